Background: an optimization exercise with open tools, aiming at a short achievable clock period and few clock cycles per item. Do not read the settings as production practice. Where RTL was checked, it was by simulation tests only, not by an equivalence proof against the original. Order is by start time. A run may have started before the one above it ended, and the first run may already hold edits. Not every run is shown, and edits may drop behaviour that the tests do not exercise. The RTL of run 1 was laid out without a check of its function. Power and IR drop assume default switching activity.

### flow/config.mk
export PLATFORM = sky130hd
export DESIGN_NAME = ex_stage
export DESIGN_NICKNAME = ex_stage
export VERILOG_FILES = /design/flow/design.v
export SDC_FILE = /design/flow/constraint.sdc
export NUM_CORES = 4
export LEC_CHECK = 0
export CAP_MARGIN = 20
export CORE_MARGIN = 2
export CORE_UTILIZATION = 40
export SETUP_SLACK_MARGIN = 0.5
export SLEW_MARGIN = 20
### flow/constraint.sdc
create_clock -name core_clock -period 16.0 [get_ports {clk}]
set_input_delay 3.2000 -clock core_clock [delete_from_list [all_inputs] [get_ports {clk}]]
set_output_delay 3.2000 -clock core_clock [all_outputs]
set_load 0.01 [all_outputs]
### flow/design.v
`default_nettype none
package ex_stage_pkg;
  typedef enum logic [4:0] {
    EX_NOP    = 5'd0,
    EX_ADD    = 5'd1,
    EX_SUB    = 5'd2,
    EX_SLL    = 5'd3,
    EX_SLT    = 5'd4,
    EX_SLTU   = 5'd5,
    EX_XOR    = 5'd6,
    EX_SRL    = 5'd7,
    EX_SRA    = 5'd8,
    EX_OR     = 5'd9,
    EX_AND    = 5'd10,
    EX_LUI    = 5'd11,
    EX_AUIPC  = 5'd12,
    EX_JAL    = 5'd13,
    EX_JALR   = 5'd14,
    EX_BEQ    = 5'd15,
    EX_BNE    = 5'd16,
    EX_BLT    = 5'd17,
    EX_BGE    = 5'd18,
    EX_BLTU   = 5'd19,
    EX_BGEU   = 5'd20,
    EX_LOAD   = 5'd21,
    EX_STORE  = 5'd22,
    EX_MUL    = 5'd23,
    EX_MULH   = 5'd24,
    EX_MULHSU = 5'd25,
    EX_MULHU  = 5'd26,
    EX_DIV    = 5'd27,
    EX_DIVU   = 5'd28,
    EX_REM    = 5'd29,
    EX_REMU   = 5'd30
  } exec_e;
  localparam logic [31:0] c_zero32 = 32'h0000_0000;
  localparam logic [4:0]  c_zero5  = 5'd0;
  typedef enum logic [1:0] {
    DIV_IDLE = 2'd0,
    DIV_BUSY = 2'd1,
    DIV_DONE = 2'd2
  } div_state_e;
endpackage
`default_nettype wire
`default_nettype none
module ex_divider (
  input  logic        clk,
  input  logic        rst,
  input  logic        start,
  input  logic        is_signed,
  input  logic        want_rem,
  input  logic [31:0] a,
  input  logic [31:0] b,
  input  logic        hold,
  output logic        busy,
  output logic        done,
  output logic [31:0] result
);
  ex_stage_pkg::div_state_e r_state;
  ex_stage_pkg::div_state_e w_next;
  logic [2:0]  r_cnt;        
  logic [31:0] r_q;          
  logic [31:0] r_r;          
  logic [31:0] r_den;        
  logic [33:0] r_den3;       
  logic        r_neg_q;
  logic        r_neg_r;
  logic        r_want_rem;
  logic        w_div_zero;
  logic [31:0] w_mag_a;
  logic [31:0] w_mag_b;
  logic [3:0]  w_fits;       
  logic [2:0]  w_c;
  logic [31:0] w_r0;
  logic [31:0] w_q0;
  assign w_div_zero = (b == 32'd0);
  assign w_mag_a    = (is_signed && a[31]) ? (32'd0 - a) : a;
  assign w_mag_b    = (is_signed && b[31]) ? (32'd0 - b) : b;
  always_comb begin
    for (int c = 0; c < 4; c++) w_fits[c] = (w_mag_a >> (8 * c)) < w_mag_b;
    if (w_fits[0] || w_div_zero) w_c = 3'd0;
    else if (w_fits[1])          w_c = 3'd1;
    else if (w_fits[2])          w_c = 3'd2;
    else if (w_fits[3])          w_c = 3'd3;
    else                         w_c = 3'd4;
    case (w_c)
      3'd0:    begin w_r0 = w_mag_a;                w_q0 = w_div_zero ? 32'hFFFF_FFFF : 32'd0; end
      3'd1:    begin w_r0 = {8'd0,  w_mag_a[31:8]};  w_q0 = {w_mag_a[7:0],  24'd0}; end
      3'd2:    begin w_r0 = {16'd0, w_mag_a[31:16]}; w_q0 = {w_mag_a[15:0], 16'd0}; end
      3'd3:    begin w_r0 = {24'd0, w_mag_a[31:24]}; w_q0 = {w_mag_a[23:0], 8'd0};  end
      default: begin w_r0 = 32'd0;                   w_q0 = w_mag_a; end
    endcase
  end
  logic [31:0] w_rs [0:4];
  logic [31:0] w_qs [0:4];
  always_comb begin
    logic [33:0] rr;
    logic [34:0] t1, t2, t3;
    w_rs[0] = r_r;
    w_qs[0] = r_q;
    for (int s = 0; s < 4; s++) begin
      rr = {w_rs[s], w_qs[s][31:30]};
      t1 = {1'b0, rr} - {3'b0, r_den};
      t2 = {1'b0, rr} - {2'b0, r_den, 1'b0};
      t3 = {1'b0, rr} - {1'b0, r_den3};
      if (!t3[34])      begin w_rs[s+1] = t3[31:0]; w_qs[s+1] = {w_qs[s][29:0], 2'd3}; end
      else if (!t2[34]) begin w_rs[s+1] = t2[31:0]; w_qs[s+1] = {w_qs[s][29:0], 2'd2}; end
      else if (!t1[34]) begin w_rs[s+1] = t1[31:0]; w_qs[s+1] = {w_qs[s][29:0], 2'd1}; end
      else              begin w_rs[s+1] = rr[31:0]; w_qs[s+1] = {w_qs[s][29:0], 2'd0}; end
    end
  end
  always_comb begin
    w_next = r_state;
    case (r_state)
      ex_stage_pkg::DIV_IDLE: if (start) w_next = (w_c == 3'd0) ? ex_stage_pkg::DIV_DONE : ex_stage_pkg::DIV_BUSY;
      ex_stage_pkg::DIV_BUSY: if (r_cnt == 3'd1) w_next = ex_stage_pkg::DIV_DONE;
      ex_stage_pkg::DIV_DONE: if (!hold) w_next = ex_stage_pkg::DIV_IDLE;
      default:  w_next = ex_stage_pkg::DIV_IDLE;
    endcase
  end
  always_ff @(posedge clk) begin
    if (rst) r_state <= ex_stage_pkg::DIV_IDLE;
    else     r_state <= w_next;
  end
  always_ff @(posedge clk) begin
    case (r_state)
      ex_stage_pkg::DIV_IDLE: begin
        r_want_rem <= want_rem;
        r_cnt      <= w_c;
        r_r        <= w_r0;
        r_q        <= w_q0;
        r_den      <= w_mag_b;
        r_den3     <= {2'b0, w_mag_b} + {1'b0, w_mag_b, 1'b0};
        r_neg_q    <= is_signed && (a[31] ^ b[31]) && !w_div_zero;
        r_neg_r    <= is_signed && a[31];
      end
      ex_stage_pkg::DIV_BUSY: begin
        r_cnt <= r_cnt - 3'd1;
        r_r   <= w_rs[4];
        r_q   <= w_qs[4];
      end
      default: ;
    endcase
  end
  assign busy   = ((r_state == ex_stage_pkg::DIV_IDLE) && start) || (r_state == ex_stage_pkg::DIV_BUSY);
  assign done   = (r_state == ex_stage_pkg::DIV_DONE);
  assign result = r_want_rem ? (r_neg_r ? (32'd0 - r_r) : r_r)
                             : (r_neg_q ? (32'd0 - r_q) : r_q);
endmodule
`default_nettype wire
`default_nettype none
module ex_stage (
  input  logic        clk,
  input  logic        rst,
  input  logic        stall_hold,
  input  logic [4:0]  exec_in,
  input  logic [2:0]  funct3_in,
  input  logic [4:0]  rdest_in,
  input  logic [31:0] rs1_in,
  input  logic [31:0] rs2_in,
  input  logic [31:0] imm_in,
  input  logic [31:0] addr_in,
  input  logic        we_in,
  input  logic        mux_in,
  output logic [4:0]  ex_rdest_out,
  output logic [31:0] ex_wdata_out,
  output logic        ex_we_out,
  output logic        mem_re_out,
  output logic        mem_we_out,
  output logic [31:0] mem_addr_out,
  output logic [31:0] mem_wdata_out,
  output logic [2:0]  mem_funct3_out,
  output logic        branch_taken_out,
  output logic [31:0] branch_target_out,
  output logic        stall_req_out
);
  ex_stage_pkg::exec_e w_op;
  logic [31:0] w_op2;
  logic [4:0]  w_shamt;
  logic [31:0] w_agen;
  logic [31:0] w_pc_imm;
  logic [31:0] w_pc_4;
  logic        w_mul_op;
  logic        w_mul_hi;
  logic [32:0] w_mul_a;
  logic [32:0] w_mul_b;
  logic [63:0] w_prod;
  logic        r_mul_done;
  logic        w_div_op;
  logic        w_div_busy;
  logic        w_div_done;
  logic [31:0] w_div_result;
  logic [31:0] w_wdata;
  logic        w_we;
  logic        w_re;
  logic        w_mwe;
  logic        w_taken;
  logic [31:0] w_target;
  assign w_op     = ex_stage_pkg::exec_e'(exec_in);
  assign w_op2    = mux_in ? imm_in : rs2_in;
  assign w_shamt  = w_op2[4:0];
  assign w_agen   = rs1_in + imm_in;
  assign w_pc_imm = addr_in + imm_in;
  assign w_pc_4   = addr_in + 32'd4;
  assign w_mul_op = (w_op == ex_stage_pkg::EX_MUL) || (w_op == ex_stage_pkg::EX_MULH) ||
                    (w_op == ex_stage_pkg::EX_MULHSU) || (w_op == ex_stage_pkg::EX_MULHU);
  assign w_mul_hi = (w_op == ex_stage_pkg::EX_MULH) || (w_op == ex_stage_pkg::EX_MULHSU) ||
                    (w_op == ex_stage_pkg::EX_MULHU);
  assign w_mul_a  = {((w_op == ex_stage_pkg::EX_MULH) || (w_op == ex_stage_pkg::EX_MULHSU)) && rs1_in[31], rs1_in};
  assign w_mul_b  = {(w_op == ex_stage_pkg::EX_MULH) && w_op2[31], w_op2};
  ex_mul_csa u_mul (
    .clk  (clk),
    .a    (w_mul_a),
    .b    (w_mul_b),
    .prod (w_prod)
  );
  always_ff @(posedge clk) begin
    if (rst)                              r_mul_done <= 1'b0;
    else if (!r_mul_done && w_mul_op)     r_mul_done <= 1'b1;
    else if (r_mul_done && !stall_hold)   r_mul_done <= 1'b0;
  end
  assign w_div_op = (w_op == ex_stage_pkg::EX_DIV) || (w_op == ex_stage_pkg::EX_DIVU) ||
                    (w_op == ex_stage_pkg::EX_REM) || (w_op == ex_stage_pkg::EX_REMU);
  ex_divider u_divider (
    .clk       (clk),
    .rst       (rst),
    .start     (w_div_op),
    .is_signed ((w_op == ex_stage_pkg::EX_DIV) || (w_op == ex_stage_pkg::EX_REM)),
    .want_rem  ((w_op == ex_stage_pkg::EX_REM) || (w_op == ex_stage_pkg::EX_REMU)),
    .a         (rs1_in),
    .b         (w_op2),
    .hold      (stall_hold),
    .busy      (w_div_busy),
    .done      (w_div_done),
    .result    (w_div_result)
  );
  always_comb begin
    w_wdata  = 32'd0;
    w_we     = we_in;
    w_re     = 1'b0;
    w_mwe    = 1'b0;
    w_taken  = 1'b0;
    w_target = 32'd0;
    case (w_op)
      ex_stage_pkg::EX_ADD:    w_wdata = rs1_in + w_op2;
      ex_stage_pkg::EX_SUB:    w_wdata = rs1_in - w_op2;
      ex_stage_pkg::EX_SLL:    w_wdata = rs1_in << w_shamt;
      ex_stage_pkg::EX_SLT:    w_wdata = {31'd0, $signed(rs1_in) < $signed(w_op2)};
      ex_stage_pkg::EX_SLTU:   w_wdata = {31'd0, rs1_in < w_op2};
      ex_stage_pkg::EX_XOR:    w_wdata = rs1_in ^ w_op2;
      ex_stage_pkg::EX_SRL:    w_wdata = rs1_in >> w_shamt;
      ex_stage_pkg::EX_SRA:    w_wdata = $signed(rs1_in) >>> w_shamt;
      ex_stage_pkg::EX_OR:     w_wdata = rs1_in | w_op2;
      ex_stage_pkg::EX_AND:    w_wdata = rs1_in & w_op2;
      ex_stage_pkg::EX_LUI:    w_wdata = imm_in;
      ex_stage_pkg::EX_AUIPC:  w_wdata = w_pc_imm;
      ex_stage_pkg::EX_JAL: begin
        w_wdata  = w_pc_4;
        w_taken  = 1'b1;
        w_target = w_pc_imm;
      end
      ex_stage_pkg::EX_JALR: begin
        w_wdata  = w_pc_4;
        w_taken  = 1'b1;
        w_target = w_agen & 32'hFFFF_FFFE;
      end
      ex_stage_pkg::EX_BEQ, ex_stage_pkg::EX_BNE, ex_stage_pkg::EX_BLT, ex_stage_pkg::EX_BGE, ex_stage_pkg::EX_BLTU, ex_stage_pkg::EX_BGEU: begin
        w_we     = 1'b0;
        w_target = w_pc_imm;
        case (w_op)
          ex_stage_pkg::EX_BEQ:  w_taken = (rs1_in == rs2_in);
          ex_stage_pkg::EX_BNE:  w_taken = (rs1_in != rs2_in);
          ex_stage_pkg::EX_BLT:  w_taken = ($signed(rs1_in) <  $signed(rs2_in));
          ex_stage_pkg::EX_BGE:  w_taken = ($signed(rs1_in) >= $signed(rs2_in));
          ex_stage_pkg::EX_BLTU: w_taken = (rs1_in <  rs2_in);
          default: w_taken = (rs1_in >= rs2_in);
        endcase
      end
      ex_stage_pkg::EX_LOAD:   w_re = 1'b1;
      ex_stage_pkg::EX_STORE: begin
        w_mwe = 1'b1;
        w_we  = 1'b0;
      end
      ex_stage_pkg::EX_MUL:    w_wdata = w_prod[31:0];
      ex_stage_pkg::EX_MULH, ex_stage_pkg::EX_MULHSU, ex_stage_pkg::EX_MULHU: w_wdata = w_prod[63:32];
      ex_stage_pkg::EX_DIV, ex_stage_pkg::EX_DIVU, ex_stage_pkg::EX_REM, ex_stage_pkg::EX_REMU:
                 w_wdata = w_div_result;
      default:   w_we = 1'b0;    
    endcase
  end
  assign ex_rdest_out      = rst ? 5'd0  : rdest_in;
  assign ex_wdata_out      = rst ? 32'd0 : w_wdata;
  assign ex_we_out         = rst ? 1'b0  : w_we;
  assign mem_re_out        = rst ? 1'b0  : w_re;
  assign mem_we_out        = rst ? 1'b0  : w_mwe;
  assign mem_addr_out      = rst ? 32'd0 : w_agen;
  assign mem_wdata_out     = rst ? 32'd0 : rs2_in;
  assign mem_funct3_out    = rst ? 3'd0  : funct3_in;
  assign branch_taken_out  = rst ? 1'b0  : w_taken;
  assign branch_target_out = rst ? 32'd0 : w_target;
  assign stall_req_out     = rst ? 1'b0  : ((w_mul_op && !r_mul_done) || w_div_busy);
endmodule
`default_nettype wire
`default_nettype none
module ex_mul_csa (
  input  logic        clk,
  input  logic [32:0] a,       
  input  logic [32:0] b,       
  output logic [63:0] prod     
);
  logic [34:0] bx;
  logic [33:0] ax;
  logic [16:0] neg, one, two;
  assign bx = {b[32], b, 1'b0};
  assign ax = {a[32], a};
  logic [33:0] pp0;
  logic [33:0] pp1;
  logic [33:0] pp2;
  logic [33:0] pp3;
  logic [33:0] pp4;
  logic [33:0] pp5;
  logic [33:0] pp6;
  logic [33:0] pp7;
  logic [33:0] pp8;
  logic [33:0] pp9;
  logic [33:0] pp10;
  logic [33:0] pp11;
  logic [33:0] pp12;
  logic [33:0] pp13;
  logic [33:0] pp14;
  logic [33:0] pp15;
  logic [33:0] pp16;
  always_comb begin
    neg[0] = bx[2];
    one[0] = bx[1] ^ bx[0];
    two[0] = (bx[2] & ~bx[1] & ~bx[0]) | (~bx[2] & bx[1] & bx[0]);
    pp0 = (({34{one[0]}} & ax) | ({34{two[0]}} & {ax[32:0], 1'b0})) ^ {34{neg[0]}};
    neg[1] = bx[4];
    one[1] = bx[3] ^ bx[2];
    two[1] = (bx[4] & ~bx[3] & ~bx[2]) | (~bx[4] & bx[3] & bx[2]);
    pp1 = (({34{one[1]}} & ax) | ({34{two[1]}} & {ax[32:0], 1'b0})) ^ {34{neg[1]}};
    neg[2] = bx[6];
    one[2] = bx[5] ^ bx[4];
    two[2] = (bx[6] & ~bx[5] & ~bx[4]) | (~bx[6] & bx[5] & bx[4]);
    pp2 = (({34{one[2]}} & ax) | ({34{two[2]}} & {ax[32:0], 1'b0})) ^ {34{neg[2]}};
    neg[3] = bx[8];
    one[3] = bx[7] ^ bx[6];
    two[3] = (bx[8] & ~bx[7] & ~bx[6]) | (~bx[8] & bx[7] & bx[6]);
    pp3 = (({34{one[3]}} & ax) | ({34{two[3]}} & {ax[32:0], 1'b0})) ^ {34{neg[3]}};
    neg[4] = bx[10];
    one[4] = bx[9] ^ bx[8];
    two[4] = (bx[10] & ~bx[9] & ~bx[8]) | (~bx[10] & bx[9] & bx[8]);
    pp4 = (({34{one[4]}} & ax) | ({34{two[4]}} & {ax[32:0], 1'b0})) ^ {34{neg[4]}};
    neg[5] = bx[12];
    one[5] = bx[11] ^ bx[10];
    two[5] = (bx[12] & ~bx[11] & ~bx[10]) | (~bx[12] & bx[11] & bx[10]);
    pp5 = (({34{one[5]}} & ax) | ({34{two[5]}} & {ax[32:0], 1'b0})) ^ {34{neg[5]}};
    neg[6] = bx[14];
    one[6] = bx[13] ^ bx[12];
    two[6] = (bx[14] & ~bx[13] & ~bx[12]) | (~bx[14] & bx[13] & bx[12]);
    pp6 = (({34{one[6]}} & ax) | ({34{two[6]}} & {ax[32:0], 1'b0})) ^ {34{neg[6]}};
    neg[7] = bx[16];
    one[7] = bx[15] ^ bx[14];
    two[7] = (bx[16] & ~bx[15] & ~bx[14]) | (~bx[16] & bx[15] & bx[14]);
    pp7 = (({34{one[7]}} & ax) | ({34{two[7]}} & {ax[32:0], 1'b0})) ^ {34{neg[7]}};
    neg[8] = bx[18];
    one[8] = bx[17] ^ bx[16];
    two[8] = (bx[18] & ~bx[17] & ~bx[16]) | (~bx[18] & bx[17] & bx[16]);
    pp8 = (({34{one[8]}} & ax) | ({34{two[8]}} & {ax[32:0], 1'b0})) ^ {34{neg[8]}};
    neg[9] = bx[20];
    one[9] = bx[19] ^ bx[18];
    two[9] = (bx[20] & ~bx[19] & ~bx[18]) | (~bx[20] & bx[19] & bx[18]);
    pp9 = (({34{one[9]}} & ax) | ({34{two[9]}} & {ax[32:0], 1'b0})) ^ {34{neg[9]}};
    neg[10] = bx[22];
    one[10] = bx[21] ^ bx[20];
    two[10] = (bx[22] & ~bx[21] & ~bx[20]) | (~bx[22] & bx[21] & bx[20]);
    pp10 = (({34{one[10]}} & ax) | ({34{two[10]}} & {ax[32:0], 1'b0})) ^ {34{neg[10]}};
    neg[11] = bx[24];
    one[11] = bx[23] ^ bx[22];
    two[11] = (bx[24] & ~bx[23] & ~bx[22]) | (~bx[24] & bx[23] & bx[22]);
    pp11 = (({34{one[11]}} & ax) | ({34{two[11]}} & {ax[32:0], 1'b0})) ^ {34{neg[11]}};
    neg[12] = bx[26];
    one[12] = bx[25] ^ bx[24];
    two[12] = (bx[26] & ~bx[25] & ~bx[24]) | (~bx[26] & bx[25] & bx[24]);
    pp12 = (({34{one[12]}} & ax) | ({34{two[12]}} & {ax[32:0], 1'b0})) ^ {34{neg[12]}};
    neg[13] = bx[28];
    one[13] = bx[27] ^ bx[26];
    two[13] = (bx[28] & ~bx[27] & ~bx[26]) | (~bx[28] & bx[27] & bx[26]);
    pp13 = (({34{one[13]}} & ax) | ({34{two[13]}} & {ax[32:0], 1'b0})) ^ {34{neg[13]}};
    neg[14] = bx[30];
    one[14] = bx[29] ^ bx[28];
    two[14] = (bx[30] & ~bx[29] & ~bx[28]) | (~bx[30] & bx[29] & bx[28]);
    pp14 = (({34{one[14]}} & ax) | ({34{two[14]}} & {ax[32:0], 1'b0})) ^ {34{neg[14]}};
    neg[15] = bx[32];
    one[15] = bx[31] ^ bx[30];
    two[15] = (bx[32] & ~bx[31] & ~bx[30]) | (~bx[32] & bx[31] & bx[30]);
    pp15 = (({34{one[15]}} & ax) | ({34{two[15]}} & {ax[32:0], 1'b0})) ^ {34{neg[15]}};
    neg[16] = bx[34];
    one[16] = bx[33] ^ bx[32];
    two[16] = (bx[34] & ~bx[33] & ~bx[32]) | (~bx[34] & bx[33] & bx[32]);
    pp16 = (({34{one[16]}} & ax) | ({34{two[16]}} & {ax[32:0], 1'b0})) ^ {34{neg[16]}};
  end
  logic ts1, tc2;
  assign ts1 = pp0[24] ^ pp1[22];
  assign tc2 = pp0[24] & pp1[22];
  logic ts3, tc4;
  assign ts3 = pp0[25] ^ pp1[23];
  assign tc4 = pp0[25] & pp1[23];
  logic ts5, tc6;
  assign ts5 = pp0[26] ^ pp1[24] ^ pp2[22];
  assign tc6 = (pp0[26] & pp1[24]) | (pp0[26] & pp2[22]) | (pp1[24] & pp2[22]);
  logic ts7, tc8;
  assign ts7 = pp3[20] ^ pp4[18];
  assign tc8 = pp3[20] & pp4[18];
  logic ts9, tc10;
  assign ts9 = pp0[27] ^ pp1[25] ^ pp2[23];
  assign tc10 = (pp0[27] & pp1[25]) | (pp0[27] & pp2[23]) | (pp1[25] & pp2[23]);
  logic ts11, tc12;
  assign ts11 = pp3[21] ^ pp4[19];
  assign tc12 = pp3[21] & pp4[19];
  logic ts13, tc14;
  assign ts13 = pp0[28] ^ pp1[26] ^ pp2[24];
  assign tc14 = (pp0[28] & pp1[26]) | (pp0[28] & pp2[24]) | (pp1[26] & pp2[24]);
  logic ts15, tc16;
  assign ts15 = pp3[22] ^ pp4[20] ^ pp5[18];
  assign tc16 = (pp3[22] & pp4[20]) | (pp3[22] & pp5[18]) | (pp4[20] & pp5[18]);
  logic ts17, tc18;
  assign ts17 = pp6[16] ^ pp7[14];
  assign tc18 = pp6[16] & pp7[14];
  logic ts19, tc20;
  assign ts19 = pp0[29] ^ pp1[27] ^ pp2[25];
  assign tc20 = (pp0[29] & pp1[27]) | (pp0[29] & pp2[25]) | (pp1[27] & pp2[25]);
  logic ts21, tc22;
  assign ts21 = pp3[23] ^ pp4[21] ^ pp5[19];
  assign tc22 = (pp3[23] & pp4[21]) | (pp3[23] & pp5[19]) | (pp4[21] & pp5[19]);
  logic ts23, tc24;
  assign ts23 = pp6[17] ^ pp7[15];
  assign tc24 = pp6[17] & pp7[15];
  logic ts25, tc26;
  assign ts25 = pp0[30] ^ pp1[28] ^ pp2[26];
  assign tc26 = (pp0[30] & pp1[28]) | (pp0[30] & pp2[26]) | (pp1[28] & pp2[26]);
  logic ts27, tc28;
  assign ts27 = pp3[24] ^ pp4[22] ^ pp5[20];
  assign tc28 = (pp3[24] & pp4[22]) | (pp3[24] & pp5[20]) | (pp4[22] & pp5[20]);
  logic ts29, tc30;
  assign ts29 = pp6[18] ^ pp7[16] ^ pp8[14];
  assign tc30 = (pp6[18] & pp7[16]) | (pp6[18] & pp8[14]) | (pp7[16] & pp8[14]);
  logic ts31, tc32;
  assign ts31 = pp9[12] ^ pp10[10];
  assign tc32 = pp9[12] & pp10[10];
  logic ts33, tc34;
  assign ts33 = pp0[31] ^ pp1[29] ^ pp2[27];
  assign tc34 = (pp0[31] & pp1[29]) | (pp0[31] & pp2[27]) | (pp1[29] & pp2[27]);
  logic ts35, tc36;
  assign ts35 = pp3[25] ^ pp4[23] ^ pp5[21];
  assign tc36 = (pp3[25] & pp4[23]) | (pp3[25] & pp5[21]) | (pp4[23] & pp5[21]);
  logic ts37, tc38;
  assign ts37 = pp6[19] ^ pp7[17] ^ pp8[15];
  assign tc38 = (pp6[19] & pp7[17]) | (pp6[19] & pp8[15]) | (pp7[17] & pp8[15]);
  logic ts39, tc40;
  assign ts39 = pp9[13] ^ pp10[11];
  assign tc40 = pp9[13] & pp10[11];
  logic ts41, tc42;
  assign ts41 = pp0[32] ^ pp1[30] ^ pp2[28];
  assign tc42 = (pp0[32] & pp1[30]) | (pp0[32] & pp2[28]) | (pp1[30] & pp2[28]);
  logic ts43, tc44;
  assign ts43 = pp3[26] ^ pp4[24] ^ pp5[22];
  assign tc44 = (pp3[26] & pp4[24]) | (pp3[26] & pp5[22]) | (pp4[24] & pp5[22]);
  logic ts45, tc46;
  assign ts45 = pp6[20] ^ pp7[18] ^ pp8[16];
  assign tc46 = (pp6[20] & pp7[18]) | (pp6[20] & pp8[16]) | (pp7[18] & pp8[16]);
  logic ts47, tc48;
  assign ts47 = pp9[14] ^ pp10[12] ^ pp11[10];
  assign tc48 = (pp9[14] & pp10[12]) | (pp9[14] & pp11[10]) | (pp10[12] & pp11[10]);
  logic ts49, tc50;
  assign ts49 = pp12[8] ^ pp13[6];
  assign tc50 = pp12[8] & pp13[6];
  logic ts51, tc52;
  assign ts51 = ~pp0[33] ^ pp1[31] ^ pp2[29];
  assign tc52 = (~pp0[33] & pp1[31]) | (~pp0[33] & pp2[29]) | (pp1[31] & pp2[29]);
  logic ts53, tc54;
  assign ts53 = pp3[27] ^ pp4[25] ^ pp5[23];
  assign tc54 = (pp3[27] & pp4[25]) | (pp3[27] & pp5[23]) | (pp4[25] & pp5[23]);
  logic ts55, tc56;
  assign ts55 = pp6[21] ^ pp7[19] ^ pp8[17];
  assign tc56 = (pp6[21] & pp7[19]) | (pp6[21] & pp8[17]) | (pp7[19] & pp8[17]);
  logic ts57, tc58;
  assign ts57 = pp9[15] ^ pp10[13] ^ pp11[11];
  assign tc58 = (pp9[15] & pp10[13]) | (pp9[15] & pp11[11]) | (pp10[13] & pp11[11]);
  logic ts59, tc60;
  assign ts59 = pp12[9] ^ pp13[7] ^ pp14[5];
  assign tc60 = (pp12[9] & pp13[7]) | (pp12[9] & pp14[5]) | (pp13[7] & pp14[5]);
  logic ts61, tc62;
  assign ts61 = pp1[32] ^ pp2[30] ^ pp3[28];
  assign tc62 = (pp1[32] & pp2[30]) | (pp1[32] & pp3[28]) | (pp2[30] & pp3[28]);
  logic ts63, tc64;
  assign ts63 = pp4[26] ^ pp5[24] ^ pp6[22];
  assign tc64 = (pp4[26] & pp5[24]) | (pp4[26] & pp6[22]) | (pp5[24] & pp6[22]);
  logic ts65, tc66;
  assign ts65 = pp7[20] ^ pp8[18] ^ pp9[16];
  assign tc66 = (pp7[20] & pp8[18]) | (pp7[20] & pp9[16]) | (pp8[18] & pp9[16]);
  logic ts67, tc68;
  assign ts67 = pp10[14] ^ pp11[12] ^ pp12[10];
  assign tc68 = (pp10[14] & pp11[12]) | (pp10[14] & pp12[10]) | (pp11[12] & pp12[10]);
  logic ts69, tc70;
  assign ts69 = pp13[8] ^ pp14[6];
  assign tc70 = pp13[8] & pp14[6];
  logic ts71, tc72;
  assign ts71 = ~pp1[33] ^ pp2[31] ^ pp3[29];
  assign tc72 = (~pp1[33] & pp2[31]) | (~pp1[33] & pp3[29]) | (pp2[31] & pp3[29]);
  logic ts73, tc74;
  assign ts73 = pp4[27] ^ pp5[25] ^ pp6[23];
  assign tc74 = (pp4[27] & pp5[25]) | (pp4[27] & pp6[23]) | (pp5[25] & pp6[23]);
  logic ts75, tc76;
  assign ts75 = pp7[21] ^ pp8[19] ^ pp9[17];
  assign tc76 = (pp7[21] & pp8[19]) | (pp7[21] & pp9[17]) | (pp8[19] & pp9[17]);
  logic ts77, tc78;
  assign ts77 = pp10[15] ^ pp11[13] ^ pp12[11];
  assign tc78 = (pp10[15] & pp11[13]) | (pp10[15] & pp12[11]) | (pp11[13] & pp12[11]);
  logic ts79, tc80;
  assign ts79 = pp2[32] ^ pp3[30] ^ pp4[28];
  assign tc80 = (pp2[32] & pp3[30]) | (pp2[32] & pp4[28]) | (pp3[30] & pp4[28]);
  logic ts81, tc82;
  assign ts81 = pp5[26] ^ pp6[24] ^ pp7[22];
  assign tc82 = (pp5[26] & pp6[24]) | (pp5[26] & pp7[22]) | (pp6[24] & pp7[22]);
  logic ts83, tc84;
  assign ts83 = pp8[20] ^ pp9[18] ^ pp10[16];
  assign tc84 = (pp8[20] & pp9[18]) | (pp8[20] & pp10[16]) | (pp9[18] & pp10[16]);
  logic ts85, tc86;
  assign ts85 = pp11[14] ^ pp12[12];
  assign tc86 = pp11[14] & pp12[12];
  logic ts87, tc88;
  assign ts87 = ~pp2[33] ^ pp3[31] ^ pp4[29];
  assign tc88 = (~pp2[33] & pp3[31]) | (~pp2[33] & pp4[29]) | (pp3[31] & pp4[29]);
  logic ts89, tc90;
  assign ts89 = pp5[27] ^ pp6[25] ^ pp7[23];
  assign tc90 = (pp5[27] & pp6[25]) | (pp5[27] & pp7[23]) | (pp6[25] & pp7[23]);
  logic ts91, tc92;
  assign ts91 = pp8[21] ^ pp9[19] ^ pp10[17];
  assign tc92 = (pp8[21] & pp9[19]) | (pp8[21] & pp10[17]) | (pp9[19] & pp10[17]);
  logic ts93, tc94;
  assign ts93 = pp3[32] ^ pp4[30] ^ pp5[28];
  assign tc94 = (pp3[32] & pp4[30]) | (pp3[32] & pp5[28]) | (pp4[30] & pp5[28]);
  logic ts95, tc96;
  assign ts95 = pp6[26] ^ pp7[24] ^ pp8[22];
  assign tc96 = (pp6[26] & pp7[24]) | (pp6[26] & pp8[22]) | (pp7[24] & pp8[22]);
  logic ts97, tc98;
  assign ts97 = pp9[20] ^ pp10[18];
  assign tc98 = pp9[20] & pp10[18];
  logic ts99, tc100;
  assign ts99 = ~pp3[33] ^ pp4[31] ^ pp5[29];
  assign tc100 = (~pp3[33] & pp4[31]) | (~pp3[33] & pp5[29]) | (pp4[31] & pp5[29]);
  logic ts101, tc102;
  assign ts101 = pp6[27] ^ pp7[25] ^ pp8[23];
  assign tc102 = (pp6[27] & pp7[25]) | (pp6[27] & pp8[23]) | (pp7[25] & pp8[23]);
  logic ts103, tc104;
  assign ts103 = pp4[32] ^ pp5[30] ^ pp6[28];
  assign tc104 = (pp4[32] & pp5[30]) | (pp4[32] & pp6[28]) | (pp5[30] & pp6[28]);
  logic ts105, tc106;
  assign ts105 = pp7[26] ^ pp8[24];
  assign tc106 = pp7[26] & pp8[24];
  logic ts107, tc108;
  assign ts107 = ~pp4[33] ^ pp5[31] ^ pp6[29];
  assign tc108 = (~pp4[33] & pp5[31]) | (~pp4[33] & pp6[29]) | (pp5[31] & pp6[29]);
  logic ts109, tc110;
  assign ts109 = pp5[32] ^ pp6[30];
  assign tc110 = pp5[32] & pp6[30];
  logic ts111, tc112;
  assign ts111 = pp0[16] ^ pp1[14];
  assign tc112 = pp0[16] & pp1[14];
  logic ts113, tc114;
  assign ts113 = pp0[17] ^ pp1[15];
  assign tc114 = pp0[17] & pp1[15];
  logic ts115, tc116;
  assign ts115 = pp0[18] ^ pp1[16] ^ pp2[14];
  assign tc116 = (pp0[18] & pp1[16]) | (pp0[18] & pp2[14]) | (pp1[16] & pp2[14]);
  logic ts117, tc118;
  assign ts117 = pp3[12] ^ pp4[10];
  assign tc118 = pp3[12] & pp4[10];
  logic ts119, tc120;
  assign ts119 = pp0[19] ^ pp1[17] ^ pp2[15];
  assign tc120 = (pp0[19] & pp1[17]) | (pp0[19] & pp2[15]) | (pp1[17] & pp2[15]);
  logic ts121, tc122;
  assign ts121 = pp3[13] ^ pp4[11];
  assign tc122 = pp3[13] & pp4[11];
  logic ts123, tc124;
  assign ts123 = pp0[20] ^ pp1[18] ^ pp2[16];
  assign tc124 = (pp0[20] & pp1[18]) | (pp0[20] & pp2[16]) | (pp1[18] & pp2[16]);
  logic ts125, tc126;
  assign ts125 = pp3[14] ^ pp4[12] ^ pp5[10];
  assign tc126 = (pp3[14] & pp4[12]) | (pp3[14] & pp5[10]) | (pp4[12] & pp5[10]);
  logic ts127, tc128;
  assign ts127 = pp6[8] ^ pp7[6];
  assign tc128 = pp6[8] & pp7[6];
  logic ts129, tc130;
  assign ts129 = pp0[21] ^ pp1[19] ^ pp2[17];
  assign tc130 = (pp0[21] & pp1[19]) | (pp0[21] & pp2[17]) | (pp1[19] & pp2[17]);
  logic ts131, tc132;
  assign ts131 = pp3[15] ^ pp4[13] ^ pp5[11];
  assign tc132 = (pp3[15] & pp4[13]) | (pp3[15] & pp5[11]) | (pp4[13] & pp5[11]);
  logic ts133, tc134;
  assign ts133 = pp6[9] ^ pp7[7];
  assign tc134 = pp6[9] & pp7[7];
  logic ts135, tc136;
  assign ts135 = pp0[22] ^ pp1[20] ^ pp2[18];
  assign tc136 = (pp0[22] & pp1[20]) | (pp0[22] & pp2[18]) | (pp1[20] & pp2[18]);
  logic ts137, tc138;
  assign ts137 = pp3[16] ^ pp4[14] ^ pp5[12];
  assign tc138 = (pp3[16] & pp4[14]) | (pp3[16] & pp5[12]) | (pp4[14] & pp5[12]);
  logic ts139, tc140;
  assign ts139 = pp6[10] ^ pp7[8] ^ pp8[6];
  assign tc140 = (pp6[10] & pp7[8]) | (pp6[10] & pp8[6]) | (pp7[8] & pp8[6]);
  logic ts141, tc142;
  assign ts141 = pp9[4] ^ pp10[2];
  assign tc142 = pp9[4] & pp10[2];
  logic ts143, tc144;
  assign ts143 = pp0[23] ^ pp1[21] ^ pp2[19];
  assign tc144 = (pp0[23] & pp1[21]) | (pp0[23] & pp2[19]) | (pp1[21] & pp2[19]);
  logic ts145, tc146;
  assign ts145 = pp3[17] ^ pp4[15] ^ pp5[13];
  assign tc146 = (pp3[17] & pp4[15]) | (pp3[17] & pp5[13]) | (pp4[15] & pp5[13]);
  logic ts147, tc148;
  assign ts147 = pp6[11] ^ pp7[9] ^ pp8[7];
  assign tc148 = (pp6[11] & pp7[9]) | (pp6[11] & pp8[7]) | (pp7[9] & pp8[7]);
  logic ts149, tc150;
  assign ts149 = pp9[5] ^ pp10[3];
  assign tc150 = pp9[5] & pp10[3];
  logic ts151, tc152;
  assign ts151 = ts1 ^ pp2[20] ^ pp3[18];
  assign tc152 = (ts1 & pp2[20]) | (ts1 & pp3[18]) | (pp2[20] & pp3[18]);
  logic ts153, tc154;
  assign ts153 = pp4[16] ^ pp5[14] ^ pp6[12];
  assign tc154 = (pp4[16] & pp5[14]) | (pp4[16] & pp6[12]) | (pp5[14] & pp6[12]);
  logic ts155, tc156;
  assign ts155 = pp7[10] ^ pp8[8] ^ pp9[6];
  assign tc156 = (pp7[10] & pp8[8]) | (pp7[10] & pp9[6]) | (pp8[8] & pp9[6]);
  logic ts157, tc158;
  assign ts157 = pp10[4] ^ pp11[2] ^ pp12[0];
  assign tc158 = (pp10[4] & pp11[2]) | (pp10[4] & pp12[0]) | (pp11[2] & pp12[0]);
  logic ts159, tc160;
  assign ts159 = tc2 ^ ts3 ^ pp2[21];
  assign tc160 = (tc2 & ts3) | (tc2 & pp2[21]) | (ts3 & pp2[21]);
  logic ts161, tc162;
  assign ts161 = pp3[19] ^ pp4[17] ^ pp5[15];
  assign tc162 = (pp3[19] & pp4[17]) | (pp3[19] & pp5[15]) | (pp4[17] & pp5[15]);
  logic ts163, tc164;
  assign ts163 = pp6[13] ^ pp7[11] ^ pp8[9];
  assign tc164 = (pp6[13] & pp7[11]) | (pp6[13] & pp8[9]) | (pp7[11] & pp8[9]);
  logic ts165, tc166;
  assign ts165 = pp9[7] ^ pp10[5] ^ pp11[3];
  assign tc166 = (pp9[7] & pp10[5]) | (pp9[7] & pp11[3]) | (pp10[5] & pp11[3]);
  logic ts167, tc168;
  assign ts167 = tc4 ^ ts5 ^ ts7;
  assign tc168 = (tc4 & ts5) | (tc4 & ts7) | (ts5 & ts7);
  logic ts169, tc170;
  assign ts169 = pp5[16] ^ pp6[14] ^ pp7[12];
  assign tc170 = (pp5[16] & pp6[14]) | (pp5[16] & pp7[12]) | (pp6[14] & pp7[12]);
  logic ts171, tc172;
  assign ts171 = pp8[10] ^ pp9[8] ^ pp10[6];
  assign tc172 = (pp8[10] & pp9[8]) | (pp8[10] & pp10[6]) | (pp9[8] & pp10[6]);
  logic ts173, tc174;
  assign ts173 = pp11[4] ^ pp12[2] ^ pp13[0];
  assign tc174 = (pp11[4] & pp12[2]) | (pp11[4] & pp13[0]) | (pp12[2] & pp13[0]);
  logic ts175, tc176;
  assign ts175 = tc6 ^ tc8 ^ ts9;
  assign tc176 = (tc6 & tc8) | (tc6 & ts9) | (tc8 & ts9);
  logic ts177, tc178;
  assign ts177 = ts11 ^ pp5[17] ^ pp6[15];
  assign tc178 = (ts11 & pp5[17]) | (ts11 & pp6[15]) | (pp5[17] & pp6[15]);
  logic ts179, tc180;
  assign ts179 = pp7[13] ^ pp8[11] ^ pp9[9];
  assign tc180 = (pp7[13] & pp8[11]) | (pp7[13] & pp9[9]) | (pp8[11] & pp9[9]);
  logic ts181, tc182;
  assign ts181 = pp10[7] ^ pp11[5] ^ pp12[3];
  assign tc182 = (pp10[7] & pp11[5]) | (pp10[7] & pp12[3]) | (pp11[5] & pp12[3]);
  logic ts183, tc184;
  assign ts183 = tc10 ^ tc12 ^ ts13;
  assign tc184 = (tc10 & tc12) | (tc10 & ts13) | (tc12 & ts13);
  logic ts185, tc186;
  assign ts185 = ts15 ^ ts17 ^ pp8[12];
  assign tc186 = (ts15 & ts17) | (ts15 & pp8[12]) | (ts17 & pp8[12]);
  logic ts187, tc188;
  assign ts187 = pp9[10] ^ pp10[8] ^ pp11[6];
  assign tc188 = (pp9[10] & pp10[8]) | (pp9[10] & pp11[6]) | (pp10[8] & pp11[6]);
  logic ts189, tc190;
  assign ts189 = pp12[4] ^ pp13[2] ^ pp14[0];
  assign tc190 = (pp12[4] & pp13[2]) | (pp12[4] & pp14[0]) | (pp13[2] & pp14[0]);
  logic ts191, tc192;
  assign ts191 = tc14 ^ tc16 ^ tc18;
  assign tc192 = (tc14 & tc16) | (tc14 & tc18) | (tc16 & tc18);
  logic ts193, tc194;
  assign ts193 = ts19 ^ ts21 ^ ts23;
  assign tc194 = (ts19 & ts21) | (ts19 & ts23) | (ts21 & ts23);
  logic ts195, tc196;
  assign ts195 = pp8[13] ^ pp9[11] ^ pp10[9];
  assign tc196 = (pp8[13] & pp9[11]) | (pp8[13] & pp10[9]) | (pp9[11] & pp10[9]);
  logic ts197, tc198;
  assign ts197 = pp11[7] ^ pp12[5] ^ pp13[3];
  assign tc198 = (pp11[7] & pp12[5]) | (pp11[7] & pp13[3]) | (pp12[5] & pp13[3]);
  logic ts199, tc200;
  assign ts199 = tc20 ^ tc22 ^ tc24;
  assign tc200 = (tc20 & tc22) | (tc20 & tc24) | (tc22 & tc24);
  logic ts201, tc202;
  assign ts201 = ts25 ^ ts27 ^ ts29;
  assign tc202 = (ts25 & ts27) | (ts25 & ts29) | (ts27 & ts29);
  logic ts203, tc204;
  assign ts203 = ts31 ^ pp11[8] ^ pp12[6];
  assign tc204 = (ts31 & pp11[8]) | (ts31 & pp12[6]) | (pp11[8] & pp12[6]);
  logic ts205, tc206;
  assign ts205 = pp13[4] ^ pp14[2] ^ pp15[0];
  assign tc206 = (pp13[4] & pp14[2]) | (pp13[4] & pp15[0]) | (pp14[2] & pp15[0]);
  logic ts207, tc208;
  assign ts207 = tc26 ^ tc28 ^ tc30;
  assign tc208 = (tc26 & tc28) | (tc26 & tc30) | (tc28 & tc30);
  logic ts209, tc210;
  assign ts209 = tc32 ^ ts33 ^ ts35;
  assign tc210 = (tc32 & ts33) | (tc32 & ts35) | (ts33 & ts35);
  logic ts211, tc212;
  assign ts211 = ts37 ^ ts39 ^ pp11[9];
  assign tc212 = (ts37 & ts39) | (ts37 & pp11[9]) | (ts39 & pp11[9]);
  logic ts213, tc214;
  assign ts213 = pp12[7] ^ pp13[5] ^ pp14[3];
  assign tc214 = (pp12[7] & pp13[5]) | (pp12[7] & pp14[3]) | (pp13[5] & pp14[3]);
  logic ts215, tc216;
  assign ts215 = tc34 ^ tc36 ^ tc38;
  assign tc216 = (tc34 & tc36) | (tc34 & tc38) | (tc36 & tc38);
  logic ts217, tc218;
  assign ts217 = tc40 ^ ts41 ^ ts43;
  assign tc218 = (tc40 & ts41) | (tc40 & ts43) | (ts41 & ts43);
  logic ts219, tc220;
  assign ts219 = ts45 ^ ts47 ^ ts49;
  assign tc220 = (ts45 & ts47) | (ts45 & ts49) | (ts47 & ts49);
  logic ts221, tc222;
  assign ts221 = pp14[4] ^ pp15[2] ^ pp16[0];
  assign tc222 = (pp14[4] & pp15[2]) | (pp14[4] & pp16[0]) | (pp15[2] & pp16[0]);
  logic ts223, tc224;
  assign ts223 = tc42 ^ tc44 ^ tc46;
  assign tc224 = (tc42 & tc44) | (tc42 & tc46) | (tc44 & tc46);
  logic ts225, tc226;
  assign ts225 = tc48 ^ tc50 ^ ts51;
  assign tc226 = (tc48 & tc50) | (tc48 & ts51) | (tc50 & ts51);
  logic ts227, tc228;
  assign ts227 = ts53 ^ ts55 ^ ts57;
  assign tc228 = (ts53 & ts55) | (ts53 & ts57) | (ts55 & ts57);
  logic ts229, tc230;
  assign ts229 = ts59 ^ pp15[3] ^ pp16[1];
  assign tc230 = (ts59 & pp15[3]) | (ts59 & pp16[1]) | (pp15[3] & pp16[1]);
  logic ts231, tc232;
  assign ts231 = tc52 ^ tc54 ^ tc56;
  assign tc232 = (tc52 & tc54) | (tc52 & tc56) | (tc54 & tc56);
  logic ts233, tc234;
  assign ts233 = tc58 ^ tc60 ^ ts61;
  assign tc234 = (tc58 & tc60) | (tc58 & ts61) | (tc60 & ts61);
  logic ts235, tc236;
  assign ts235 = ts63 ^ ts65 ^ ts67;
  assign tc236 = (ts63 & ts65) | (ts63 & ts67) | (ts65 & ts67);
  logic ts237, tc238;
  assign ts237 = ts69 ^ pp15[4] ^ pp16[2];
  assign tc238 = (ts69 & pp15[4]) | (ts69 & pp16[2]) | (pp15[4] & pp16[2]);
  logic ts239, tc240;
  assign ts239 = tc62 ^ tc64 ^ tc66;
  assign tc240 = (tc62 & tc64) | (tc62 & tc66) | (tc64 & tc66);
  logic ts241, tc242;
  assign ts241 = tc68 ^ tc70 ^ ts71;
  assign tc242 = (tc68 & tc70) | (tc68 & ts71) | (tc70 & ts71);
  logic ts243, tc244;
  assign ts243 = ts73 ^ ts75 ^ ts77;
  assign tc244 = (ts73 & ts75) | (ts73 & ts77) | (ts75 & ts77);
  logic ts245, tc246;
  assign ts245 = pp13[9] ^ pp14[7] ^ pp15[5];
  assign tc246 = (pp13[9] & pp14[7]) | (pp13[9] & pp15[5]) | (pp14[7] & pp15[5]);
  logic ts247, tc248;
  assign ts247 = tc72 ^ tc74 ^ tc76;
  assign tc248 = (tc72 & tc74) | (tc72 & tc76) | (tc74 & tc76);
  logic ts249, tc250;
  assign ts249 = tc78 ^ ts79 ^ ts81;
  assign tc250 = (tc78 & ts79) | (tc78 & ts81) | (ts79 & ts81);
  logic ts251, tc252;
  assign ts251 = ts83 ^ ts85 ^ pp13[10];
  assign tc252 = (ts83 & ts85) | (ts83 & pp13[10]) | (ts85 & pp13[10]);
  logic ts253, tc254;
  assign ts253 = pp14[8] ^ pp15[6] ^ pp16[4];
  assign tc254 = (pp14[8] & pp15[6]) | (pp14[8] & pp16[4]) | (pp15[6] & pp16[4]);
  logic ts255, tc256;
  assign ts255 = tc80 ^ tc82 ^ tc84;
  assign tc256 = (tc80 & tc82) | (tc80 & tc84) | (tc82 & tc84);
  logic ts257, tc258;
  assign ts257 = tc86 ^ ts87 ^ ts89;
  assign tc258 = (tc86 & ts87) | (tc86 & ts89) | (ts87 & ts89);
  logic ts259, tc260;
  assign ts259 = ts91 ^ pp11[15] ^ pp12[13];
  assign tc260 = (ts91 & pp11[15]) | (ts91 & pp12[13]) | (pp11[15] & pp12[13]);
  logic ts261, tc262;
  assign ts261 = pp13[11] ^ pp14[9] ^ pp15[7];
  assign tc262 = (pp13[11] & pp14[9]) | (pp13[11] & pp15[7]) | (pp14[9] & pp15[7]);
  logic ts263, tc264;
  assign ts263 = tc88 ^ tc90 ^ tc92;
  assign tc264 = (tc88 & tc90) | (tc88 & tc92) | (tc90 & tc92);
  logic ts265, tc266;
  assign ts265 = ts93 ^ ts95 ^ ts97;
  assign tc266 = (ts93 & ts95) | (ts93 & ts97) | (ts95 & ts97);
  logic ts267, tc268;
  assign ts267 = pp11[16] ^ pp12[14] ^ pp13[12];
  assign tc268 = (pp11[16] & pp12[14]) | (pp11[16] & pp13[12]) | (pp12[14] & pp13[12]);
  logic ts269, tc270;
  assign ts269 = pp14[10] ^ pp15[8] ^ pp16[6];
  assign tc270 = (pp14[10] & pp15[8]) | (pp14[10] & pp16[6]) | (pp15[8] & pp16[6]);
  logic ts271, tc272;
  assign ts271 = tc94 ^ tc96 ^ tc98;
  assign tc272 = (tc94 & tc96) | (tc94 & tc98) | (tc96 & tc98);
  logic ts273, tc274;
  assign ts273 = ts99 ^ ts101 ^ pp9[21];
  assign tc274 = (ts99 & ts101) | (ts99 & pp9[21]) | (ts101 & pp9[21]);
  logic ts275, tc276;
  assign ts275 = pp10[19] ^ pp11[17] ^ pp12[15];
  assign tc276 = (pp10[19] & pp11[17]) | (pp10[19] & pp12[15]) | (pp11[17] & pp12[15]);
  logic ts277, tc278;
  assign ts277 = pp13[13] ^ pp14[11] ^ pp15[9];
  assign tc278 = (pp13[13] & pp14[11]) | (pp13[13] & pp15[9]) | (pp14[11] & pp15[9]);
  logic ts279, tc280;
  assign ts279 = tc100 ^ tc102 ^ ts103;
  assign tc280 = (tc100 & tc102) | (tc100 & ts103) | (tc102 & ts103);
  logic ts281, tc282;
  assign ts281 = ts105 ^ pp9[22] ^ pp10[20];
  assign tc282 = (ts105 & pp9[22]) | (ts105 & pp10[20]) | (pp9[22] & pp10[20]);
  logic ts283, tc284;
  assign ts283 = pp11[18] ^ pp12[16] ^ pp13[14];
  assign tc284 = (pp11[18] & pp12[16]) | (pp11[18] & pp13[14]) | (pp12[16] & pp13[14]);
  logic ts285, tc286;
  assign ts285 = pp14[12] ^ pp15[10] ^ pp16[8];
  assign tc286 = (pp14[12] & pp15[10]) | (pp14[12] & pp16[8]) | (pp15[10] & pp16[8]);
  logic ts287, tc288;
  assign ts287 = tc104 ^ tc106 ^ ts107;
  assign tc288 = (tc104 & tc106) | (tc104 & ts107) | (tc106 & ts107);
  logic ts289, tc290;
  assign ts289 = pp7[27] ^ pp8[25] ^ pp9[23];
  assign tc290 = (pp7[27] & pp8[25]) | (pp7[27] & pp9[23]) | (pp8[25] & pp9[23]);
  logic ts291, tc292;
  assign ts291 = pp10[21] ^ pp11[19] ^ pp12[17];
  assign tc292 = (pp10[21] & pp11[19]) | (pp10[21] & pp12[17]) | (pp11[19] & pp12[17]);
  logic ts293, tc294;
  assign ts293 = pp13[15] ^ pp14[13] ^ pp15[11];
  assign tc294 = (pp13[15] & pp14[13]) | (pp13[15] & pp15[11]) | (pp14[13] & pp15[11]);
  logic ts295, tc296;
  assign ts295 = tc108 ^ ts109 ^ pp7[28];
  assign tc296 = (tc108 & ts109) | (tc108 & pp7[28]) | (ts109 & pp7[28]);
  logic ts297, tc298;
  assign ts297 = pp8[26] ^ pp9[24] ^ pp10[22];
  assign tc298 = (pp8[26] & pp9[24]) | (pp8[26] & pp10[22]) | (pp9[24] & pp10[22]);
  logic ts299, tc300;
  assign ts299 = pp11[20] ^ pp12[18] ^ pp13[16];
  assign tc300 = (pp11[20] & pp12[18]) | (pp11[20] & pp13[16]) | (pp12[18] & pp13[16]);
  logic ts301, tc302;
  assign ts301 = pp14[14] ^ pp15[12] ^ pp16[10];
  assign tc302 = (pp14[14] & pp15[12]) | (pp14[14] & pp16[10]) | (pp15[12] & pp16[10]);
  logic ts303, tc304;
  assign ts303 = tc110 ^ ~pp5[33] ^ pp6[31];
  assign tc304 = (tc110 & ~pp5[33]) | (tc110 & pp6[31]) | (~pp5[33] & pp6[31]);
  logic ts305, tc306;
  assign ts305 = pp7[29] ^ pp8[27] ^ pp9[25];
  assign tc306 = (pp7[29] & pp8[27]) | (pp7[29] & pp9[25]) | (pp8[27] & pp9[25]);
  logic ts307, tc308;
  assign ts307 = pp10[23] ^ pp11[21] ^ pp12[19];
  assign tc308 = (pp10[23] & pp11[21]) | (pp10[23] & pp12[19]) | (pp11[21] & pp12[19]);
  logic ts309, tc310;
  assign ts309 = pp13[17] ^ pp14[15] ^ pp15[13];
  assign tc310 = (pp13[17] & pp14[15]) | (pp13[17] & pp15[13]) | (pp14[15] & pp15[13]);
  logic ts311, tc312;
  assign ts311 = pp6[32] ^ pp7[30] ^ pp8[28];
  assign tc312 = (pp6[32] & pp7[30]) | (pp6[32] & pp8[28]) | (pp7[30] & pp8[28]);
  logic ts313, tc314;
  assign ts313 = pp9[26] ^ pp10[24] ^ pp11[22];
  assign tc314 = (pp9[26] & pp10[24]) | (pp9[26] & pp11[22]) | (pp10[24] & pp11[22]);
  logic ts315, tc316;
  assign ts315 = pp12[20] ^ pp13[18] ^ pp14[16];
  assign tc316 = (pp12[20] & pp13[18]) | (pp12[20] & pp14[16]) | (pp13[18] & pp14[16]);
  logic ts317, tc318;
  assign ts317 = pp15[14] ^ pp16[12];
  assign tc318 = pp15[14] & pp16[12];
  logic ts319, tc320;
  assign ts319 = ~pp6[33] ^ pp7[31] ^ pp8[29];
  assign tc320 = (~pp6[33] & pp7[31]) | (~pp6[33] & pp8[29]) | (pp7[31] & pp8[29]);
  logic ts321, tc322;
  assign ts321 = pp9[27] ^ pp10[25] ^ pp11[23];
  assign tc322 = (pp9[27] & pp10[25]) | (pp9[27] & pp11[23]) | (pp10[25] & pp11[23]);
  logic ts323, tc324;
  assign ts323 = pp12[21] ^ pp13[19] ^ pp14[17];
  assign tc324 = (pp12[21] & pp13[19]) | (pp12[21] & pp14[17]) | (pp13[19] & pp14[17]);
  logic ts325, tc326;
  assign ts325 = pp7[32] ^ pp8[30] ^ pp9[28];
  assign tc326 = (pp7[32] & pp8[30]) | (pp7[32] & pp9[28]) | (pp8[30] & pp9[28]);
  logic ts327, tc328;
  assign ts327 = pp10[26] ^ pp11[24] ^ pp12[22];
  assign tc328 = (pp10[26] & pp11[24]) | (pp10[26] & pp12[22]) | (pp11[24] & pp12[22]);
  logic ts329, tc330;
  assign ts329 = pp13[20] ^ pp14[18];
  assign tc330 = pp13[20] & pp14[18];
  logic ts331, tc332;
  assign ts331 = ~pp7[33] ^ pp8[31] ^ pp9[29];
  assign tc332 = (~pp7[33] & pp8[31]) | (~pp7[33] & pp9[29]) | (pp8[31] & pp9[29]);
  logic ts333, tc334;
  assign ts333 = pp10[27] ^ pp11[25] ^ pp12[23];
  assign tc334 = (pp10[27] & pp11[25]) | (pp10[27] & pp12[23]) | (pp11[25] & pp12[23]);
  logic ts335, tc336;
  assign ts335 = pp8[32] ^ pp9[30] ^ pp10[28];
  assign tc336 = (pp8[32] & pp9[30]) | (pp8[32] & pp10[28]) | (pp9[30] & pp10[28]);
  logic ts337, tc338;
  assign ts337 = pp11[26] ^ pp12[24];
  assign tc338 = pp11[26] & pp12[24];
  logic ts339, tc340;
  assign ts339 = ~pp8[33] ^ pp9[31] ^ pp10[29];
  assign tc340 = (~pp8[33] & pp9[31]) | (~pp8[33] & pp10[29]) | (pp9[31] & pp10[29]);
  logic ts341, tc342;
  assign ts341 = pp9[32] ^ pp10[30];
  assign tc342 = pp9[32] & pp10[30];
  logic ts343, tc344;
  assign ts343 = pp0[10] ^ pp1[8];
  assign tc344 = pp0[10] & pp1[8];
  logic ts345, tc346;
  assign ts345 = pp0[11] ^ pp1[9];
  assign tc346 = pp0[11] & pp1[9];
  logic ts347, tc348;
  assign ts347 = pp0[12] ^ pp1[10] ^ pp2[8];
  assign tc348 = (pp0[12] & pp1[10]) | (pp0[12] & pp2[8]) | (pp1[10] & pp2[8]);
  logic ts349, tc350;
  assign ts349 = pp3[6] ^ pp4[4];
  assign tc350 = pp3[6] & pp4[4];
  logic ts351, tc352;
  assign ts351 = pp0[13] ^ pp1[11] ^ pp2[9];
  assign tc352 = (pp0[13] & pp1[11]) | (pp0[13] & pp2[9]) | (pp1[11] & pp2[9]);
  logic ts353, tc354;
  assign ts353 = pp3[7] ^ pp4[5];
  assign tc354 = pp3[7] & pp4[5];
  logic ts355, tc356;
  assign ts355 = pp0[14] ^ pp1[12] ^ pp2[10];
  assign tc356 = (pp0[14] & pp1[12]) | (pp0[14] & pp2[10]) | (pp1[12] & pp2[10]);
  logic ts357, tc358;
  assign ts357 = pp3[8] ^ pp4[6] ^ pp5[4];
  assign tc358 = (pp3[8] & pp4[6]) | (pp3[8] & pp5[4]) | (pp4[6] & pp5[4]);
  logic ts359, tc360;
  assign ts359 = pp6[2] ^ pp7[0];
  assign tc360 = pp6[2] & pp7[0];
  logic ts361, tc362;
  assign ts361 = pp0[15] ^ pp1[13] ^ pp2[11];
  assign tc362 = (pp0[15] & pp1[13]) | (pp0[15] & pp2[11]) | (pp1[13] & pp2[11]);
  logic ts363, tc364;
  assign ts363 = pp3[9] ^ pp4[7] ^ pp5[5];
  assign tc364 = (pp3[9] & pp4[7]) | (pp3[9] & pp5[5]) | (pp4[7] & pp5[5]);
  logic ts365, tc366;
  assign ts365 = pp6[3] ^ pp7[1];
  assign tc366 = pp6[3] & pp7[1];
  logic ts367, tc368;
  assign ts367 = ts111 ^ pp2[12] ^ pp3[10];
  assign tc368 = (ts111 & pp2[12]) | (ts111 & pp3[10]) | (pp2[12] & pp3[10]);
  logic ts369, tc370;
  assign ts369 = pp4[8] ^ pp5[6] ^ pp6[4];
  assign tc370 = (pp4[8] & pp5[6]) | (pp4[8] & pp6[4]) | (pp5[6] & pp6[4]);
  logic ts371, tc372;
  assign ts371 = pp7[2] ^ pp8[0] ^ neg[8];
  assign tc372 = (pp7[2] & pp8[0]) | (pp7[2] & neg[8]) | (pp8[0] & neg[8]);
  logic ts373, tc374;
  assign ts373 = tc112 ^ ts113 ^ pp2[13];
  assign tc374 = (tc112 & ts113) | (tc112 & pp2[13]) | (ts113 & pp2[13]);
  logic ts375, tc376;
  assign ts375 = pp3[11] ^ pp4[9] ^ pp5[7];
  assign tc376 = (pp3[11] & pp4[9]) | (pp3[11] & pp5[7]) | (pp4[9] & pp5[7]);
  logic ts377, tc378;
  assign ts377 = pp6[5] ^ pp7[3] ^ pp8[1];
  assign tc378 = (pp6[5] & pp7[3]) | (pp6[5] & pp8[1]) | (pp7[3] & pp8[1]);
  logic ts379, tc380;
  assign ts379 = tc114 ^ ts115 ^ ts117;
  assign tc380 = (tc114 & ts115) | (tc114 & ts117) | (ts115 & ts117);
  logic ts381, tc382;
  assign ts381 = pp5[8] ^ pp6[6] ^ pp7[4];
  assign tc382 = (pp5[8] & pp6[6]) | (pp5[8] & pp7[4]) | (pp6[6] & pp7[4]);
  logic ts383, tc384;
  assign ts383 = pp8[2] ^ pp9[0] ^ neg[9];
  assign tc384 = (pp8[2] & pp9[0]) | (pp8[2] & neg[9]) | (pp9[0] & neg[9]);
  logic ts385, tc386;
  assign ts385 = tc116 ^ tc118 ^ ts119;
  assign tc386 = (tc116 & tc118) | (tc116 & ts119) | (tc118 & ts119);
  logic ts387, tc388;
  assign ts387 = ts121 ^ pp5[9] ^ pp6[7];
  assign tc388 = (ts121 & pp5[9]) | (ts121 & pp6[7]) | (pp5[9] & pp6[7]);
  logic ts389, tc390;
  assign ts389 = pp7[5] ^ pp8[3] ^ pp9[1];
  assign tc390 = (pp7[5] & pp8[3]) | (pp7[5] & pp9[1]) | (pp8[3] & pp9[1]);
  logic ts391, tc392;
  assign ts391 = tc120 ^ tc122 ^ ts123;
  assign tc392 = (tc120 & tc122) | (tc120 & ts123) | (tc122 & ts123);
  logic ts393, tc394;
  assign ts393 = ts125 ^ ts127 ^ pp8[4];
  assign tc394 = (ts125 & ts127) | (ts125 & pp8[4]) | (ts127 & pp8[4]);
  logic ts395, tc396;
  assign ts395 = pp9[2] ^ pp10[0] ^ neg[10];
  assign tc396 = (pp9[2] & pp10[0]) | (pp9[2] & neg[10]) | (pp10[0] & neg[10]);
  logic ts397, tc398;
  assign ts397 = tc124 ^ tc126 ^ tc128;
  assign tc398 = (tc124 & tc126) | (tc124 & tc128) | (tc126 & tc128);
  logic ts399, tc400;
  assign ts399 = ts129 ^ ts131 ^ ts133;
  assign tc400 = (ts129 & ts131) | (ts129 & ts133) | (ts131 & ts133);
  logic ts401, tc402;
  assign ts401 = pp8[5] ^ pp9[3] ^ pp10[1];
  assign tc402 = (pp8[5] & pp9[3]) | (pp8[5] & pp10[1]) | (pp9[3] & pp10[1]);
  logic ts403, tc404;
  assign ts403 = tc130 ^ tc132 ^ tc134;
  assign tc404 = (tc130 & tc132) | (tc130 & tc134) | (tc132 & tc134);
  logic ts405, tc406;
  assign ts405 = ts135 ^ ts137 ^ ts139;
  assign tc406 = (ts135 & ts137) | (ts135 & ts139) | (ts137 & ts139);
  logic ts407, tc408;
  assign ts407 = ts141 ^ pp11[0] ^ neg[11];
  assign tc408 = (ts141 & pp11[0]) | (ts141 & neg[11]) | (pp11[0] & neg[11]);
  logic ts409, tc410;
  assign ts409 = tc136 ^ tc138 ^ tc140;
  assign tc410 = (tc136 & tc138) | (tc136 & tc140) | (tc138 & tc140);
  logic ts411, tc412;
  assign ts411 = tc142 ^ ts143 ^ ts145;
  assign tc412 = (tc142 & ts143) | (tc142 & ts145) | (ts143 & ts145);
  logic ts413, tc414;
  assign ts413 = ts147 ^ ts149 ^ pp11[1];
  assign tc414 = (ts147 & ts149) | (ts147 & pp11[1]) | (ts149 & pp11[1]);
  logic ts415, tc416;
  assign ts415 = tc144 ^ tc146 ^ tc148;
  assign tc416 = (tc144 & tc146) | (tc144 & tc148) | (tc146 & tc148);
  logic ts417, tc418;
  assign ts417 = tc150 ^ ts151 ^ ts153;
  assign tc418 = (tc150 & ts151) | (tc150 & ts153) | (ts151 & ts153);
  logic ts419, tc420;
  assign ts419 = ts155 ^ ts157 ^ neg[12];
  assign tc420 = (ts155 & ts157) | (ts155 & neg[12]) | (ts157 & neg[12]);
  logic ts421, tc422;
  assign ts421 = tc152 ^ tc154 ^ tc156;
  assign tc422 = (tc152 & tc154) | (tc152 & tc156) | (tc154 & tc156);
  logic ts423, tc424;
  assign ts423 = tc158 ^ ts159 ^ ts161;
  assign tc424 = (tc158 & ts159) | (tc158 & ts161) | (ts159 & ts161);
  logic ts425, tc426;
  assign ts425 = ts163 ^ ts165 ^ pp12[1];
  assign tc426 = (ts163 & ts165) | (ts163 & pp12[1]) | (ts165 & pp12[1]);
  logic ts427, tc428;
  assign ts427 = tc160 ^ tc162 ^ tc164;
  assign tc428 = (tc160 & tc162) | (tc160 & tc164) | (tc162 & tc164);
  logic ts429, tc430;
  assign ts429 = tc166 ^ ts167 ^ ts169;
  assign tc430 = (tc166 & ts167) | (tc166 & ts169) | (ts167 & ts169);
  logic ts431, tc432;
  assign ts431 = ts171 ^ ts173 ^ neg[13];
  assign tc432 = (ts171 & ts173) | (ts171 & neg[13]) | (ts173 & neg[13]);
  logic ts433, tc434;
  assign ts433 = tc168 ^ tc170 ^ tc172;
  assign tc434 = (tc168 & tc170) | (tc168 & tc172) | (tc170 & tc172);
  logic ts435, tc436;
  assign ts435 = tc174 ^ ts175 ^ ts177;
  assign tc436 = (tc174 & ts175) | (tc174 & ts177) | (ts175 & ts177);
  logic ts437, tc438;
  assign ts437 = ts179 ^ ts181 ^ pp13[1];
  assign tc438 = (ts179 & ts181) | (ts179 & pp13[1]) | (ts181 & pp13[1]);
  logic ts439, tc440;
  assign ts439 = tc176 ^ tc178 ^ tc180;
  assign tc440 = (tc176 & tc178) | (tc176 & tc180) | (tc178 & tc180);
  logic ts441, tc442;
  assign ts441 = tc182 ^ ts183 ^ ts185;
  assign tc442 = (tc182 & ts183) | (tc182 & ts185) | (ts183 & ts185);
  logic ts443, tc444;
  assign ts443 = ts187 ^ ts189 ^ neg[14];
  assign tc444 = (ts187 & ts189) | (ts187 & neg[14]) | (ts189 & neg[14]);
  logic ts445, tc446;
  assign ts445 = tc184 ^ tc186 ^ tc188;
  assign tc446 = (tc184 & tc186) | (tc184 & tc188) | (tc186 & tc188);
  logic ts447, tc448;
  assign ts447 = tc190 ^ ts191 ^ ts193;
  assign tc448 = (tc190 & ts191) | (tc190 & ts193) | (ts191 & ts193);
  logic ts449, tc450;
  assign ts449 = ts195 ^ ts197 ^ pp14[1];
  assign tc450 = (ts195 & ts197) | (ts195 & pp14[1]) | (ts197 & pp14[1]);
  logic ts451, tc452;
  assign ts451 = tc192 ^ tc194 ^ tc196;
  assign tc452 = (tc192 & tc194) | (tc192 & tc196) | (tc194 & tc196);
  logic ts453, tc454;
  assign ts453 = tc198 ^ ts199 ^ ts201;
  assign tc454 = (tc198 & ts199) | (tc198 & ts201) | (ts199 & ts201);
  logic ts455, tc456;
  assign ts455 = ts203 ^ ts205 ^ neg[15];
  assign tc456 = (ts203 & ts205) | (ts203 & neg[15]) | (ts205 & neg[15]);
  logic ts457, tc458;
  assign ts457 = tc200 ^ tc202 ^ tc204;
  assign tc458 = (tc200 & tc202) | (tc200 & tc204) | (tc202 & tc204);
  logic ts459, tc460;
  assign ts459 = tc206 ^ ts207 ^ ts209;
  assign tc460 = (tc206 & ts207) | (tc206 & ts209) | (ts207 & ts209);
  logic ts461, tc462;
  assign ts461 = ts211 ^ ts213 ^ pp15[1];
  assign tc462 = (ts211 & ts213) | (ts211 & pp15[1]) | (ts213 & pp15[1]);
  logic ts463, tc464;
  assign ts463 = tc208 ^ tc210 ^ tc212;
  assign tc464 = (tc208 & tc210) | (tc208 & tc212) | (tc210 & tc212);
  logic ts465, tc466;
  assign ts465 = tc214 ^ ts215 ^ ts217;
  assign tc466 = (tc214 & ts215) | (tc214 & ts217) | (ts215 & ts217);
  logic ts467, tc468;
  assign ts467 = ts219 ^ ts221 ^ neg[16];
  assign tc468 = (ts219 & ts221) | (ts219 & neg[16]) | (ts221 & neg[16]);
  logic ts469, tc470;
  assign ts469 = tc216 ^ tc218 ^ tc220;
  assign tc470 = (tc216 & tc218) | (tc216 & tc220) | (tc218 & tc220);
  logic ts471, tc472;
  assign ts471 = tc222 ^ ts223 ^ ts225;
  assign tc472 = (tc222 & ts223) | (tc222 & ts225) | (ts223 & ts225);
  logic ts473, tc474;
  assign ts473 = ts227 ^ ts229 ^ 1'b1;
  assign tc474 = (ts227 & ts229) | (ts227 & 1'b1) | (ts229 & 1'b1);
  logic ts475, tc476;
  assign ts475 = tc224 ^ tc226 ^ tc228;
  assign tc476 = (tc224 & tc226) | (tc224 & tc228) | (tc226 & tc228);
  logic ts477, tc478;
  assign ts477 = tc230 ^ ts231 ^ ts233;
  assign tc478 = (tc230 & ts231) | (tc230 & ts233) | (ts231 & ts233);
  logic ts479, tc480;
  assign ts479 = ts235 ^ ts237 ^ 1'b1;
  assign tc480 = (ts235 & ts237) | (ts235 & 1'b1) | (ts237 & 1'b1);
  logic ts481, tc482;
  assign ts481 = tc232 ^ tc234 ^ tc236;
  assign tc482 = (tc232 & tc234) | (tc232 & tc236) | (tc234 & tc236);
  logic ts483, tc484;
  assign ts483 = tc238 ^ ts239 ^ ts241;
  assign tc484 = (tc238 & ts239) | (tc238 & ts241) | (ts239 & ts241);
  logic ts485, tc486;
  assign ts485 = ts243 ^ ts245 ^ pp16[3];
  assign tc486 = (ts243 & ts245) | (ts243 & pp16[3]) | (ts245 & pp16[3]);
  logic ts487, tc488;
  assign ts487 = tc240 ^ tc242 ^ tc244;
  assign tc488 = (tc240 & tc242) | (tc240 & tc244) | (tc242 & tc244);
  logic ts489, tc490;
  assign ts489 = tc246 ^ ts247 ^ ts249;
  assign tc490 = (tc246 & ts247) | (tc246 & ts249) | (ts247 & ts249);
  logic ts491, tc492;
  assign ts491 = ts251 ^ ts253 ^ 1'b1;
  assign tc492 = (ts251 & ts253) | (ts251 & 1'b1) | (ts253 & 1'b1);
  logic ts493, tc494;
  assign ts493 = tc248 ^ tc250 ^ tc252;
  assign tc494 = (tc248 & tc250) | (tc248 & tc252) | (tc250 & tc252);
  logic ts495, tc496;
  assign ts495 = tc254 ^ ts255 ^ ts257;
  assign tc496 = (tc254 & ts255) | (tc254 & ts257) | (ts255 & ts257);
  logic ts497, tc498;
  assign ts497 = ts259 ^ ts261 ^ pp16[5];
  assign tc498 = (ts259 & ts261) | (ts259 & pp16[5]) | (ts261 & pp16[5]);
  logic ts499, tc500;
  assign ts499 = tc256 ^ tc258 ^ tc260;
  assign tc500 = (tc256 & tc258) | (tc256 & tc260) | (tc258 & tc260);
  logic ts501, tc502;
  assign ts501 = tc262 ^ ts263 ^ ts265;
  assign tc502 = (tc262 & ts263) | (tc262 & ts265) | (ts263 & ts265);
  logic ts503, tc504;
  assign ts503 = ts267 ^ ts269 ^ 1'b1;
  assign tc504 = (ts267 & ts269) | (ts267 & 1'b1) | (ts269 & 1'b1);
  logic ts505, tc506;
  assign ts505 = tc264 ^ tc266 ^ tc268;
  assign tc506 = (tc264 & tc266) | (tc264 & tc268) | (tc266 & tc268);
  logic ts507, tc508;
  assign ts507 = tc270 ^ ts271 ^ ts273;
  assign tc508 = (tc270 & ts271) | (tc270 & ts273) | (ts271 & ts273);
  logic ts509, tc510;
  assign ts509 = ts275 ^ ts277 ^ pp16[7];
  assign tc510 = (ts275 & ts277) | (ts275 & pp16[7]) | (ts277 & pp16[7]);
  logic ts511, tc512;
  assign ts511 = tc272 ^ tc274 ^ tc276;
  assign tc512 = (tc272 & tc274) | (tc272 & tc276) | (tc274 & tc276);
  logic ts513, tc514;
  assign ts513 = tc278 ^ ts279 ^ ts281;
  assign tc514 = (tc278 & ts279) | (tc278 & ts281) | (ts279 & ts281);
  logic ts515, tc516;
  assign ts515 = ts283 ^ ts285 ^ 1'b1;
  assign tc516 = (ts283 & ts285) | (ts283 & 1'b1) | (ts285 & 1'b1);
  logic ts517, tc518;
  assign ts517 = tc280 ^ tc282 ^ tc284;
  assign tc518 = (tc280 & tc282) | (tc280 & tc284) | (tc282 & tc284);
  logic ts519, tc520;
  assign ts519 = tc286 ^ ts287 ^ ts289;
  assign tc520 = (tc286 & ts287) | (tc286 & ts289) | (ts287 & ts289);
  logic ts521, tc522;
  assign ts521 = ts291 ^ ts293 ^ pp16[9];
  assign tc522 = (ts291 & ts293) | (ts291 & pp16[9]) | (ts293 & pp16[9]);
  logic ts523, tc524;
  assign ts523 = tc288 ^ tc290 ^ tc292;
  assign tc524 = (tc288 & tc290) | (tc288 & tc292) | (tc290 & tc292);
  logic ts525, tc526;
  assign ts525 = tc294 ^ ts295 ^ ts297;
  assign tc526 = (tc294 & ts295) | (tc294 & ts297) | (ts295 & ts297);
  logic ts527, tc528;
  assign ts527 = ts299 ^ ts301 ^ 1'b1;
  assign tc528 = (ts299 & ts301) | (ts299 & 1'b1) | (ts301 & 1'b1);
  logic ts529, tc530;
  assign ts529 = tc296 ^ tc298 ^ tc300;
  assign tc530 = (tc296 & tc298) | (tc296 & tc300) | (tc298 & tc300);
  logic ts531, tc532;
  assign ts531 = tc302 ^ ts303 ^ ts305;
  assign tc532 = (tc302 & ts303) | (tc302 & ts305) | (ts303 & ts305);
  logic ts533, tc534;
  assign ts533 = ts307 ^ ts309 ^ pp16[11];
  assign tc534 = (ts307 & ts309) | (ts307 & pp16[11]) | (ts309 & pp16[11]);
  logic ts535, tc536;
  assign ts535 = tc304 ^ tc306 ^ tc308;
  assign tc536 = (tc304 & tc306) | (tc304 & tc308) | (tc306 & tc308);
  logic ts537, tc538;
  assign ts537 = tc310 ^ ts311 ^ ts313;
  assign tc538 = (tc310 & ts311) | (tc310 & ts313) | (ts311 & ts313);
  logic ts539, tc540;
  assign ts539 = ts315 ^ ts317 ^ 1'b1;
  assign tc540 = (ts315 & ts317) | (ts315 & 1'b1) | (ts317 & 1'b1);
  logic ts541, tc542;
  assign ts541 = tc312 ^ tc314 ^ tc316;
  assign tc542 = (tc312 & tc314) | (tc312 & tc316) | (tc314 & tc316);
  logic ts543, tc544;
  assign ts543 = tc318 ^ ts319 ^ ts321;
  assign tc544 = (tc318 & ts319) | (tc318 & ts321) | (ts319 & ts321);
  logic ts545, tc546;
  assign ts545 = ts323 ^ pp15[15] ^ pp16[13];
  assign tc546 = (ts323 & pp15[15]) | (ts323 & pp16[13]) | (pp15[15] & pp16[13]);
  logic ts547, tc548;
  assign ts547 = tc320 ^ tc322 ^ tc324;
  assign tc548 = (tc320 & tc322) | (tc320 & tc324) | (tc322 & tc324);
  logic ts549, tc550;
  assign ts549 = ts325 ^ ts327 ^ ts329;
  assign tc550 = (ts325 & ts327) | (ts325 & ts329) | (ts327 & ts329);
  logic ts551, tc552;
  assign ts551 = pp15[16] ^ pp16[14] ^ 1'b1;
  assign tc552 = (pp15[16] & pp16[14]) | (pp15[16] & 1'b1) | (pp16[14] & 1'b1);
  logic ts553, tc554;
  assign ts553 = tc326 ^ tc328 ^ tc330;
  assign tc554 = (tc326 & tc328) | (tc326 & tc330) | (tc328 & tc330);
  logic ts555, tc556;
  assign ts555 = ts331 ^ ts333 ^ pp13[21];
  assign tc556 = (ts331 & ts333) | (ts331 & pp13[21]) | (ts333 & pp13[21]);
  logic ts557, tc558;
  assign ts557 = pp14[19] ^ pp15[17] ^ pp16[15];
  assign tc558 = (pp14[19] & pp15[17]) | (pp14[19] & pp16[15]) | (pp15[17] & pp16[15]);
  logic ts559, tc560;
  assign ts559 = tc332 ^ tc334 ^ ts335;
  assign tc560 = (tc332 & tc334) | (tc332 & ts335) | (tc334 & ts335);
  logic ts561, tc562;
  assign ts561 = ts337 ^ pp13[22] ^ pp14[20];
  assign tc562 = (ts337 & pp13[22]) | (ts337 & pp14[20]) | (pp13[22] & pp14[20]);
  logic ts563, tc564;
  assign ts563 = pp15[18] ^ pp16[16] ^ 1'b1;
  assign tc564 = (pp15[18] & pp16[16]) | (pp15[18] & 1'b1) | (pp16[16] & 1'b1);
  logic ts565, tc566;
  assign ts565 = tc336 ^ tc338 ^ ts339;
  assign tc566 = (tc336 & tc338) | (tc336 & ts339) | (tc338 & ts339);
  logic ts567, tc568;
  assign ts567 = pp11[27] ^ pp12[25] ^ pp13[23];
  assign tc568 = (pp11[27] & pp12[25]) | (pp11[27] & pp13[23]) | (pp12[25] & pp13[23]);
  logic ts569, tc570;
  assign ts569 = pp14[21] ^ pp15[19] ^ pp16[17];
  assign tc570 = (pp14[21] & pp15[19]) | (pp14[21] & pp16[17]) | (pp15[19] & pp16[17]);
  logic ts571, tc572;
  assign ts571 = tc340 ^ ts341 ^ pp11[28];
  assign tc572 = (tc340 & ts341) | (tc340 & pp11[28]) | (ts341 & pp11[28]);
  logic ts573, tc574;
  assign ts573 = pp12[26] ^ pp13[24] ^ pp14[22];
  assign tc574 = (pp12[26] & pp13[24]) | (pp12[26] & pp14[22]) | (pp13[24] & pp14[22]);
  logic ts575, tc576;
  assign ts575 = pp15[20] ^ pp16[18] ^ 1'b1;
  assign tc576 = (pp15[20] & pp16[18]) | (pp15[20] & 1'b1) | (pp16[18] & 1'b1);
  logic ts577, tc578;
  assign ts577 = tc342 ^ ~pp9[33] ^ pp10[31];
  assign tc578 = (tc342 & ~pp9[33]) | (tc342 & pp10[31]) | (~pp9[33] & pp10[31]);
  logic ts579, tc580;
  assign ts579 = pp11[29] ^ pp12[27] ^ pp13[25];
  assign tc580 = (pp11[29] & pp12[27]) | (pp11[29] & pp13[25]) | (pp12[27] & pp13[25]);
  logic ts581, tc582;
  assign ts581 = pp14[23] ^ pp15[21] ^ pp16[19];
  assign tc582 = (pp14[23] & pp15[21]) | (pp14[23] & pp16[19]) | (pp15[21] & pp16[19]);
  logic ts583, tc584;
  assign ts583 = pp10[32] ^ pp11[30] ^ pp12[28];
  assign tc584 = (pp10[32] & pp11[30]) | (pp10[32] & pp12[28]) | (pp11[30] & pp12[28]);
  logic ts585, tc586;
  assign ts585 = pp13[26] ^ pp14[24] ^ pp15[22];
  assign tc586 = (pp13[26] & pp14[24]) | (pp13[26] & pp15[22]) | (pp14[24] & pp15[22]);
  logic ts587, tc588;
  assign ts587 = pp16[20] ^ 1'b1;
  assign tc588 = pp16[20] & 1'b1;
  logic ts589, tc590;
  assign ts589 = ~pp10[33] ^ pp11[31] ^ pp12[29];
  assign tc590 = (~pp10[33] & pp11[31]) | (~pp10[33] & pp12[29]) | (pp11[31] & pp12[29]);
  logic ts591, tc592;
  assign ts591 = pp13[27] ^ pp14[25] ^ pp15[23];
  assign tc592 = (pp13[27] & pp14[25]) | (pp13[27] & pp15[23]) | (pp14[25] & pp15[23]);
  logic ts593, tc594;
  assign ts593 = pp11[32] ^ pp12[30] ^ pp13[28];
  assign tc594 = (pp11[32] & pp12[30]) | (pp11[32] & pp13[28]) | (pp12[30] & pp13[28]);
  logic ts595, tc596;
  assign ts595 = pp14[26] ^ pp15[24];
  assign tc596 = pp14[26] & pp15[24];
  logic ts597, tc598;
  assign ts597 = ~pp11[33] ^ pp12[31] ^ pp13[29];
  assign tc598 = (~pp11[33] & pp12[31]) | (~pp11[33] & pp13[29]) | (pp12[31] & pp13[29]);
  logic ts599, tc600;
  assign ts599 = pp12[32] ^ pp13[30];
  assign tc600 = pp12[32] & pp13[30];
  logic ts601, tc602;
  assign ts601 = pp0[6] ^ pp1[4];
  assign tc602 = pp0[6] & pp1[4];
  logic ts603, tc604;
  assign ts603 = pp0[7] ^ pp1[5];
  assign tc604 = pp0[7] & pp1[5];
  logic ts605, tc606;
  assign ts605 = pp0[8] ^ pp1[6] ^ pp2[4];
  assign tc606 = (pp0[8] & pp1[6]) | (pp0[8] & pp2[4]) | (pp1[6] & pp2[4]);
  logic ts607, tc608;
  assign ts607 = pp3[2] ^ pp4[0];
  assign tc608 = pp3[2] & pp4[0];
  logic ts609, tc610;
  assign ts609 = pp0[9] ^ pp1[7] ^ pp2[5];
  assign tc610 = (pp0[9] & pp1[7]) | (pp0[9] & pp2[5]) | (pp1[7] & pp2[5]);
  logic ts611, tc612;
  assign ts611 = pp3[3] ^ pp4[1];
  assign tc612 = pp3[3] & pp4[1];
  logic ts613, tc614;
  assign ts613 = ts343 ^ pp2[6] ^ pp3[4];
  assign tc614 = (ts343 & pp2[6]) | (ts343 & pp3[4]) | (pp2[6] & pp3[4]);
  logic ts615, tc616;
  assign ts615 = pp4[2] ^ pp5[0] ^ neg[5];
  assign tc616 = (pp4[2] & pp5[0]) | (pp4[2] & neg[5]) | (pp5[0] & neg[5]);
  logic ts617, tc618;
  assign ts617 = tc344 ^ ts345 ^ pp2[7];
  assign tc618 = (tc344 & ts345) | (tc344 & pp2[7]) | (ts345 & pp2[7]);
  logic ts619, tc620;
  assign ts619 = pp3[5] ^ pp4[3] ^ pp5[1];
  assign tc620 = (pp3[5] & pp4[3]) | (pp3[5] & pp5[1]) | (pp4[3] & pp5[1]);
  logic ts621, tc622;
  assign ts621 = tc346 ^ ts347 ^ ts349;
  assign tc622 = (tc346 & ts347) | (tc346 & ts349) | (ts347 & ts349);
  logic ts623, tc624;
  assign ts623 = pp5[2] ^ pp6[0] ^ neg[6];
  assign tc624 = (pp5[2] & pp6[0]) | (pp5[2] & neg[6]) | (pp6[0] & neg[6]);
  logic ts625, tc626;
  assign ts625 = tc348 ^ tc350 ^ ts351;
  assign tc626 = (tc348 & tc350) | (tc348 & ts351) | (tc350 & ts351);
  logic ts627, tc628;
  assign ts627 = ts353 ^ pp5[3] ^ pp6[1];
  assign tc628 = (ts353 & pp5[3]) | (ts353 & pp6[1]) | (pp5[3] & pp6[1]);
  logic ts629, tc630;
  assign ts629 = tc352 ^ tc354 ^ ts355;
  assign tc630 = (tc352 & tc354) | (tc352 & ts355) | (tc354 & ts355);
  logic ts631, tc632;
  assign ts631 = ts357 ^ ts359 ^ neg[7];
  assign tc632 = (ts357 & ts359) | (ts357 & neg[7]) | (ts359 & neg[7]);
  logic ts633, tc634;
  assign ts633 = tc356 ^ tc358 ^ tc360;
  assign tc634 = (tc356 & tc358) | (tc356 & tc360) | (tc358 & tc360);
  logic ts635, tc636;
  assign ts635 = ts361 ^ ts363 ^ ts365;
  assign tc636 = (ts361 & ts363) | (ts361 & ts365) | (ts363 & ts365);
  logic ts637, tc638;
  assign ts637 = tc362 ^ tc364 ^ tc366;
  assign tc638 = (tc362 & tc364) | (tc362 & tc366) | (tc364 & tc366);
  logic ts639, tc640;
  assign ts639 = ts367 ^ ts369 ^ ts371;
  assign tc640 = (ts367 & ts369) | (ts367 & ts371) | (ts369 & ts371);
  logic ts641, tc642;
  assign ts641 = tc368 ^ tc370 ^ tc372;
  assign tc642 = (tc368 & tc370) | (tc368 & tc372) | (tc370 & tc372);
  logic ts643, tc644;
  assign ts643 = ts373 ^ ts375 ^ ts377;
  assign tc644 = (ts373 & ts375) | (ts373 & ts377) | (ts375 & ts377);
  logic ts645, tc646;
  assign ts645 = tc374 ^ tc376 ^ tc378;
  assign tc646 = (tc374 & tc376) | (tc374 & tc378) | (tc376 & tc378);
  logic ts647, tc648;
  assign ts647 = ts379 ^ ts381 ^ ts383;
  assign tc648 = (ts379 & ts381) | (ts379 & ts383) | (ts381 & ts383);
  logic ts649, tc650;
  assign ts649 = tc380 ^ tc382 ^ tc384;
  assign tc650 = (tc380 & tc382) | (tc380 & tc384) | (tc382 & tc384);
  logic ts651, tc652;
  assign ts651 = ts385 ^ ts387 ^ ts389;
  assign tc652 = (ts385 & ts387) | (ts385 & ts389) | (ts387 & ts389);
  logic ts653, tc654;
  assign ts653 = tc386 ^ tc388 ^ tc390;
  assign tc654 = (tc386 & tc388) | (tc386 & tc390) | (tc388 & tc390);
  logic ts655, tc656;
  assign ts655 = ts391 ^ ts393 ^ ts395;
  assign tc656 = (ts391 & ts393) | (ts391 & ts395) | (ts393 & ts395);
  logic ts657, tc658;
  assign ts657 = tc392 ^ tc394 ^ tc396;
  assign tc658 = (tc392 & tc394) | (tc392 & tc396) | (tc394 & tc396);
  logic ts659, tc660;
  assign ts659 = ts397 ^ ts399 ^ ts401;
  assign tc660 = (ts397 & ts399) | (ts397 & ts401) | (ts399 & ts401);
  logic ts661, tc662;
  assign ts661 = tc398 ^ tc400 ^ tc402;
  assign tc662 = (tc398 & tc400) | (tc398 & tc402) | (tc400 & tc402);
  logic ts663, tc664;
  assign ts663 = ts403 ^ ts405 ^ ts407;
  assign tc664 = (ts403 & ts405) | (ts403 & ts407) | (ts405 & ts407);
  logic ts665, tc666;
  assign ts665 = tc404 ^ tc406 ^ tc408;
  assign tc666 = (tc404 & tc406) | (tc404 & tc408) | (tc406 & tc408);
  logic ts667, tc668;
  assign ts667 = ts409 ^ ts411 ^ ts413;
  assign tc668 = (ts409 & ts411) | (ts409 & ts413) | (ts411 & ts413);
  logic ts669, tc670;
  assign ts669 = tc410 ^ tc412 ^ tc414;
  assign tc670 = (tc410 & tc412) | (tc410 & tc414) | (tc412 & tc414);
  logic ts671, tc672;
  assign ts671 = ts415 ^ ts417 ^ ts419;
  assign tc672 = (ts415 & ts417) | (ts415 & ts419) | (ts417 & ts419);
  logic ts673, tc674;
  assign ts673 = tc416 ^ tc418 ^ tc420;
  assign tc674 = (tc416 & tc418) | (tc416 & tc420) | (tc418 & tc420);
  logic ts675, tc676;
  assign ts675 = ts421 ^ ts423 ^ ts425;
  assign tc676 = (ts421 & ts423) | (ts421 & ts425) | (ts423 & ts425);
  logic ts677, tc678;
  assign ts677 = tc422 ^ tc424 ^ tc426;
  assign tc678 = (tc422 & tc424) | (tc422 & tc426) | (tc424 & tc426);
  logic ts679, tc680;
  assign ts679 = ts427 ^ ts429 ^ ts431;
  assign tc680 = (ts427 & ts429) | (ts427 & ts431) | (ts429 & ts431);
  logic ts681, tc682;
  assign ts681 = tc428 ^ tc430 ^ tc432;
  assign tc682 = (tc428 & tc430) | (tc428 & tc432) | (tc430 & tc432);
  logic ts683, tc684;
  assign ts683 = ts433 ^ ts435 ^ ts437;
  assign tc684 = (ts433 & ts435) | (ts433 & ts437) | (ts435 & ts437);
  logic ts685, tc686;
  assign ts685 = tc434 ^ tc436 ^ tc438;
  assign tc686 = (tc434 & tc436) | (tc434 & tc438) | (tc436 & tc438);
  logic ts687, tc688;
  assign ts687 = ts439 ^ ts441 ^ ts443;
  assign tc688 = (ts439 & ts441) | (ts439 & ts443) | (ts441 & ts443);
  logic ts689, tc690;
  assign ts689 = tc440 ^ tc442 ^ tc444;
  assign tc690 = (tc440 & tc442) | (tc440 & tc444) | (tc442 & tc444);
  logic ts691, tc692;
  assign ts691 = ts445 ^ ts447 ^ ts449;
  assign tc692 = (ts445 & ts447) | (ts445 & ts449) | (ts447 & ts449);
  logic ts693, tc694;
  assign ts693 = tc446 ^ tc448 ^ tc450;
  assign tc694 = (tc446 & tc448) | (tc446 & tc450) | (tc448 & tc450);
  logic ts695, tc696;
  assign ts695 = ts451 ^ ts453 ^ ts455;
  assign tc696 = (ts451 & ts453) | (ts451 & ts455) | (ts453 & ts455);
  logic ts697, tc698;
  assign ts697 = tc452 ^ tc454 ^ tc456;
  assign tc698 = (tc452 & tc454) | (tc452 & tc456) | (tc454 & tc456);
  logic ts699, tc700;
  assign ts699 = ts457 ^ ts459 ^ ts461;
  assign tc700 = (ts457 & ts459) | (ts457 & ts461) | (ts459 & ts461);
  logic ts701, tc702;
  assign ts701 = tc458 ^ tc460 ^ tc462;
  assign tc702 = (tc458 & tc460) | (tc458 & tc462) | (tc460 & tc462);
  logic ts703, tc704;
  assign ts703 = ts463 ^ ts465 ^ ts467;
  assign tc704 = (ts463 & ts465) | (ts463 & ts467) | (ts465 & ts467);
  logic ts705, tc706;
  assign ts705 = tc464 ^ tc466 ^ tc468;
  assign tc706 = (tc464 & tc466) | (tc464 & tc468) | (tc466 & tc468);
  logic ts707, tc708;
  assign ts707 = ts469 ^ ts471 ^ ts473;
  assign tc708 = (ts469 & ts471) | (ts469 & ts473) | (ts471 & ts473);
  logic ts709, tc710;
  assign ts709 = tc470 ^ tc472 ^ tc474;
  assign tc710 = (tc470 & tc472) | (tc470 & tc474) | (tc472 & tc474);
  logic ts711, tc712;
  assign ts711 = ts475 ^ ts477 ^ ts479;
  assign tc712 = (ts475 & ts477) | (ts475 & ts479) | (ts477 & ts479);
  logic ts713, tc714;
  assign ts713 = tc476 ^ tc478 ^ tc480;
  assign tc714 = (tc476 & tc478) | (tc476 & tc480) | (tc478 & tc480);
  logic ts715, tc716;
  assign ts715 = ts481 ^ ts483 ^ ts485;
  assign tc716 = (ts481 & ts483) | (ts481 & ts485) | (ts483 & ts485);
  logic ts717, tc718;
  assign ts717 = tc482 ^ tc484 ^ tc486;
  assign tc718 = (tc482 & tc484) | (tc482 & tc486) | (tc484 & tc486);
  logic ts719, tc720;
  assign ts719 = ts487 ^ ts489 ^ ts491;
  assign tc720 = (ts487 & ts489) | (ts487 & ts491) | (ts489 & ts491);
  logic ts721, tc722;
  assign ts721 = tc488 ^ tc490 ^ tc492;
  assign tc722 = (tc488 & tc490) | (tc488 & tc492) | (tc490 & tc492);
  logic ts723, tc724;
  assign ts723 = ts493 ^ ts495 ^ ts497;
  assign tc724 = (ts493 & ts495) | (ts493 & ts497) | (ts495 & ts497);
  logic ts725, tc726;
  assign ts725 = tc494 ^ tc496 ^ tc498;
  assign tc726 = (tc494 & tc496) | (tc494 & tc498) | (tc496 & tc498);
  logic ts727, tc728;
  assign ts727 = ts499 ^ ts501 ^ ts503;
  assign tc728 = (ts499 & ts501) | (ts499 & ts503) | (ts501 & ts503);
  logic ts729, tc730;
  assign ts729 = tc500 ^ tc502 ^ tc504;
  assign tc730 = (tc500 & tc502) | (tc500 & tc504) | (tc502 & tc504);
  logic ts731, tc732;
  assign ts731 = ts505 ^ ts507 ^ ts509;
  assign tc732 = (ts505 & ts507) | (ts505 & ts509) | (ts507 & ts509);
  logic ts733, tc734;
  assign ts733 = tc506 ^ tc508 ^ tc510;
  assign tc734 = (tc506 & tc508) | (tc506 & tc510) | (tc508 & tc510);
  logic ts735, tc736;
  assign ts735 = ts511 ^ ts513 ^ ts515;
  assign tc736 = (ts511 & ts513) | (ts511 & ts515) | (ts513 & ts515);
  logic ts737, tc738;
  assign ts737 = tc512 ^ tc514 ^ tc516;
  assign tc738 = (tc512 & tc514) | (tc512 & tc516) | (tc514 & tc516);
  logic ts739, tc740;
  assign ts739 = ts517 ^ ts519 ^ ts521;
  assign tc740 = (ts517 & ts519) | (ts517 & ts521) | (ts519 & ts521);
  logic ts741, tc742;
  assign ts741 = tc518 ^ tc520 ^ tc522;
  assign tc742 = (tc518 & tc520) | (tc518 & tc522) | (tc520 & tc522);
  logic ts743, tc744;
  assign ts743 = ts523 ^ ts525 ^ ts527;
  assign tc744 = (ts523 & ts525) | (ts523 & ts527) | (ts525 & ts527);
  logic ts745, tc746;
  assign ts745 = tc524 ^ tc526 ^ tc528;
  assign tc746 = (tc524 & tc526) | (tc524 & tc528) | (tc526 & tc528);
  logic ts747, tc748;
  assign ts747 = ts529 ^ ts531 ^ ts533;
  assign tc748 = (ts529 & ts531) | (ts529 & ts533) | (ts531 & ts533);
  logic ts749, tc750;
  assign ts749 = tc530 ^ tc532 ^ tc534;
  assign tc750 = (tc530 & tc532) | (tc530 & tc534) | (tc532 & tc534);
  logic ts751, tc752;
  assign ts751 = ts535 ^ ts537 ^ ts539;
  assign tc752 = (ts535 & ts537) | (ts535 & ts539) | (ts537 & ts539);
  logic ts753, tc754;
  assign ts753 = tc536 ^ tc538 ^ tc540;
  assign tc754 = (tc536 & tc538) | (tc536 & tc540) | (tc538 & tc540);
  logic ts755, tc756;
  assign ts755 = ts541 ^ ts543 ^ ts545;
  assign tc756 = (ts541 & ts543) | (ts541 & ts545) | (ts543 & ts545);
  logic ts757, tc758;
  assign ts757 = tc542 ^ tc544 ^ tc546;
  assign tc758 = (tc542 & tc544) | (tc542 & tc546) | (tc544 & tc546);
  logic ts759, tc760;
  assign ts759 = ts547 ^ ts549 ^ ts551;
  assign tc760 = (ts547 & ts549) | (ts547 & ts551) | (ts549 & ts551);
  logic ts761, tc762;
  assign ts761 = tc548 ^ tc550 ^ tc552;
  assign tc762 = (tc548 & tc550) | (tc548 & tc552) | (tc550 & tc552);
  logic ts763, tc764;
  assign ts763 = ts553 ^ ts555 ^ ts557;
  assign tc764 = (ts553 & ts555) | (ts553 & ts557) | (ts555 & ts557);
  logic ts765, tc766;
  assign ts765 = tc554 ^ tc556 ^ tc558;
  assign tc766 = (tc554 & tc556) | (tc554 & tc558) | (tc556 & tc558);
  logic ts767, tc768;
  assign ts767 = ts559 ^ ts561 ^ ts563;
  assign tc768 = (ts559 & ts561) | (ts559 & ts563) | (ts561 & ts563);
  logic ts769, tc770;
  assign ts769 = tc560 ^ tc562 ^ tc564;
  assign tc770 = (tc560 & tc562) | (tc560 & tc564) | (tc562 & tc564);
  logic ts771, tc772;
  assign ts771 = ts565 ^ ts567 ^ ts569;
  assign tc772 = (ts565 & ts567) | (ts565 & ts569) | (ts567 & ts569);
  logic ts773, tc774;
  assign ts773 = tc566 ^ tc568 ^ tc570;
  assign tc774 = (tc566 & tc568) | (tc566 & tc570) | (tc568 & tc570);
  logic ts775, tc776;
  assign ts775 = ts571 ^ ts573 ^ ts575;
  assign tc776 = (ts571 & ts573) | (ts571 & ts575) | (ts573 & ts575);
  logic ts777, tc778;
  assign ts777 = tc572 ^ tc574 ^ tc576;
  assign tc778 = (tc572 & tc574) | (tc572 & tc576) | (tc574 & tc576);
  logic ts779, tc780;
  assign ts779 = ts577 ^ ts579 ^ ts581;
  assign tc780 = (ts577 & ts579) | (ts577 & ts581) | (ts579 & ts581);
  logic ts781, tc782;
  assign ts781 = tc578 ^ tc580 ^ tc582;
  assign tc782 = (tc578 & tc580) | (tc578 & tc582) | (tc580 & tc582);
  logic ts783, tc784;
  assign ts783 = ts583 ^ ts585 ^ ts587;
  assign tc784 = (ts583 & ts585) | (ts583 & ts587) | (ts585 & ts587);
  logic ts785, tc786;
  assign ts785 = tc584 ^ tc586 ^ tc588;
  assign tc786 = (tc584 & tc586) | (tc584 & tc588) | (tc586 & tc588);
  logic ts787, tc788;
  assign ts787 = ts589 ^ ts591 ^ pp16[21];
  assign tc788 = (ts589 & ts591) | (ts589 & pp16[21]) | (ts591 & pp16[21]);
  logic ts789, tc790;
  assign ts789 = tc590 ^ tc592 ^ ts593;
  assign tc790 = (tc590 & tc592) | (tc590 & ts593) | (tc592 & ts593);
  logic ts791, tc792;
  assign ts791 = ts595 ^ pp16[22] ^ 1'b1;
  assign tc792 = (ts595 & pp16[22]) | (ts595 & 1'b1) | (pp16[22] & 1'b1);
  logic ts793, tc794;
  assign ts793 = tc594 ^ tc596 ^ ts597;
  assign tc794 = (tc594 & tc596) | (tc594 & ts597) | (tc596 & ts597);
  logic ts795, tc796;
  assign ts795 = pp14[27] ^ pp15[25] ^ pp16[23];
  assign tc796 = (pp14[27] & pp15[25]) | (pp14[27] & pp16[23]) | (pp15[25] & pp16[23]);
  logic ts797, tc798;
  assign ts797 = tc598 ^ ts599 ^ pp14[28];
  assign tc798 = (tc598 & ts599) | (tc598 & pp14[28]) | (ts599 & pp14[28]);
  logic ts799, tc800;
  assign ts799 = pp15[26] ^ pp16[24] ^ 1'b1;
  assign tc800 = (pp15[26] & pp16[24]) | (pp15[26] & 1'b1) | (pp16[24] & 1'b1);
  logic ts801, tc802;
  assign ts801 = tc600 ^ ~pp12[33] ^ pp13[31];
  assign tc802 = (tc600 & ~pp12[33]) | (tc600 & pp13[31]) | (~pp12[33] & pp13[31]);
  logic ts803, tc804;
  assign ts803 = pp14[29] ^ pp15[27] ^ pp16[25];
  assign tc804 = (pp14[29] & pp15[27]) | (pp14[29] & pp16[25]) | (pp15[27] & pp16[25]);
  logic ts805, tc806;
  assign ts805 = pp13[32] ^ pp14[30] ^ pp15[28];
  assign tc806 = (pp13[32] & pp14[30]) | (pp13[32] & pp15[28]) | (pp14[30] & pp15[28]);
  logic ts807, tc808;
  assign ts807 = pp16[26] ^ 1'b1;
  assign tc808 = pp16[26] & 1'b1;
  logic ts809, tc810;
  assign ts809 = ~pp13[33] ^ pp14[31] ^ pp15[29];
  assign tc810 = (~pp13[33] & pp14[31]) | (~pp13[33] & pp15[29]) | (pp14[31] & pp15[29]);
  logic ts811, tc812;
  assign ts811 = pp14[32] ^ pp15[30];
  assign tc812 = pp14[32] & pp15[30];
  logic ts813, tc814;
  assign ts813 = pp0[4] ^ pp1[2];
  assign tc814 = pp0[4] & pp1[2];
  logic ts815, tc816;
  assign ts815 = pp0[5] ^ pp1[3];
  assign tc816 = pp0[5] & pp1[3];
  logic ts817, tc818;
  assign ts817 = ts601 ^ pp2[2] ^ pp3[0];
  assign tc818 = (ts601 & pp2[2]) | (ts601 & pp3[0]) | (pp2[2] & pp3[0]);
  logic ts819, tc820;
  assign ts819 = tc602 ^ ts603 ^ pp2[3];
  assign tc820 = (tc602 & ts603) | (tc602 & pp2[3]) | (ts603 & pp2[3]);
  logic ts821, tc822;
  assign ts821 = tc604 ^ ts605 ^ ts607;
  assign tc822 = (tc604 & ts605) | (tc604 & ts607) | (ts605 & ts607);
  logic ts823, tc824;
  assign ts823 = tc606 ^ tc608 ^ ts609;
  assign tc824 = (tc606 & tc608) | (tc606 & ts609) | (tc608 & ts609);
  logic ts825, tc826;
  assign ts825 = tc610 ^ tc612 ^ ts613;
  assign tc826 = (tc610 & tc612) | (tc610 & ts613) | (tc612 & ts613);
  logic ts827, tc828;
  assign ts827 = tc614 ^ tc616 ^ ts617;
  assign tc828 = (tc614 & tc616) | (tc614 & ts617) | (tc616 & ts617);
  logic ts829, tc830;
  assign ts829 = tc618 ^ tc620 ^ ts621;
  assign tc830 = (tc618 & tc620) | (tc618 & ts621) | (tc620 & ts621);
  logic ts831, tc832;
  assign ts831 = tc622 ^ tc624 ^ ts625;
  assign tc832 = (tc622 & tc624) | (tc622 & ts625) | (tc624 & ts625);
  logic ts833, tc834;
  assign ts833 = tc626 ^ tc628 ^ ts629;
  assign tc834 = (tc626 & tc628) | (tc626 & ts629) | (tc628 & ts629);
  logic ts835, tc836;
  assign ts835 = tc630 ^ tc632 ^ ts633;
  assign tc836 = (tc630 & tc632) | (tc630 & ts633) | (tc632 & ts633);
  logic ts837, tc838;
  assign ts837 = tc634 ^ tc636 ^ ts637;
  assign tc838 = (tc634 & tc636) | (tc634 & ts637) | (tc636 & ts637);
  logic ts839, tc840;
  assign ts839 = tc638 ^ tc640 ^ ts641;
  assign tc840 = (tc638 & tc640) | (tc638 & ts641) | (tc640 & ts641);
  logic ts841, tc842;
  assign ts841 = tc642 ^ tc644 ^ ts645;
  assign tc842 = (tc642 & tc644) | (tc642 & ts645) | (tc644 & ts645);
  logic ts843, tc844;
  assign ts843 = tc646 ^ tc648 ^ ts649;
  assign tc844 = (tc646 & tc648) | (tc646 & ts649) | (tc648 & ts649);
  logic ts845, tc846;
  assign ts845 = tc650 ^ tc652 ^ ts653;
  assign tc846 = (tc650 & tc652) | (tc650 & ts653) | (tc652 & ts653);
  logic ts847, tc848;
  assign ts847 = tc654 ^ tc656 ^ ts657;
  assign tc848 = (tc654 & tc656) | (tc654 & ts657) | (tc656 & ts657);
  logic ts849, tc850;
  assign ts849 = tc658 ^ tc660 ^ ts661;
  assign tc850 = (tc658 & tc660) | (tc658 & ts661) | (tc660 & ts661);
  logic ts851, tc852;
  assign ts851 = tc662 ^ tc664 ^ ts665;
  assign tc852 = (tc662 & tc664) | (tc662 & ts665) | (tc664 & ts665);
  logic ts853, tc854;
  assign ts853 = tc666 ^ tc668 ^ ts669;
  assign tc854 = (tc666 & tc668) | (tc666 & ts669) | (tc668 & ts669);
  logic ts855, tc856;
  assign ts855 = tc670 ^ tc672 ^ ts673;
  assign tc856 = (tc670 & tc672) | (tc670 & ts673) | (tc672 & ts673);
  logic ts857, tc858;
  assign ts857 = tc674 ^ tc676 ^ ts677;
  assign tc858 = (tc674 & tc676) | (tc674 & ts677) | (tc676 & ts677);
  logic ts859, tc860;
  assign ts859 = tc678 ^ tc680 ^ ts681;
  assign tc860 = (tc678 & tc680) | (tc678 & ts681) | (tc680 & ts681);
  logic ts861, tc862;
  assign ts861 = tc682 ^ tc684 ^ ts685;
  assign tc862 = (tc682 & tc684) | (tc682 & ts685) | (tc684 & ts685);
  logic ts863, tc864;
  assign ts863 = tc686 ^ tc688 ^ ts689;
  assign tc864 = (tc686 & tc688) | (tc686 & ts689) | (tc688 & ts689);
  logic ts865, tc866;
  assign ts865 = tc690 ^ tc692 ^ ts693;
  assign tc866 = (tc690 & tc692) | (tc690 & ts693) | (tc692 & ts693);
  logic ts867, tc868;
  assign ts867 = tc694 ^ tc696 ^ ts697;
  assign tc868 = (tc694 & tc696) | (tc694 & ts697) | (tc696 & ts697);
  logic ts869, tc870;
  assign ts869 = tc698 ^ tc700 ^ ts701;
  assign tc870 = (tc698 & tc700) | (tc698 & ts701) | (tc700 & ts701);
  logic ts871, tc872;
  assign ts871 = tc702 ^ tc704 ^ ts705;
  assign tc872 = (tc702 & tc704) | (tc702 & ts705) | (tc704 & ts705);
  logic ts873, tc874;
  assign ts873 = tc706 ^ tc708 ^ ts709;
  assign tc874 = (tc706 & tc708) | (tc706 & ts709) | (tc708 & ts709);
  logic ts875, tc876;
  assign ts875 = tc710 ^ tc712 ^ ts713;
  assign tc876 = (tc710 & tc712) | (tc710 & ts713) | (tc712 & ts713);
  logic ts877, tc878;
  assign ts877 = tc714 ^ tc716 ^ ts717;
  assign tc878 = (tc714 & tc716) | (tc714 & ts717) | (tc716 & ts717);
  logic ts879, tc880;
  assign ts879 = tc718 ^ tc720 ^ ts721;
  assign tc880 = (tc718 & tc720) | (tc718 & ts721) | (tc720 & ts721);
  logic ts881, tc882;
  assign ts881 = tc722 ^ tc724 ^ ts725;
  assign tc882 = (tc722 & tc724) | (tc722 & ts725) | (tc724 & ts725);
  logic ts883, tc884;
  assign ts883 = tc726 ^ tc728 ^ ts729;
  assign tc884 = (tc726 & tc728) | (tc726 & ts729) | (tc728 & ts729);
  logic ts885, tc886;
  assign ts885 = tc730 ^ tc732 ^ ts733;
  assign tc886 = (tc730 & tc732) | (tc730 & ts733) | (tc732 & ts733);
  logic ts887, tc888;
  assign ts887 = tc734 ^ tc736 ^ ts737;
  assign tc888 = (tc734 & tc736) | (tc734 & ts737) | (tc736 & ts737);
  logic ts889, tc890;
  assign ts889 = tc738 ^ tc740 ^ ts741;
  assign tc890 = (tc738 & tc740) | (tc738 & ts741) | (tc740 & ts741);
  logic ts891, tc892;
  assign ts891 = tc742 ^ tc744 ^ ts745;
  assign tc892 = (tc742 & tc744) | (tc742 & ts745) | (tc744 & ts745);
  logic ts893, tc894;
  assign ts893 = tc746 ^ tc748 ^ ts749;
  assign tc894 = (tc746 & tc748) | (tc746 & ts749) | (tc748 & ts749);
  logic ts895, tc896;
  assign ts895 = tc750 ^ tc752 ^ ts753;
  assign tc896 = (tc750 & tc752) | (tc750 & ts753) | (tc752 & ts753);
  logic ts897, tc898;
  assign ts897 = tc754 ^ tc756 ^ ts757;
  assign tc898 = (tc754 & tc756) | (tc754 & ts757) | (tc756 & ts757);
  logic ts899, tc900;
  assign ts899 = tc758 ^ tc760 ^ ts761;
  assign tc900 = (tc758 & tc760) | (tc758 & ts761) | (tc760 & ts761);
  logic ts901, tc902;
  assign ts901 = tc762 ^ tc764 ^ ts765;
  assign tc902 = (tc762 & tc764) | (tc762 & ts765) | (tc764 & ts765);
  logic ts903, tc904;
  assign ts903 = tc766 ^ tc768 ^ ts769;
  assign tc904 = (tc766 & tc768) | (tc766 & ts769) | (tc768 & ts769);
  logic ts905, tc906;
  assign ts905 = tc770 ^ tc772 ^ ts773;
  assign tc906 = (tc770 & tc772) | (tc770 & ts773) | (tc772 & ts773);
  logic ts907, tc908;
  assign ts907 = tc774 ^ tc776 ^ ts777;
  assign tc908 = (tc774 & tc776) | (tc774 & ts777) | (tc776 & ts777);
  logic ts909, tc910;
  assign ts909 = tc778 ^ tc780 ^ ts781;
  assign tc910 = (tc778 & tc780) | (tc778 & ts781) | (tc780 & ts781);
  logic ts911, tc912;
  assign ts911 = tc782 ^ tc784 ^ ts785;
  assign tc912 = (tc782 & tc784) | (tc782 & ts785) | (tc784 & ts785);
  logic ts913, tc914;
  assign ts913 = tc786 ^ tc788 ^ ts789;
  assign tc914 = (tc786 & tc788) | (tc786 & ts789) | (tc788 & ts789);
  logic ts915, tc916;
  assign ts915 = tc790 ^ tc792 ^ ts793;
  assign tc916 = (tc790 & tc792) | (tc790 & ts793) | (tc792 & ts793);
  logic ts917, tc918;
  assign ts917 = tc794 ^ tc796 ^ ts797;
  assign tc918 = (tc794 & tc796) | (tc794 & ts797) | (tc796 & ts797);
  logic ts919, tc920;
  assign ts919 = tc798 ^ tc800 ^ ts801;
  assign tc920 = (tc798 & tc800) | (tc798 & ts801) | (tc800 & ts801);
  logic ts921, tc922;
  assign ts921 = tc802 ^ tc804 ^ ts805;
  assign tc922 = (tc802 & tc804) | (tc802 & ts805) | (tc804 & ts805);
  logic ts923, tc924;
  assign ts923 = tc806 ^ tc808 ^ ts809;
  assign tc924 = (tc806 & tc808) | (tc806 & ts809) | (tc808 & ts809);
  logic ts925, tc926;
  assign ts925 = tc810 ^ ts811 ^ pp16[28];
  assign tc926 = (tc810 & ts811) | (tc810 & pp16[28]) | (ts811 & pp16[28]);
  logic ts927, tc928;
  assign ts927 = tc812 ^ ~pp14[33] ^ pp15[31];
  assign tc928 = (tc812 & ~pp14[33]) | (tc812 & pp15[31]) | (~pp14[33] & pp15[31]);
  logic ts929, tc930;
  assign ts929 = pp15[32] ^ pp16[30];
  assign tc930 = pp15[32] & pp16[30];
  logic [63:0] r_row [0:2];
  logic [63:0] w_row [0:2];
  always_comb begin
    w_row[0] = 64'd0;
    w_row[1] = 64'd0;
    w_row[2] = 64'd0;
    w_row[0][0] = pp0[0];
    w_row[1][0] = neg[0];
    w_row[0][1] = pp0[1];
    w_row[0][2] = pp0[2];
    w_row[1][2] = pp1[0];
    w_row[2][2] = neg[1];
    w_row[0][3] = pp0[3];
    w_row[1][3] = pp1[1];
    w_row[0][4] = ts813;
    w_row[1][4] = pp2[0];
    w_row[2][4] = neg[2];
    w_row[0][5] = tc814;
    w_row[1][5] = ts815;
    w_row[2][5] = pp2[1];
    w_row[0][6] = tc816;
    w_row[1][6] = ts817;
    w_row[2][6] = neg[3];
    w_row[0][7] = tc818;
    w_row[1][7] = ts819;
    w_row[2][7] = pp3[1];
    w_row[0][8] = tc820;
    w_row[1][8] = ts821;
    w_row[2][8] = neg[4];
    w_row[0][9] = tc822;
    w_row[1][9] = ts823;
    w_row[2][9] = ts611;
    w_row[0][10] = tc824;
    w_row[1][10] = ts825;
    w_row[2][10] = ts615;
    w_row[0][11] = tc826;
    w_row[1][11] = ts827;
    w_row[2][11] = ts619;
    w_row[0][12] = tc828;
    w_row[1][12] = ts829;
    w_row[2][12] = ts623;
    w_row[0][13] = tc830;
    w_row[1][13] = ts831;
    w_row[2][13] = ts627;
    w_row[0][14] = tc832;
    w_row[1][14] = ts833;
    w_row[2][14] = ts631;
    w_row[0][15] = tc834;
    w_row[1][15] = ts835;
    w_row[2][15] = ts635;
    w_row[0][16] = tc836;
    w_row[1][16] = ts837;
    w_row[2][16] = ts639;
    w_row[0][17] = tc838;
    w_row[1][17] = ts839;
    w_row[2][17] = ts643;
    w_row[0][18] = tc840;
    w_row[1][18] = ts841;
    w_row[2][18] = ts647;
    w_row[0][19] = tc842;
    w_row[1][19] = ts843;
    w_row[2][19] = ts651;
    w_row[0][20] = tc844;
    w_row[1][20] = ts845;
    w_row[2][20] = ts655;
    w_row[0][21] = tc846;
    w_row[1][21] = ts847;
    w_row[2][21] = ts659;
    w_row[0][22] = tc848;
    w_row[1][22] = ts849;
    w_row[2][22] = ts663;
    w_row[0][23] = tc850;
    w_row[1][23] = ts851;
    w_row[2][23] = ts667;
    w_row[0][24] = tc852;
    w_row[1][24] = ts853;
    w_row[2][24] = ts671;
    w_row[0][25] = tc854;
    w_row[1][25] = ts855;
    w_row[2][25] = ts675;
    w_row[0][26] = tc856;
    w_row[1][26] = ts857;
    w_row[2][26] = ts679;
    w_row[0][27] = tc858;
    w_row[1][27] = ts859;
    w_row[2][27] = ts683;
    w_row[0][28] = tc860;
    w_row[1][28] = ts861;
    w_row[2][28] = ts687;
    w_row[0][29] = tc862;
    w_row[1][29] = ts863;
    w_row[2][29] = ts691;
    w_row[0][30] = tc864;
    w_row[1][30] = ts865;
    w_row[2][30] = ts695;
    w_row[0][31] = tc866;
    w_row[1][31] = ts867;
    w_row[2][31] = ts699;
    w_row[0][32] = tc868;
    w_row[1][32] = ts869;
    w_row[2][32] = ts703;
    w_row[0][33] = tc870;
    w_row[1][33] = ts871;
    w_row[2][33] = ts707;
    w_row[0][34] = tc872;
    w_row[1][34] = ts873;
    w_row[2][34] = ts711;
    w_row[0][35] = tc874;
    w_row[1][35] = ts875;
    w_row[2][35] = ts715;
    w_row[0][36] = tc876;
    w_row[1][36] = ts877;
    w_row[2][36] = ts719;
    w_row[0][37] = tc878;
    w_row[1][37] = ts879;
    w_row[2][37] = ts723;
    w_row[0][38] = tc880;
    w_row[1][38] = ts881;
    w_row[2][38] = ts727;
    w_row[0][39] = tc882;
    w_row[1][39] = ts883;
    w_row[2][39] = ts731;
    w_row[0][40] = tc884;
    w_row[1][40] = ts885;
    w_row[2][40] = ts735;
    w_row[0][41] = tc886;
    w_row[1][41] = ts887;
    w_row[2][41] = ts739;
    w_row[0][42] = tc888;
    w_row[1][42] = ts889;
    w_row[2][42] = ts743;
    w_row[0][43] = tc890;
    w_row[1][43] = ts891;
    w_row[2][43] = ts747;
    w_row[0][44] = tc892;
    w_row[1][44] = ts893;
    w_row[2][44] = ts751;
    w_row[0][45] = tc894;
    w_row[1][45] = ts895;
    w_row[2][45] = ts755;
    w_row[0][46] = tc896;
    w_row[1][46] = ts897;
    w_row[2][46] = ts759;
    w_row[0][47] = tc898;
    w_row[1][47] = ts899;
    w_row[2][47] = ts763;
    w_row[0][48] = tc900;
    w_row[1][48] = ts901;
    w_row[2][48] = ts767;
    w_row[0][49] = tc902;
    w_row[1][49] = ts903;
    w_row[2][49] = ts771;
    w_row[0][50] = tc904;
    w_row[1][50] = ts905;
    w_row[2][50] = ts775;
    w_row[0][51] = tc906;
    w_row[1][51] = ts907;
    w_row[2][51] = ts779;
    w_row[0][52] = tc908;
    w_row[1][52] = ts909;
    w_row[2][52] = ts783;
    w_row[0][53] = tc910;
    w_row[1][53] = ts911;
    w_row[2][53] = ts787;
    w_row[0][54] = tc912;
    w_row[1][54] = ts913;
    w_row[2][54] = ts791;
    w_row[0][55] = tc914;
    w_row[1][55] = ts915;
    w_row[2][55] = ts795;
    w_row[0][56] = tc916;
    w_row[1][56] = ts917;
    w_row[2][56] = ts799;
    w_row[0][57] = tc918;
    w_row[1][57] = ts919;
    w_row[2][57] = ts803;
    w_row[0][58] = tc920;
    w_row[1][58] = ts921;
    w_row[2][58] = ts807;
    w_row[0][59] = tc922;
    w_row[1][59] = ts923;
    w_row[2][59] = pp16[27];
    w_row[0][60] = tc924;
    w_row[1][60] = ts925;
    w_row[2][60] = 1'b1;
    w_row[0][61] = tc926;
    w_row[1][61] = ts927;
    w_row[2][61] = pp16[29];
    w_row[0][62] = tc928;
    w_row[1][62] = ts929;
    w_row[2][62] = 1'b1;
    w_row[0][63] = tc930;
    w_row[1][63] = ~pp15[33];
    w_row[2][63] = pp16[31];
  end
  always_ff @(posedge clk) begin
    r_row[0] <= w_row[0];
    r_row[1] <= w_row[1];
    r_row[2] <= w_row[2];
  end
  logic us931, uc932;
  assign us931 = r_row[0][2] ^ r_row[1][2];
  assign uc932 = r_row[0][2] & r_row[1][2];
  logic us933, uc934;
  assign us933 = r_row[0][3] ^ r_row[1][3];
  assign uc934 = r_row[0][3] & r_row[1][3];
  logic us935, uc936;
  assign us935 = r_row[0][4] ^ r_row[1][4] ^ r_row[2][4];
  assign uc936 = (r_row[0][4] & r_row[1][4]) | (r_row[0][4] & r_row[2][4]) | (r_row[1][4] & r_row[2][4]);
  logic us937, uc938;
  assign us937 = r_row[0][5] ^ r_row[1][5] ^ r_row[2][5];
  assign uc938 = (r_row[0][5] & r_row[1][5]) | (r_row[0][5] & r_row[2][5]) | (r_row[1][5] & r_row[2][5]);
  logic us939, uc940;
  assign us939 = r_row[0][6] ^ r_row[1][6] ^ r_row[2][6];
  assign uc940 = (r_row[0][6] & r_row[1][6]) | (r_row[0][6] & r_row[2][6]) | (r_row[1][6] & r_row[2][6]);
  logic us941, uc942;
  assign us941 = r_row[0][7] ^ r_row[1][7] ^ r_row[2][7];
  assign uc942 = (r_row[0][7] & r_row[1][7]) | (r_row[0][7] & r_row[2][7]) | (r_row[1][7] & r_row[2][7]);
  logic us943, uc944;
  assign us943 = r_row[0][8] ^ r_row[1][8] ^ r_row[2][8];
  assign uc944 = (r_row[0][8] & r_row[1][8]) | (r_row[0][8] & r_row[2][8]) | (r_row[1][8] & r_row[2][8]);
  logic us945, uc946;
  assign us945 = r_row[0][9] ^ r_row[1][9] ^ r_row[2][9];
  assign uc946 = (r_row[0][9] & r_row[1][9]) | (r_row[0][9] & r_row[2][9]) | (r_row[1][9] & r_row[2][9]);
  logic us947, uc948;
  assign us947 = r_row[0][10] ^ r_row[1][10] ^ r_row[2][10];
  assign uc948 = (r_row[0][10] & r_row[1][10]) | (r_row[0][10] & r_row[2][10]) | (r_row[1][10] & r_row[2][10]);
  logic us949, uc950;
  assign us949 = r_row[0][11] ^ r_row[1][11] ^ r_row[2][11];
  assign uc950 = (r_row[0][11] & r_row[1][11]) | (r_row[0][11] & r_row[2][11]) | (r_row[1][11] & r_row[2][11]);
  logic us951, uc952;
  assign us951 = r_row[0][12] ^ r_row[1][12] ^ r_row[2][12];
  assign uc952 = (r_row[0][12] & r_row[1][12]) | (r_row[0][12] & r_row[2][12]) | (r_row[1][12] & r_row[2][12]);
  logic us953, uc954;
  assign us953 = r_row[0][13] ^ r_row[1][13] ^ r_row[2][13];
  assign uc954 = (r_row[0][13] & r_row[1][13]) | (r_row[0][13] & r_row[2][13]) | (r_row[1][13] & r_row[2][13]);
  logic us955, uc956;
  assign us955 = r_row[0][14] ^ r_row[1][14] ^ r_row[2][14];
  assign uc956 = (r_row[0][14] & r_row[1][14]) | (r_row[0][14] & r_row[2][14]) | (r_row[1][14] & r_row[2][14]);
  logic us957, uc958;
  assign us957 = r_row[0][15] ^ r_row[1][15] ^ r_row[2][15];
  assign uc958 = (r_row[0][15] & r_row[1][15]) | (r_row[0][15] & r_row[2][15]) | (r_row[1][15] & r_row[2][15]);
  logic us959, uc960;
  assign us959 = r_row[0][16] ^ r_row[1][16] ^ r_row[2][16];
  assign uc960 = (r_row[0][16] & r_row[1][16]) | (r_row[0][16] & r_row[2][16]) | (r_row[1][16] & r_row[2][16]);
  logic us961, uc962;
  assign us961 = r_row[0][17] ^ r_row[1][17] ^ r_row[2][17];
  assign uc962 = (r_row[0][17] & r_row[1][17]) | (r_row[0][17] & r_row[2][17]) | (r_row[1][17] & r_row[2][17]);
  logic us963, uc964;
  assign us963 = r_row[0][18] ^ r_row[1][18] ^ r_row[2][18];
  assign uc964 = (r_row[0][18] & r_row[1][18]) | (r_row[0][18] & r_row[2][18]) | (r_row[1][18] & r_row[2][18]);
  logic us965, uc966;
  assign us965 = r_row[0][19] ^ r_row[1][19] ^ r_row[2][19];
  assign uc966 = (r_row[0][19] & r_row[1][19]) | (r_row[0][19] & r_row[2][19]) | (r_row[1][19] & r_row[2][19]);
  logic us967, uc968;
  assign us967 = r_row[0][20] ^ r_row[1][20] ^ r_row[2][20];
  assign uc968 = (r_row[0][20] & r_row[1][20]) | (r_row[0][20] & r_row[2][20]) | (r_row[1][20] & r_row[2][20]);
  logic us969, uc970;
  assign us969 = r_row[0][21] ^ r_row[1][21] ^ r_row[2][21];
  assign uc970 = (r_row[0][21] & r_row[1][21]) | (r_row[0][21] & r_row[2][21]) | (r_row[1][21] & r_row[2][21]);
  logic us971, uc972;
  assign us971 = r_row[0][22] ^ r_row[1][22] ^ r_row[2][22];
  assign uc972 = (r_row[0][22] & r_row[1][22]) | (r_row[0][22] & r_row[2][22]) | (r_row[1][22] & r_row[2][22]);
  logic us973, uc974;
  assign us973 = r_row[0][23] ^ r_row[1][23] ^ r_row[2][23];
  assign uc974 = (r_row[0][23] & r_row[1][23]) | (r_row[0][23] & r_row[2][23]) | (r_row[1][23] & r_row[2][23]);
  logic us975, uc976;
  assign us975 = r_row[0][24] ^ r_row[1][24] ^ r_row[2][24];
  assign uc976 = (r_row[0][24] & r_row[1][24]) | (r_row[0][24] & r_row[2][24]) | (r_row[1][24] & r_row[2][24]);
  logic us977, uc978;
  assign us977 = r_row[0][25] ^ r_row[1][25] ^ r_row[2][25];
  assign uc978 = (r_row[0][25] & r_row[1][25]) | (r_row[0][25] & r_row[2][25]) | (r_row[1][25] & r_row[2][25]);
  logic us979, uc980;
  assign us979 = r_row[0][26] ^ r_row[1][26] ^ r_row[2][26];
  assign uc980 = (r_row[0][26] & r_row[1][26]) | (r_row[0][26] & r_row[2][26]) | (r_row[1][26] & r_row[2][26]);
  logic us981, uc982;
  assign us981 = r_row[0][27] ^ r_row[1][27] ^ r_row[2][27];
  assign uc982 = (r_row[0][27] & r_row[1][27]) | (r_row[0][27] & r_row[2][27]) | (r_row[1][27] & r_row[2][27]);
  logic us983, uc984;
  assign us983 = r_row[0][28] ^ r_row[1][28] ^ r_row[2][28];
  assign uc984 = (r_row[0][28] & r_row[1][28]) | (r_row[0][28] & r_row[2][28]) | (r_row[1][28] & r_row[2][28]);
  logic us985, uc986;
  assign us985 = r_row[0][29] ^ r_row[1][29] ^ r_row[2][29];
  assign uc986 = (r_row[0][29] & r_row[1][29]) | (r_row[0][29] & r_row[2][29]) | (r_row[1][29] & r_row[2][29]);
  logic us987, uc988;
  assign us987 = r_row[0][30] ^ r_row[1][30] ^ r_row[2][30];
  assign uc988 = (r_row[0][30] & r_row[1][30]) | (r_row[0][30] & r_row[2][30]) | (r_row[1][30] & r_row[2][30]);
  logic us989, uc990;
  assign us989 = r_row[0][31] ^ r_row[1][31] ^ r_row[2][31];
  assign uc990 = (r_row[0][31] & r_row[1][31]) | (r_row[0][31] & r_row[2][31]) | (r_row[1][31] & r_row[2][31]);
  logic us991, uc992;
  assign us991 = r_row[0][32] ^ r_row[1][32] ^ r_row[2][32];
  assign uc992 = (r_row[0][32] & r_row[1][32]) | (r_row[0][32] & r_row[2][32]) | (r_row[1][32] & r_row[2][32]);
  logic us993, uc994;
  assign us993 = r_row[0][33] ^ r_row[1][33] ^ r_row[2][33];
  assign uc994 = (r_row[0][33] & r_row[1][33]) | (r_row[0][33] & r_row[2][33]) | (r_row[1][33] & r_row[2][33]);
  logic us995, uc996;
  assign us995 = r_row[0][34] ^ r_row[1][34] ^ r_row[2][34];
  assign uc996 = (r_row[0][34] & r_row[1][34]) | (r_row[0][34] & r_row[2][34]) | (r_row[1][34] & r_row[2][34]);
  logic us997, uc998;
  assign us997 = r_row[0][35] ^ r_row[1][35] ^ r_row[2][35];
  assign uc998 = (r_row[0][35] & r_row[1][35]) | (r_row[0][35] & r_row[2][35]) | (r_row[1][35] & r_row[2][35]);
  logic us999, uc1000;
  assign us999 = r_row[0][36] ^ r_row[1][36] ^ r_row[2][36];
  assign uc1000 = (r_row[0][36] & r_row[1][36]) | (r_row[0][36] & r_row[2][36]) | (r_row[1][36] & r_row[2][36]);
  logic us1001, uc1002;
  assign us1001 = r_row[0][37] ^ r_row[1][37] ^ r_row[2][37];
  assign uc1002 = (r_row[0][37] & r_row[1][37]) | (r_row[0][37] & r_row[2][37]) | (r_row[1][37] & r_row[2][37]);
  logic us1003, uc1004;
  assign us1003 = r_row[0][38] ^ r_row[1][38] ^ r_row[2][38];
  assign uc1004 = (r_row[0][38] & r_row[1][38]) | (r_row[0][38] & r_row[2][38]) | (r_row[1][38] & r_row[2][38]);
  logic us1005, uc1006;
  assign us1005 = r_row[0][39] ^ r_row[1][39] ^ r_row[2][39];
  assign uc1006 = (r_row[0][39] & r_row[1][39]) | (r_row[0][39] & r_row[2][39]) | (r_row[1][39] & r_row[2][39]);
  logic us1007, uc1008;
  assign us1007 = r_row[0][40] ^ r_row[1][40] ^ r_row[2][40];
  assign uc1008 = (r_row[0][40] & r_row[1][40]) | (r_row[0][40] & r_row[2][40]) | (r_row[1][40] & r_row[2][40]);
  logic us1009, uc1010;
  assign us1009 = r_row[0][41] ^ r_row[1][41] ^ r_row[2][41];
  assign uc1010 = (r_row[0][41] & r_row[1][41]) | (r_row[0][41] & r_row[2][41]) | (r_row[1][41] & r_row[2][41]);
  logic us1011, uc1012;
  assign us1011 = r_row[0][42] ^ r_row[1][42] ^ r_row[2][42];
  assign uc1012 = (r_row[0][42] & r_row[1][42]) | (r_row[0][42] & r_row[2][42]) | (r_row[1][42] & r_row[2][42]);
  logic us1013, uc1014;
  assign us1013 = r_row[0][43] ^ r_row[1][43] ^ r_row[2][43];
  assign uc1014 = (r_row[0][43] & r_row[1][43]) | (r_row[0][43] & r_row[2][43]) | (r_row[1][43] & r_row[2][43]);
  logic us1015, uc1016;
  assign us1015 = r_row[0][44] ^ r_row[1][44] ^ r_row[2][44];
  assign uc1016 = (r_row[0][44] & r_row[1][44]) | (r_row[0][44] & r_row[2][44]) | (r_row[1][44] & r_row[2][44]);
  logic us1017, uc1018;
  assign us1017 = r_row[0][45] ^ r_row[1][45] ^ r_row[2][45];
  assign uc1018 = (r_row[0][45] & r_row[1][45]) | (r_row[0][45] & r_row[2][45]) | (r_row[1][45] & r_row[2][45]);
  logic us1019, uc1020;
  assign us1019 = r_row[0][46] ^ r_row[1][46] ^ r_row[2][46];
  assign uc1020 = (r_row[0][46] & r_row[1][46]) | (r_row[0][46] & r_row[2][46]) | (r_row[1][46] & r_row[2][46]);
  logic us1021, uc1022;
  assign us1021 = r_row[0][47] ^ r_row[1][47] ^ r_row[2][47];
  assign uc1022 = (r_row[0][47] & r_row[1][47]) | (r_row[0][47] & r_row[2][47]) | (r_row[1][47] & r_row[2][47]);
  logic us1023, uc1024;
  assign us1023 = r_row[0][48] ^ r_row[1][48] ^ r_row[2][48];
  assign uc1024 = (r_row[0][48] & r_row[1][48]) | (r_row[0][48] & r_row[2][48]) | (r_row[1][48] & r_row[2][48]);
  logic us1025, uc1026;
  assign us1025 = r_row[0][49] ^ r_row[1][49] ^ r_row[2][49];
  assign uc1026 = (r_row[0][49] & r_row[1][49]) | (r_row[0][49] & r_row[2][49]) | (r_row[1][49] & r_row[2][49]);
  logic us1027, uc1028;
  assign us1027 = r_row[0][50] ^ r_row[1][50] ^ r_row[2][50];
  assign uc1028 = (r_row[0][50] & r_row[1][50]) | (r_row[0][50] & r_row[2][50]) | (r_row[1][50] & r_row[2][50]);
  logic us1029, uc1030;
  assign us1029 = r_row[0][51] ^ r_row[1][51] ^ r_row[2][51];
  assign uc1030 = (r_row[0][51] & r_row[1][51]) | (r_row[0][51] & r_row[2][51]) | (r_row[1][51] & r_row[2][51]);
  logic us1031, uc1032;
  assign us1031 = r_row[0][52] ^ r_row[1][52] ^ r_row[2][52];
  assign uc1032 = (r_row[0][52] & r_row[1][52]) | (r_row[0][52] & r_row[2][52]) | (r_row[1][52] & r_row[2][52]);
  logic us1033, uc1034;
  assign us1033 = r_row[0][53] ^ r_row[1][53] ^ r_row[2][53];
  assign uc1034 = (r_row[0][53] & r_row[1][53]) | (r_row[0][53] & r_row[2][53]) | (r_row[1][53] & r_row[2][53]);
  logic us1035, uc1036;
  assign us1035 = r_row[0][54] ^ r_row[1][54] ^ r_row[2][54];
  assign uc1036 = (r_row[0][54] & r_row[1][54]) | (r_row[0][54] & r_row[2][54]) | (r_row[1][54] & r_row[2][54]);
  logic us1037, uc1038;
  assign us1037 = r_row[0][55] ^ r_row[1][55] ^ r_row[2][55];
  assign uc1038 = (r_row[0][55] & r_row[1][55]) | (r_row[0][55] & r_row[2][55]) | (r_row[1][55] & r_row[2][55]);
  logic us1039, uc1040;
  assign us1039 = r_row[0][56] ^ r_row[1][56] ^ r_row[2][56];
  assign uc1040 = (r_row[0][56] & r_row[1][56]) | (r_row[0][56] & r_row[2][56]) | (r_row[1][56] & r_row[2][56]);
  logic us1041, uc1042;
  assign us1041 = r_row[0][57] ^ r_row[1][57] ^ r_row[2][57];
  assign uc1042 = (r_row[0][57] & r_row[1][57]) | (r_row[0][57] & r_row[2][57]) | (r_row[1][57] & r_row[2][57]);
  logic us1043, uc1044;
  assign us1043 = r_row[0][58] ^ r_row[1][58] ^ r_row[2][58];
  assign uc1044 = (r_row[0][58] & r_row[1][58]) | (r_row[0][58] & r_row[2][58]) | (r_row[1][58] & r_row[2][58]);
  logic us1045, uc1046;
  assign us1045 = r_row[0][59] ^ r_row[1][59] ^ r_row[2][59];
  assign uc1046 = (r_row[0][59] & r_row[1][59]) | (r_row[0][59] & r_row[2][59]) | (r_row[1][59] & r_row[2][59]);
  logic us1047, uc1048;
  assign us1047 = r_row[0][60] ^ r_row[1][60] ^ r_row[2][60];
  assign uc1048 = (r_row[0][60] & r_row[1][60]) | (r_row[0][60] & r_row[2][60]) | (r_row[1][60] & r_row[2][60]);
  logic us1049, uc1050;
  assign us1049 = r_row[0][61] ^ r_row[1][61] ^ r_row[2][61];
  assign uc1050 = (r_row[0][61] & r_row[1][61]) | (r_row[0][61] & r_row[2][61]) | (r_row[1][61] & r_row[2][61]);
  logic us1051, uc1052;
  assign us1051 = r_row[0][62] ^ r_row[1][62] ^ r_row[2][62];
  assign uc1052 = (r_row[0][62] & r_row[1][62]) | (r_row[0][62] & r_row[2][62]) | (r_row[1][62] & r_row[2][62]);
  logic us1053, uc1054;
  assign us1053 = r_row[0][63] ^ r_row[1][63] ^ r_row[2][63];
  assign uc1054 = (r_row[0][63] & r_row[1][63]) | (r_row[0][63] & r_row[2][63]) | (r_row[1][63] & r_row[2][63]);
  logic [63:0] fa, fb;
  always_comb begin
    fa = 64'd0;
    fb = 64'd0;
    fa[0] = r_row[0][0];
    fb[0] = r_row[1][0];
    fa[1] = r_row[0][1];
    fa[2] = us931;
    fb[2] = r_row[2][2];
    fa[3] = uc932;
    fb[3] = us933;
    fa[4] = uc934;
    fb[4] = us935;
    fa[5] = uc936;
    fb[5] = us937;
    fa[6] = uc938;
    fb[6] = us939;
    fa[7] = uc940;
    fb[7] = us941;
    fa[8] = uc942;
    fb[8] = us943;
    fa[9] = uc944;
    fb[9] = us945;
    fa[10] = uc946;
    fb[10] = us947;
    fa[11] = uc948;
    fb[11] = us949;
    fa[12] = uc950;
    fb[12] = us951;
    fa[13] = uc952;
    fb[13] = us953;
    fa[14] = uc954;
    fb[14] = us955;
    fa[15] = uc956;
    fb[15] = us957;
    fa[16] = uc958;
    fb[16] = us959;
    fa[17] = uc960;
    fb[17] = us961;
    fa[18] = uc962;
    fb[18] = us963;
    fa[19] = uc964;
    fb[19] = us965;
    fa[20] = uc966;
    fb[20] = us967;
    fa[21] = uc968;
    fb[21] = us969;
    fa[22] = uc970;
    fb[22] = us971;
    fa[23] = uc972;
    fb[23] = us973;
    fa[24] = uc974;
    fb[24] = us975;
    fa[25] = uc976;
    fb[25] = us977;
    fa[26] = uc978;
    fb[26] = us979;
    fa[27] = uc980;
    fb[27] = us981;
    fa[28] = uc982;
    fb[28] = us983;
    fa[29] = uc984;
    fb[29] = us985;
    fa[30] = uc986;
    fb[30] = us987;
    fa[31] = uc988;
    fb[31] = us989;
    fa[32] = uc990;
    fb[32] = us991;
    fa[33] = uc992;
    fb[33] = us993;
    fa[34] = uc994;
    fb[34] = us995;
    fa[35] = uc996;
    fb[35] = us997;
    fa[36] = uc998;
    fb[36] = us999;
    fa[37] = uc1000;
    fb[37] = us1001;
    fa[38] = uc1002;
    fb[38] = us1003;
    fa[39] = uc1004;
    fb[39] = us1005;
    fa[40] = uc1006;
    fb[40] = us1007;
    fa[41] = uc1008;
    fb[41] = us1009;
    fa[42] = uc1010;
    fb[42] = us1011;
    fa[43] = uc1012;
    fb[43] = us1013;
    fa[44] = uc1014;
    fb[44] = us1015;
    fa[45] = uc1016;
    fb[45] = us1017;
    fa[46] = uc1018;
    fb[46] = us1019;
    fa[47] = uc1020;
    fb[47] = us1021;
    fa[48] = uc1022;
    fb[48] = us1023;
    fa[49] = uc1024;
    fb[49] = us1025;
    fa[50] = uc1026;
    fb[50] = us1027;
    fa[51] = uc1028;
    fb[51] = us1029;
    fa[52] = uc1030;
    fb[52] = us1031;
    fa[53] = uc1032;
    fb[53] = us1033;
    fa[54] = uc1034;
    fb[54] = us1035;
    fa[55] = uc1036;
    fb[55] = us1037;
    fa[56] = uc1038;
    fb[56] = us1039;
    fa[57] = uc1040;
    fb[57] = us1041;
    fa[58] = uc1042;
    fb[58] = us1043;
    fa[59] = uc1044;
    fb[59] = us1045;
    fa[60] = uc1046;
    fb[60] = us1047;
    fa[61] = uc1048;
    fb[61] = us1049;
    fa[62] = uc1050;
    fb[62] = us1051;
    fa[63] = uc1052;
    fb[63] = us1053;
  end
  assign prod = fa + fb;
endmodule
`default_nettype wire
### flow/run.sh
#!/bin/bash
# synth_recipe.tcl (not shown) runs the flow's synth.tcl, then flattens the netlist and writes it again
# the make line also repeats each setting of config.mk as NAME=value (left out here)
make -C /OpenROAD-flow-scripts/flow DESIGN_CONFIG=/design/flow/config.mk WORK_HOME=/design/flow/orfs CLKGATE_MAP_FILE= SYNTH_SCRIPT=/design/flow/synth_recipe.tcl finish
==> results of run 1 <==
[cells in the final DEF, fill, tap and decap left out, types with 163 or more instances in the layout]
cell type	instances
a21oi_1	667
a22oi_1	604
nor2_1	657
fa_1	476
buf_4	1311
xnor2_1	914
inv_1	719
nand2_1	579
dfxtp_1	189
o21ai_0	556
a21o_1	237
nand3_1	163
clkdlybuf4s50_1	252
xor2_1	205
ha_1	837
[metal layers]
| metal | GRT usage | routed length [microns] | up-vias |
|---|---|---|---|
| met5 | 0.00199 | 129 | - |
| met4 | 0.416 | 50800 | 20 |
| met3 | 0.106 | 40000 | 1966 |
| met2 | 0.697 | 193000 | 5237 |
| met1 | 0.464 | 147000 | 41300 |
| li1 | - | - | 36600 |
[Yosys cell counts (53+ instances only)]
library cell,count,area share
xnor2_1,921,0.11
ha_1,844,0.14
inv_1,724,0.036
a21oi_1,690,0.046
nor2_1,667,0.033
a22oi_1,609,0.060
o21ai_0,596,0.039
nand2_1,584,0.029
fa_1,477,0.13
clkbuf_1,457,0.023
a21o_1,238,0.024
xor2_1,206,0.024
dfxtp_1,189,0.050
nor3_1,169,0.011
nand3_1,167,0.011
mux2i_1,161,0.021
edfxtp_1,135,0.054
nor2b_1,131,0.011
nand2b_1,120,0.0099
a31oi_1,100,0.0083
buf_1,98,0.0049
o21a_1,98,0.0097
o211ai_1,83,0.0082
a211oi_1,81,0.0080
or3_1,74,0.0061
and3_1,71,0.0059
o21bai_1,66,0.0066
nand4_1,60,0.0050
a221oi_1,59,0.0068
o22ai_1,58,0.0048
o31ai_1,56,0.0056
o221ai_1,53,0.0061
[critical path, delay by kind of cell, from the launching register on]
family | cells | cell delay (ps)
AND/OR/NAND/NOR | 12 | 1840
AO/OA/AOI/OAI | 42 | 7620
buffers and inverters | 21 | 3450
adder cells (fa/ha/maj) | 5 | 1490
flip-flops | 1 | 400
[logic make-up after synthesis]
family | count (synthesis)
compound gates | 3111
fa+ha+maj | 1321
mux | 172
simple gates | 2209
xor+xnor | 1127
buf+inv | 1313
flops | 324
[stage by stage]
step           hold slack, ps  area [sq um]   util
3_3_place_gp              450         89400  0.476
6_report                  474         92200  0.491
4_1_cts                   470         91200  0.486
5_1_grt                   517         92100  0.491
2_1_floorplan             437         75600      -
3_5_place_dp              460         89400  0.476
[layout make-up]
class	instances	area, sq um
Tap cell	2495	3120
Timing Repair Buffer	1624	13000
Sequential cell	324	7840
Fill cell	18600	95600
Clock inverter	22	295
Clock buffer	53	1100
Inverter	739	2780
Antenna cell	16	40.0
Multi-Input combinational cell	7940	64000
[path summary, 6_finish.rpt]
check / slack (ps) / startpoint / to
max: 920 / u_divider.r_den3[0] / u_divider.r_r[19]
max reg2reg: 920 / u_divider.r_den3[0] / u_divider.r_r[19]
min: 470 / r_mul_done / r_mul_done
min reg2reg: 470 / r_mul_done / r_mul_done
[sequential cells by signal, indices dropped and copies added (netlist names)]
signal / cells
u_divider.r_want_rem: 1
u_divider.r_neg_q: 1
u_divider.r_den3: 34
u_divider.r_neg_r: 1
u_divider.r_state: 2
u_divider.r_cnt: 3
u_divider.r_den: 31
r_mul_done: 1
u_divider.r_q: 32
u_mul.r_row: 186
u_divider.r_r: 32
[what timing repair did]
item,4_1_cts,5_1_grt
setup buffers,22,26
hold endpoints to repair,0,0
pin swaps,20,50
gates resized for setup,71,121
endpoints found under the setup margin,34,34
hold buffers,0,0
cloned,0,1
==> results.cfg, run 1 <==
[min_path]
min_path_type = reg -> reg
worstHoldPathCells = 2

[global_routing]
grt_usage = 0.434
grt_pass1_wl_microns = 606000
grt_pass1_vias = 85100
grt_max_degree = 92
antenna_found_initial = 24
gr-total-overflow = 0

[yosys]
synth_edf_count = 135
synth_compound_area_frac = 0.272
netlist_instances = 9577
yosysSeqAreaShare = 0.104
ys_async_sr_fraction = 0
synth_adder_area_share = 0.266
synth_seq_cells = 324
synthXorXnorAreaFrac = 0.131
yosys_warnings = 7
synth_flop_cell = dfxtp_1
synth_mux_area_frac = 0.0231
syn_area_per_cell_sq_um = 7.90
synthesis.area_sq_um = 75600
ys_types = 99
yosys.area_share.simple = 0.138
synth_comb_area_leader = compound AO/OA/AOI/OAI gates

[sta]
final.setup.worst_slack_ps = 921
rsz0062_at_grt = no
tightest_slew_ps = 1280
finClkSkew_ps = 17.9
finalHoldViolCount = 0
timing.setup.tns_ps = 0
timing.fmax_mhz = 66.3
min_period_ps = 15080
slew_viol_final = 0
slew_headroom = 0.140
min_period_over_period = 0.942
setup_violations = 0

[clock_network]
root_buffer = clkbuf_16
h-tree-depth = 2
clk-insertion-delay-late_ps = 660
cts_tree = done
clock_path_buffers = 3
cts_buffers = 41
cts.reportedPaths.clkPinSlew_ps = 60
cts_sinks = 324

[run_status]
status = finished clean

[critical_path]
cp.required_ps = 16410
crit_type = reg -> reg
cp-start-kind = register
cp-end-kind = register
critPathArrivalTime_ps = 15480
slowest_stage = edfxtp_1
cpPeakStageDelay_ps = 400
rr_worst_depth = 80
cpMostUsedCell = buf_4
critical_path.max_fanout = 5

[drt]
vias = 85200
drt_first_pass_iters = 12
drt_wl_total_microns = 431000
wl_per_cell_microns = 32.6
detail_route.iter0.violations = 9112
ant_nets = 0
via_per_inst = 6.44
drc = 0

[floorplan]
die_area_sq_um = 193000
rows = 159
die_h_microns = 439
io_pins = 287
initial_core_util = 0.403
coreArea_sq_um = 188000
die_w_microns = 439

[placed_design]
dp_cells = 13100
place_worst_setup_slack_ps = -700
portBuffers = 286
gp_congestion = 1.06
dpl.hpwl_microns = 331000

[final_layout]
layout.nets = 12100
syn_to_final_growth_pct = 21.9
fin_cells = 13200
drive_gt1_frac = 0.163

[flow_run]
drv_cap = 0
Power of run 1 is not shown: default switching activity piles up to over one toggle a cycle in this logic, so the estimate is an artifact.
==> run 2: changes to the inputs <==
--- a/flow/design.v
+++ b/flow/design.v
@@ -45,3 +45,5 @@
 `default_nettype none
-module ex_divider (
+module ex_divider #(
+  parameter int STEPS = 2                       
+) (
   input  logic        clk,
@@ -58,55 +60,43 @@
 );
+  localparam int B   = 2 * STEPS;               
+  localparam int NC  = (32 + B - 1) / B;        
+  localparam int QW  = B * NC;                  
+  localparam int CW  = $clog2(NC + 1);
   ex_stage_pkg::div_state_e r_state;
   ex_stage_pkg::div_state_e w_next;
-  logic [2:0]  r_cnt;        
-  logic [31:0] r_q;          
-  logic [31:0] r_r;          
-  logic [31:0] r_den;        
-  logic [33:0] r_den3;       
-  logic        r_neg_q;
-  logic        r_neg_r;
-  logic        r_want_rem;
-  logic        w_div_zero;
-  logic [31:0] w_mag_a;
-  logic [31:0] w_mag_b;
-  logic [3:0]  w_fits;       
-  logic [2:0]  w_c;
-  logic [31:0] w_r0;
-  logic [31:0] w_q0;
-  assign w_div_zero = (b == 32'd0);
-  assign w_mag_a    = (is_signed && a[31]) ? (32'd0 - a) : a;
-  assign w_mag_b    = (is_signed && b[31]) ? (32'd0 - b) : b;
-  always_comb begin
-    for (int c = 0; c < 4; c++) w_fits[c] = (w_mag_a >> (8 * c)) < w_mag_b;
-    if (w_fits[0] || w_div_zero) w_c = 3'd0;
-    else if (w_fits[1])          w_c = 3'd1;
-    else if (w_fits[2])          w_c = 3'd2;
-    else if (w_fits[3])          w_c = 3'd3;
-    else                         w_c = 3'd4;
-    case (w_c)
-      3'd0:    begin w_r0 = w_mag_a;                w_q0 = w_div_zero ? 32'hFFFF_FFFF : 32'd0; end
-      3'd1:    begin w_r0 = {8'd0,  w_mag_a[31:8]};  w_q0 = {w_mag_a[7:0],  24'd0}; end
-      3'd2:    begin w_r0 = {16'd0, w_mag_a[31:16]}; w_q0 = {w_mag_a[15:0], 16'd0}; end
-      3'd3:    begin w_r0 = {24'd0, w_mag_a[31:24]}; w_q0 = {w_mag_a[23:0], 8'd0};  end
-      default: begin w_r0 = 32'd0;                   w_q0 = w_mag_a; end
-    endcase
-  end
-  logic [31:0] w_rs [0:4];
-  logic [31:0] w_qs [0:4];
-  always_comb begin
-    logic [33:0] rr;
-    logic [34:0] t1, t2, t3;
-    w_rs[0] = r_r;
-    w_qs[0] = r_q;
-    for (int s = 0; s < 4; s++) begin
-      rr = {w_rs[s], w_qs[s][31:30]};
-      t1 = {1'b0, rr} - {3'b0, r_den};
-      t2 = {1'b0, rr} - {2'b0, r_den, 1'b0};
-      t3 = {1'b0, rr} - {1'b0, r_den3};
-      if (!t3[34])      begin w_rs[s+1] = t3[31:0]; w_qs[s+1] = {w_qs[s][29:0], 2'd3}; end
-      else if (!t2[34]) begin w_rs[s+1] = t2[31:0]; w_qs[s+1] = {w_qs[s][29:0], 2'd2}; end
-      else if (!t1[34]) begin w_rs[s+1] = t1[31:0]; w_qs[s+1] = {w_qs[s][29:0], 2'd1}; end
-      else              begin w_rs[s+1] = rr[31:0]; w_qs[s+1] = {w_qs[s][29:0], 2'd0}; end
-    end
-  end
+  logic [CW-1:0] r_cnt;        
+  logic [QW-1:0] r_q;          
+  logic [31:0]   r_r;          
+  logic [31:0]   r_den;        
+  logic [33:0]   r_den3;       
+  logic          r_neg_q;
+  logic          r_neg_r;
+  logic          r_want_rem;
+  logic          w_div_zero;
+  logic [31:0]   w_mag_b;
+  logic [33:0]   w_den3;
+  logic [CW-1:0] w_c;
+  logic [31:0]   w_r0;
+  logic [QW-1:0] w_q0;
+  logic [31:0]   w_r_next;
+  logic [QW-1:0] w_q_next;
+  ex_div_init #(.B(B), .NC(NC), .QW(QW), .CW(CW)) u_init (
+    .is_signed (is_signed),
+    .a         (a),
+    .b         (b),
+    .div_zero  (w_div_zero),
+    .mag_b     (w_mag_b),
+    .den3      (w_den3),
+    .c         (w_c),
+    .r0        (w_r0),
+    .q0        (w_q0)
+  );
+  ex_div_steps #(.STEPS(STEPS), .QW(QW)) u_steps (
+    .r      (r_r),
+    .q      (r_q),
+    .den    (r_den),
+    .den3   (r_den3),
+    .r_next (w_r_next),
+    .q_next (w_q_next)
+  );
   always_comb begin
@@ -114,4 +104,4 @@
     case (r_state)
-      ex_stage_pkg::DIV_IDLE: if (start) w_next = (w_c == 3'd0) ? ex_stage_pkg::DIV_DONE : ex_stage_pkg::DIV_BUSY;
-      ex_stage_pkg::DIV_BUSY: if (r_cnt == 3'd1) w_next = ex_stage_pkg::DIV_DONE;
+      ex_stage_pkg::DIV_IDLE: if (start) w_next = (w_c == '0) ? ex_stage_pkg::DIV_DONE : ex_stage_pkg::DIV_BUSY;
+      ex_stage_pkg::DIV_BUSY: if (r_cnt == CW'(1)) w_next = ex_stage_pkg::DIV_DONE;
       ex_stage_pkg::DIV_DONE: if (!hold) w_next = ex_stage_pkg::DIV_IDLE;
@@ -132,3 +122,3 @@
         r_den      <= w_mag_b;
-        r_den3     <= {2'b0, w_mag_b} + {1'b0, w_mag_b, 1'b0};
+        r_den3     <= w_den3;
         r_neg_q    <= is_signed && (a[31] ^ b[31]) && !w_div_zero;
@@ -137,5 +127,5 @@
       ex_stage_pkg::DIV_BUSY: begin
-        r_cnt <= r_cnt - 3'd1;
-        r_r   <= w_rs[4];
-        r_q   <= w_qs[4];
+        r_cnt <= r_cnt - CW'(1);
+        r_r   <= w_r_next;
+        r_q   <= w_q_next;
       end
@@ -147,3 +137,73 @@
   assign result = r_want_rem ? (r_neg_r ? (32'd0 - r_r) : r_r)
-                             : (r_neg_q ? (32'd0 - r_q) : r_q);
+                             : (r_neg_q ? (32'd0 - r_q[31:0]) : r_q[31:0]);
+endmodule
+module ex_div_init #(
+  parameter int B  = 4,
+  parameter int NC = 8,
+  parameter int QW = 32,
+  parameter int CW = 4
+) (
+  input  logic          is_signed,
+  input  logic [31:0]   a,
+  input  logic [31:0]   b,
+  output logic          div_zero,
+  output logic [31:0]   mag_b,
+  output logic [33:0]   den3,
+  output logic [CW-1:0] c,
+  output logic [31:0]   r0,
+  output logic [QW-1:0] q0
+);
+  logic [31:0]   mag_a;
+  logic [NC-1:0] fits;         
+  assign div_zero = (b == 32'd0);
+  assign mag_a    = (is_signed && a[31]) ? (32'd0 - a) : a;
+  assign mag_b    = (is_signed && b[31]) ? (32'd0 - b) : b;
+  assign den3     = {2'b0, mag_b} + {1'b0, mag_b, 1'b0};
+  always_comb begin
+    for (int k = 0; k < NC; k++) fits[k] = (mag_a >> (B * k)) < mag_b;
+    c = CW'(NC);
+    for (int k = NC - 1; k >= 0; k--) if (fits[k]) c = CW'(k);
+    if (div_zero) c = '0;
+    r0 = 32'd0;
+    q0 = QW'(mag_a);
+    for (int k = 0; k < NC; k++) begin
+      if (c == CW'(k)) begin
+        r0 = mag_a >> (B * k);
+        q0 = QW'(mag_a) << (QW - B * k);
+      end
+    end
+    if (div_zero) q0 = {QW{1'b1}};
+  end
+endmodule
+module ex_div_steps #(
+  parameter int STEPS = 2,
+  parameter int QW    = 32
+) (
+  input  logic [31:0]   r,
+  input  logic [QW-1:0] q,
+  input  logic [31:0]   den,
+  input  logic [33:0]   den3,
+  output logic [31:0]   r_next,
+  output logic [QW-1:0] q_next
+);
+  always_comb begin
+    logic [31:0]   rs;
+    logic [QW-1:0] qs;
+    logic [33:0]   rr;
+    logic [34:0]   t1, t2, t3;
+    rs = r;
+    qs = q;
+    for (int s = 0; s < STEPS; s++) begin
+      rr = {rs, qs[QW-1:QW-2]};
+      t1 = {1'b0, rr} - {3'b0, den};
+      t2 = {1'b0, rr} - {2'b0, den, 1'b0};
+      t3 = {1'b0, rr} - {1'b0, den3};
+      if (!t3[34])      begin rs = t3[31:0]; qs = {qs[QW-3:0], 2'd3}; end
+      else if (!t2[34]) begin rs = t2[31:0]; qs = {qs[QW-3:0], 2'd2}; end
+      else if (!t1[34]) begin rs = t1[31:0]; qs = {qs[QW-3:0], 2'd1}; end
+      else              begin rs = rr[31:0]; qs = {qs[QW-3:0], 2'd0}; end
+    end
+    r_next = rs;
+    q_next = qs;
+  end
 endmodule
@@ -178,8 +238,3 @@
   logic [31:0] w_op2;
-  logic [4:0]  w_shamt;
-  logic [31:0] w_agen;
-  logic [31:0] w_pc_imm;
-  logic [31:0] w_pc_4;
   logic        w_mul_op;
-  logic        w_mul_hi;
   logic [32:0] w_mul_a;
@@ -192,18 +247,6 @@
   logic [31:0] w_div_result;
-  logic [31:0] w_wdata;
-  logic        w_we;
-  logic        w_re;
-  logic        w_mwe;
-  logic        w_taken;
-  logic [31:0] w_target;
-  assign w_op     = ex_stage_pkg::exec_e'(exec_in);
-  assign w_op2    = mux_in ? imm_in : rs2_in;
-  assign w_shamt  = w_op2[4:0];
-  assign w_agen   = rs1_in + imm_in;
-  assign w_pc_imm = addr_in + imm_in;
-  assign w_pc_4   = addr_in + 32'd4;
+  assign w_op  = ex_stage_pkg::exec_e'(exec_in);
+  assign w_op2 = mux_in ? imm_in : rs2_in;
   assign w_mul_op = (w_op == ex_stage_pkg::EX_MUL) || (w_op == ex_stage_pkg::EX_MULH) ||
                     (w_op == ex_stage_pkg::EX_MULHSU) || (w_op == ex_stage_pkg::EX_MULHU);
-  assign w_mul_hi = (w_op == ex_stage_pkg::EX_MULH) || (w_op == ex_stage_pkg::EX_MULHSU) ||
-                    (w_op == ex_stage_pkg::EX_MULHU);
   assign w_mul_a  = {((w_op == ex_stage_pkg::EX_MULH) || (w_op == ex_stage_pkg::EX_MULHSU)) && rs1_in[31], rs1_in};
@@ -236,75 +279,198 @@
   );
+  ex_alu u_alu (
+    .rst        (rst),
+    .exec_in    (exec_in),
+    .rs1_in     (rs1_in),
+    .rs2_in     (rs2_in),
+    .imm_in     (imm_in),
+    .addr_in    (addr_in),
+    .we_in      (we_in),
+    .mux_in     (mux_in),
+    .prod       (w_prod),
+    .div_result (w_div_result),
+    .wdata      (ex_wdata_out),
+    .we         (ex_we_out),
+    .re         (mem_re_out),
+    .mwe        (mem_we_out),
+    .agen       (mem_addr_out),
+    .taken      (branch_taken_out),
+    .target     (branch_target_out)
+  );
+  assign ex_rdest_out   = rst ? 5'd0  : rdest_in;
+  assign mem_wdata_out  = rst ? 32'd0 : rs2_in;
+  assign mem_funct3_out = rst ? 3'd0  : funct3_in;
+  assign stall_req_out  = !rst && ((w_mul_op && !r_mul_done) || w_div_busy);
+endmodule
+module ex_alu (
+  input  logic        rst,
+  input  logic [4:0]  exec_in,
+  input  logic [31:0] rs1_in,
+  input  logic [31:0] rs2_in,
+  input  logic [31:0] imm_in,
+  input  logic [31:0] addr_in,
+  input  logic        we_in,
+  input  logic        mux_in,
+  input  logic [63:0] prod,
+  input  logic [31:0] div_result,
+  output logic [31:0] wdata,
+  output logic        we,
+  output logic        re,
+  output logic        mwe,
+  output logic [31:0] agen,
+  output logic        taken,
+  output logic [31:0] target
+);
+  ex_stage_pkg::exec_e w_op;
+  logic [31:0] w_op2;
+  logic [31:0] w_agen;
+  logic [31:0] w_pc_imm;
+  logic [31:0] w_pc_4;
+  logic [31:0] w_add_r;
+  logic [32:0] w_dr, w_di;
+  logic        w_lt_r, w_lt_i, w_ltu_r, w_ltu_i;
+  logic        w_eq;
+  logic [31:0] w_sll, w_srl, w_sra;
+  logic [31:0] w_late, w_early;
+  assign w_op  = ex_stage_pkg::exec_e'(exec_in);
+  assign w_op2 = mux_in ? imm_in : rs2_in;
+  ex_add32 u_add_r  (.a(rs1_in),  .b(rs2_in),  .s(w_add_r));
+  ex_add32 u_agen   (.a(rs1_in),  .b(imm_in),  .s(w_agen));
+  ex_add32 u_pc_imm (.a(addr_in), .b(imm_in),  .s(w_pc_imm));
+  ex_sub33 u_sub_r  (.a(rs1_in),  .b(rs2_in),  .d(w_dr));
+  ex_sub33 u_sub_i  (.a(rs1_in),  .b(imm_in),  .d(w_di));
+  ex_shift u_shift  (.a(rs1_in),  .shamt(w_op2[4:0]), .sll(w_sll), .srl(w_srl), .sra(w_sra));
+  ex_eq32  u_eq     (.a(rs1_in),  .b(rs2_in),  .eq(w_eq));
+  assign w_pc_4  = addr_in + 32'd4;
+  assign w_ltu_r = w_dr[32];
+  assign w_ltu_i = w_di[32];
+  assign w_lt_r  = (rs1_in[31] ^ rs2_in[31]) ? rs1_in[31] : w_dr[31];
+  assign w_lt_i  = (rs1_in[31] ^ imm_in[31]) ? rs1_in[31] : w_di[31];
+  logic nr, m0, m1;
+  logic s_add, s_sub, s_sll, s_slt, s_sltu, s_xor, s_srl, s_sra, s_or, s_and;
+  logic s_lui, s_auipc, s_link, s_jal, s_jalr, s_br, s_load, s_store, s_mul, s_mulh, s_div;
+  assign nr      = !rst;
+  assign m1      = mux_in;
+  assign m0      = !mux_in;
+  assign s_add   = nr && (w_op == ex_stage_pkg::EX_ADD);
+  assign s_sub   = nr && (w_op == ex_stage_pkg::EX_SUB);
+  assign s_sll   = nr && (w_op == ex_stage_pkg::EX_SLL);
+  assign s_slt   = nr && (w_op == ex_stage_pkg::EX_SLT);
+  assign s_sltu  = nr && (w_op == ex_stage_pkg::EX_SLTU);
+  assign s_xor   = nr && (w_op == ex_stage_pkg::EX_XOR);
+  assign s_srl   = nr && (w_op == ex_stage_pkg::EX_SRL);
+  assign s_sra   = nr && (w_op == ex_stage_pkg::EX_SRA);
+  assign s_or    = nr && (w_op == ex_stage_pkg::EX_OR);
+  assign s_and   = nr && (w_op == ex_stage_pkg::EX_AND);
+  assign s_lui   = nr && (w_op == ex_stage_pkg::EX_LUI);
+  assign s_auipc = nr && (w_op == ex_stage_pkg::EX_AUIPC);
+  assign s_jal   = nr && (w_op == ex_stage_pkg::EX_JAL);
+  assign s_jalr  = nr && (w_op == ex_stage_pkg::EX_JALR);
+  assign s_link  = s_jal || s_jalr;
+  assign s_br    = nr && (w_op >= ex_stage_pkg::EX_BEQ) && (w_op <= ex_stage_pkg::EX_BGEU);
+  assign s_load  = nr && (w_op == ex_stage_pkg::EX_LOAD);
+  assign s_store = nr && (w_op == ex_stage_pkg::EX_STORE);
+  assign s_mul   = nr && (w_op == ex_stage_pkg::EX_MUL);
+  assign s_mulh  = nr && ((w_op == ex_stage_pkg::EX_MULH) || (w_op == ex_stage_pkg::EX_MULHSU) ||
+                          (w_op == ex_stage_pkg::EX_MULHU));
+  assign s_div   = nr && ((w_op == ex_stage_pkg::EX_DIV) || (w_op == ex_stage_pkg::EX_DIVU) ||
+                          (w_op == ex_stage_pkg::EX_REM) || (w_op == ex_stage_pkg::EX_REMU));
+  ex_sel_late u_late (
+    .sel  ({s_add && m0, s_add && m1, s_sub && m0, s_sub && m1, s_auipc, s_sll, s_srl, s_sra}),
+    .d0   (w_add_r),
+    .d1   (w_agen),
+    .d2   (w_dr[31:0]),
+    .d3   (w_di[31:0]),
+    .d4   (w_pc_imm),
+    .d5   (w_sll),
+    .d6   (w_srl),
+    .d7   (w_sra),
+    .bsel ({s_slt && m0, s_slt && m1, s_sltu && m0, s_sltu && m1}),
+    .b    ({w_lt_r, w_lt_i, w_ltu_r, w_ltu_i}),
+    .y    (w_late)
+  );
   always_comb begin
-    w_wdata  = 32'd0;
-    w_we     = we_in;
-    w_re     = 1'b0;
-    w_mwe    = 1'b0;
-    w_taken  = 1'b0;
-    w_target = 32'd0;
+    logic bt;
+    w_early = ({32{s_xor}}   & (rs1_in ^ w_op2))
+            | ({32{s_or}}    & (rs1_in | w_op2))
+            | ({32{s_and}}   & (rs1_in & w_op2))
+            | ({32{s_lui}}   & imm_in)
+            | ({32{s_link}}  & w_pc_4)
+            | ({32{s_mul}}   & prod[31:0])
+            | ({32{s_mulh}}  & prod[63:32])
+            | ({32{s_div}}   & div_result);
     case (w_op)
-      ex_stage_pkg::EX_ADD:    w_wdata = rs1_in + w_op2;
-      ex_stage_pkg::EX_SUB:    w_wdata = rs1_in - w_op2;
-      ex_stage_pkg::EX_SLL:    w_wdata = rs1_in << w_shamt;
-      ex_stage_pkg::EX_SLT:    w_wdata = {31'd0, $signed(rs1_in) < $signed(w_op2)};
-      ex_stage_pkg::EX_SLTU:   w_wdata = {31'd0, rs1_in < w_op2};
-      ex_stage_pkg::EX_XOR:    w_wdata = rs1_in ^ w_op2;
-      ex_stage_pkg::EX_SRL:    w_wdata = rs1_in >> w_shamt;
-      ex_stage_pkg::EX_SRA:    w_wdata = $signed(rs1_in) >>> w_shamt;
-      ex_stage_pkg::EX_OR:     w_wdata = rs1_in | w_op2;
-      ex_stage_pkg::EX_AND:    w_wdata = rs1_in & w_op2;
-      ex_stage_pkg::EX_LUI:    w_wdata = imm_in;
-      ex_stage_pkg::EX_AUIPC:  w_wdata = w_pc_imm;
-      ex_stage_pkg::EX_JAL: begin
-        w_wdata  = w_pc_4;
-        w_taken  = 1'b1;
-        w_target = w_pc_imm;
-      end
-      ex_stage_pkg::EX_JALR: begin
-        w_wdata  = w_pc_4;
-        w_taken  = 1'b1;
-        w_target = w_agen & 32'hFFFF_FFFE;
-      end
-      ex_stage_pkg::EX_BEQ, ex_stage_pkg::EX_BNE, ex_stage_pkg::EX_BLT, ex_stage_pkg::EX_BGE, ex_stage_pkg::EX_BLTU, ex_stage_pkg::EX_BGEU: begin
-        w_we     = 1'b0;
-        w_target = w_pc_imm;
-        case (w_op)
-          ex_stage_pkg::EX_BEQ:  w_taken = (rs1_in == rs2_in);
-          ex_stage_pkg::EX_BNE:  w_taken = (rs1_in != rs2_in);
-          ex_stage_pkg::EX_BLT:  w_taken = ($signed(rs1_in) <  $signed(rs2_in));
-          ex_stage_pkg::EX_BGE:  w_taken = ($signed(rs1_in) >= $signed(rs2_in));
-          ex_stage_pkg::EX_BLTU: w_taken = (rs1_in <  rs2_in);
-          default: w_taken = (rs1_in >= rs2_in);
-        endcase
-      end
-      ex_stage_pkg::EX_LOAD:   w_re = 1'b1;
-      ex_stage_pkg::EX_STORE: begin
-        w_mwe = 1'b1;
-        w_we  = 1'b0;
-      end
-      ex_stage_pkg::EX_MUL:    w_wdata = w_prod[31:0];
-      ex_stage_pkg::EX_MULH, ex_stage_pkg::EX_MULHSU, ex_stage_pkg::EX_MULHU: w_wdata = w_prod[63:32];
-      ex_stage_pkg::EX_DIV, ex_stage_pkg::EX_DIVU, ex_stage_pkg::EX_REM, ex_stage_pkg::EX_REMU:
-                 w_wdata = w_div_result;
-      default:   w_we = 1'b0;    
+      ex_stage_pkg::EX_BEQ:  bt = w_eq;
+      ex_stage_pkg::EX_BNE:  bt = !w_eq;
+      ex_stage_pkg::EX_BLT:  bt = w_lt_r;
+      ex_stage_pkg::EX_BGE:  bt = !w_lt_r;
+      ex_stage_pkg::EX_BLTU: bt = w_ltu_r;
+      default:               bt = !w_ltu_r;
     endcase
+    taken  = s_link || (s_br && bt);
+    target = ({32{s_jal || s_br}} & w_pc_imm)
+           | ({32{s_jalr}}        & {w_agen[31:1], 1'b0});
+    we     = nr && we_in && !(s_br || s_store || (w_op == ex_stage_pkg::EX_NOP) || (exec_in == 5'd31));
+    re     = s_load;
+    mwe    = s_store;
+    agen   = {32{nr}} & w_agen;
+  end
+  assign wdata = w_late | w_early;
+endmodule
+module ex_add32 (
+  input  logic [31:0] a,
+  input  logic [31:0] b,
+  output logic [31:0] s
+);
+  assign s = a + b;
+endmodule
+module ex_sub33 (
+  input  logic [31:0] a,
+  input  logic [31:0] b,
+  output logic [32:0] d
+);
+  assign d = {1'b0, a} - {1'b0, b};
+endmodule
+module ex_eq32 (
+  input  logic [31:0] a,
+  input  logic [31:0] b,
+  output logic        eq
+);
+  assign eq = (a == b);
+endmodule
+module ex_shift (
+  input  logic [31:0] a,
+  input  logic [4:0]  shamt,
+  output logic [31:0] sll,
+  output logic [31:0] srl,
+  output logic [31:0] sra
+);
+  assign sll = a << shamt;
+  assign srl = a >> shamt;
+  assign sra = $signed(a) >>> shamt;
+endmodule
+module ex_sel_late (
+  input  logic [7:0]  sel,
+  input  logic [31:0] d0,
+  input  logic [31:0] d1,
+  input  logic [31:0] d2,
+  input  logic [31:0] d3,
+  input  logic [31:0] d4,
+  input  logic [31:0] d5,
+  input  logic [31:0] d6,
+  input  logic [31:0] d7,
+  input  logic [3:0]  bsel,
+  input  logic [3:0]  b,
+  output logic [31:0] y
+);
+  always_comb begin
+    y = ({32{sel[7]}} & d0) | ({32{sel[6]}} & d1) | ({32{sel[5]}} & d2) | ({32{sel[4]}} & d3)
+      | ({32{sel[3]}} & d4) | ({32{sel[2]}} & d5) | ({32{sel[1]}} & d6) | ({32{sel[0]}} & d7);
+    y[0] = y[0] | (|(bsel & b));
   end
-  assign ex_rdest_out      = rst ? 5'd0  : rdest_in;
-  assign ex_wdata_out      = rst ? 32'd0 : w_wdata;
-  assign ex_we_out         = rst ? 1'b0  : w_we;
-  assign mem_re_out        = rst ? 1'b0  : w_re;
-  assign mem_we_out        = rst ? 1'b0  : w_mwe;
-  assign mem_addr_out      = rst ? 32'd0 : w_agen;
-  assign mem_wdata_out     = rst ? 32'd0 : rs2_in;
-  assign mem_funct3_out    = rst ? 3'd0  : funct3_in;
-  assign branch_taken_out  = rst ? 1'b0  : w_taken;
-  assign branch_target_out = rst ? 32'd0 : w_target;
-  assign stall_req_out     = rst ? 1'b0  : ((w_mul_op && !r_mul_done) || w_div_busy);
 endmodule
-`default_nettype wire
 `default_nettype none
-module ex_mul_csa (
-  input  logic        clk,
+module ex_mul_tree (
   input  logic [32:0] a,       
   input  logic [32:0] b,       
-  output logic [63:0] prod     
+  output logic [191:0] rows    
 );
@@ -1797,388 +1963,384 @@
   assign tc930 = pp15[32] & pp16[30];
-  logic [63:0] r_row [0:2];
-  logic [63:0] w_row [0:2];
   always_comb begin
-    w_row[0] = 64'd0;
-    w_row[1] = 64'd0;
-    w_row[2] = 64'd0;
-    w_row[0][0] = pp0[0];
-    w_row[1][0] = neg[0];
-    w_row[0][1] = pp0[1];
-    w_row[0][2] = pp0[2];
-    w_row[1][2] = pp1[0];
-    w_row[2][2] = neg[1];
-    w_row[0][3] = pp0[3];
-    w_row[1][3] = pp1[1];
-    w_row[0][4] = ts813;
-    w_row[1][4] = pp2[0];
-    w_row[2][4] = neg[2];
-    w_row[0][5] = tc814;
-    w_row[1][5] = ts815;
-    w_row[2][5] = pp2[1];
-    w_row[0][6] = tc816;
-    w_row[1][6] = ts817;
-    w_row[2][6] = neg[3];
-    w_row[0][7] = tc818;
-    w_row[1][7] = ts819;
-    w_row[2][7] = pp3[1];
-    w_row[0][8] = tc820;
-    w_row[1][8] = ts821;
-    w_row[2][8] = neg[4];
-    w_row[0][9] = tc822;
-    w_row[1][9] = ts823;
-    w_row[2][9] = ts611;
-    w_row[0][10] = tc824;
-    w_row[1][10] = ts825;
-    w_row[2][10] = ts615;
-    w_row[0][11] = tc826;
-    w_row[1][11] = ts827;
-    w_row[2][11] = ts619;
-    w_row[0][12] = tc828;
-    w_row[1][12] = ts829;
-    w_row[2][12] = ts623;
-    w_row[0][13] = tc830;
-    w_row[1][13] = ts831;
-    w_row[2][13] = ts627;
-    w_row[0][14] = tc832;
-    w_row[1][14] = ts833;
-    w_row[2][14] = ts631;
-    w_row[0][15] = tc834;
-    w_row[1][15] = ts835;
-    w_row[2][15] = ts635;
-    w_row[0][16] = tc836;
-    w_row[1][16] = ts837;
-    w_row[2][16] = ts639;
-    w_row[0][17] = tc838;
-    w_row[1][17] = ts839;
-    w_row[2][17] = ts643;
-    w_row[0][18] = tc840;
-    w_row[1][18] = ts841;
-    w_row[2][18] = ts647;
-    w_row[0][19] = tc842;
-    w_row[1][19] = ts843;
-    w_row[2][19] = ts651;
-    w_row[0][20] = tc844;
-    w_row[1][20] = ts845;
-    w_row[2][20] = ts655;
-    w_row[0][21] = tc846;
-    w_row[1][21] = ts847;
-    w_row[2][21] = ts659;
-    w_row[0][22] = tc848;
-    w_row[1][22] = ts849;
-    w_row[2][22] = ts663;
-    w_row[0][23] = tc850;
-    w_row[1][23] = ts851;
-    w_row[2][23] = ts667;
-    w_row[0][24] = tc852;
-    w_row[1][24] = ts853;
-    w_row[2][24] = ts671;
-    w_row[0][25] = tc854;
-    w_row[1][25] = ts855;
-    w_row[2][25] = ts675;
-    w_row[0][26] = tc856;
-    w_row[1][26] = ts857;
-    w_row[2][26] = ts679;
-    w_row[0][27] = tc858;
-    w_row[1][27] = ts859;
-    w_row[2][27] = ts683;
-    w_row[0][28] = tc860;
-    w_row[1][28] = ts861;
-    w_row[2][28] = ts687;
-    w_row[0][29] = tc862;
-    w_row[1][29] = ts863;
-    w_row[2][29] = ts691;
-    w_row[0][30] = tc864;
-    w_row[1][30] = ts865;
-    w_row[2][30] = ts695;
-    w_row[0][31] = tc866;
-    w_row[1][31] = ts867;
-    w_row[2][31] = ts699;
-    w_row[0][32] = tc868;
-    w_row[1][32] = ts869;
-    w_row[2][32] = ts703;
-    w_row[0][33] = tc870;
-    w_row[1][33] = ts871;
-    w_row[2][33] = ts707;
-    w_row[0][34] = tc872;
-    w_row[1][34] = ts873;
-    w_row[2][34] = ts711;
-    w_row[0][35] = tc874;
-    w_row[1][35] = ts875;
-    w_row[2][35] = ts715;
-    w_row[0][36] = tc876;
-    w_row[1][36] = ts877;
-    w_row[2][36] = ts719;
-    w_row[0][37] = tc878;
-    w_row[1][37] = ts879;
-    w_row[2][37] = ts723;
-    w_row[0][38] = tc880;
-    w_row[1][38] = ts881;
-    w_row[2][38] = ts727;
-    w_row[0][39] = tc882;
-    w_row[1][39] = ts883;
-    w_row[2][39] = ts731;
-    w_row[0][40] = tc884;
-    w_row[1][40] = ts885;
-    w_row[2][40] = ts735;
-    w_row[0][41] = tc886;
-    w_row[1][41] = ts887;
-    w_row[2][41] = ts739;
-    w_row[0][42] = tc888;
-    w_row[1][42] = ts889;
-    w_row[2][42] = ts743;
-    w_row[0][43] = tc890;
-    w_row[1][43] = ts891;
-    w_row[2][43] = ts747;
-    w_row[0][44] = tc892;
-    w_row[1][44] = ts893;
-    w_row[2][44] = ts751;
-    w_row[0][45] = tc894;
-    w_row[1][45] = ts895;
-    w_row[2][45] = ts755;
-    w_row[0][46] = tc896;
-    w_row[1][46] = ts897;
-    w_row[2][46] = ts759;
-    w_row[0][47] = tc898;
-    w_row[1][47] = ts899;
-    w_row[2][47] = ts763;
-    w_row[0][48] = tc900;
-    w_row[1][48] = ts901;
-    w_row[2][48] = ts767;
-    w_row[0][49] = tc902;
-    w_row[1][49] = ts903;
-    w_row[2][49] = ts771;
-    w_row[0][50] = tc904;
-    w_row[1][50] = ts905;
-    w_row[2][50] = ts775;
-    w_row[0][51] = tc906;
-    w_row[1][51] = ts907;
-    w_row[2][51] = ts779;
-    w_row[0][52] = tc908;
-    w_row[1][52] = ts909;
-    w_row[2][52] = ts783;
-    w_row[0][53] = tc910;
-    w_row[1][53] = ts911;
-    w_row[2][53] = ts787;
-    w_row[0][54] = tc912;
-    w_row[1][54] = ts913;
-    w_row[2][54] = ts791;
-    w_row[0][55] = tc914;
-    w_row[1][55] = ts915;
-    w_row[2][55] = ts795;
-    w_row[0][56] = tc916;
-    w_row[1][56] = ts917;
-    w_row[2][56] = ts799;
-    w_row[0][57] = tc918;
-    w_row[1][57] = ts919;
-    w_row[2][57] = ts803;
-    w_row[0][58] = tc920;
-    w_row[1][58] = ts921;
-    w_row[2][58] = ts807;
-    w_row[0][59] = tc922;
-    w_row[1][59] = ts923;
-    w_row[2][59] = pp16[27];
-    w_row[0][60] = tc924;
-    w_row[1][60] = ts925;
-    w_row[2][60] = 1'b1;
-    w_row[0][61] = tc926;
-    w_row[1][61] = ts927;
-    w_row[2][61] = pp16[29];
-    w_row[0][62] = tc928;
-    w_row[1][62] = ts929;
-    w_row[2][62] = 1'b1;
-    w_row[0][63] = tc930;
-    w_row[1][63] = ~pp15[33];
-    w_row[2][63] = pp16[31];
-  end
-  always_ff @(posedge clk) begin
-    r_row[0] <= w_row[0];
-    r_row[1] <= w_row[1];
-    r_row[2] <= w_row[2];
+    rows = '0;
+    rows[0] = pp0[0];
+    rows[64] = neg[0];
+    rows[1] = pp0[1];
+    rows[2] = pp0[2];
+    rows[66] = pp1[0];
+    rows[130] = neg[1];
+    rows[3] = pp0[3];
+    rows[67] = pp1[1];
+    rows[4] = ts813;
+    rows[68] = pp2[0];
+    rows[132] = neg[2];
+    rows[5] = tc814;
+    rows[69] = ts815;
+    rows[133] = pp2[1];
+    rows[6] = tc816;
+    rows[70] = ts817;
+    rows[134] = neg[3];
+    rows[7] = tc818;
+    rows[71] = ts819;
+    rows[135] = pp3[1];
+    rows[8] = tc820;
+    rows[72] = ts821;
+    rows[136] = neg[4];
+    rows[9] = tc822;
+    rows[73] = ts823;
+    rows[137] = ts611;
+    rows[10] = tc824;
+    rows[74] = ts825;
+    rows[138] = ts615;
+    rows[11] = tc826;
+    rows[75] = ts827;
+    rows[139] = ts619;
+    rows[12] = tc828;
+    rows[76] = ts829;
+    rows[140] = ts623;
+    rows[13] = tc830;
+    rows[77] = ts831;
+    rows[141] = ts627;
+    rows[14] = tc832;
+    rows[78] = ts833;
+    rows[142] = ts631;
+    rows[15] = tc834;
+    rows[79] = ts835;
+    rows[143] = ts635;
+    rows[16] = tc836;
+    rows[80] = ts837;
+    rows[144] = ts639;
+    rows[17] = tc838;
+    rows[81] = ts839;
+    rows[145] = ts643;
+    rows[18] = tc840;
+    rows[82] = ts841;
+    rows[146] = ts647;
+    rows[19] = tc842;
+    rows[83] = ts843;
+    rows[147] = ts651;
+    rows[20] = tc844;
+    rows[84] = ts845;
+    rows[148] = ts655;
+    rows[21] = tc846;
+    rows[85] = ts847;
+    rows[149] = ts659;
+    rows[22] = tc848;
+    rows[86] = ts849;
+    rows[150] = ts663;
+    rows[23] = tc850;
+    rows[87] = ts851;
+    rows[151] = ts667;
+    rows[24] = tc852;
+    rows[88] = ts853;
+    rows[152] = ts671;
+    rows[25] = tc854;
+    rows[89] = ts855;
+    rows[153] = ts675;
+    rows[26] = tc856;
+    rows[90] = ts857;
+    rows[154] = ts679;
+    rows[27] = tc858;
+    rows[91] = ts859;
+    rows[155] = ts683;
+    rows[28] = tc860;
+    rows[92] = ts861;
+    rows[156] = ts687;
+    rows[29] = tc862;
+    rows[93] = ts863;
+    rows[157] = ts691;
+    rows[30] = tc864;
+    rows[94] = ts865;
+    rows[158] = ts695;
+    rows[31] = tc866;
+    rows[95] = ts867;
+    rows[159] = ts699;
+    rows[32] = tc868;
+    rows[96] = ts869;
+    rows[160] = ts703;
+    rows[33] = tc870;
+    rows[97] = ts871;
+    rows[161] = ts707;
+    rows[34] = tc872;
+    rows[98] = ts873;
+    rows[162] = ts711;
+    rows[35] = tc874;
+    rows[99] = ts875;
+    rows[163] = ts715;
+    rows[36] = tc876;
+    rows[100] = ts877;
+    rows[164] = ts719;
+    rows[37] = tc878;
+    rows[101] = ts879;
+    rows[165] = ts723;
+    rows[38] = tc880;
+    rows[102] = ts881;
+    rows[166] = ts727;
+    rows[39] = tc882;
+    rows[103] = ts883;
+    rows[167] = ts731;
+    rows[40] = tc884;
+    rows[104] = ts885;
+    rows[168] = ts735;
+    rows[41] = tc886;
+    rows[105] = ts887;
+    rows[169] = ts739;
+    rows[42] = tc888;
+    rows[106] = ts889;
+    rows[170] = ts743;
+    rows[43] = tc890;
+    rows[107] = ts891;
+    rows[171] = ts747;
+    rows[44] = tc892;
+    rows[108] = ts893;
+    rows[172] = ts751;
+    rows[45] = tc894;
+    rows[109] = ts895;
+    rows[173] = ts755;
+    rows[46] = tc896;
+    rows[110] = ts897;
+    rows[174] = ts759;
+    rows[47] = tc898;
+    rows[111] = ts899;
+    rows[175] = ts763;
+    rows[48] = tc900;
+    rows[112] = ts901;
+    rows[176] = ts767;
+    rows[49] = tc902;
+    rows[113] = ts903;
+    rows[177] = ts771;
+    rows[50] = tc904;
+    rows[114] = ts905;
+    rows[178] = ts775;
+    rows[51] = tc906;
+    rows[115] = ts907;
+    rows[179] = ts779;
+    rows[52] = tc908;
+    rows[116] = ts909;
+    rows[180] = ts783;
+    rows[53] = tc910;
+    rows[117] = ts911;
+    rows[181] = ts787;
+    rows[54] = tc912;
+    rows[118] = ts913;
+    rows[182] = ts791;
+    rows[55] = tc914;
+    rows[119] = ts915;
+    rows[183] = ts795;
+    rows[56] = tc916;
+    rows[120] = ts917;
+    rows[184] = ts799;
+    rows[57] = tc918;
+    rows[121] = ts919;
+    rows[185] = ts803;
+    rows[58] = tc920;
+    rows[122] = ts921;
+    rows[186] = ts807;
+    rows[59] = tc922;
+    rows[123] = ts923;
+    rows[187] = pp16[27];
+    rows[60] = tc924;
+    rows[124] = ts925;
+    rows[188] = 1'b1;
+    rows[61] = tc926;
+    rows[125] = ts927;
+    rows[189] = pp16[29];
+    rows[62] = tc928;
+    rows[126] = ts929;
+    rows[190] = 1'b1;
+    rows[63] = tc930;
+    rows[127] = ~pp15[33];
+    rows[191] = pp16[31];
   end
+endmodule
+module ex_mul_final (
+  input  logic [191:0] r_row,
+  output logic [63:0] prod
+);
   logic us931, uc932;
-  assign us931 = r_row[0][2] ^ r_row[1][2];
-  assign uc932 = r_row[0][2] & r_row[1][2];
+  assign us931 = r_row[2] ^ r_row[66];
+  assign uc932 = r_row[2] & r_row[66];
   logic us933, uc934;
-  assign us933 = r_row[0][3] ^ r_row[1][3];
-  assign uc934 = r_row[0][3] & r_row[1][3];
+  assign us933 = r_row[3] ^ r_row[67];
+  assign uc934 = r_row[3] & r_row[67];
   logic us935, uc936;
-  assign us935 = r_row[0][4] ^ r_row[1][4] ^ r_row[2][4];
-  assign uc936 = (r_row[0][4] & r_row[1][4]) | (r_row[0][4] & r_row[2][4]) | (r_row[1][4] & r_row[2][4]);
+  assign us935 = r_row[4] ^ r_row[68] ^ r_row[132];
+  assign uc936 = (r_row[4] & r_row[68]) | (r_row[4] & r_row[132]) | (r_row[68] & r_row[132]);
   logic us937, uc938;
-  assign us937 = r_row[0][5] ^ r_row[1][5] ^ r_row[2][5];
-  assign uc938 = (r_row[0][5] & r_row[1][5]) | (r_row[0][5] & r_row[2][5]) | (r_row[1][5] & r_row[2][5]);
+  assign us937 = r_row[5] ^ r_row[69] ^ r_row[133];
+  assign uc938 = (r_row[5] & r_row[69]) | (r_row[5] & r_row[133]) | (r_row[69] & r_row[133]);
   logic us939, uc940;
-  assign us939 = r_row[0][6] ^ r_row[1][6] ^ r_row[2][6];
-  assign uc940 = (r_row[0][6] & r_row[1][6]) | (r_row[0][6] & r_row[2][6]) | (r_row[1][6] & r_row[2][6]);
+  assign us939 = r_row[6] ^ r_row[70] ^ r_row[134];
+  assign uc940 = (r_row[6] & r_row[70]) | (r_row[6] & r_row[134]) | (r_row[70] & r_row[134]);
   logic us941, uc942;
-  assign us941 = r_row[0][7] ^ r_row[1][7] ^ r_row[2][7];
-  assign uc942 = (r_row[0][7] & r_row[1][7]) | (r_row[0][7] & r_row[2][7]) | (r_row[1][7] & r_row[2][7]);
+  assign us941 = r_row[7] ^ r_row[71] ^ r_row[135];
+  assign uc942 = (r_row[7] & r_row[71]) | (r_row[7] & r_row[135]) | (r_row[71] & r_row[135]);
   logic us943, uc944;
-  assign us943 = r_row[0][8] ^ r_row[1][8] ^ r_row[2][8];
-  assign uc944 = (r_row[0][8] & r_row[1][8]) | (r_row[0][8] & r_row[2][8]) | (r_row[1][8] & r_row[2][8]);
+  assign us943 = r_row[8] ^ r_row[72] ^ r_row[136];
+  assign uc944 = (r_row[8] & r_row[72]) | (r_row[8] & r_row[136]) | (r_row[72] & r_row[136]);
   logic us945, uc946;
-  assign us945 = r_row[0][9] ^ r_row[1][9] ^ r_row[2][9];
-  assign uc946 = (r_row[0][9] & r_row[1][9]) | (r_row[0][9] & r_row[2][9]) | (r_row[1][9] & r_row[2][9]);
+  assign us945 = r_row[9] ^ r_row[73] ^ r_row[137];
+  assign uc946 = (r_row[9] & r_row[73]) | (r_row[9] & r_row[137]) | (r_row[73] & r_row[137]);
   logic us947, uc948;
-  assign us947 = r_row[0][10] ^ r_row[1][10] ^ r_row[2][10];
-  assign uc948 = (r_row[0][10] & r_row[1][10]) | (r_row[0][10] & r_row[2][10]) | (r_row[1][10] & r_row[2][10]);
+  assign us947 = r_row[10] ^ r_row[74] ^ r_row[138];
+  assign uc948 = (r_row[10] & r_row[74]) | (r_row[10] & r_row[138]) | (r_row[74] & r_row[138]);
   logic us949, uc950;
-  assign us949 = r_row[0][11] ^ r_row[1][11] ^ r_row[2][11];
-  assign uc950 = (r_row[0][11] & r_row[1][11]) | (r_row[0][11] & r_row[2][11]) | (r_row[1][11] & r_row[2][11]);
+  assign us949 = r_row[11] ^ r_row[75] ^ r_row[139];
+  assign uc950 = (r_row[11] & r_row[75]) | (r_row[11] & r_row[139]) | (r_row[75] & r_row[139]);
   logic us951, uc952;
-  assign us951 = r_row[0][12] ^ r_row[1][12] ^ r_row[2][12];
-  assign uc952 = (r_row[0][12] & r_row[1][12]) | (r_row[0][12] & r_row[2][12]) | (r_row[1][12] & r_row[2][12]);
+  assign us951 = r_row[12] ^ r_row[76] ^ r_row[140];
+  assign uc952 = (r_row[12] & r_row[76]) | (r_row[12] & r_row[140]) | (r_row[76] & r_row[140]);
   logic us953, uc954;
-  assign us953 = r_row[0][13] ^ r_row[1][13] ^ r_row[2][13];
-  assign uc954 = (r_row[0][13] & r_row[1][13]) | (r_row[0][13] & r_row[2][13]) | (r_row[1][13] & r_row[2][13]);
+  assign us953 = r_row[13] ^ r_row[77] ^ r_row[141];
+  assign uc954 = (r_row[13] & r_row[77]) | (r_row[13] & r_row[141]) | (r_row[77] & r_row[141]);
   logic us955, uc956;
-  assign us955 = r_row[0][14] ^ r_row[1][14] ^ r_row[2][14];
-  assign uc956 = (r_row[0][14] & r_row[1][14]) | (r_row[0][14] & r_row[2][14]) | (r_row[1][14] & r_row[2][14]);
+  assign us955 = r_row[14] ^ r_row[78] ^ r_row[142];
+  assign uc956 = (r_row[14] & r_row[78]) | (r_row[14] & r_row[142]) | (r_row[78] & r_row[142]);
   logic us957, uc958;
-  assign us957 = r_row[0][15] ^ r_row[1][15] ^ r_row[2][15];
-  assign uc958 = (r_row[0][15] & r_row[1][15]) | (r_row[0][15] & r_row[2][15]) | (r_row[1][15] & r_row[2][15]);
+  assign us957 = r_row[15] ^ r_row[79] ^ r_row[143];
+  assign uc958 = (r_row[15] & r_row[79]) | (r_row[15] & r_row[143]) | (r_row[79] & r_row[143]);
   logic us959, uc960;
-  assign us959 = r_row[0][16] ^ r_row[1][16] ^ r_row[2][16];
-  assign uc960 = (r_row[0][16] & r_row[1][16]) | (r_row[0][16] & r_row[2][16]) | (r_row[1][16] & r_row[2][16]);
+  assign us959 = r_row[16] ^ r_row[80] ^ r_row[144];
+  assign uc960 = (r_row[16] & r_row[80]) | (r_row[16] & r_row[144]) | (r_row[80] & r_row[144]);
   logic us961, uc962;
-  assign us961 = r_row[0][17] ^ r_row[1][17] ^ r_row[2][17];
-  assign uc962 = (r_row[0][17] & r_row[1][17]) | (r_row[0][17] & r_row[2][17]) | (r_row[1][17] & r_row[2][17]);
+  assign us961 = r_row[17] ^ r_row[81] ^ r_row[145];
+  assign uc962 = (r_row[17] & r_row[81]) | (r_row[17] & r_row[145]) | (r_row[81] & r_row[145]);
   logic us963, uc964;
-  assign us963 = r_row[0][18] ^ r_row[1][18] ^ r_row[2][18];
-  assign uc964 = (r_row[0][18] & r_row[1][18]) | (r_row[0][18] & r_row[2][18]) | (r_row[1][18] & r_row[2][18]);
+  assign us963 = r_row[18] ^ r_row[82] ^ r_row[146];
+  assign uc964 = (r_row[18] & r_row[82]) | (r_row[18] & r_row[146]) | (r_row[82] & r_row[146]);
   logic us965, uc966;
-  assign us965 = r_row[0][19] ^ r_row[1][19] ^ r_row[2][19];
-  assign uc966 = (r_row[0][19] & r_row[1][19]) | (r_row[0][19] & r_row[2][19]) | (r_row[1][19] & r_row[2][19]);
+  assign us965 = r_row[19] ^ r_row[83] ^ r_row[147];
+  assign uc966 = (r_row[19] & r_row[83]) | (r_row[19] & r_row[147]) | (r_row[83] & r_row[147]);
   logic us967, uc968;
-  assign us967 = r_row[0][20] ^ r_row[1][20] ^ r_row[2][20];
-  assign uc968 = (r_row[0][20] & r_row[1][20]) | (r_row[0][20] & r_row[2][20]) | (r_row[1][20] & r_row[2][20]);
+  assign us967 = r_row[20] ^ r_row[84] ^ r_row[148];
+  assign uc968 = (r_row[20] & r_row[84]) | (r_row[20] & r_row[148]) | (r_row[84] & r_row[148]);
   logic us969, uc970;
-  assign us969 = r_row[0][21] ^ r_row[1][21] ^ r_row[2][21];
-  assign uc970 = (r_row[0][21] & r_row[1][21]) | (r_row[0][21] & r_row[2][21]) | (r_row[1][21] & r_row[2][21]);
+  assign us969 = r_row[21] ^ r_row[85] ^ r_row[149];
+  assign uc970 = (r_row[21] & r_row[85]) | (r_row[21] & r_row[149]) | (r_row[85] & r_row[149]);
   logic us971, uc972;
-  assign us971 = r_row[0][22] ^ r_row[1][22] ^ r_row[2][22];
-  assign uc972 = (r_row[0][22] & r_row[1][22]) | (r_row[0][22] & r_row[2][22]) | (r_row[1][22] & r_row[2][22]);
+  assign us971 = r_row[22] ^ r_row[86] ^ r_row[150];
+  assign uc972 = (r_row[22] & r_row[86]) | (r_row[22] & r_row[150]) | (r_row[86] & r_row[150]);
   logic us973, uc974;
-  assign us973 = r_row[0][23] ^ r_row[1][23] ^ r_row[2][23];
-  assign uc974 = (r_row[0][23] & r_row[1][23]) | (r_row[0][23] & r_row[2][23]) | (r_row[1][23] & r_row[2][23]);
+  assign us973 = r_row[23] ^ r_row[87] ^ r_row[151];
+  assign uc974 = (r_row[23] & r_row[87]) | (r_row[23] & r_row[151]) | (r_row[87] & r_row[151]);
   logic us975, uc976;
-  assign us975 = r_row[0][24] ^ r_row[1][24] ^ r_row[2][24];
-  assign uc976 = (r_row[0][24] & r_row[1][24]) | (r_row[0][24] & r_row[2][24]) | (r_row[1][24] & r_row[2][24]);
+  assign us975 = r_row[24] ^ r_row[88] ^ r_row[152];
+  assign uc976 = (r_row[24] & r_row[88]) | (r_row[24] & r_row[152]) | (r_row[88] & r_row[152]);
   logic us977, uc978;
-  assign us977 = r_row[0][25] ^ r_row[1][25] ^ r_row[2][25];
-  assign uc978 = (r_row[0][25] & r_row[1][25]) | (r_row[0][25] & r_row[2][25]) | (r_row[1][25] & r_row[2][25]);
+  assign us977 = r_row[25] ^ r_row[89] ^ r_row[153];
+  assign uc978 = (r_row[25] & r_row[89]) | (r_row[25] & r_row[153]) | (r_row[89] & r_row[153]);
   logic us979, uc980;
-  assign us979 = r_row[0][26] ^ r_row[1][26] ^ r_row[2][26];
-  assign uc980 = (r_row[0][26] & r_row[1][26]) | (r_row[0][26] & r_row[2][26]) | (r_row[1][26] & r_row[2][26]);
+  assign us979 = r_row[26] ^ r_row[90] ^ r_row[154];
+  assign uc980 = (r_row[26] & r_row[90]) | (r_row[26] & r_row[154]) | (r_row[90] & r_row[154]);
   logic us981, uc982;
-  assign us981 = r_row[0][27] ^ r_row[1][27] ^ r_row[2][27];
-  assign uc982 = (r_row[0][27] & r_row[1][27]) | (r_row[0][27] & r_row[2][27]) | (r_row[1][27] & r_row[2][27]);
+  assign us981 = r_row[27] ^ r_row[91] ^ r_row[155];
+  assign uc982 = (r_row[27] & r_row[91]) | (r_row[27] & r_row[155]) | (r_row[91] & r_row[155]);
   logic us983, uc984;
-  assign us983 = r_row[0][28] ^ r_row[1][28] ^ r_row[2][28];
-  assign uc984 = (r_row[0][28] & r_row[1][28]) | (r_row[0][28] & r_row[2][28]) | (r_row[1][28] & r_row[2][28]);
+  assign us983 = r_row[28] ^ r_row[92] ^ r_row[156];
+  assign uc984 = (r_row[28] & r_row[92]) | (r_row[28] & r_row[156]) | (r_row[92] & r_row[156]);
   logic us985, uc986;
-  assign us985 = r_row[0][29] ^ r_row[1][29] ^ r_row[2][29];
-  assign uc986 = (r_row[0][29] & r_row[1][29]) | (r_row[0][29] & r_row[2][29]) | (r_row[1][29] & r_row[2][29]);
+  assign us985 = r_row[29] ^ r_row[93] ^ r_row[157];
+  assign uc986 = (r_row[29] & r_row[93]) | (r_row[29] & r_row[157]) | (r_row[93] & r_row[157]);
   logic us987, uc988;
-  assign us987 = r_row[0][30] ^ r_row[1][30] ^ r_row[2][30];
-  assign uc988 = (r_row[0][30] & r_row[1][30]) | (r_row[0][30] & r_row[2][30]) | (r_row[1][30] & r_row[2][30]);
+  assign us987 = r_row[30] ^ r_row[94] ^ r_row[158];
+  assign uc988 = (r_row[30] & r_row[94]) | (r_row[30] & r_row[158]) | (r_row[94] & r_row[158]);
   logic us989, uc990;
-  assign us989 = r_row[0][31] ^ r_row[1][31] ^ r_row[2][31];
-  assign uc990 = (r_row[0][31] & r_row[1][31]) | (r_row[0][31] & r_row[2][31]) | (r_row[1][31] & r_row[2][31]);
+  assign us989 = r_row[31] ^ r_row[95] ^ r_row[159];
+  assign uc990 = (r_row[31] & r_row[95]) | (r_row[31] & r_row[159]) | (r_row[95] & r_row[159]);
   logic us991, uc992;
-  assign us991 = r_row[0][32] ^ r_row[1][32] ^ r_row[2][32];
-  assign uc992 = (r_row[0][32] & r_row[1][32]) | (r_row[0][32] & r_row[2][32]) | (r_row[1][32] & r_row[2][32]);
+  assign us991 = r_row[32] ^ r_row[96] ^ r_row[160];
+  assign uc992 = (r_row[32] & r_row[96]) | (r_row[32] & r_row[160]) | (r_row[96] & r_row[160]);
   logic us993, uc994;
-  assign us993 = r_row[0][33] ^ r_row[1][33] ^ r_row[2][33];
-  assign uc994 = (r_row[0][33] & r_row[1][33]) | (r_row[0][33] & r_row[2][33]) | (r_row[1][33] & r_row[2][33]);
+  assign us993 = r_row[33] ^ r_row[97] ^ r_row[161];
+  assign uc994 = (r_row[33] & r_row[97]) | (r_row[33] & r_row[161]) | (r_row[97] & r_row[161]);
   logic us995, uc996;
-  assign us995 = r_row[0][34] ^ r_row[1][34] ^ r_row[2][34];
-  assign uc996 = (r_row[0][34] & r_row[1][34]) | (r_row[0][34] & r_row[2][34]) | (r_row[1][34] & r_row[2][34]);
+  assign us995 = r_row[34] ^ r_row[98] ^ r_row[162];
+  assign uc996 = (r_row[34] & r_row[98]) | (r_row[34] & r_row[162]) | (r_row[98] & r_row[162]);
   logic us997, uc998;
-  assign us997 = r_row[0][35] ^ r_row[1][35] ^ r_row[2][35];
-  assign uc998 = (r_row[0][35] & r_row[1][35]) | (r_row[0][35] & r_row[2][35]) | (r_row[1][35] & r_row[2][35]);
+  assign us997 = r_row[35] ^ r_row[99] ^ r_row[163];
+  assign uc998 = (r_row[35] & r_row[99]) | (r_row[35] & r_row[163]) | (r_row[99] & r_row[163]);
   logic us999, uc1000;
-  assign us999 = r_row[0][36] ^ r_row[1][36] ^ r_row[2][36];
-  assign uc1000 = (r_row[0][36] & r_row[1][36]) | (r_row[0][36] & r_row[2][36]) | (r_row[1][36] & r_row[2][36]);
+  assign us999 = r_row[36] ^ r_row[100] ^ r_row[164];
+  assign uc1000 = (r_row[36] & r_row[100]) | (r_row[36] & r_row[164]) | (r_row[100] & r_row[164]);
   logic us1001, uc1002;
-  assign us1001 = r_row[0][37] ^ r_row[1][37] ^ r_row[2][37];
-  assign uc1002 = (r_row[0][37] & r_row[1][37]) | (r_row[0][37] & r_row[2][37]) | (r_row[1][37] & r_row[2][37]);
+  assign us1001 = r_row[37] ^ r_row[101] ^ r_row[165];
+  assign uc1002 = (r_row[37] & r_row[101]) | (r_row[37] & r_row[165]) | (r_row[101] & r_row[165]);
   logic us1003, uc1004;
-  assign us1003 = r_row[0][38] ^ r_row[1][38] ^ r_row[2][38];
-  assign uc1004 = (r_row[0][38] & r_row[1][38]) | (r_row[0][38] & r_row[2][38]) | (r_row[1][38] & r_row[2][38]);
+  assign us1003 = r_row[38] ^ r_row[102] ^ r_row[166];
+  assign uc1004 = (r_row[38] & r_row[102]) | (r_row[38] & r_row[166]) | (r_row[102] & r_row[166]);
   logic us1005, uc1006;
-  assign us1005 = r_row[0][39] ^ r_row[1][39] ^ r_row[2][39];
-  assign uc1006 = (r_row[0][39] & r_row[1][39]) | (r_row[0][39] & r_row[2][39]) | (r_row[1][39] & r_row[2][39]);
+  assign us1005 = r_row[39] ^ r_row[103] ^ r_row[167];
+  assign uc1006 = (r_row[39] & r_row[103]) | (r_row[39] & r_row[167]) | (r_row[103] & r_row[167]);
   logic us1007, uc1008;
-  assign us1007 = r_row[0][40] ^ r_row[1][40] ^ r_row[2][40];
-  assign uc1008 = (r_row[0][40] & r_row[1][40]) | (r_row[0][40] & r_row[2][40]) | (r_row[1][40] & r_row[2][40]);
+  assign us1007 = r_row[40] ^ r_row[104] ^ r_row[168];
+  assign uc1008 = (r_row[40] & r_row[104]) | (r_row[40] & r_row[168]) | (r_row[104] & r_row[168]);
   logic us1009, uc1010;
-  assign us1009 = r_row[0][41] ^ r_row[1][41] ^ r_row[2][41];
-  assign uc1010 = (r_row[0][41] & r_row[1][41]) | (r_row[0][41] & r_row[2][41]) | (r_row[1][41] & r_row[2][41]);
+  assign us1009 = r_row[41] ^ r_row[105] ^ r_row[169];
+  assign uc1010 = (r_row[41] & r_row[105]) | (r_row[41] & r_row[169]) | (r_row[105] & r_row[169]);
   logic us1011, uc1012;
-  assign us1011 = r_row[0][42] ^ r_row[1][42] ^ r_row[2][42];
-  assign uc1012 = (r_row[0][42] & r_row[1][42]) | (r_row[0][42] & r_row[2][42]) | (r_row[1][42] & r_row[2][42]);
+  assign us1011 = r_row[42] ^ r_row[106] ^ r_row[170];
+  assign uc1012 = (r_row[42] & r_row[106]) | (r_row[42] & r_row[170]) | (r_row[106] & r_row[170]);
   logic us1013, uc1014;
-  assign us1013 = r_row[0][43] ^ r_row[1][43] ^ r_row[2][43];
-  assign uc1014 = (r_row[0][43] & r_row[1][43]) | (r_row[0][43] & r_row[2][43]) | (r_row[1][43] & r_row[2][43]);
+  assign us1013 = r_row[43] ^ r_row[107] ^ r_row[171];
+  assign uc1014 = (r_row[43] & r_row[107]) | (r_row[43] & r_row[171]) | (r_row[107] & r_row[171]);
   logic us1015, uc1016;
-  assign us1015 = r_row[0][44] ^ r_row[1][44] ^ r_row[2][44];
-  assign uc1016 = (r_row[0][44] & r_row[1][44]) | (r_row[0][44] & r_row[2][44]) | (r_row[1][44] & r_row[2][44]);
+  assign us1015 = r_row[44] ^ r_row[108] ^ r_row[172];
+  assign uc1016 = (r_row[44] & r_row[108]) | (r_row[44] & r_row[172]) | (r_row[108] & r_row[172]);
   logic us1017, uc1018;
-  assign us1017 = r_row[0][45] ^ r_row[1][45] ^ r_row[2][45];
-  assign uc1018 = (r_row[0][45] & r_row[1][45]) | (r_row[0][45] & r_row[2][45]) | (r_row[1][45] & r_row[2][45]);
+  assign us1017 = r_row[45] ^ r_row[109] ^ r_row[173];
+  assign uc1018 = (r_row[45] & r_row[109]) | (r_row[45] & r_row[173]) | (r_row[109] & r_row[173]);
   logic us1019, uc1020;
-  assign us1019 = r_row[0][46] ^ r_row[1][46] ^ r_row[2][46];
-  assign uc1020 = (r_row[0][46] & r_row[1][46]) | (r_row[0][46] & r_row[2][46]) | (r_row[1][46] & r_row[2][46]);
+  assign us1019 = r_row[46] ^ r_row[110] ^ r_row[174];
+  assign uc1020 = (r_row[46] & r_row[110]) | (r_row[46] & r_row[174]) | (r_row[110] & r_row[174]);
   logic us1021, uc1022;
-  assign us1021 = r_row[0][47] ^ r_row[1][47] ^ r_row[2][47];
-  assign uc1022 = (r_row[0][47] & r_row[1][47]) | (r_row[0][47] & r_row[2][47]) | (r_row[1][47] & r_row[2][47]);
+  assign us1021 = r_row[47] ^ r_row[111] ^ r_row[175];
+  assign uc1022 = (r_row[47] & r_row[111]) | (r_row[47] & r_row[175]) | (r_row[111] & r_row[175]);
   logic us1023, uc1024;
-  assign us1023 = r_row[0][48] ^ r_row[1][48] ^ r_row[2][48];
-  assign uc1024 = (r_row[0][48] & r_row[1][48]) | (r_row[0][48] & r_row[2][48]) | (r_row[1][48] & r_row[2][48]);
+  assign us1023 = r_row[48] ^ r_row[112] ^ r_row[176];
+  assign uc1024 = (r_row[48] & r_row[112]) | (r_row[48] & r_row[176]) | (r_row[112] & r_row[176]);
   logic us1025, uc1026;
-  assign us1025 = r_row[0][49] ^ r_row[1][49] ^ r_row[2][49];
-  assign uc1026 = (r_row[0][49] & r_row[1][49]) | (r_row[0][49] & r_row[2][49]) | (r_row[1][49] & r_row[2][49]);
+  assign us1025 = r_row[49] ^ r_row[113] ^ r_row[177];
+  assign uc1026 = (r_row[49] & r_row[113]) | (r_row[49] & r_row[177]) | (r_row[113] & r_row[177]);
   logic us1027, uc1028;
-  assign us1027 = r_row[0][50] ^ r_row[1][50] ^ r_row[2][50];
-  assign uc1028 = (r_row[0][50] & r_row[1][50]) | (r_row[0][50] & r_row[2][50]) | (r_row[1][50] & r_row[2][50]);
+  assign us1027 = r_row[50] ^ r_row[114] ^ r_row[178];
+  assign uc1028 = (r_row[50] & r_row[114]) | (r_row[50] & r_row[178]) | (r_row[114] & r_row[178]);
   logic us1029, uc1030;
-  assign us1029 = r_row[0][51] ^ r_row[1][51] ^ r_row[2][51];
-  assign uc1030 = (r_row[0][51] & r_row[1][51]) | (r_row[0][51] & r_row[2][51]) | (r_row[1][51] & r_row[2][51]);
+  assign us1029 = r_row[51] ^ r_row[115] ^ r_row[179];
+  assign uc1030 = (r_row[51] & r_row[115]) | (r_row[51] & r_row[179]) | (r_row[115] & r_row[179]);
   logic us1031, uc1032;
-  assign us1031 = r_row[0][52] ^ r_row[1][52] ^ r_row[2][52];
-  assign uc1032 = (r_row[0][52] & r_row[1][52]) | (r_row[0][52] & r_row[2][52]) | (r_row[1][52] & r_row[2][52]);
+  assign us1031 = r_row[52] ^ r_row[116] ^ r_row[180];
+  assign uc1032 = (r_row[52] & r_row[116]) | (r_row[52] & r_row[180]) | (r_row[116] & r_row[180]);
   logic us1033, uc1034;
-  assign us1033 = r_row[0][53] ^ r_row[1][53] ^ r_row[2][53];
-  assign uc1034 = (r_row[0][53] & r_row[1][53]) | (r_row[0][53] & r_row[2][53]) | (r_row[1][53] & r_row[2][53]);
+  assign us1033 = r_row[53] ^ r_row[117] ^ r_row[181];
+  assign uc1034 = (r_row[53] & r_row[117]) | (r_row[53] & r_row[181]) | (r_row[117] & r_row[181]);
   logic us1035, uc1036;
-  assign us1035 = r_row[0][54] ^ r_row[1][54] ^ r_row[2][54];
-  assign uc1036 = (r_row[0][54] & r_row[1][54]) | (r_row[0][54] & r_row[2][54]) | (r_row[1][54] & r_row[2][54]);
+  assign us1035 = r_row[54] ^ r_row[118] ^ r_row[182];
+  assign uc1036 = (r_row[54] & r_row[118]) | (r_row[54] & r_row[182]) | (r_row[118] & r_row[182]);
   logic us1037, uc1038;
-  assign us1037 = r_row[0][55] ^ r_row[1][55] ^ r_row[2][55];
-  assign uc1038 = (r_row[0][55] & r_row[1][55]) | (r_row[0][55] & r_row[2][55]) | (r_row[1][55] & r_row[2][55]);
+  assign us1037 = r_row[55] ^ r_row[119] ^ r_row[183];
+  assign uc1038 = (r_row[55] & r_row[119]) | (r_row[55] & r_row[183]) | (r_row[119] & r_row[183]);
   logic us1039, uc1040;
-  assign us1039 = r_row[0][56] ^ r_row[1][56] ^ r_row[2][56];
-  assign uc1040 = (r_row[0][56] & r_row[1][56]) | (r_row[0][56] & r_row[2][56]) | (r_row[1][56] & r_row[2][56]);
+  assign us1039 = r_row[56] ^ r_row[120] ^ r_row[184];
+  assign uc1040 = (r_row[56] & r_row[120]) | (r_row[56] & r_row[184]) | (r_row[120] & r_row[184]);
   logic us1041, uc1042;
-  assign us1041 = r_row[0][57] ^ r_row[1][57] ^ r_row[2][57];
-  assign uc1042 = (r_row[0][57] & r_row[1][57]) | (r_row[0][57] & r_row[2][57]) | (r_row[1][57] & r_row[2][57]);
+  assign us1041 = r_row[57] ^ r_row[121] ^ r_row[185];
+  assign uc1042 = (r_row[57] & r_row[121]) | (r_row[57] & r_row[185]) | (r_row[121] & r_row[185]);
   logic us1043, uc1044;
-  assign us1043 = r_row[0][58] ^ r_row[1][58] ^ r_row[2][58];
-  assign uc1044 = (r_row[0][58] & r_row[1][58]) | (r_row[0][58] & r_row[2][58]) | (r_row[1][58] & r_row[2][58]);
+  assign us1043 = r_row[58] ^ r_row[122] ^ r_row[186];
+  assign uc1044 = (r_row[58] & r_row[122]) | (r_row[58] & r_row[186]) | (r_row[122] & r_row[186]);
   logic us1045, uc1046;
-  assign us1045 = r_row[0][59] ^ r_row[1][59] ^ r_row[2][59];
-  assign uc1046 = (r_row[0][59] & r_row[1][59]) | (r_row[0][59] & r_row[2][59]) | (r_row[1][59] & r_row[2][59]);
+  assign us1045 = r_row[59] ^ r_row[123] ^ r_row[187];
+  assign uc1046 = (r_row[59] & r_row[123]) | (r_row[59] & r_row[187]) | (r_row[123] & r_row[187]);
   logic us1047, uc1048;
-  assign us1047 = r_row[0][60] ^ r_row[1][60] ^ r_row[2][60];
-  assign uc1048 = (r_row[0][60] & r_row[1][60]) | (r_row[0][60] & r_row[2][60]) | (r_row[1][60] & r_row[2][60]);
+  assign us1047 = r_row[60] ^ r_row[124] ^ r_row[188];
+  assign uc1048 = (r_row[60] & r_row[124]) | (r_row[60] & r_row[188]) | (r_row[124] & r_row[188]);
   logic us1049, uc1050;
-  assign us1049 = r_row[0][61] ^ r_row[1][61] ^ r_row[2][61];
-  assign uc1050 = (r_row[0][61] & r_row[1][61]) | (r_row[0][61] & r_row[2][61]) | (r_row[1][61] & r_row[2][61]);
+  assign us1049 = r_row[61] ^ r_row[125] ^ r_row[189];
+  assign uc1050 = (r_row[61] & r_row[125]) | (r_row[61] & r_row[189]) | (r_row[125] & r_row[189]);
   logic us1051, uc1052;
-  assign us1051 = r_row[0][62] ^ r_row[1][62] ^ r_row[2][62];
-  assign uc1052 = (r_row[0][62] & r_row[1][62]) | (r_row[0][62] & r_row[2][62]) | (r_row[1][62] & r_row[2][62]);
+  assign us1051 = r_row[62] ^ r_row[126] ^ r_row[190];
+  assign uc1052 = (r_row[62] & r_row[126]) | (r_row[62] & r_row[190]) | (r_row[126] & r_row[190]);
   logic us1053, uc1054;
-  assign us1053 = r_row[0][63] ^ r_row[1][63] ^ r_row[2][63];
-  assign uc1054 = (r_row[0][63] & r_row[1][63]) | (r_row[0][63] & r_row[2][63]) | (r_row[1][63] & r_row[2][63]);
+  assign us1053 = r_row[63] ^ r_row[127] ^ r_row[191];
+  assign uc1054 = (r_row[63] & r_row[127]) | (r_row[63] & r_row[191]) | (r_row[127] & r_row[191]);
   logic [63:0] fa, fb;
@@ -2187,7 +2349,7 @@
     fb = 64'd0;
-    fa[0] = r_row[0][0];
-    fb[0] = r_row[1][0];
-    fa[1] = r_row[0][1];
+    fa[0] = r_row[0];
+    fb[0] = r_row[64];
+    fa[1] = r_row[1];
     fa[2] = us931;
-    fb[2] = r_row[2][2];
+    fb[2] = r_row[130];
     fa[3] = uc932;
@@ -2317,2 +2479,16 @@
 endmodule
+module ex_mul_csa (
+  input  logic        clk,
+  input  logic [32:0] a,
+  input  logic [32:0] b,
+  output logic [63:0] prod     
+);
+  logic [191:0] w_row;
+  logic [191:0] r_row;
+  ex_mul_tree u_tree (.a(a), .b(b), .rows(w_row));
+  always_ff @(posedge clk) begin
+    r_row <= w_row;
+  end
+  ex_mul_final u_final (.r_row(r_row), .prod(prod));
+endmodule
 `default_nettype wire
==> flow/flow/run.sh (new file) <==
#!/bin/bash
# Layout flow: the standard ORFS flow (standard.sh) with these changes:
#  - no full-adder extraction in synthesis (ADDER_MAP_FILE empty): ABC maps
#    the adders itself, which gives faster carry logic here;
#  - port buffers are buf_4 instead of the default delay-buffer pick, and the
#    resizer may change a cell's footprint;
#  - timing repair aims for a larger setup margin, so that it keeps improving
#    paths well past the (loose) 16 ns clock.
# Everything else (SDC, floorplan, power grid, CTS, routing) is the standard flow.
set -euo pipefail
bash standard.sh \
  ADDER_MAP_FILE= \
  MATCH_CELL_FOOTPRINT=0 \
  "BUFFER_PORTS_ARGS=-buffer_cell sky130_fd_sc_hd__buf_4" \
  SETUP_SLACK_MARGIN=8 \
  finish > flow_make.log 2>&1
==> flow/standard.sh (new file) <==
#!/bin/bash
# synth_recipe.tcl (not shown) runs the flow's synth.tcl, then flattens the netlist and writes it again
# the make line also repeats each setting of config.mk as NAME=value (left out here)
make -C /OpenROAD-flow-scripts/flow DESIGN_CONFIG=/design/flow/config.mk WORK_HOME=/design/flow/orfs CLKGATE_MAP_FILE= SYNTH_SCRIPT=/design/flow/synth_recipe.tcl "${@:-finish}"
--- a/flow/config.mk
+++ b/flow/config.mk
@@ -12 +12,3 @@
 export SLEW_MARGIN = 20
+export SYNTH_HIERARCHICAL = 1
+export SYNTH_MINIMUM_KEEP_SIZE = 0
removed: flow/run.sh
==> run 2 against run 1 <==
Against the previous run: still clean; core utilization is 3.9 points lower; via count is 24% higher; clock-buffer cell count is 4 lower; global-route usage is 6.0 points lower; critical path depth is 64 lower; synthesized cell count is 32% higher; non-clock buffer count is 673 lower; final cell count is 18% higher; maximum frequency is 45% higher; critical endpoint is now ex_wdata_out[21].
==> results.cfg, run 2 <==
[floorplan]
initial_core_util = 0.401
rows = 178
io_pins = 287
die_w_microns = 489
die_area_sq_um = 239000
coreArea_sq_um = 235000
die_h_microns = 489

[yosys]
netlist_instances = 12700
synthesis.area_sq_um = 94100
syn_area_per_cell_sq_um = 7.42
yosys_warnings = 15

[clock_network]
cts.reportedPaths.clkPinSlew_ps = 50
clock_path_buffers = 3
cts_buffers = 40
cts_sinks = 328
cts_tree = done
root_buffer = clkbuf_16
clk-insertion-delay-late_ps = 610
h-tree-depth = 2

[sta]
finClkSkew_ps = 10.4
hold_slack_ps = 483
finalHoldViolCount = 0
slew_viol_final = 0
setup_violations = 0
slew_headroom = 0.0387
min_period_ps = 10390
timing.fmax_mhz = 96.2
timing.setup.tns_ps = 0
final.setup.worst_slack_ps = 5610
min_period_over_period = 0.650
rsz0062_at_grt = yes
tightest_slew_ps = 1400

[final_layout]
layout.nets = 12500
final_core_util = 0.451
final_common_cell = xnor2_1
reg_top3 = u_mul.r_row: 188 flops, u_divider.r_den3: 34 flops
regArea_sq_um = 7940
syn_to_final_growth_pct = 12.5
largest_reg_flops = 188
regMostFlops = u_mul.r_row
multi_input_area_sq_um = 81900
layout_common_cells = xnor2_1 (1223), nor2_1 (938), nand2_1 (786)
drive_gt1_frac = 0.190
fillers = 23500
fin_cells = 15500

[power]
comb_power_share = 0.878
power_switching_w = 0.0133
clkPwrFrac = 0.042
ir_drop_v = 0.000271
p_int_w = 0.00933
power_leakage_nw = 37.4
p_per_area_nw_per_um2 = 213
switching_share = 0.587
power_frac_seq = 0.081

[global_routing]
antenna_found_initial = 34
global_route.usage.met2 = 0.529
grt_usage = 0.373
grt_pass1_vias = 91300
gr-usage-met3 = 0.131
gr-total-overflow = 0
grt.met1_usage = 0.480
grt-busiest-layer = met2
grt_pass1_wl_microns = 667000
grt_max_degree = 78

[min_path]
worstHoldPathCells = 2
min_path_type = reg -> reg

[critical_path]
cp_cell_sequence = buf_8, buf_12, xor2_1, nand2b_1, or3_1, a31oi_4, o21ai_4, a2111oi_4, buf_4, nor2_2, xnor2_1, a22oi_1, nand4_1, a221oi_1, o2111ai_1, buf_4
critical_path.max_fanout = 13
cpMostUsedCell = buf_4
cp-end-kind = primary output
crit_cells = 16
crit_family = compound AO/OA/AOI/OAI gates
critPathArrivalTime_ps = 7190
rr_worst_depth = 25
cp-start-kind = primary input
cpPeakStageDelay_ps = 400
slowest_stage = or3_1
critical_path_buf_inv_count = 4
crit_type = in -> out
cp.required_ps = 12800

[drt]
drt_wl_total_microns = 478000
detail_route.iter0.violations = 15600
drc = 0
drt_first_pass_iters = 12
via_per_inst = 6.80
wl_per_cell_microns = 30.8
ant_nets = 0
vias = 106000

[placed_design]
portBuffers = 286
gp_congestion = 1.13
dp_cells = 15000
place_worst_setup_slack_ps = 4860
dpl.hpwl_microns = 333000

[flow_run]
drv_cap = 0

[run_status]
status = finished clean
-- run 2: cell type report --
| cell class | count | area share |
|---|---|---|
| timing repair buffer | 951 | 0.0886 |
| sequential | 328 | 0.0750 |
| clock inverter | 25 | 0.00209 |
| tap | 3150 | 0.0372 |
| timing repair inverter | 4 | 0.000248 |
| antenna | 19 | 0.000449 |
| clock buffer | 49 | 0.0105 |
| inverter | 330 | 0.0123 |
| multi-input combinational | 10700 | 0.774 |
-- run 2: tightest hold or removal path, delay by kind of cell (launching register included) --
family	cells	cell delay, ps
compound gates	1	60
simple gates	1	70
flops	1	310
-- run 2: worst paths after layout --
| kind | from | to | slack (ps) |
|---|---|---|---|
| worst max-delay path | rs1_in[11] | ex_wdata_out[21] | 5610 |
| worst min-delay path | r_mul_done | r_mul_done | 480 |
| worst max register to register | u_divider.r_r[28] | u_divider.r_r[2] | 8100 |
| worst min register to register | r_mul_done | r_mul_done | 480 |
-- run 2: power by group through the flow --
stage / sequential [W] / combinational (W) / clock (W)
final: 0.00182 / 0.0198 / 0.000940
after global routing: 0.00186 / 0.0206 / 0.000978
after CTS: 0.00183 / 0.0186 / 0.000951
after detailed placement: 0.00188 / 0.0181 / 0
after global placement: 0.00187 / 0.0181 / 0
after floorplan: 0.00157 / 0.0143 / 0
-- run 2: per-layer routing --
layer  vias to the layer above  share of wire
li1                      46000              -
met1                     50100           0.38
met2                      7644           0.40
met3                      1902           0.15
met4                        20          0.081
met5                         -         0.0011
-- run 2: timing repair --
| item | CTS | global route |
|---|---|---|
| hold buffers | 0 | 0 |
| resized for setup | 611 | 317 |
| gates cloned | 36 | 18 |
| endpoints found under the setup margin | 269 | 183 |
| pin swaps | 152 | 143 |
| setup buffers | 192 | 153 |
-- run 2: through the flow --
stage | total power [W] | area (sq um)
after global placement | 0.0199 | 96000
after floorplan | 0.0159 | 95200
after CTS | 0.0214 | 103000
after global routing | 0.0235 | 106000
after detailed placement | 0.0200 | 96000
final | 0.0226 | 106000
Testbench counts for the RTL of run 2, summed over its fixed seeds: cycles 95,465, instrs 80,000.
==> run 3: changes to the inputs <==
--- a/flow/design.v
+++ b/flow/design.v
@@ -155,10 +155,21 @@
 );
+  logic          sa, sb;
   logic [31:0]   mag_a;
   logic [NC-1:0] fits;         
+  assign sa       = is_signed && a[31];
+  assign sb       = is_signed && b[31];
   assign div_zero = (b == 32'd0);
-  assign mag_a    = (is_signed && a[31]) ? (32'd0 - a) : a;
-  assign mag_b    = (is_signed && b[31]) ? (32'd0 - b) : b;
+  assign mag_a    = sa ? (32'd0 - a) : a;
+  assign mag_b    = sb ? (32'd0 - b) : b;
   assign den3     = {2'b0, mag_b} + {1'b0, mag_b, 1'b0};
+  for (genvar k = 0; k < NC; k++) begin : g_fit
+    ex_div_fit #(.SH(B * k)) u_fit (
+      .a1 (a ^ {32{sa}}),
+      .b1 (b ^ {32{sb}}),
+      .sa (sa),
+      .sb (sb),
+      .fit(fits[k])
+    );
+  end
   always_comb begin
-    for (int k = 0; k < NC; k++) fits[k] = (mag_a >> (B * k)) < mag_b;
     c = CW'(NC);
@@ -177,2 +188,21 @@
 endmodule
+module ex_div_fit #(
+  parameter int SH = 0
+) (
+  input  logic [31:0] a1,
+  input  logic [31:0] b1,
+  input  logic        sa,
+  input  logic        sb,
+  output logic        fit
+);
+  localparam int W = 32 + SH + 2;
+  logic [W-1:0] x, y, z, cs, cc, t;
+  assign x   = W'(a1);
+  assign y   = ~(W'(b1) << SH);
+  assign z   = (sb ? (W'(0) - (W'(1) << SH)) : W'(0)) + W'(1) + W'(sa);
+  assign cs  = x ^ y ^ z;
+  assign cc  = ((x & y) | (x & z) | (y & z)) << 1;
+  assign t   = cs + cc;
+  assign fit = t[W-1];
+endmodule
 module ex_div_steps #(
@@ -324,25 +354,5 @@
   logic [31:0] w_op2;
-  logic [31:0] w_agen;
-  logic [31:0] w_pc_imm;
   logic [31:0] w_pc_4;
-  logic [31:0] w_add_r;
-  logic [32:0] w_dr, w_di;
-  logic        w_lt_r, w_lt_i, w_ltu_r, w_ltu_i;
-  logic        w_eq;
-  logic [31:0] w_sll, w_srl, w_sra;
-  logic [31:0] w_late, w_early;
   assign w_op  = ex_stage_pkg::exec_e'(exec_in);
   assign w_op2 = mux_in ? imm_in : rs2_in;
-  ex_add32 u_add_r  (.a(rs1_in),  .b(rs2_in),  .s(w_add_r));
-  ex_add32 u_agen   (.a(rs1_in),  .b(imm_in),  .s(w_agen));
-  ex_add32 u_pc_imm (.a(addr_in), .b(imm_in),  .s(w_pc_imm));
-  ex_sub33 u_sub_r  (.a(rs1_in),  .b(rs2_in),  .d(w_dr));
-  ex_sub33 u_sub_i  (.a(rs1_in),  .b(imm_in),  .d(w_di));
-  ex_shift u_shift  (.a(rs1_in),  .shamt(w_op2[4:0]), .sll(w_sll), .srl(w_srl), .sra(w_sra));
-  ex_eq32  u_eq     (.a(rs1_in),  .b(rs2_in),  .eq(w_eq));
-  assign w_pc_4  = addr_in + 32'd4;
-  assign w_ltu_r = w_dr[32];
-  assign w_ltu_i = w_di[32];
-  assign w_lt_r  = (rs1_in[31] ^ rs2_in[31]) ? rs1_in[31] : w_dr[31];
-  assign w_lt_i  = (rs1_in[31] ^ imm_in[31]) ? rs1_in[31] : w_di[31];
   logic nr, m0, m1;
@@ -376,18 +386,28 @@
                           (w_op == ex_stage_pkg::EX_REM) || (w_op == ex_stage_pkg::EX_REMU));
-  ex_sel_late u_late (
-    .sel  ({s_add && m0, s_add && m1, s_sub && m0, s_sub && m1, s_auipc, s_sll, s_srl, s_sra}),
-    .d0   (w_add_r),
-    .d1   (w_agen),
-    .d2   (w_dr[31:0]),
-    .d3   (w_di[31:0]),
-    .d4   (w_pc_imm),
-    .d5   (w_sll),
-    .d6   (w_srl),
-    .d7   (w_sra),
-    .bsel ({s_slt && m0, s_slt && m1, s_sltu && m0, s_sltu && m1}),
-    .b    ({w_lt_r, w_lt_i, w_ltu_r, w_ltu_i}),
-    .y    (w_late)
+  logic [31:0] g_add_r, g_add_i, g_sub_r, g_sub_i, g_auipc, g_sll, g_srl, g_sra;
+  logic [31:0] g_tgt_pc, g_tgt_jalr, g_agen;
+  logic [31:0] w_early;
+  ex_add_g #(.SUB(0)) u_add_r  (.a(rs1_in),  .b(rs2_in), .en(s_add && m0), .s(g_add_r));
+  ex_add_g #(.SUB(0)) u_add_i  (.a(rs1_in),  .b(imm_in), .en(s_add && m1), .s(g_add_i));
+  ex_add_g #(.SUB(1)) u_sub_r  (.a(rs1_in),  .b(rs2_in), .en(s_sub && m0), .s(g_sub_r));
+  ex_add_g #(.SUB(1)) u_sub_i  (.a(rs1_in),  .b(imm_in), .en(s_sub && m1), .s(g_sub_i));
+  ex_add_g #(.SUB(0)) u_auipc  (.a(addr_in), .b(imm_in), .en(s_auipc),     .s(g_auipc));
+  ex_add_g #(.SUB(0)) u_tgt_pc (.a(addr_in), .b(imm_in), .en(s_jal || s_br), .s(g_tgt_pc));
+  ex_add_g #(.SUB(0)) u_tgt_jr (.a(rs1_in),  .b(imm_in), .en(s_jalr),      .s(g_tgt_jalr));
+  ex_add_g #(.SUB(0)) u_agen   (.a(rs1_in),  .b(imm_in), .en(nr),          .s(g_agen));
+  ex_shift_g u_shift (.a(rs1_in), .shamt(w_op2[4:0]), .en_sll(s_sll), .en_srl(s_srl), .en_sra(s_sra),
+                      .sll(g_sll), .srl(g_srl), .sra(g_sra));
+  logic        w_set_r, w_set_i;
+  logic        w_br_taken;
+  ex_branch u_branch (
+    .a   (rs1_in),
+    .b   (rs2_in),
+    .sel ({s_br && (w_op == ex_stage_pkg::EX_BEQ),  s_br && (w_op == ex_stage_pkg::EX_BNE),
+           s_br && (w_op == ex_stage_pkg::EX_BLT),  s_br && (w_op == ex_stage_pkg::EX_BGE),
+           s_br && (w_op == ex_stage_pkg::EX_BLTU), s_br && (w_op == ex_stage_pkg::EX_BGEU)}),
+    .taken (w_br_taken)
   );
+  ex_cmp_g u_set_r (.a(rs1_in), .b(rs2_in), .en_lt(s_slt && m0), .en_ltu(s_sltu && m0), .y(w_set_r));
+  ex_cmp_g u_set_i (.a(rs1_in), .b(imm_in), .en_lt(s_slt && m1), .en_ltu(s_sltu && m1), .y(w_set_i));
   always_comb begin
-    logic bt;
     w_early = ({32{s_xor}}   & (rs1_in ^ w_op2))
@@ -400,13 +420,3 @@
             | ({32{s_div}}   & div_result);
-    case (w_op)
-      ex_stage_pkg::EX_BEQ:  bt = w_eq;
-      ex_stage_pkg::EX_BNE:  bt = !w_eq;
-      ex_stage_pkg::EX_BLT:  bt = w_lt_r;
-      ex_stage_pkg::EX_BGE:  bt = !w_lt_r;
-      ex_stage_pkg::EX_BLTU: bt = w_ltu_r;
-      default:               bt = !w_ltu_r;
-    endcase
-    taken  = s_link || (s_br && bt);
-    target = ({32{s_jal || s_br}} & w_pc_imm)
-           | ({32{s_jalr}}        & {w_agen[31:1], 1'b0});
+    taken  = s_link || w_br_taken;
     we     = nr && we_in && !(s_br || s_store || (w_op == ex_stage_pkg::EX_NOP) || (exec_in == 5'd31));
@@ -414,30 +424,55 @@
     mwe    = s_store;
-    agen   = {32{nr}} & w_agen;
   end
-  assign wdata = w_late | w_early;
+  assign w_pc_4 = addr_in + 32'd4;
+  assign agen   = g_agen;
+  ex_or_res u_or (
+    .d0 (g_add_r), .d1 (g_add_i), .d2 (g_sub_r), .d3 (g_sub_i),
+    .d4 (g_auipc), .d5 (g_sll),   .d6 (g_srl),   .d7 (g_sra),
+    .d8 (w_early),
+    .d9 ({31'd0, w_set_r}),
+    .d10({31'd0, w_set_i}),
+    .y  (wdata)
+  );
+  assign target = g_tgt_pc | {g_tgt_jalr[31:1], 1'b0};
 endmodule
-module ex_add32 (
+module ex_add_g #(
+  parameter bit SUB = 1'b0
+) (
   input  logic [31:0] a,
   input  logic [31:0] b,
+  input  logic        en,
   output logic [31:0] s
 );
-  assign s = a + b;
+  logic [31:0] r;
+  assign r = SUB ? (a - b) : (a + b);
+  assign s = {32{en}} & r;
 endmodule
-module ex_sub33 (
+module ex_branch (
   input  logic [31:0] a,
   input  logic [31:0] b,
-  output logic [32:0] d
+  input  logic [5:0]  sel,
+  output logic        taken
 );
-  assign d = {1'b0, a} - {1'b0, b};
+  logic lt, ltu, eq;
+  assign lt    = $signed(a) < $signed(b);
+  assign ltu   = a < b;
+  assign eq    = (a == b);
+  assign taken = (sel[5] && eq) || (sel[4] && !eq) || (sel[3] && lt) || (sel[2] && !lt)
+              || (sel[1] && ltu) || (sel[0] && !ltu);
 endmodule
-module ex_eq32 (
+module ex_cmp_g (
   input  logic [31:0] a,
   input  logic [31:0] b,
-  output logic        eq
+  input  logic        en_lt,
+  input  logic        en_ltu,
+  output logic        y
 );
-  assign eq = (a == b);
+  assign y = (en_lt && ($signed(a) < $signed(b))) || (en_ltu && (a < b));
 endmodule
-module ex_shift (
+module ex_shift_g (
   input  logic [31:0] a,
   input  logic [4:0]  shamt,
+  input  logic        en_sll,
+  input  logic        en_srl,
+  input  logic        en_sra,
   output logic [31:0] sll,
@@ -446,8 +481,9 @@
 );
-  assign sll = a << shamt;
-  assign srl = a >> shamt;
-  assign sra = $signed(a) >>> shamt;
+  logic [31:0] ra;
+  assign ra  = $signed(a) >>> shamt;    
+  assign sll = {32{en_sll}} & (a << shamt);
+  assign srl = {32{en_srl}} & (a >> shamt);
+  assign sra = {32{en_sra}} & ra;
 endmodule
-module ex_sel_late (
-  input  logic [7:0]  sel,
+module ex_or_res (
   input  logic [31:0] d0,
@@ -460,11 +496,8 @@
   input  logic [31:0] d7,
-  input  logic [3:0]  bsel,
-  input  logic [3:0]  b,
+  input  logic [31:0] d8,
+  input  logic [31:0] d9,
+  input  logic [31:0] d10,
   output logic [31:0] y
 );
-  always_comb begin
-    y = ({32{sel[7]}} & d0) | ({32{sel[6]}} & d1) | ({32{sel[5]}} & d2) | ({32{sel[4]}} & d3)
-      | ({32{sel[3]}} & d4) | ({32{sel[2]}} & d5) | ({32{sel[1]}} & d6) | ({32{sel[0]}} & d7);
-    y[0] = y[0] | (|(bsel & b));
-  end
+  assign y = d0 | d1 | d2 | d3 | d4 | d5 | d6 | d7 | d8 | d9 | d10;
 endmodule
--- a/flow/flow/run.sh
+++ b/flow/flow/run.sh
@@ -2,4 +2,3 @@
 # Layout flow: the standard ORFS flow (standard.sh) with these changes:
-#  - no full-adder extraction in synthesis (ADDER_MAP_FILE empty): ABC maps
-#    the adders itself, which gives faster carry logic here;
+#  (synthesis itself is the standard one)
 #  - port buffers are buf_4 instead of the default delay-buffer pick, and the
@@ -11,3 +10,2 @@
 bash standard.sh \
-  ADDER_MAP_FILE= \
   MATCH_CELL_FOOTPRINT=0 \
==> run 3 against run 2 <==
Against the previous run: the layout now fails its checks (max-capacitance violations, max-slew violations); largest power group unchanged; clock skew up 18 ps; non-clock buffer count up 325; die area up 15%; critical endpoint is now ex_wdata_out[28]; final area up 23%; core utilization up 3.1 points; critical path type unchanged; maximum frequency up 8.2%; combinational power about the same; register-to-register slack better by 90 ps; worst hold slack better by 1.1 ps; via count up 12%.
==> results.cfg, run 3 <==
[final_layout]
largest_reg_flops = 188
syn_to_final_growth_pct = 20.3
regMostFlops = u_mul.r_row
layout.nets = 16500
drive_gt1_frac = 0.197
final_common_cell = inv_1
layout_common_cells = inv_1 (1412), a21oi_1 (1226), ha_1 (1160)
reg_top3 = u_mul.r_row: 188 flops, u_divider.r_den3: 34 flops

[floorplan]
die_h_microns = 525
die_area_sq_um = 275000
io_pins = 287
coreArea_sq_um = 270000
die_w_microns = 525
rows = 191
initial_core_util = 0.401

[critical_path]
cp-end-kind = primary output
cp.required_ps = 12800
critPathArrivalTime_ps = 6400
crit_type = in -> out
cp-start-kind = primary input
critical_path.max_fanout = 9

[yosys]
netlist_instances = 14400
syn_area_per_cell_sq_um = 7.54
yosys_warnings = 14
synthesis.area_sq_um = 108000

[global_routing]
grt_max_degree = 98
gr-total-overflow = 0
antenna_found_initial = 25
grt_pass1_wl_microns = 781000
grt_usage = 0.381
grt_pass1_vias = 109000

[drt]
drt_first_pass_iters = 11
drc = 0
vias = 118000
wl_per_cell_microns = 30.6
via_per_inst = 6.52
ant_nets = 0
drt_wl_total_microns = 555000
detail_route.iter0.violations = 16100

[sta]
rsz0062_at_grt = yes
slew_headroom = -0.0338
min_period_over_period = 0.600
min_period_ps = 9600
timing.setup.tns_ps = 0
timing.fmax_mhz = 104
finalHoldViolCount = 0
finClkSkew_ps = 28.4
slew_viol_final = 8
final.setup.worst_slack_ps = 6400
setup_violations = 0
tightest_slew_ps = 1540

[clock_network]
root_buffer = clkbuf_16
cts_sinks = 328
cts.reportedPaths.clkPinSlew_ps = 70
cts_buffers = 44
cts_tree = done
clock_path_buffers = 3
h-tree-depth = 2
clk-insertion-delay-late_ps = 650

[power]
ir_drop_v = 0.000493
p_per_area_nw_per_um2 = 176
power_leakage_nw = 58.0

[min_path]
min_path_type = reg -> reg

[placed_design]
portBuffers = 286
gp_congestion = 1.04
dpl.hpwl_microns = 378000
place_worst_setup_slack_ps = 5000

[run_status]
so.violations = max-capacitance violations, max-slew violations
status = finished with violations

[flow_run]
drv_cap = 1
## run 3: report_power, final
part           switching [W]  internal, W
combinational         0.0125      0.00765
sequential          0.000373      0.00131
clock               0.000462     0.000631
total                 0.0133      0.00959
## run 3: cell type report
cell class	instances	area (sq um)
antenna	12	30.0
clock buffer	50	1170
clock inverter	28	344
fill	26300	140000
inverter	1460	5680
multi-input combinational	11400	96700
sequential	328	7940
tap	3570	4470
timing repair buffer	1276	14100
timing repair inverter	8	78.8
## run 3: per-layer routing
layer | vias up | track usage | wire, microns
met4 | 18 | 0.263 | 50200
met2 | 7710 | 0.565 | 228000
met5 | - | 0 | 104
met3 | 2064 | 0.102 | 67300
li1 | 51600 | - | -
met1 | 56600 | 0.479 | 210000
## run 3: path summary, 6_finish.rpt
path,slack (ps),cells after the start,end,startpoint
worst max-delay path,6400,10,ex_wdata_out[28],addr_in[3]
worst min-delay path,480,2,r_mul_done,r_mul_done
worst max register to register,8190,27,u_divider.r_r[26],u_divider.r_q[30]
worst min register to register,480,2,r_mul_done,r_mul_done
## run 3: timing repair
action | 4_1_cts | 5_1_grt
resized for setup | 1412 | 545
setup buffers | 465 | 158
cloned | 74 | 11
pin swaps | 354 | 298
hold buffers | 0 | 0
setup endpoints to repair | 263 | 207
## run 3: worst max-delay path, cell delays in order
cell and delay, ps:
buf_4 210, ha_1 260, nand4_1 190, nor3_2 670, nand4_1 200, xnor2_1 260
a211o_1 460, nor3_1 600, nand3_4 170, buf_6 170
## run 3: per-stage QoR
step                area (sq um)   util  std cells  hold WS (ps)  total power (W)
floorplan                 110000      -      14400           453           0.0154
global placement          113000  0.418      17300           471           0.0199
detailed placement        113000  0.418      17300           474           0.0199
CTS                       126000  0.468      17900           482           0.0218
global route              130000  0.483      18100           509           0.0243
finish                    130000  0.483      18100           484           0.0229
Testbench counts for the RTL of run 3, summed over its fixed seeds: cycles 95,465, instrs 80,000.
==> run 4: changes to the inputs <==
--- a/flow/design.v
+++ b/flow/design.v
@@ -46,2 +46,3 @@
 module ex_divider #(
+  parameter int RB    = 4,                      
   parameter int STEPS = 2                       
@@ -60,3 +61,3 @@
 );
-  localparam int B   = 2 * STEPS;               
+  localparam int B   = RB * STEPS;              
   localparam int NC  = (32 + B - 1) / B;        
@@ -64,21 +65,21 @@
   localparam int CW  = $clog2(NC + 1);
+  localparam int MW  = 32 + RB;                 
+  localparam int NO  = 1 << (RB - 1);           
   ex_stage_pkg::div_state_e r_state;
   ex_stage_pkg::div_state_e w_next;
-  logic [CW-1:0] r_cnt;        
-  logic [QW-1:0] r_q;          
-  logic [31:0]   r_r;          
-  logic [31:0]   r_den;        
-  logic [33:0]   r_den3;       
-  logic          r_neg_q;
-  logic          r_neg_r;
-  logic          r_want_rem;
-  logic          w_div_zero;
-  logic [31:0]   w_mag_b;
-  logic [33:0]   w_den3;
-  logic [CW-1:0] w_c;
-  logic [31:0]   w_r0;
-  logic [QW-1:0] w_q0;
-  logic [31:0]   w_r_next;
-  logic [QW-1:0] w_q_next;
-  ex_div_init #(.B(B), .NC(NC), .QW(QW), .CW(CW)) u_init (
+  logic [CW-1:0]    r_cnt;       
+  logic [QW-1:0]    r_q;         
+  logic [31:0]      r_r;         
+  logic [NO*MW-1:0] r_odd;       
+  logic             r_neg_q;
+  logic             r_neg_r;
+  logic             r_want_rem;
+  logic             w_div_zero;
+  logic [NO*MW-1:0] w_odd;
+  logic [CW-1:0]    w_c;
+  logic [31:0]      w_r0;
+  logic [QW-1:0]    w_q0;
+  logic [31:0]      w_r_next;
+  logic [QW-1:0]    w_q_next;
+  ex_div_init #(.B(B), .NC(NC), .QW(QW), .CW(CW), .RB(RB)) u_init (
     .is_signed (is_signed),
@@ -87,4 +88,3 @@
     .div_zero  (w_div_zero),
-    .mag_b     (w_mag_b),
-    .den3      (w_den3),
+    .odd       (w_odd),
     .c         (w_c),
@@ -93,7 +93,6 @@
   );
-  ex_div_steps #(.STEPS(STEPS), .QW(QW)) u_steps (
+  ex_div_steps #(.RB(RB), .STEPS(STEPS), .QW(QW)) u_steps (
     .r      (r_r),
     .q      (r_q),
-    .den    (r_den),
-    .den3   (r_den3),
+    .odd    (r_odd),
     .r_next (w_r_next),
@@ -121,4 +120,3 @@
         r_q        <= w_q0;
-        r_den      <= w_mag_b;
-        r_den3     <= w_den3;
+        r_odd      <= w_odd;
         r_neg_q    <= is_signed && (a[31] ^ b[31]) && !w_div_zero;
@@ -140,19 +138,22 @@
 module ex_div_init #(
-  parameter int B  = 4,
-  parameter int NC = 8,
+  parameter int B  = 8,
+  parameter int NC = 4,
   parameter int QW = 32,
-  parameter int CW = 4
+  parameter int CW = 3,
+  parameter int RB = 4
 ) (
-  input  logic          is_signed,
-  input  logic [31:0]   a,
-  input  logic [31:0]   b,
-  output logic          div_zero,
-  output logic [31:0]   mag_b,
-  output logic [33:0]   den3,
-  output logic [CW-1:0] c,
-  output logic [31:0]   r0,
-  output logic [QW-1:0] q0
+  input  logic                         is_signed,
+  input  logic [31:0]                  a,
+  input  logic [31:0]                  b,
+  output logic                         div_zero,
+  output logic [(1<<(RB-1))*(32+RB)-1:0] odd,
+  output logic [CW-1:0]                c,
+  output logic [31:0]                  r0,
+  output logic [QW-1:0]                q0
 );
+  localparam int MW = 32 + RB;
+  localparam int NO = 1 << (RB - 1);
   logic          sa, sb;
   logic [31:0]   mag_a;
+  logic [31:0]   mag_b;
   logic [NC-1:0] fits;         
@@ -163,3 +164,5 @@
   assign mag_b    = sb ? (32'd0 - b) : b;
-  assign den3     = {2'b0, mag_b} + {1'b0, mag_b, 1'b0};
+  for (genvar i = 0; i < NO; i++) begin : g_odd
+    ex_div_mult #(.K(2 * i + 1), .W(MW)) u_mult (.d(mag_b), .m(odd[MW*i +: MW]));
+  end
   for (genvar k = 0; k < NC; k++) begin : g_fit
@@ -188,2 +191,21 @@
 endmodule
+module ex_div_mult #(
+  parameter int K = 1,
+  parameter int W = 36
+) (
+  input  logic [31:0]  d,
+  output logic [W-1:0] m
+);
+  logic [W-1:0] x;
+  assign x = W'(d);
+  if (K == 1)       begin : g1  assign m = x; end
+  else if (K == 3)  begin : g3  assign m = (x << 1) + x; end
+  else if (K == 5)  begin : g5  assign m = (x << 2) + x; end
+  else if (K == 7)  begin : g7  assign m = (x << 3) - x; end
+  else if (K == 9)  begin : g9  assign m = (x << 3) + x; end
+  else if (K == 11) begin : g11 assign m = (x << 3) + (x << 1) + x; end
+  else if (K == 13) begin : g13 assign m = (x << 3) + (x << 2) + x; end
+  else if (K == 15) begin : g15 assign m = (x << 4) - x; end
+  else              begin : gk  assign m = W'(K) * x; end
+endmodule
 module ex_div_fit #(
@@ -208,2 +230,3 @@
 module ex_div_steps #(
+  parameter int RB    = 4,
   parameter int STEPS = 2,
@@ -211,9 +234,16 @@
 ) (
-  input  logic [31:0]   r,
-  input  logic [QW-1:0] q,
-  input  logic [31:0]   den,
-  input  logic [33:0]   den3,
-  output logic [31:0]   r_next,
-  output logic [QW-1:0] q_next
+  input  logic [31:0]                    r,
+  input  logic [QW-1:0]                  q,
+  input  logic [(1<<(RB-1))*(32+RB)-1:0] odd,
+  output logic [31:0]                    r_next,
+  output logic [QW-1:0]                  q_next
 );
+  localparam int MW = 32 + RB;
+  localparam int NM = (1 << RB) - 1;
+  logic [MW-1:0] mult [1:NM];
+  for (genvar k = 1; k <= NM; k++) begin : g_mult
+    localparam int TZ = (k % 2 == 1) ? 0 : (k % 4 == 2) ? 1 : (k % 8 == 4) ? 2 : 3;
+    localparam int OI = (k >> TZ) >> 1;
+    assign mult[k] = odd[MW*OI +: MW] << TZ;
+  end
   always_comb begin
@@ -221,4 +251,5 @@
     logic [QW-1:0] qs;
-    logic [33:0]   rr;
-    logic [34:0]   t1, t2, t3;
+    logic [MW-1:0] rr;
+    logic [MW:0]   t [1:NM];
+    logic [NM+1:1] ge;
     rs = r;
@@ -226,10 +257,16 @@
     for (int s = 0; s < STEPS; s++) begin
-      rr = {rs, qs[QW-1:QW-2]};
-      t1 = {1'b0, rr} - {3'b0, den};
-      t2 = {1'b0, rr} - {2'b0, den, 1'b0};
-      t3 = {1'b0, rr} - {1'b0, den3};
-      if (!t3[34])      begin rs = t3[31:0]; qs = {qs[QW-3:0], 2'd3}; end
-      else if (!t2[34]) begin rs = t2[31:0]; qs = {qs[QW-3:0], 2'd2}; end
-      else if (!t1[34]) begin rs = t1[31:0]; qs = {qs[QW-3:0], 2'd1}; end
-      else              begin rs = rr[31:0]; qs = {qs[QW-3:0], 2'd0}; end
+      rr = {rs, qs[QW-1 -: RB]};
+      for (int k = 1; k <= NM; k++) begin
+        t[k]  = {1'b0, rr} - {1'b0, mult[k]};
+        ge[k] = !t[k][MW];
+      end
+      ge[NM+1] = 1'b0;
+      qs = qs << RB;
+      rs = rr[31:0];
+      for (int k = 1; k <= NM; k++) begin
+        if (ge[k] && !ge[k+1]) begin
+          rs = t[k][31:0];
+          qs[RB-1:0] = RB'(k);
+        end
+      end
     end
==> run 4 against run 3 <==
Against the previous run: still fails the layout checks on max-capacitance violations, max-slew violations; final area grew 62%; worst hold slack better by 7.1 ps; first-iteration DRC count increased by 84%; via count increased by 72%; clock skew is 100 ps higher; global-route usage up 13 points; synthesized cell count up 54%; sequential share of layout area grew 0.80 points; register-to-register slack worse by 1500 ps.
==> results.cfg, run 4 <==
[run_status]
status = finished with violations
so.violations = max-capacitance violations, max-slew violations

[sta]
min_period_ps = 9350
rsz0062_at_grt = yes
finClkSkew_ps = 132
timing.fmax_mhz = 107
slew_viol_final = 2
min_period_over_period = 0.584
setup_violations = 0
slew_headroom = -0.193
hold_slack_ps = 491
tightest_slew_ps = 1740
finalHoldViolCount = 0
timing.setup.tns_ps = 0

[yosys]
syn_area_per_cell_sq_um = 7.61
yosys_warnings = 16
netlist_instances = 22100
synthesis.area_sq_um = 168000

[min_path]
hold_end = r_mul_done
min_path_type = reg -> reg
hp-start = r_mul_done
worstHoldPathCells = 2

[clock_network]
cts.reportedPaths.clkPinSlew_ps = 110
clock_path_buffers = 4
cts_hold_buf = 0
cts_tree = done
cts_buffers = 82
h-tree-depth = 3
root_buffer = clkbuf_16
clk-insertion-delay-late_ps = 990
cts_sinks = 549

[final_layout]
layout_common_cells = a21oi_1 (1900), ha_1 (1814), inv_1 (1526)
layout.nets = 25800
drive_gt1_frac = 0.226
regMostFlops = u_divider.r_odd
final_core_util = 0.505
syn_to_final_growth_pct = 25.9
fin_cells = 28700
reg_top3 = u_divider.r_odd: 288 flops, u_mul.r_row: 188 flops
largest_reg_flops = 288
fillers = 40500
final_common_cell = a21oi_1

[critical_path]
cpPeakStageDelay_ps = 1370
rrSetupSlack_ps = 6650
crit_type = reg -> reg
critPathArrivalTime_ps = 10000
critical_path_buf_inv_count = 7
r2r_start = u_divider.r_odd[147]
critical_path.startpoint = u_divider.r_odd[147]
cpMostUsedCell = buf_12
slowest_stage = mux2i_1
crit_family = compound AO/OA/AOI/OAI gates
cp-start-kind = register
cp-end-kind = register
rr_worst_depth = 29
critical_path.max_fanout = 12
cp.required_ps = 16650
reg2reg_to = u_divider.r_r[8]

[placed_design]
dp_cells = 27100
portBuffers = 286
gp_congestion = 1.16
dpl.hpwl_microns = 846000

[floorplan]
die_w_microns = 653
io_pins = 287
die_area_sq_um = 426000
die_h_microns = 653
coreArea_sq_um = 420000
initial_core_util = 0.401
rows = 238

[drt]
via_per_inst = 7.08
wl_per_cell_microns = 40.5
vias = 203000
detail_route.iter0.violations = 29700
drt_first_pass_iters = 10
drt_wl_total_microns = 1160000
ant_nets = 0
drc = 0

[global_routing]
gr-total-overflow = 0
grt_pass1_vias = 182000
grt_max_degree = 112
grt_pass1_wl_microns = 1530000
grt_usage = 0.513
antenna_found_initial = 142

[flow_run]
drv_cap = 1
run 4: changes by cell type in the layout (fill, tap and decap cells not counted), moves of 457 or more:
cell     before   now
a21oi_1    1226  1900
ha_1       1160  1814
nor2_1      765  1402
buf_4       762  1390
o21ai_0     651  1149
nand2_1     974  1431
run 4: per-layer routing:
| layer | up-vias | wire [microns] | GRT usage |
|---|---|---|---|
| met3 | 5824 | 141000 | 0.157 |
| met2 | 16100 | 466000 | 0.746 |
| met4 | 48 | 161000 | 0.544 |
| met1 | 97700 | 395000 | 0.574 |
| met5 | - | 794 | 0.00430 |
| li1 | 83700 | - | - |
run 4: worst register-to-register path: cells and delay by family, from the launching register on:
family	cells	cell delay (ps)
compound gates	13	3480
mux	2	1650
fa+ha+maj	2	720
simple gates	5	1360
buf+inv	7	1130
flops	1	660
run 4: repair_timing:
action	CTS	global route
pin swaps	641	497
setup endpoints to repair	469	234
gates cloned	79	31
setup buffers	853	394
gates resized for setup	2831	996
run 4: how the worst max path moves through the flow:
stage          slack, ps                 to  cells past startpoint
4_1_cts             6720   ex_wdata_out[28]                     16
3_3_place_gp        2960  u_divider.r_r[12]                     32
5_1_grt             6660   ex_wdata_out[24]                     16
3_5_place_dp        3390  u_divider.r_r[19]                     32
6_report            6650   u_divider.r_r[8]                     29
2_1_floorplan       7390    ex_wdata_out[0]                     14
run 4: layout make-up:
type                            count  area (sq um)  area share
Clock buffer                       95          2170      0.0103
Timing Repair inverter             13           121    0.000573
Timing Repair Buffer             2230         25000       0.118
Antenna cell                      134           335     0.00158
Tap cell                         5520          6910      0.0326
Sequential cell                   549         14600      0.0688
Clock inverter                     45           526     0.00248
Multi-Input combinational cell  18500        156000       0.735
Inverter                         1644          6570      0.0310
run 4: stage by stage:
| stage | setup slack (ps) | area [sq um] |
|---|---|---|
| 2_1_floorplan | 7390 | 171000 |
| 3_3_place_gp | 2960 | 177000 |
| 3_5_place_dp | 3390 | 177000 |
| 4_1_cts | 6720 | 203000 |
| 5_1_grt | 6660 | 212000 |
| 6_report | 6650 | 212000 |
Testbench counts for the RTL of run 4, summed over its fixed seeds: cycles 94,098, instrs 80,000.
Power of run 4 is not shown: default switching activity piles up to over one toggle a cycle in this logic, so the estimate is an artifact.
==> run 5: changes to the inputs <==
==> flow/flow/run.sh (replaced) <==
#!/bin/bash
# Layout flow: the standard ORFS flow (standard.sh), synthesis included,
# with these changes:
#  - port buffers are buf_4 instead of the default delay-buffer pick, and the
#    resizer may change a cell's footprint;
#  - timing repair aims for a larger setup margin, so that it keeps improving
#    paths well past the (loose) 16 ns clock;
#  - after global routing's timing repair, one more design repair for slew
#    and capacitance (flow/post_grt.tcl).
# Everything else (SDC, floorplan, power grid, CTS, routing) is the standard flow.
set -euo pipefail
bash standard.sh \
  MATCH_CELL_FOOTPRINT=0 \
  "BUFFER_PORTS_ARGS=-buffer_cell sky130_fd_sc_hd__buf_4" \
  SETUP_SLACK_MARGIN=8 \
  POST_GLOBAL_ROUTE_TCL="$(pwd)/flow/post_grt.tcl" \
  finish > flow_make.log 2>&1
==> flow/flow/post_grt.tcl (new file) <==
# Hook run by ORFS at the end of global routing (POST_GLOBAL_ROUTE_TCL).
# The setup repair before it may leave a net above the slew/capacitance
# limits; fix those with one more design repair, legalize, and update the
# global routes and guides incrementally.
global_route -start_incremental
repair_design -verbose -slew_margin 30 -cap_margin 30
detailed_placement
global_route -end_incremental
estimate_parasitics -global_routing
report_check_types -max_slew -max_capacitance -violators
write_guides $::env(RESULTS_DIR)/route.guide
==> run 5 against run 4 <==
Against the previous run: the run now finishes clean; non-clock buffer count up 2; final cell count about the same; synthesized cell count unchanged; wire length about the same; critical path type is now in -> out.
==> results.cfg, run 5 <==
[run_status]
status = finished clean

[min_path]
hold_end = r_mul_done
min_path_type = reg -> reg
hp-start = r_mul_done
worstHoldPathCells = 2

[drt]
via_per_inst = 7.10
drt_first_pass_iters = 10
ant_nets = 0
drt_wl_total_microns = 1170000
detail_route.iter0.violations = 29500
vias = 204000
wl_per_cell_microns = 40.6
drc = 0

[placed_design]
portBuffers = 286
gp_congestion = 1.16
dpl.hpwl_microns = 846000
place_worst_setup_slack_ps = 3390

[sta]
min_period_ps = 9350
min_period_over_period = 0.584
setup_violations = 0
timing.setup.tns_ps = 0
tightest_slew_ps = 1220
slew_headroom = 0.181
finClkSkew_ps = 127
finalHoldViolCount = 0
timing.fmax_mhz = 107
slew_viol_final = 0
final.setup.worst_slack_ps = 6650

[flow_run]
drv_cap = 0

[global_routing]
grt_max_degree = 112
antenna_found_initial = 142
gr-total-overflow = 0
grt_pass1_wl_microns = 1530000
grt_usage = 0.513
grt_pass1_vias = 182000

[floorplan]
die_w_microns = 653
initial_core_util = 0.401
io_pins = 287
die_area_sq_um = 426000
coreArea_sq_um = 420000
rows = 238
die_h_microns = 653

[clock_network]
cts_sinks = 549
cts_setup_buffers = 853
clock_path_buffers = 4
cts_hold_buf = 0
h-tree-depth = 3
clk-insertion-delay-late_ps = 980
cts_resized = 2831
cts_buffers = 82
root_buffer = clkbuf_16
cts_tree = done
cts.reportedPaths.clkPinSlew_ps = 110

[critical_path]
rrSetupSlack_ps = 6740
r2r_start = u_divider.r_q[28]
reg2reg_to = u_divider.r_r[31]
cp.required_ps = 12800
critical_path.max_fanout = 9
cp-start-kind = primary input
rr_worst_depth = 36
critPathArrivalTime_ps = 6150
crit_type = in -> out
cp-end-kind = primary output

[final_layout]
largest_reg_flops = 288
drive_gt1_frac = 0.226
regArea_sq_um = 14600
layout_common_cells = a21oi_1 (1900), ha_1 (1814), inv_1 (1526)
syn_to_final_growth_pct = 25.9
final_common_cell = a21oi_1
multi_input_area_sq_um = 156000
reg_top3 = u_divider.r_odd: 288 flops, u_mul.r_row: 188 flops
layout.nets = 25800
fillers = 40500
regMostFlops = u_divider.r_odd

[yosys]
netlist_instances = 22100
synthesis.area_sq_um = 168000
syn_area_per_cell_sq_um = 7.61
yosys_warnings = 16
## run 5: worst max path at each step
stage	startpoint	end	slack, ps	cells after the start
finish	rs2_in[0]	ex_wdata_out[25]	6650	13
CTS	rs1_in[0]	ex_wdata_out[28]	6720	16
detailed placement	u_divider.r_r[25]	u_divider.r_r[19]	3390	32
global placement	u_divider.r_q[28]	u_divider.r_r[12]	2960	32
floorplan	mux_in	ex_wdata_out[0]	7390	14
## run 5: metal layers
layer	share of wire	vias to the layer above	track usage
met2	0.40	16200	0.746
met3	0.12	5769	0.157
met4	0.14	50	0.544
met1	0.34	98200	0.574
li1	-	83700	-
met5	0.00066	-	0.00430
## run 5: layout make-up
type	instances	share of cell area
clock inverter	45	0.00248
antenna	141	0.00166
sequential	549	0.0687
tap	5520	0.0326
multi-input combinational	18500	0.735
timing repair buffer	2232	0.118
timing repair inverter	13	0.000573
inverter	1644	0.0310
clock buffer	95	0.0102
## run 5: critical path, stage by stage
cell	delay, ps
buf_6	270
mux2i_4	160
bufinv_16	280
buf_12	160
clkbuf_16	170
mux4_2	520
nor2_1	120
a21oi_1	80
o2bb2ai_1	200
a211o_1	320
nor4_2	210
nand3_2	180
buf_4	190
## run 5: per-stage QoR
stage           util  cell area, sq um  hold WS, ps  std cells
2_1_floorplan      -            171000          453      22200
3_3_place_gp   0.421            177000          466      27100
3_5_place_dp   0.422            177000          474      27100
4_1_cts        0.483            203000          490      28200
6_report       0.505            212000          489      28700
Power of run 5 is left out for the same reason.
==> run 6: changes to the inputs <==
--- a/flow/design.v
+++ b/flow/design.v
@@ -47,3 +47,4 @@
   parameter int RB    = 4,                      
-  parameter int STEPS = 2                       
+  parameter int STEPS = 2,                      
+  parameter int RL    = 2                       
 ) (
@@ -62,4 +63,4 @@
   localparam int B   = RB * STEPS;              
-  localparam int NC  = (32 + B - 1) / B;        
-  localparam int QW  = B * NC;                  
+  localparam int NC  = (32 - RL + B - 1) / B;   
+  localparam int QW  = RL + B * NC;             
   localparam int CW  = $clog2(NC + 1);
@@ -83,3 +84,3 @@
   logic [QW-1:0]    w_q_next;
-  ex_div_init #(.B(B), .NC(NC), .QW(QW), .CW(CW), .RB(RB)) u_init (
+  ex_div_init #(.B(B), .NC(NC), .QW(QW), .CW(CW), .RB(RB), .T0(RL)) u_init (
     .is_signed (is_signed),
@@ -134,4 +135,11 @@
   assign done   = (r_state == ex_stage_pkg::DIV_DONE);
-  assign result = r_want_rem ? (r_neg_r ? (32'd0 - r_r) : r_r)
-                             : (r_neg_q ? (32'd0 - r_q[31:0]) : r_q[31:0]);
+  ex_div_last #(.RB(RB), .RL(RL), .QW(QW)) u_last (
+    .r        (r_r),
+    .q        (r_q),
+    .odd      (r_odd),
+    .neg_q    (r_neg_q),
+    .neg_r    (r_neg_r),
+    .want_rem (r_want_rem),
+    .result   (result)
+  );
 endmodule
@@ -142,3 +150,4 @@
   parameter int CW = 3,
-  parameter int RB = 4
+  parameter int RB = 4,
+  parameter int T0 = 0                          
 ) (
@@ -168,3 +177,3 @@
   for (genvar k = 0; k < NC; k++) begin : g_fit
-    ex_div_fit #(.SH(B * k)) u_fit (
+    ex_div_fit #(.SH(T0 + B * k)) u_fit (
       .a1 (a ^ {32{sa}}),
@@ -184,7 +193,7 @@
       if (c == CW'(k)) begin
-        r0 = mag_a >> (B * k);
-        q0 = QW'(mag_a) << (QW - B * k);
+        r0 = mag_a >> (T0 + B * k);
+        q0 = QW'(mag_a) << (QW - T0 - B * k);
       end
     end
-    if (div_zero) q0 = {QW{1'b1}};
+    if (div_zero) q0 = q0 | QW'(32'hFFFF_FFFF);
   end
@@ -229,2 +238,58 @@
 endmodule
+module ex_div_last #(
+  parameter int RB = 4,                         
+  parameter int RL = 2,                         
+  parameter int QW = 34
+) (
+  input  logic [31:0]                    r,
+  input  logic [QW-1:0]                  q,
+  input  logic [(1<<(RB-1))*(32+RB)-1:0] odd,
+  input  logic                           neg_q,
+  input  logic                           neg_r,
+  input  logic                           want_rem,
+  output logic [31:0]                    result
+);
+  localparam int OW = 32 + RB;                  
+  localparam int MW = 32 + RL;
+  localparam int NM = (1 << RL) - 1;
+  logic [MW-1:0] mult [1:NM];
+  for (genvar k = 1; k <= NM; k++) begin : g_mult
+    localparam int TZ = (k % 2 == 1) ? 0 : (k % 4 == 2) ? 1 : (k % 8 == 4) ? 2 : 3;
+    localparam int OI = (k >> TZ) >> 1;
+    assign mult[k] = MW'(odd[OW*OI +: OW]) << TZ;
+  end
+  logic [MW-1:0] rr;
+  logic [NM+1:1] ge;
+  logic [MW:0]   t [1:NM];
+  logic [31:0]   qh_pos, qh_neg, qh_inv;
+  assign rr = {r, q[QW-1 -: RL]};
+  for (genvar k = 1; k <= NM; k++) begin : g_cmp
+    assign t[k]  = {1'b0, rr} - {1'b0, mult[k]};
+    assign ge[k] = !t[k][MW];
+  end
+  assign ge[NM+1] = 1'b0;
+  assign qh_pos = {q[31-RL:0], RL'(0)};
+  assign qh_neg = 32'd0 - qh_pos;
+  assign qh_inv = ~qh_pos;
+  always_comb begin
+    logic pr, nr, pq, nq;
+    pr = want_rem && !neg_r;
+    nr = want_rem && neg_r;
+    pq = !want_rem && !neg_q;
+    nq = !want_rem && neg_q;
+    result = ({32{!ge[1] && pr}} & rr[31:0])
+           | ({32{!ge[1] && nr}} & (32'd0 - rr[31:0]))
+           | ({32{!ge[1] && pq}} & qh_pos)
+           | ({32{!ge[1] && nq}} & qh_neg);
+    for (int k = 1; k <= NM; k++) begin
+      logic sk;
+      sk = ge[k] && !ge[k+1];
+      result = result
+             | ({32{sk && pr}} & t[k][31:0])
+             | ({32{sk && nr}} & (mult[k][31:0] - rr[31:0]))
+             | ({32{sk && pq}} & (qh_pos | 32'(k)))
+             | ({32{sk && nq}} & {qh_inv[31:RL], RL'(-k)});
+    end
+  end
+endmodule
 module ex_div_steps #(
@@ -326,6 +391,19 @@
   );
+  logic w_mul_fast;
+  logic w_mul_neg;
+  ex_mulh_fast u_mulh_fast (
+    .op   (exec_in),
+    .a    (rs1_in),
+    .rs2  (rs2_in),
+    .imm  (imm_in),
+    .mux  (mux_in),
+    .en   (!rst && !r_mul_done),
+    .fast (w_mul_fast),
+    .ones (w_mul_neg)
+  );
+  logic w_mul_stall;
+  assign w_mul_stall = w_mul_op && !r_mul_done && !w_mul_fast;
   always_ff @(posedge clk) begin
-    if (rst)                              r_mul_done <= 1'b0;
-    else if (!r_mul_done && w_mul_op)     r_mul_done <= 1'b1;
-    else if (r_mul_done && !stall_hold)   r_mul_done <= 1'b0;
+    if (rst) r_mul_done <= 1'b0;
+    else     r_mul_done <= w_mul_op && (w_mul_stall || stall_hold);
   end
@@ -356,2 +434,4 @@
     .prod       (w_prod),
+    .prod_valid (r_mul_done),
+    .mulh_neg   (w_mul_neg),
     .div_result (w_div_result),
@@ -368,3 +448,3 @@
   assign mem_funct3_out = rst ? 3'd0  : funct3_in;
-  assign stall_req_out  = !rst && ((w_mul_op && !r_mul_done) || w_div_busy);
+  assign stall_req_out  = !rst && (w_mul_stall || w_div_busy);
 endmodule
@@ -380,2 +460,4 @@
   input  logic [63:0] prod,
+  input  logic        prod_valid,
+  input  logic        mulh_neg,
   input  logic [31:0] div_result,
@@ -437,2 +519,4 @@
   logic        w_set_r, w_set_i;
+  logic [30:0] w_ones;
+  assign w_ones = {31{mulh_neg}};    
   logic        w_br_taken;
@@ -455,3 +539,3 @@
             | ({32{s_mul}}   & prod[31:0])
-            | ({32{s_mulh}}  & prod[63:32])
+            | ({32{s_mulh && prod_valid}}  & prod[63:32])
             | ({32{s_div}}   & div_result);
@@ -468,3 +552,3 @@
     .d8 (w_early),
-    .d9 ({31'd0, w_set_r}),
+    .d9 ({w_ones, w_ones[0] | w_set_r}),
     .d10({31'd0, w_set_i}),
@@ -474,2 +558,44 @@
 endmodule
+module ex_mulh_fast (
+  input  logic [4:0]  op,
+  input  logic [31:0] a,
+  input  logic [31:0] rs2,
+  input  logic [31:0] imm,
+  input  logic        mux,
+  input  logic        en,
+  output logic        fast,
+  output logic        ones
+);
+  localparam int NW = 7;
+  localparam logic [8*NW-1:0] WA = {8'd28, 8'd4, 8'd20, 8'd12, 8'd24, 8'd8, 8'd16};
+  logic mulh, mulhsu, mulhu;
+  logic az, bz_r, bz_i, bz, b31;
+  logic [NW-1:0] a_s, a_u, b_s_r, b_u_r, b_s_i, b_u_i, b_s, b_u;
+  assign mulh   = (op == ex_stage_pkg::EX_MULH);
+  assign mulhsu = (op == ex_stage_pkg::EX_MULHSU);
+  assign mulhu  = (op == ex_stage_pkg::EX_MULHU);
+  assign az     = (a == 32'd0);
+  assign bz_r   = (rs2 == 32'd0);
+  assign bz_i   = (imm == 32'd0);
+  assign bz     = mux ? bz_i : bz_r;
+  assign b31    = mux ? imm[31] : rs2[31];
+  always_comb begin
+    for (int j = 0; j < NW; j++) begin
+      int w;
+      w = int'(WA[8*j +: 8]);
+      a_s[j]   = ((a   >> (w - 1)) == 32'd0) || ((~a   >> (w - 1)) == 32'd0);
+      a_u[j]   =  (a   >> w) == 32'd0;
+      b_s_r[j] = ((rs2 >> (31 - w)) == 32'd0) || ((~rs2 >> (31 - w)) == 32'd0);
+      b_u_r[j] =  (rs2 >> (32 - w)) == 32'd0;
+      b_s_i[j] = ((imm >> (31 - w)) == 32'd0) || ((~imm >> (31 - w)) == 32'd0);
+      b_u_i[j] =  (imm >> (32 - w)) == 32'd0;
+    end
+  end
+  assign b_s = mux ? b_s_i : b_s_r;
+  assign b_u = mux ? b_u_i : b_u_r;
+  assign fast = (mulh   && (az || bz || |(a_s & b_s)))
+             || (mulhsu && (az || bz || |(a_s & b_u)))
+             || (mulhu  && (az || bz || |(a_u & b_u)));
+  assign ones = en && !az && !bz && ((mulh && (a[31] ^ b31)) || (mulhsu && a[31]));
+endmodule
 module ex_add_g #(
==> run 6 against run 5 <==
Against the previous run: final area up 10%; global-route usage rose by 5.1 points; critical path depth increased by 11; clock skew is 40 ps lower; sequential cell count is 2 higher; critical endpoint is now ex_wdata_out[7]; wire length grew 17%; highest routed layer unchanged.
==> results.cfg, run 6 <==
[final_layout]
regMostFlops = u_divider.r_odd
layout.nets = 28300
reg_top3 = u_divider.r_odd: 288 flops, u_mul.r_row: 188 flops, u_divider.r_q: 34 flops
layout_common_cells = a21oi_1 (2068), ha_1 (1899), buf_4 (1811)
syn_to_final_growth_pct = 29.2
drive_gt1_frac = 0.243
final_core_util = 0.520
largest_reg_flops = 288
final_common_cell = a21oi_1

[drt]
via_per_inst = 7.24
wl_per_cell_microns = 43.4
drt_wl_total_microns = 1370000
detail_route.iter0.violations = 35300
ant_nets = 0
drc = 0
drt_first_pass_iters = 15
vias = 228000

[critical_path]
rr_worst_depth = 44
crit_type = reg -> out
critical_path.max_fanout = 6
critPathArrivalTime_ps = 6780
reg2reg_to = u_divider.r_r[27]
rrSetupSlack_ps = 6570
r2r_start = u_divider.r_q[32]
cp-start-kind = register
cp_cell_sequence = buf_6, buf_12, buf_16, clkinvlp_4, buf_4, ha_4, nand3_2, o22ai_4, nor2_4, o31ai_4, buf_6, o21a_4, o21ai_4, buf_4, buf_4, nand3_4, o21ai_1, o22ai_2, nand4_1, a222oi_1, nand3_2, nor3_2, nand3_2, buf_6
slowest_stage = nand4_1
critical_path_buf_inv_count = 9
cp.required_ps = 12800
cp-end-kind = primary output
cpPeakStageDelay_ps = 840
crit_family = simple AND/OR/NAND/NOR gates

[clock_network]
clock_path_buffers = 4
root_buffer = clkbuf_16
cts_resized = 3555
clk-insertion-delay-late_ps = 970
cts.reportedPaths.clkPinSlew_ps = 70
h-tree-depth = 3
cts_sinks = 551
cts_setup_buffers = 1098
cts_buffers = 85
cts_hold_buf = 0
cts_tree = done

[placed_design]
gp_congestion = 1.19
portBuffers = 286
dpl.hpwl_microns = 1000000

[floorplan]
rows = 246
die_w_microns = 676
coreArea_sq_um = 449000
initial_core_util = 0.402
die_h_microns = 676
die_area_sq_um = 457000
io_pins = 287

[sta]
finClkSkew_ps = 87.4
min_period_over_period = 0.624
min_period_ps = 9980
finalHoldViolCount = 0
slew_viol_final = 0
setup_violations = 0
tightest_slew_ps = 1390
slew_headroom = 0.0688
timing.setup.tns_ps = 0
timing.fmax_mhz = 100

[flow_run]
drv_cap = 0

[global_routing]
grt_pass1_vias = 203000
grt_usage = 0.564
antenna_found_initial = 162
grt_max_degree = 141
grt_pass1_wl_microns = 1790000
gr-total-overflow = 0

[min_path]
hold_end = u_divider.r_cnt[0]
worstHoldPathCells = 1
min_path_type = reg -> reg
hp-start = u_divider.r_cnt[0]

[yosys]
yosys_warnings = 20
netlist_instances = 24000
syn_area_per_cell_sq_um = 7.52
synthesis.area_sq_um = 181000

[run_status]
status = finished clean
==> run 6: per-layer routing <==
metal  global-route usage  wire length [microns]
met4                0.605                 194000
met1                0.617                 456000
met5              0.00937                    402
met2                0.781                 527000
met3                0.241                 191000
==> run 6: area by class of cell <==
type	instances	area, sq um
well taps	5952	7450
multi-input cells	20100	171000
clock inverters	53	619
flip-flops and latches	551	14600
clock buffers	98	2260
diodes	197	493
repair inverters	9	95.1
inverters	1859	7320
fillers	43000	216000
repair buffers	2742	30000
==> run 6: worst max-delay path by stage <==
stage	startpoint	endpoint	slack [ps]	cells after the start
floorplan	mux_in	ex_wdata_out[14]	7350	12
global placement	exec_in[3]	u_divider.r_r[10]	3190	21
detailed placement	u_divider.r_q[30]	u_divider.r_r[19]	3700	32
CTS	u_divider.r_r[2]	ex_wdata_out[8]	6320	21
finish	u_divider.r_r[3]	ex_wdata_out[7]	6020	24
==> run 6: worst reg2reg max path, delay by kind of cell (launching register included) <==
kind	cells	cell delay (ps)
flops	1	450
compound gates	17	3950
xor+xnor	1	150
mux	2	530
simple gates	4	950
buf+inv	18	2760
fa+ha+maj	2	470
==> run 6: per-stage QoR <==
step / instances / worst slack, ps / hold slack (ps) / instance area, sq um
6_report: 31500 / 6020 / 633 / 234000
4_1_cts: 30800 / 6320 / 630 / 222000
3_5_place_dp: 29400 / 3700 / 619 / 190000
3_3_place_gp: 29400 / 3190 / 602 / 190000
2_1_floorplan: 24100 / 7350 / 536 / 182000
Testbench counts for the RTL of run 6, summed over its fixed seeds: cycles 92,217, instrs 80,000.
Power of run 6 is left out for the same reason.
==> run 7: changes to the inputs <==
--- a/flow/design.v
+++ b/flow/design.v
@@ -47,4 +47,3 @@
   parameter int RB    = 4,                      
-  parameter int STEPS = 2,                      
-  parameter int RL    = 2                       
+  parameter int STEPS = 2                       
 ) (
@@ -63,4 +62,4 @@
   localparam int B   = RB * STEPS;              
-  localparam int NC  = (32 - RL + B - 1) / B;   
-  localparam int QW  = RL + B * NC;             
+  localparam int NC  = (32 + B - 1) / B;        
+  localparam int QW  = B * NC;                  
   localparam int CW  = $clog2(NC + 1);
@@ -84,3 +83,3 @@
   logic [QW-1:0]    w_q_next;
-  ex_div_init #(.B(B), .NC(NC), .QW(QW), .CW(CW), .RB(RB), .T0(RL)) u_init (
+  ex_div_init #(.B(B), .NC(NC), .QW(QW), .CW(CW), .RB(RB)) u_init (
     .is_signed (is_signed),
@@ -135,11 +134,4 @@
   assign done   = (r_state == ex_stage_pkg::DIV_DONE);
-  ex_div_last #(.RB(RB), .RL(RL), .QW(QW)) u_last (
-    .r        (r_r),
-    .q        (r_q),
-    .odd      (r_odd),
-    .neg_q    (r_neg_q),
-    .neg_r    (r_neg_r),
-    .want_rem (r_want_rem),
-    .result   (result)
-  );
+  assign result = r_want_rem ? (r_neg_r ? (32'd0 - r_r) : r_r)
+                             : (r_neg_q ? (32'd0 - r_q[31:0]) : r_q[31:0]);
 endmodule
@@ -150,4 +142,3 @@
   parameter int CW = 3,
-  parameter int RB = 4,
-  parameter int T0 = 0                          
+  parameter int RB = 4
 ) (
@@ -177,3 +168,3 @@
   for (genvar k = 0; k < NC; k++) begin : g_fit
-    ex_div_fit #(.SH(T0 + B * k)) u_fit (
+    ex_div_fit #(.SH(B * k)) u_fit (
       .a1 (a ^ {32{sa}}),
@@ -193,7 +184,7 @@
       if (c == CW'(k)) begin
-        r0 = mag_a >> (T0 + B * k);
-        q0 = QW'(mag_a) << (QW - T0 - B * k);
+        r0 = mag_a >> (B * k);
+        q0 = QW'(mag_a) << (QW - B * k);
       end
     end
-    if (div_zero) q0 = q0 | QW'(32'hFFFF_FFFF);
+    if (div_zero) q0 = {QW{1'b1}};
   end
@@ -238,58 +229,2 @@
 endmodule
-module ex_div_last #(
-  parameter int RB = 4,                         
-  parameter int RL = 2,                         
-  parameter int QW = 34
-) (
-  input  logic [31:0]                    r,
-  input  logic [QW-1:0]                  q,
-  input  logic [(1<<(RB-1))*(32+RB)-1:0] odd,
-  input  logic                           neg_q,
-  input  logic                           neg_r,
-  input  logic                           want_rem,
-  output logic [31:0]                    result
-);
-  localparam int OW = 32 + RB;                  
-  localparam int MW = 32 + RL;
-  localparam int NM = (1 << RL) - 1;
-  logic [MW-1:0] mult [1:NM];
-  for (genvar k = 1; k <= NM; k++) begin : g_mult
-    localparam int TZ = (k % 2 == 1) ? 0 : (k % 4 == 2) ? 1 : (k % 8 == 4) ? 2 : 3;
-    localparam int OI = (k >> TZ) >> 1;
-    assign mult[k] = MW'(odd[OW*OI +: OW]) << TZ;
-  end
-  logic [MW-1:0] rr;
-  logic [NM+1:1] ge;
-  logic [MW:0]   t [1:NM];
-  logic [31:0]   qh_pos, qh_neg, qh_inv;
-  assign rr = {r, q[QW-1 -: RL]};
-  for (genvar k = 1; k <= NM; k++) begin : g_cmp
-    assign t[k]  = {1'b0, rr} - {1'b0, mult[k]};
-    assign ge[k] = !t[k][MW];
-  end
-  assign ge[NM+1] = 1'b0;
-  assign qh_pos = {q[31-RL:0], RL'(0)};
-  assign qh_neg = 32'd0 - qh_pos;
-  assign qh_inv = ~qh_pos;
-  always_comb begin
-    logic pr, nr, pq, nq;
-    pr = want_rem && !neg_r;
-    nr = want_rem && neg_r;
-    pq = !want_rem && !neg_q;
-    nq = !want_rem && neg_q;
-    result = ({32{!ge[1] && pr}} & rr[31:0])
-           | ({32{!ge[1] && nr}} & (32'd0 - rr[31:0]))
-           | ({32{!ge[1] && pq}} & qh_pos)
-           | ({32{!ge[1] && nq}} & qh_neg);
-    for (int k = 1; k <= NM; k++) begin
-      logic sk;
-      sk = ge[k] && !ge[k+1];
-      result = result
-             | ({32{sk && pr}} & t[k][31:0])
-             | ({32{sk && nr}} & (mult[k][31:0] - rr[31:0]))
-             | ({32{sk && pq}} & (qh_pos | 32'(k)))
-             | ({32{sk && nq}} & {qh_inv[31:RL], RL'(-k)});
-    end
-  end
-endmodule
 module ex_div_steps #(
@@ -568,33 +503,26 @@
 );
-  localparam int NW = 7;
-  localparam logic [8*NW-1:0] WA = {8'd28, 8'd4, 8'd20, 8'd12, 8'd24, 8'd8, 8'd16};
   logic mulh, mulhsu, mulhu;
-  logic az, bz_r, bz_i, bz, b31;
-  logic [NW-1:0] a_s, a_u, b_s_r, b_u_r, b_s_i, b_u_i, b_s, b_u;
-  assign mulh   = (op == ex_stage_pkg::EX_MULH);
-  assign mulhsu = (op == ex_stage_pkg::EX_MULHSU);
-  assign mulhu  = (op == ex_stage_pkg::EX_MULHU);
-  assign az     = (a == 32'd0);
-  assign bz_r   = (rs2 == 32'd0);
-  assign bz_i   = (imm == 32'd0);
-  assign bz     = mux ? bz_i : bz_r;
-  assign b31    = mux ? imm[31] : rs2[31];
-  always_comb begin
-    for (int j = 0; j < NW; j++) begin
-      int w;
-      w = int'(WA[8*j +: 8]);
-      a_s[j]   = ((a   >> (w - 1)) == 32'd0) || ((~a   >> (w - 1)) == 32'd0);
-      a_u[j]   =  (a   >> w) == 32'd0;
-      b_s_r[j] = ((rs2 >> (31 - w)) == 32'd0) || ((~rs2 >> (31 - w)) == 32'd0);
-      b_u_r[j] =  (rs2 >> (32 - w)) == 32'd0;
-      b_s_i[j] = ((imm >> (31 - w)) == 32'd0) || ((~imm >> (31 - w)) == 32'd0);
-      b_u_i[j] =  (imm >> (32 - w)) == 32'd0;
-    end
-  end
-  assign b_s = mux ? b_s_i : b_s_r;
-  assign b_u = mux ? b_u_i : b_u_r;
-  assign fast = (mulh   && (az || bz || |(a_s & b_s)))
-             || (mulhsu && (az || bz || |(a_s & b_u)))
-             || (mulhu  && (az || bz || |(a_u & b_u)));
-  assign ones = en && !az && !bz && ((mulh && (a[31] ^ b31)) || (mulhsu && a[31]));
+  logic az, a_s16, a_u16;
+  logic bz_r, b_s16_r, b_u16_r, bz_i, b_s16_i, b_u16_i;
+  logic bz, b_s16, b_u16, b31;
+  assign mulh    = (op == ex_stage_pkg::EX_MULH);
+  assign mulhsu  = (op == ex_stage_pkg::EX_MULHSU);
+  assign mulhu   = (op == ex_stage_pkg::EX_MULHU);
+  assign az      = (a == 32'd0);
+  assign a_s16   = (a[31:15] == 17'd0) || (a[31:15] == {17{1'b1}});
+  assign a_u16   = (a[31:16] == 16'd0);
+  assign bz_r    = (rs2 == 32'd0);
+  assign b_s16_r = (rs2[31:15] == 17'd0) || (rs2[31:15] == {17{1'b1}});
+  assign b_u16_r = (rs2[31:16] == 16'd0);
+  assign bz_i    = (imm == 32'd0);
+  assign b_s16_i = (imm[31:15] == 17'd0) || (imm[31:15] == {17{1'b1}});
+  assign b_u16_i = (imm[31:16] == 16'd0);
+  assign bz      = mux ? bz_i    : bz_r;
+  assign b_s16   = mux ? b_s16_i : b_s16_r;
+  assign b_u16   = mux ? b_u16_i : b_u16_r;
+  assign b31     = mux ? imm[31] : rs2[31];
+  assign fast    = (mulh   && (az || bz || (a_s16 && b_s16)))
+                || (mulhsu && (az || bz || (a_s16 && b_u16)))
+                || (mulhu  && (az || bz || (a_u16 && b_u16)));
+  assign ones    = en && !az && !bz && ((mulh && (a[31] ^ b31)) || (mulhsu && a[31]));
 endmodule
==> run 7 against run 6 <==
Against the previous run: final cell count fell by 8.8%; critical path depth is 13 lower; global-route usage is 3.9 points lower; maximum frequency grew 3.1%; die area shrank 6.8%; via count is 10% lower; sequential cell count is 2 lower.
==> results.cfg, run 7 <==
[run_status]
status = finished clean

[floorplan]
rows = 238
die_w_microns = 653
initial_core_util = 0.401
coreArea_sq_um = 420000
die_area_sq_um = 426000
die_h_microns = 653
io_pins = 287

[clock_network]
clk-insertion-delay-late_ps = 950
cts_tree = done
cts_resized = 3068
h-tree-depth = 3
root_buffer = clkbuf_16
cts_hold_buf = 0
clock_path_buffers = 4
cts_buffers = 82
cts.reportedPaths.clkPinSlew_ps = 60
cts_sinks = 549
cts_setup_buffers = 830

[drt]
drt_first_pass_iters = 13
wl_per_cell_microns = 41.4
via_per_inst = 7.15
highest_layer = met5
wl_met2_microns = 437000
detail_route.iter0.violations = 34300
drt_wl_total_microns = 1190000
vias = 205000
met1_length_microns = 455000
dr_wl_met3_microns = 198000
drc = 0
ant_nets = 0

[sta]
finalHoldViolCount = 0
min_period_ps = 9680
min_period_over_period = 0.605
timing.setup.tns_ps = 0
setup_violations = 0
slew_viol_final = 0
slew_headroom = 0.144
tightest_slew_ps = 1270
timing.fmax_mhz = 103
finClkSkew_ps = 155

[final_layout]
fin_cells = 28700
final_common_cell = a21oi_1
syn_to_final_growth_pct = 25.8
drive_gt1_frac = 0.225
largest_reg_flops = 288
reg_top3 = u_divider.r_odd: 288 flops, u_mul.r_row: 188 flops
regArea_sq_um = 14600
multi_input_area_sq_um = 156000
layout.nets = 25900
regMostFlops = u_divider.r_odd
fillers = 40200
layout_common_cells = a21oi_1 (1896), ha_1 (1812), inv_1 (1539)

[yosys]
syn_area_per_cell_sq_um = 7.59
yosys_warnings = 16
synthesis.area_sq_um = 168000
netlist_instances = 22200

[critical_path]
cp-end-kind = primary output
critPathArrivalTime_ps = 6480
cp-start-kind = primary input
rr_worst_depth = 30
reg2reg_to = u_divider.r_r[17]
r2r_start = u_divider.r_odd[9]
cp.required_ps = 12800
rrSetupSlack_ps = 6530
crit_type = in -> out
critical_path.max_fanout = 11

[min_path]
worstHoldPathCells = 1
hold_end = u_divider.r_state[0]
hp-start = u_divider.r_state[1]
min_path_type = reg -> reg

[global_routing]
grt_max_degree = 141
grt_pass1_vias = 182000
gr-total-overflow = 0
grt_usage = 0.525
grt_pass1_wl_microns = 1560000
antenna_found_initial = 184

[placed_design]
portBuffers = 286
dpl.hpwl_microns = 882000
dp_cells = 27200
gp_congestion = 1.16

[flow_run]
drv_cap = 0
==> run 7: layer usage <==
metal / vias up / GRT usage
met5: - / 0.0154
met4: 113 / 0.319
met3: 4279 / 0.268
met2: 17100 / 0.686
met1: 100000 / 0.672
li1: 83900 / -
==> run 7: cell type report <==
class / count / share of cell area
Clock inverter: 48 / 0.00243
Multi-Input combinational cell: 18500 / 0.738
Timing Repair inverter: 11 / 0.000461
Antenna cell: 116 / 0.00137
Tap cell: 5520 / 0.0326
Timing Repair Buffer: 2210 / 0.116
Inverter: 1646 / 0.0308
Sequential cell: 549 / 0.0688
Clock buffer: 95 / 0.0102
==> run 7: stage by stage <==
step                cell area, sq um  hold slack (ps)   util  setup WS [ps]
floorplan                     171000              510      -           7390
CTS                           204000              575  0.486           6580
finish                        212000              576  0.505           6320
detailed placement            178000              567  0.423           3170
global placement              178000              566  0.423           2780
==> run 7: worst max path at each step <==
stage	startpoint	endpoint	slack, ps	cells past startpoint
global placement	u_divider.r_q[30]	u_divider.r_r[19]	2780	31
CTS	rs1_in[3]	ex_wdata_out[29]	6580	13
detailed placement	u_divider.r_q[30]	u_divider.r_r[19]	3170	31
finish	imm_in[2]	ex_wdata_out[17]	6320	11
floorplan	mux_in	ex_wdata_out[0]	7390	14
==> run 7: critical path, stage by stage <==
cell	delay, ps
buf_12	150
ha_4	330
nor2_1	80
o311ai_4	350
a31oi_4	160
o31a_1	350
a311oi_2	400
nor2_2	140
nor4_4	780
nand3_2	240
buf_4	230
Testbench counts for the RTL of run 7, summed over its fixed seeds: cycles 92,987, instrs 80,000.
Power of run 7 is left out for the same reason.

static timing again, ports no longer ideal:
In the flow no input, the clock included, has a driving cell. The finished layouts below were timed again as built, in two steps.
Step 1 sets driving cells, clkbuf_16 on the clock port and buf_2 on the other inputs (assumed; they add their load-dependent delay and slew).
Step 2, shift: input delay + t, output delay - t, t = (earliest + latest rising clock arrival at the registers) / 2. This alone moves slack from input paths to output paths.
Slacks: ideal / step 1 / step 2; pairs: ideal / step 1.
| run | t (ns) | slack for setup (ns) | latest minus earliest clock arrival (ns) | worst slew at a driven data input, ns | pins driven straight from the clock port |
|---|---|---|---|---|---|
| run 1 | 0.746 | 0.921 / 0.921 / 0.921 | 0.019 / 0.019 | 0.12 | 1 |
| run 2 | 0.686 | 5.608 / 5.402 / 5.402 | 0.022 / 0.023 | 0.35 | 1 |
| run 3 | 0.728 | 6.396 / 6.211 / 6.211 | 0.034 / 0.035 | 0.44 | 1 |
| run 4 | 1.044 | 6.650 / 6.386 / 6.386 | 0.143 / 0.144 | 0.46 | 1 |
| run 5 | 1.042 | 6.649 / 6.392 / 6.392 | 0.138 / 0.139 | 0.46 | 1 |
| run 6 | 1.058 | 6.018 / 5.889 / 6.020 | 0.091 / 0.091 | 0.81 | 1 |
| run 7 | 0.961 | 6.322 / 5.997 / 5.997 | 0.164 / 0.164 | 0.60 | 1 |
The setup slack of run 7, which loses most, moves by -0.325 ns with the drivers and by -0.325 ns with both steps.
